This design comes from an exercise in tuning for small area on the open sky130 flow, not from production work.
Only simulation tests tie the RTL to the original design; equivalence was not proved.
Runs are listed by start time; runs that overlapped did not see each other's results, and the first one shown may already differ from the original design.
Not every run is shown, and edits may drop behaviour that the tests do not exercise.

### flow/config.mk
export PLATFORM = sky130hd
export DESIGN_NAME = rs_station_top
export DESIGN_NICKNAME = rs_station_top
export VERILOG_FILES = /design/flow/design.v
export SDC_FILE = /design/flow/constraint.sdc
export NUM_CORES = 8
export LEC_CHECK = 0
export CAP_MARGIN = 20
export CORE_MARGIN = 2
export CORE_UTILIZATION = 40
export SLEW_MARGIN = 20
### flow/constraint.sdc
create_clock -name core_clock -period 7.5 [get_ports {clock}]
set_input_delay 1.5000 -clock core_clock [delete_from_list [all_inputs] [get_ports {clock}]]
set_output_delay 1.5000 -clock core_clock [all_outputs]
set_load 0.01 [all_outputs]
### flow/design.v
`timescale 1ns/1ps
package rs_pkg;
    localparam int XLEN           = 32;   
    localparam int RS_SIZE        = 8;    
    localparam int RS_CNT_BITS    = 4;    
    localparam int ROB_TAG_BITS   = 5;    
    localparam int DISPATCH_WIDTH = 2;    
    localparam int CDB_WIDTH      = 2;    
    localparam int DISPATCH_W = 1 + XLEN + 3 + 3 + 2 * XLEN;                
    localparam int MAP_W      = 2 * ROB_TAG_BITS + 4;                       
    localparam int ROB_W      = ROB_TAG_BITS + 2 * XLEN;                    
    localparam int CDB_W      = 1 + ROB_TAG_BITS + XLEN;                    
    localparam int ENTRY_W    = 1 + XLEN + 3 + 3 + 3 * ROB_TAG_BITS + 2 + 2 * XLEN;   
    localparam int ISSUE_W    = XLEN + 3 + 1 + ROB_TAG_BITS + 2 * XLEN;     
    typedef enum logic [2:0] {
        ALU_ADD = 3'd0,
        ALU_SUB = 3'd1,
        ALU_AND = 3'd2,
        ALU_OR  = 3'd3,
        ALU_XOR = 3'd4,
        ALU_SLL = 3'd5,
        ALU_SRL = 3'd6,
        ALU_SLT = 3'd7
    } alu_op_e;
    typedef enum logic [1:0] {
        SEL_NONE  = 2'd0,   
        SEL_LANE0 = 2'd1,   
        SEL_LANE1 = 2'd2    
    } alloc_sel_e;
    typedef struct packed {
        logic                     en;          
        logic [XLEN-1:0]          pc;
        alu_op_e                  alu_op;
        logic                     rd_mem;      
        logic                     rs1_exist;   
        logic                     rs2_exist;   
        logic [XLEN-1:0]          rs1_value;   
        logic [XLEN-1:0]          rs2_value;
    } dispatch_t;
    typedef struct packed {
        logic [ROB_TAG_BITS-1:0]  tag1;
        logic [ROB_TAG_BITS-1:0]  tag2;
        logic                     tag1_valid;          
        logic                     tag2_valid;          
        logic                     tag1_ready_in_rob;   
        logic                     tag2_ready_in_rob;
    } map_t;
    typedef struct packed {
        logic [ROB_TAG_BITS-1:0]  tag;         
        logic [XLEN-1:0]          rs1_value;   
        logic [XLEN-1:0]          rs2_value;   
    } rob_t;
    typedef struct packed {
        logic                     valid;
        logic [ROB_TAG_BITS-1:0]  tag;
        logic [XLEN-1:0]          value;
    } cdb_t;
    typedef struct packed {
        logic                     busy;
        logic [XLEN-1:0]          pc;
        alu_op_e                  alu_op;
        logic                     rd_mem;
        logic                     rs1_exist;
        logic                     rs2_exist;
        logic [ROB_TAG_BITS-1:0]  tag;          
        logic [ROB_TAG_BITS-1:0]  tag1;         
        logic [ROB_TAG_BITS-1:0]  tag2;         
        logic                     tag1_valid;   
        logic                     tag2_valid;   
        logic [XLEN-1:0]          rs1_value;
        logic [XLEN-1:0]          rs2_value;
    } rs_entry_t;
    typedef struct packed {
        logic [XLEN-1:0]          pc;
        alu_op_e                  alu_op;
        logic                     rd_mem;
        logic [ROB_TAG_BITS-1:0]  tag;
        logic [XLEN-1:0]          rs1_value;
        logic [XLEN-1:0]          rs2_value;
    } issue_t;
    localparam rs_entry_t rs_entry_empty = {
        1'b0,                       
        {XLEN{1'b0}},               
        ALU_ADD,                    
        1'b0,                       
        1'b1,                       
        1'b1,                       
        {ROB_TAG_BITS{1'b0}},       
        {ROB_TAG_BITS{1'b0}},       
        {ROB_TAG_BITS{1'b0}},       
        1'b0,                       
        1'b0,                       
        {XLEN{1'b0}},               
        {XLEN{1'b0}}                
    };
endpackage
`timescale 1ns/1ps
module rs_slot (
    input  logic                                                 clock,
    input  logic                                                 reset,
    input  logic                                                 squash,
    input  logic                                                 shift,              
    input  rs_pkg::rs_entry_t                                    entry_above,
    input  logic [1:0]                                           alloc_sel,          
    input  logic [rs_pkg::DISPATCH_WIDTH*rs_pkg::ENTRY_W-1:0]    new_entry,
    input  logic [rs_pkg::CDB_WIDTH*rs_pkg::CDB_W-1:0]           cdb,
    input  logic                                                 has_ld_from_above,  
    output rs_pkg::rs_entry_t                                    entry,
    output logic                                                 ready,
    output logic                                                 has_ld_incl_self
);
    rs_pkg::rs_entry_t base_entry;    
    rs_pkg::rs_entry_t alloc_entry;   
    rs_pkg::rs_entry_t next_entry;    
    rs_pkg::rs_entry_t new0;          
    rs_pkg::rs_entry_t new1;          
    rs_pkg::cdb_t      bcast;         
    logic              rs1_wait;      
    logic              rs2_wait;      
    logic              ld_blocked;    
    assign base_entry = shift ? entry_above : entry;
    assign new0       = new_entry[0 +: rs_pkg::ENTRY_W];
    assign new1       = new_entry[rs_pkg::ENTRY_W +: rs_pkg::ENTRY_W];
    always_comb begin
        case (alloc_sel)
            rs_pkg::SEL_LANE0: alloc_entry = new0;         
            rs_pkg::SEL_LANE1: alloc_entry = new1;         
            default:           alloc_entry = base_entry;   
        endcase
    end
    always_comb begin
        next_entry = alloc_entry;
        for (int p = rs_pkg::CDB_WIDTH - 1; p >= 0; p--) begin
            bcast = cdb[p*rs_pkg::CDB_W +: rs_pkg::CDB_W];
            if (bcast.valid && alloc_entry.tag1_valid &&
                bcast.tag == alloc_entry.tag1) begin
                next_entry.rs1_value  = bcast.value;   
                next_entry.tag1_valid = 1'b0;          
            end
            if (bcast.valid && alloc_entry.tag2_valid &&
                bcast.tag == alloc_entry.tag2) begin
                next_entry.rs2_value  = bcast.value;
                next_entry.tag2_valid = 1'b0;
            end
        end
    end
    always_ff @(posedge clock) begin
        if (reset || squash) begin
            entry <= rs_pkg::rs_entry_empty;   
        end else begin
            entry <= next_entry;
        end
    end
    assign rs1_wait   = entry.rs1_exist & entry.tag1_valid;
    assign rs2_wait   = entry.rs2_exist & entry.tag2_valid;
    assign ld_blocked = entry.rd_mem & has_ld_from_above;   
    assign ready = entry.busy & ~rs1_wait & ~rs2_wait & ~ld_blocked;
    assign has_ld_incl_self = has_ld_from_above | (entry.busy & entry.rd_mem);
endmodule
`timescale 1ns/1ps
module rs_dispatch_ctrl (
    input  logic [rs_pkg::DISPATCH_WIDTH*rs_pkg::DISPATCH_W-1:0] dispatch,
    input  logic [rs_pkg::DISPATCH_WIDTH*rs_pkg::MAP_W-1:0]      map,
    input  logic [rs_pkg::DISPATCH_WIDTH*rs_pkg::ROB_W-1:0]      rob,
    input  logic [rs_pkg::RS_SIZE-1:0]                           busy,
    input  logic                                                 issue_fire,   
    output logic [rs_pkg::DISPATCH_WIDTH*rs_pkg::ENTRY_W-1:0]    new_entry,
    output logic [rs_pkg::RS_SIZE*2-1:0]                         alloc_sel,    
    output logic [rs_pkg::RS_CNT_BITS-1:0]                       free_count
);
    logic [rs_pkg::RS_CNT_BITS-1:0] busy_count;   
    logic [rs_pkg::RS_CNT_BITS-1:0] base;         
    logic                           lane0_ok;
    logic                           lane1_ok;     
    rs_pkg::dispatch_t              d0;
    rs_pkg::dispatch_t              d1;
    rs_pkg::dispatch_t              d;
    rs_pkg::map_t                   m;
    rs_pkg::rob_t                   r;
    rs_pkg::rs_entry_t              e;
    assign d0 = dispatch[0 +: rs_pkg::DISPATCH_W];
    assign d1 = dispatch[rs_pkg::DISPATCH_W +: rs_pkg::DISPATCH_W];
    always_comb begin
        busy_count = '0;
        for (int i = 0; i < rs_pkg::RS_SIZE; i++) begin
            busy_count = busy_count + {{(rs_pkg::RS_CNT_BITS - 1){1'b0}}, busy[i]};
        end
    end
    assign free_count = rs_pkg::RS_CNT_BITS'(rs_pkg::RS_SIZE) - busy_count;
    assign base       = busy_count - {{(rs_pkg::RS_CNT_BITS - 1){1'b0}}, issue_fire};
    assign lane0_ok   = d0.en;
    assign lane1_ok   = d0.en & d1.en;
    always_comb begin
        for (int i = 0; i < rs_pkg::RS_SIZE; i++) begin
            if (lane0_ok && i == int'(base)) begin
                alloc_sel[i*2 +: 2] = rs_pkg::SEL_LANE0;
            end else if (lane1_ok && i == int'(base) + 1) begin
                alloc_sel[i*2 +: 2] = rs_pkg::SEL_LANE1;
            end else begin
                alloc_sel[i*2 +: 2] = rs_pkg::SEL_NONE;
            end
        end
    end
    always_comb begin
        for (int l = 0; l < rs_pkg::DISPATCH_WIDTH; l++) begin
            d = dispatch[l*rs_pkg::DISPATCH_W +: rs_pkg::DISPATCH_W];
            m = map[l*rs_pkg::MAP_W +: rs_pkg::MAP_W];
            r = rob[l*rs_pkg::ROB_W +: rs_pkg::ROB_W];
            e.busy       = 1'b1;
            e.pc         = d.pc;
            e.alu_op     = d.alu_op;
            e.rd_mem     = d.rd_mem;
            e.rs1_exist  = d.rs1_exist;
            e.rs2_exist  = d.rs2_exist;
            e.tag        = r.tag;           
            e.tag1       = m.tag1;
            e.tag2       = m.tag2;
            e.tag1_valid = m.tag1_valid & ~m.tag1_ready_in_rob;
            e.tag2_valid = m.tag2_valid & ~m.tag2_ready_in_rob;
            e.rs1_value  = m.tag1_ready_in_rob ? r.rs1_value : d.rs1_value;
            e.rs2_value  = m.tag2_ready_in_rob ? r.rs2_value : d.rs2_value;
            new_entry[l*rs_pkg::ENTRY_W +: rs_pkg::ENTRY_W] = e;
        end
    end
endmodule
`timescale 1ns/1ps
module rs_issue_select (
    input  logic [rs_pkg::RS_SIZE-1:0]                ready,
    input  logic [rs_pkg::RS_SIZE*rs_pkg::ENTRY_W-1:0] entries,       
    input  logic                                      fu_ready,      
    output logic                                      issue_valid,
    output rs_pkg::issue_t                            issue,
    output logic                                      issue_fire,    
    output logic [rs_pkg::RS_SIZE-1:0]                shift
);
    logic [rs_pkg::RS_CNT_BITS-1:0] sel_idx;     
    logic                           any_ready;
    rs_pkg::rs_entry_t              sel_entry;
    always_comb begin
        sel_idx   = '0;
        any_ready = 1'b0;
        for (int i = rs_pkg::RS_SIZE - 1; i >= 0; i--) begin
            if (ready[i]) begin
                sel_idx   = i[rs_pkg::RS_CNT_BITS-1:0];
                any_ready = 1'b1;
            end
        end
    end
    assign issue_fire  = any_ready & fu_ready;   
    assign issue_valid = issue_fire;
    assign sel_entry = entries[sel_idx[rs_pkg::RS_CNT_BITS-2:0]*rs_pkg::ENTRY_W +: rs_pkg::ENTRY_W];
    always_comb begin
        issue.pc        = sel_entry.pc;
        issue.alu_op    = sel_entry.alu_op;
        issue.rd_mem    = sel_entry.rd_mem;
        issue.tag       = sel_entry.tag;         
        issue.rs1_value = sel_entry.rs1_value;
        issue.rs2_value = sel_entry.rs2_value;
    end
    always_comb begin
        for (int i = 0; i < rs_pkg::RS_SIZE; i++) begin
            shift[i] = issue_fire & (i >= int'(sel_idx));
        end
    end
endmodule
`timescale 1ns/1ps
module rs_station (
    input  logic                                                 clock,
    input  logic                                                 reset,
    input  logic                                                 squash,       
    input  logic [rs_pkg::DISPATCH_WIDTH*rs_pkg::DISPATCH_W-1:0] dispatch,
    input  logic [rs_pkg::DISPATCH_WIDTH*rs_pkg::MAP_W-1:0]      map,
    input  logic [rs_pkg::DISPATCH_WIDTH*rs_pkg::ROB_W-1:0]      rob,
    input  logic [rs_pkg::CDB_WIDTH*rs_pkg::CDB_W-1:0]           cdb,
    input  logic                                                 fu_ready,
    output logic                                                 issue_valid,
    output rs_pkg::issue_t                                       issue,
    output logic [rs_pkg::RS_CNT_BITS-1:0]                       free_count
);
    logic [rs_pkg::DISPATCH_WIDTH*rs_pkg::ENTRY_W-1:0] new_entry;     
    logic [rs_pkg::RS_SIZE*2-1:0]                      alloc_sel;     
    logic [rs_pkg::RS_SIZE*rs_pkg::ENTRY_W-1:0]        entries;       
    logic [rs_pkg::RS_SIZE-1:0]                        busy;
    logic [rs_pkg::RS_SIZE-1:0]                        ready;
    logic [rs_pkg::RS_SIZE-1:0]                        shift;
    logic [rs_pkg::RS_SIZE-1:0]                        ld_chain;      
    logic                                              issue_fire;
    rs_dispatch_ctrl dispatch_ctrl0 (
        .dispatch   (dispatch),
        .map        (map),
        .rob        (rob),
        .busy       (busy),
        .issue_fire (issue_fire),
        .new_entry  (new_entry),
        .alloc_sel  (alloc_sel),
        .free_count (free_count)
    );
    for (genvar i = 0; i < rs_pkg::RS_SIZE; i++) begin : g_slot
        rs_pkg::rs_entry_t entry_above;   
        rs_pkg::rs_entry_t entry;
        if (i == rs_pkg::RS_SIZE - 1) begin : g_top
            assign entry_above = rs_pkg::rs_entry_empty;   
        end else begin : g_mid
            assign entry_above = entries[(i+1)*rs_pkg::ENTRY_W +: rs_pkg::ENTRY_W];
        end
        assign entries[i*rs_pkg::ENTRY_W +: rs_pkg::ENTRY_W] = entry;
        assign busy[i] = entry.busy;
        rs_slot slot0 (
            .clock             (clock),
            .reset             (reset),
            .squash            (squash),
            .shift             (shift[i]),
            .entry_above       (entry_above),
            .alloc_sel         (alloc_sel[i*2 +: 2]),
            .new_entry         (new_entry),
            .cdb               (cdb),
            .has_ld_from_above ((i == 0) ? 1'b0 : ld_chain[(i == 0) ? 0 : i-1]),
            .entry             (entry),
            .ready             (ready[i]),
            .has_ld_incl_self  (ld_chain[i])
        );
    end
    rs_issue_select issue_select0 (
        .ready       (ready),
        .entries     (entries),
        .fu_ready    (fu_ready),
        .issue_valid (issue_valid),
        .issue       (issue),
        .issue_fire  (issue_fire),
        .shift       (shift)
    );
endmodule
`timescale 1ns/1ps
module rs_station_top (
    input  logic         clock,
    input  logic         reset,
    input  logic         squash,
    input  logic [205:0] dispatch,     
    input  logic [27:0]  map,          
    input  logic [137:0] rob,          
    input  logic [75:0]  cdb,          
    input  logic         fu_ready,
    output logic         issue_valid,
    output logic [104:0] issue,        
    output logic [3:0]   free_count
);
    rs_pkg::issue_t issue_s;
    assign issue = issue_s;
    rs_station station0 (
        .clock       (clock),
        .reset       (reset),
        .squash      (squash),
        .dispatch    (dispatch),
        .map         (map),
        .rob         (rob),
        .cdb         (cdb),
        .fu_ready    (fu_ready),
        .issue_valid (issue_valid),
        .issue       (issue_s),
        .free_count  (free_count)
    );
endmodule
### flow/run.sh
#!/bin/bash
# synth_recipe.tcl (not shown) runs the flow's synth.tcl, then flattens the netlist and writes it again
# the make line also repeats each setting of config.mk as NAME=value (left out here)
make -C /OpenROAD-flow-scripts/flow DESIGN_CONFIG=/design/flow/config.mk WORK_HOME=/design/flow/orfs CLKGATE_MAP_FILE= SYNTH_SCRIPT=/design/flow/synth_recipe.tcl finish
==> summary.txt, run 1 <==
Status: complete, no violations
Final setup fails: 0
Area delta synth->final: 18.0%
CP Capture Type: flop
WL per Instance: 35.0 um
Cell Area, Synth: 67300 um^2
Setup TNS: 0 ns
Die height: 414 um
Slew Limit Fails: 0
Top reg by flops: station0.g_slot.slot0.entry
Biggest regs: station0.g_slot.slot0.entry: 960 flops
Die area: 172000 um^2
Ys flop type: dfxtp_1
Core Region: 167000 um^2
Largest register FFs: 960
CTS tree: built
Worst clock skew: 0.0323 ns
Initial antenna violation count: 35
Least-Margin Pin Slew: 1.30 ns
Vias/cell: 7.41
Worst EP required: 8.15 ns
DP HPWL: 247 mm
FILL cells: 16600
Period Utilization, post-route: 97.2%
Global-route wire length before repair: 576 mm
Max Fclk: 0.137 GHz
Syn_area_per_cell: 7.14 um^2
Vias in the first global route: 81400
TritonCTS Buffers: 116
Crit start category: flop
Clock sink count: 960
Initial Util: 40.3%
WL final: 407 mm
GRT Util Overall: 44.7%
Fraction of layout cells with a size suffix above 1: 8.56%
Library cells used by synthesis: 94
Ports: 562
Commonest non-fill, non-tap cell in the layout: nand2_1
Net count after synthesis: 9886
Num rows: 150
DRC Markers: 0
Setup CP Type: flop to flop
FF+latch count, synth: 960
Worst endpoint data arrival time: 7.94 ns
Clock root cell: clkbuf_16
Antenna-violating nets left: 0
CTS clk-pin slew, worst paths: 0.06 ns
Clk buf depth: 3
Hold Path Stages: 2
H-tree level count: 3
Sequential fraction of the synthesis area: 28.6%
Clk latency of the worst-skew pair: 0.82 ns
Tmin final: 7.29 ns
Hold_buf cts: 0
Pre-antenna DRT Iters: 13
Maximum number of pins on one net before global-route repair: 180
Die Wd: 414 um
Post-synth ARST share: 0%
Global route overflow: 0
Final Hold Violating Endpoints: 0
R2R depth: 21
Port Buffers: 561
Max_cap viols: 0
Gpl congestion: 1.07
Worst hold path class: flop to flop
Unrepaired setup endpoints after global routing: false
Final nets: 9782
Cells after Synth: 9424
Number of synthesis warnings: 3
Worst-path fanout max: 55
Post-synth EDFFs: 0
Most frequent cells in the layout: nand2_1 (1407), o21ai_0 (988), dfxtp_1 (960)
Via count: 86200
Initial DRC count: 16200
Max_slew headroom: 13.3%
==> logic make-up after synthesis <==
kind of cell,share of synthesized area [%]
simple gates,18.2
flops,28.6
mux,4.88
compound gates,39.3
buf+inv,7.63
xor+xnor,1.26
fa+ha+maj,0.231
==> Yosys cell counts (all sizes together), types with 16 or more instances <==
cell type,count,share of area (%)
xnor2,80,1.0
o311ai,39,0.52
o2111ai,31,0.40
mux2,66,1.1
a22oi,356,4.0
buf,147,0.97
nand4,56,0.52
o2111a,31,0.52
nand2b,33,0.31
o2bb2ai,25,0.33
nor2,500,2.8
o221ai,191,2.5
o22ai,233,2.2
nor4,67,0.65
inv,164,0.91
o31ai,41,0.46
or3,36,0.33
o22a,16,0.21
clkbuf,1029,5.7
o21ai,1009,7.5
dfxtp,960,29
nand2,1418,7.9
a211oi,228,2.6
mux2i,254,3.8
a31oi,71,0.68
nor3,127,0.94
a221oi,212,2.8
a222oi,224,3.3
o211ai,299,3.3
nand3,441,3.3
and3,31,0.29
a311o,33,0.49
a21oi,652,4.8
and2,42,0.39
a311oi,49,0.64
==> per-layer routing <==
layer	track usage, %	wire (um)	up-vias
met5	0	303	-
met4	35.9	38800	40
met3	14.7	57400	2204
met2	66.4	168000	7951
met1	52.7	142000	40400
li1	-	-	35600
==> worst max-delay path, cell delays in order, from the launching register on <==
cell and delay [ns]:
dfxtp_1 0.36, fa_1 0.55, inv_1 0.05, fa_1 0.45, fa_1 0.49, inv_1 0.05
ha_1 0.20, fa_1 0.53, xor2_2 0.41, o311ai_2 0.16, buf_4 0.26, nand4_1 0.40
buf_4 0.83, o22ai_1 0.22, or3_1 0.36, o22ai_1 0.24, nor2_1 0.11, xnor2_1 0.17
or4_2 0.55, buf_4 0.33, o21ai_0 0.26, a211oi_1 0.08
==> worst paths after layout <==
check	start	endpoint	slack, ns
setup / recovery	station0.g_slot[7].slot0.entry[119]$_SDFFE_PP0P_	station0.g_slot[4].slot0.entry[37]$_SDFFE_PP0P_	0.21
hold reg to reg	station0.g_slot[0].slot0.entry[21]$_SDFFE_PP0P_	station0.g_slot[0].slot0.entry[21]$_SDFFE_PP0P_	0.47
hold / removal	station0.g_slot[0].slot0.entry[21]$_SDFFE_PP0P_	station0.g_slot[0].slot0.entry[21]$_SDFFE_PP0P_	0.47
setup reg to reg	station0.g_slot[7].slot0.entry[119]$_SDFFE_PP0P_	station0.g_slot[4].slot0.entry[37]$_SDFFE_PP0P_	0.21
==> repair_timing <==
action,4_1_cts,5_1_grt
gates resized for setup,0,3
setup buffers,0,0
hold endpoints to repair,0,0
endpoints found under the setup margin,0,68
==> cell type report <==
cell class                 count  area [um^2]  area share, %
multi-input combinational   7123        43600           54.9
inverter                     165          619          0.780
tap                         2204         2760           3.47
timing repair buffer         954         9010           11.4
clock inverter                53          773          0.974
sequential                   960        19200           24.2
clock buffer                 161         3380           4.26
antenna                       18         45.0         0.0567
==> stage by stage <==
stage	hold WS [ns]	setup WS [ns]	std cells	cell area [um^2]	utilization (%)
global placement	0.446	0.346	11400	75100	45.0
global route	0.484	0.00774	11600	79400	47.5
finish	0.467	0.213	11600	79400	47.5
detailed placement	0.454	0.363	11400	75200	45.0
CTS	0.464	0.324	11600	79300	47.5
floorplan	0.429	0.921	9424	67300	-
Power of run 1 is not shown: the default activity estimate is doubtful for this run.
==> run 2, diff against run 1 <==
==> flow/design.v (replaced) <==
`timescale 1ns/1ps
package rs_pkg;
    localparam int XLEN           = 32;   
    localparam int RS_SIZE        = 8;    
    localparam int RS_CNT_BITS    = 4;    
    localparam int ROB_TAG_BITS   = 5;    
    localparam int DISPATCH_WIDTH = 2;    
    localparam int CDB_WIDTH      = 2;    
    localparam int DISPATCH_W = 1 + XLEN + 3 + 3 + 2 * XLEN;                
    localparam int MAP_W      = 2 * ROB_TAG_BITS + 4;                       
    localparam int ROB_W      = ROB_TAG_BITS + 2 * XLEN;                    
    localparam int CDB_W      = 1 + ROB_TAG_BITS + XLEN;                    
    localparam int ENTRY_W    = 1 + XLEN + 3 + 3 + 3 * ROB_TAG_BITS + 2 + 2 * XLEN;   
    localparam int ISSUE_W    = XLEN + 3 + 1 + ROB_TAG_BITS + 2 * XLEN;     
    typedef enum logic [2:0] {
        ALU_ADD = 3'd0,
        ALU_SUB = 3'd1,
        ALU_AND = 3'd2,
        ALU_OR  = 3'd3,
        ALU_XOR = 3'd4,
        ALU_SLL = 3'd5,
        ALU_SRL = 3'd6,
        ALU_SLT = 3'd7
    } alu_op_e;
    typedef enum logic [1:0] {
        SEL_NONE  = 2'd0,   
        SEL_LANE0 = 2'd1,   
        SEL_LANE1 = 2'd2    
    } alloc_sel_e;
    typedef struct packed {
        logic                     en;          
        logic [XLEN-1:0]          pc;
        alu_op_e                  alu_op;
        logic                     rd_mem;      
        logic                     rs1_exist;   
        logic                     rs2_exist;   
        logic [XLEN-1:0]          rs1_value;   
        logic [XLEN-1:0]          rs2_value;
    } dispatch_t;
    typedef struct packed {
        logic [ROB_TAG_BITS-1:0]  tag1;
        logic [ROB_TAG_BITS-1:0]  tag2;
        logic                     tag1_valid;          
        logic                     tag2_valid;          
        logic                     tag1_ready_in_rob;   
        logic                     tag2_ready_in_rob;
    } map_t;
    typedef struct packed {
        logic [ROB_TAG_BITS-1:0]  tag;         
        logic [XLEN-1:0]          rs1_value;   
        logic [XLEN-1:0]          rs2_value;   
    } rob_t;
    typedef struct packed {
        logic                     valid;
        logic [ROB_TAG_BITS-1:0]  tag;
        logic [XLEN-1:0]          value;
    } cdb_t;
    typedef struct packed {
        logic                     busy;
        logic [XLEN-1:0]          pc;
        alu_op_e                  alu_op;
        logic                     rd_mem;
        logic                     rs1_exist;
        logic                     rs2_exist;
        logic [ROB_TAG_BITS-1:0]  tag;          
        logic [ROB_TAG_BITS-1:0]  tag1;         
        logic [ROB_TAG_BITS-1:0]  tag2;         
        logic                     tag1_valid;   
        logic                     tag2_valid;   
        logic [XLEN-1:0]          rs1_value;
        logic [XLEN-1:0]          rs2_value;
    } rs_entry_t;
    typedef struct packed {
        logic [XLEN-1:0]          pc;
        alu_op_e                  alu_op;
        logic                     rd_mem;
        logic [ROB_TAG_BITS-1:0]  tag;
        logic [XLEN-1:0]          rs1_value;
        logic [XLEN-1:0]          rs2_value;
    } issue_t;
    localparam rs_entry_t rs_entry_empty = {
        1'b0,                       
        {XLEN{1'b0}},               
        ALU_ADD,                    
        1'b0,                       
        1'b1,                       
        1'b1,                       
        {ROB_TAG_BITS{1'b0}},       
        {ROB_TAG_BITS{1'b0}},       
        {ROB_TAG_BITS{1'b0}},       
        1'b0,                       
        1'b0,                       
        {XLEN{1'b0}},               
        {XLEN{1'b0}}                
    };
endpackage
`timescale 1ns/1ps
module rs_slot (
    input  logic                                       clock,
    input  logic                                       reset,
    input  logic                                       squash,
    input  logic                                       fire,       
    input  logic                                       wr0,        
    input  logic                                       wr1,        
    input  rs_pkg::rs_entry_t                          new0,
    input  rs_pkg::rs_entry_t                          new1,
    input  logic [rs_pkg::CDB_WIDTH*rs_pkg::CDB_W-1:0] cdb,
    input  logic                                       ld_older,   
    output logic                                       busy,
    output logic                                       is_ld,
    output logic                                       ready,
    output logic [rs_pkg::ISSUE_W-1:0]                 fields
);
    rs_pkg::rs_entry_t e;
    rs_pkg::rs_entry_t nx;
    rs_pkg::cdb_t      c0, c1;
    logic              wr;
    logic              m10, m11, m20, m21;
    assign c0 = cdb[0 +: rs_pkg::CDB_W];
    assign c1 = cdb[rs_pkg::CDB_W +: rs_pkg::CDB_W];
    assign wr = wr0 | wr1;
    assign m10 = e.tag1_valid & c0.valid & (c0.tag == e.tag1);
    assign m11 = e.tag1_valid & c1.valid & (c1.tag == e.tag1);
    assign m20 = e.tag2_valid & c0.valid & (c0.tag == e.tag2);
    assign m21 = e.tag2_valid & c1.valid & (c1.tag == e.tag2);
    always_comb begin
        nx = (new0 & {rs_pkg::ENTRY_W{wr0}}) | (new1 & {rs_pkg::ENTRY_W{wr1}}) |
             (e & {rs_pkg::ENTRY_W{~wr}});
        nx.busy = wr | (e.busy & ~fire);
        nx.tag1_valid = wr ? (wr0 ? new0.tag1_valid : new1.tag1_valid) : (e.tag1_valid & ~m10 & ~m11);
        nx.tag2_valid = wr ? (wr0 ? new0.tag2_valid : new1.tag2_valid) : (e.tag2_valid & ~m20 & ~m21);
        nx.rs1_value = (new0.rs1_value & {rs_pkg::XLEN{wr0}}) | (new1.rs1_value & {rs_pkg::XLEN{wr1}}) |
                       (c0.value & {rs_pkg::XLEN{~wr & m10}}) |
                       (c1.value & {rs_pkg::XLEN{~wr & ~m10 & m11}}) |
                       (e.rs1_value & {rs_pkg::XLEN{~wr & ~m10 & ~m11}});
        nx.rs2_value = (new0.rs2_value & {rs_pkg::XLEN{wr0}}) | (new1.rs2_value & {rs_pkg::XLEN{wr1}}) |
                       (c0.value & {rs_pkg::XLEN{~wr & m20}}) |
                       (c1.value & {rs_pkg::XLEN{~wr & ~m20 & m21}}) |
                       (e.rs2_value & {rs_pkg::XLEN{~wr & ~m20 & ~m21}});
    end
    always_ff @(posedge clock) begin
        e <= nx;
        if (reset || squash) e.busy <= 1'b0;
    end
    assign busy   = e.busy;
    assign is_ld  = e.busy & e.rd_mem;
    assign ready  = e.busy & ~(e.rs1_exist & e.tag1_valid) & ~(e.rs2_exist & e.tag2_valid) &
                    ~(e.rd_mem & ld_older);
    assign fields = {e.pc, e.alu_op, e.rd_mem, e.tag, e.rs1_value, e.rs2_value};
endmodule
`timescale 1ns/1ps
module rs_dispatch_ctrl (
    input  logic [rs_pkg::DISPATCH_WIDTH*rs_pkg::DISPATCH_W-1:0] dispatch,
    input  logic [rs_pkg::DISPATCH_WIDTH*rs_pkg::MAP_W-1:0]      map,
    input  logic [rs_pkg::DISPATCH_WIDTH*rs_pkg::ROB_W-1:0]      rob,
    input  logic [rs_pkg::CDB_WIDTH*rs_pkg::CDB_W-1:0]           cdb,
    output logic [rs_pkg::DISPATCH_WIDTH*rs_pkg::ENTRY_W-1:0]    new_entry
);
    rs_pkg::dispatch_t d;
    rs_pkg::map_t      m;
    rs_pkg::rob_t      r;
    rs_pkg::rs_entry_t e;
    rs_pkg::cdb_t      c0, c1;
    assign c0 = cdb[0 +: rs_pkg::CDB_W];
    assign c1 = cdb[rs_pkg::CDB_W +: rs_pkg::CDB_W];
    always_comb begin
        for (int l = 0; l < rs_pkg::DISPATCH_WIDTH; l++) begin
            d = dispatch[l*rs_pkg::DISPATCH_W +: rs_pkg::DISPATCH_W];
            m = map[l*rs_pkg::MAP_W +: rs_pkg::MAP_W];
            r = rob[l*rs_pkg::ROB_W +: rs_pkg::ROB_W];
            e.busy       = 1'b1;
            e.pc         = d.pc;
            e.alu_op     = d.alu_op;
            e.rd_mem     = d.rd_mem;
            e.rs1_exist  = d.rs1_exist;
            e.rs2_exist  = d.rs2_exist;
            e.tag        = r.tag;
            e.tag1       = m.tag1;
            e.tag2       = m.tag2;
            e.tag1_valid = m.tag1_valid & ~m.tag1_ready_in_rob;
            e.tag2_valid = m.tag2_valid & ~m.tag2_ready_in_rob;
            e.rs1_value  = m.tag1_ready_in_rob ? r.rs1_value : d.rs1_value;
            e.rs2_value  = m.tag2_ready_in_rob ? r.rs2_value : d.rs2_value;
            if (e.tag1_valid && c0.valid && c0.tag == e.tag1) begin
                e.rs1_value  = c0.value;
                e.tag1_valid = 1'b0;
            end else if (e.tag1_valid && c1.valid && c1.tag == e.tag1) begin
                e.rs1_value  = c1.value;
                e.tag1_valid = 1'b0;
            end
            if (e.tag2_valid && c0.valid && c0.tag == e.tag2) begin
                e.rs2_value  = c0.value;
                e.tag2_valid = 1'b0;
            end else if (e.tag2_valid && c1.valid && c1.tag == e.tag2) begin
                e.rs2_value  = c1.value;
                e.tag2_valid = 1'b0;
            end
            new_entry[l*rs_pkg::ENTRY_W +: rs_pkg::ENTRY_W] = e;
        end
    end
endmodule
`timescale 1ns/1ps
module rs_issue_select (
    input  logic [rs_pkg::RS_SIZE-1:0]                 ready,
    input  logic [rs_pkg::RS_SIZE-1:0]                 is_ld,
    input  logic [rs_pkg::RS_SIZE-1:0]                 busy,
    input  logic [rs_pkg::RS_SIZE*rs_pkg::RS_SIZE-1:0] older,    
    input  logic [rs_pkg::RS_SIZE*rs_pkg::ISSUE_W-1:0] fields,
    input  logic                                       fu_ready,
    input  logic                                       en0,
    input  logic                                       en1,
    output logic                                       issue_valid,
    output rs_pkg::issue_t                             issue,
    output logic [rs_pkg::RS_SIZE-1:0]                 fire,
    output logic [rs_pkg::RS_SIZE-1:0]                 wr0,
    output logic [rs_pkg::RS_SIZE-1:0]                 wr1,
    output logic [rs_pkg::RS_CNT_BITS-1:0]             free_count
);
    localparam int N = rs_pkg::RS_SIZE;
    logic [N-1:0] sel;
    logic [N-1:0] free;
    logic [N-1:0] lo;       
    logic [N-1:0] hi;       
    logic         two;      
    logic [rs_pkg::ISSUE_W-1:0] pkt;
    logic [rs_pkg::RS_CNT_BITS-1:0] cnt;
    always_comb begin
        for (int i = 0; i < N; i++) begin
            sel[i] = ready[i];
            for (int j = 0; j < N; j++) begin
                if (j != i) sel[i] = sel[i] & ~(ready[j] & older[j*N+i]);
            end
        end
    end
    assign issue_valid = fu_ready & (|ready);
    assign fire        = sel & {N{fu_ready}};
    always_comb begin
        pkt = '0;
        for (int i = 0; i < N; i++) begin
            pkt = pkt | (fields[i*rs_pkg::ISSUE_W +: rs_pkg::ISSUE_W] & {rs_pkg::ISSUE_W{sel[i]}});
        end
    end
    assign issue = pkt;
    assign free = ~busy | fire;
    always_comb begin
        logic seen;
        seen = 1'b0;
        two  = 1'b0;
        for (int i = 0; i < N; i++) begin
            lo[i] = free[i] & ~seen;
            two   = two | (free[i] & seen);
            seen  = seen | free[i];
        end
        seen = 1'b0;
        for (int i = N - 1; i >= 0; i--) begin
            hi[i] = free[i] & ~seen;
            seen  = seen | free[i];
        end
    end
    assign wr0 = lo & {N{en0}};
    assign wr1 = hi & {N{en0 & en1 & two}};
    always_comb begin
        cnt = '0;
        for (int i = 0; i < N; i++) begin
            cnt = cnt + {{(rs_pkg::RS_CNT_BITS - 1){1'b0}}, busy[i]};
        end
    end
    assign free_count = rs_pkg::RS_CNT_BITS'(N) - cnt;
endmodule
`timescale 1ns/1ps
module rs_station (
    input  logic                                                 clock,
    input  logic                                                 reset,
    input  logic                                                 squash,       
    input  logic [rs_pkg::DISPATCH_WIDTH*rs_pkg::DISPATCH_W-1:0] dispatch,
    input  logic [rs_pkg::DISPATCH_WIDTH*rs_pkg::MAP_W-1:0]      map,
    input  logic [rs_pkg::DISPATCH_WIDTH*rs_pkg::ROB_W-1:0]      rob,
    input  logic [rs_pkg::CDB_WIDTH*rs_pkg::CDB_W-1:0]           cdb,
    input  logic                                                 fu_ready,
    output logic                                                 issue_valid,
    output rs_pkg::issue_t                                       issue,
    output logic [rs_pkg::RS_CNT_BITS-1:0]                       free_count
);
    localparam int N = rs_pkg::RS_SIZE;
    logic [N-1:0]   busy;
    logic [N-1:0]   ready;
    logic [N-1:0]   wr0;        
    logic [N-1:0]   wr1;        
    logic [N-1:0]   is_ld;      
    logic [N*N-1:0] older;      
    logic [N*rs_pkg::ISSUE_W-1:0] fields;
    logic [N-1:0]   fire;
    rs_pkg::rs_entry_t n0, n1;
    rs_dispatch_ctrl dispatch_ctrl0 (
        .dispatch  (dispatch),
        .map       (map),
        .rob       (rob),
        .cdb       (cdb),
        .new_entry ({n1, n0})
    );
    rs_issue_select issue_select0 (
        .ready       (ready),
        .is_ld       (is_ld),
        .busy        (busy),
        .older       (older),
        .fields      (fields),
        .fu_ready    (fu_ready),
        .en0         (dispatch[rs_pkg::DISPATCH_W-1]),
        .en1         (dispatch[2*rs_pkg::DISPATCH_W-1]),
        .issue_valid (issue_valid),
        .issue       (issue),
        .fire        (fire),
        .wr0         (wr0),
        .wr1         (wr1),
        .free_count  (free_count)
    );
    logic [N-1:0] wr;
    assign wr = wr0 | wr1;
    for (genvar j = 0; j < N; j++) begin : g_age_j
        for (genvar i = 0; i < N; i++) begin : g_age_i
            if (j < i) begin : g_lt
                logic o;
                always_ff @(posedge clock) begin
                    o <= wr[i] | (~wr[j] & o);
                end
                assign older[j*N+i] = o;
                assign older[i*N+j] = ~o;
            end else if (j == i) begin : g_eq
                assign older[j*N+i] = 1'b0;
            end
        end
    end
    for (genvar i = 0; i < N; i++) begin : g_slot
        logic ld_older;
        always_comb begin
            ld_older = 1'b0;
            for (int j = 0; j < N; j++) begin
                if (j != i) ld_older = ld_older | (is_ld[j] & older[j*N+i]);
            end
        end
        rs_slot slot0 (
            .clock    (clock),
            .reset    (reset),
            .squash   (squash),
            .fire     (fire[i]),
            .wr0      (wr0[i]),
            .wr1      (wr1[i]),
            .new0     (n0),
            .new1     (n1),
            .cdb      (cdb),
            .ld_older (ld_older),
            .busy     (busy[i]),
            .is_ld    (is_ld[i]),
            .ready    (ready[i]),
            .fields   (fields[i*rs_pkg::ISSUE_W +: rs_pkg::ISSUE_W])
        );
    end
endmodule
`timescale 1ns/1ps
module rs_station_top (
    input  logic         clock,
    input  logic         reset,
    input  logic         squash,
    input  logic [205:0] dispatch,     
    input  logic [27:0]  map,          
    input  logic [137:0] rob,          
    input  logic [75:0]  cdb,          
    input  logic         fu_ready,
    output logic         issue_valid,
    output logic [104:0] issue,        
    output logic [3:0]   free_count
);
    rs_pkg::issue_t issue_s;
    assign issue = issue_s;
    rs_station station0 (
        .clock       (clock),
        .reset       (reset),
        .squash      (squash),
        .dispatch    (dispatch),
        .map         (map),
        .rob         (rob),
        .cdb         (cdb),
        .fu_ready    (fu_ready),
        .issue_valid (issue_valid),
        .issue       (issue_s),
        .free_count  (free_count)
    );
endmodule
==> run 2 against run 1 <==
Area after synthesis decreased by 15%. Sequential cell count increased by 28. Global-route usage decreased by 8.1 points. Final cell count decreased by 26%. Sequential share of layout area increased by 5.1 points. Fmax increased by 3.8%. Critical endpoint is now issue[26]. Largest cell class unchanged.
==> summary.txt, run 2 <==
Worst r2r src: station0.g_slot[7].slot0.e[119]$_SDFF_PP0_
Port Buffers: 561
Xor/xnor cell area share of the yosys netlist: 3.07%
Hold Path Stages: 1
Max Fclk: 0.142 GHz
Maximum number of pins on one net before global-route repair: 187
Die height: 382 um
Largest register FFs: 960
Top Metal Used: met5
Biggest regs: station0.g_slot.slot0.e: 960 flops, station0.g_age_j.g_age_i.g_lt.o: 28 flops
Simple-Gate Fraction of Synth Area: 12.2%
Vias/cell: 7.05
Setup CP Type: flop to output port
Setup TNS: 0 ns
Gpl congestion: 0.967
Clk buf depth: 3
Fraction of layout cells with a size suffix above 1: 6.91%
Worst clock skew: 0.0601 ns
FF+latch count, synth: 988
Compound-cell area share of the yosys netlist: 29.2%
CP Capture Type: output port
Tmin final: 7.02 ns
Status: complete, no violations
Max_slew headroom: 11.3%
DP HPWL: 156 mm
Mux share of post-synthesis cell area: 14.0%
Num rows: 138
Hold Slack: 0.452 ns
Clock sink count: 988
DRC Markers: 0
Leading area contributor after synthesis: dfxtp_1
H-tree level count: 3
Initial DRC count: 9470
WL final: 282 mm
Syn_area_per_cell: 8.55 um^2
WL per Instance: 32.6 um
Period Utilization, post-route: 93.6%
Cell Area, Synth: 57100 um^2
Global-route wire length before repair: 404 mm
Post-synth EDFFs: 0
Post-synth ARST share: 0%
Pre-antenna DRT Iters: 7
Commonest cells post-synth: dfxtp_1 (988), nand2_1 (744), mux2i_1 (736)
Max_cap viols: 0
Met2 wire len: 121 mm
Ys flop type: dfxtp_1
Net count after synthesis: 7134
Largest cells by area after synthesis: dfxtp_1 (35%), mux2i_1 (13%), o221ai_1 (7.0%)
Crit start category: flop
Top reg by flops: station0.g_slot.slot0.e
Worst hold path class: flop to flop
Final nets: 7127
Via count: 61000
Initial Util: 40.3%
Worst endpoint data arrival time: 5.52 ns
CTS clk-pin slew, worst paths: 0.07 ns
Cells after Synth: 6675
Core Region: 142000 um^2
Antenna-violating nets left: 0
Initial antenna violation count: 12
Ports: 562
Hold path endpoint: station0.g_slot[2].slot0.e[92]$_DFF_P_
Clk latency of the worst-skew pair: 0.78 ns
CTS tree: built
Top-area cell type share of the netlist area: 34.7%
Number of synthesis warnings: 4
R2R Path End: station0.g_slot[4].slot0.e[33]$_DFF_P_
Die area: 146000 um^2
M1 wire length: 110 mm
GRT Util Overall: 36.6%
Post-CTS sizing: 0
Area delta synth->final: 18.2%
Worst EP required: 6.00 ns
Library cells used by synthesis: 74
Vias in the first global route: 57400
Least-Margin Pin Slew: 1.33 ns
Commonest non-fill, non-tap cell in the layout: dfxtp_1
Sequential fraction of the synthesis area: 34.7%
Most frequent cells in the layout: dfxtp_1 (988), nand2_1 (742), mux2i_1 (736)
Die Wd: 382 um
Largest family of logic cells by synthesized area: compound AO/OA/AOI/OAI gates
TritonCTS Buffers: 113
Final setup fails: 0
Final Hold Violating Endpoints: 0
Worst-path fanout max: 34
Post-CTS Setup Inserts: 0
Global route overflow: 0
R2R depth: 12
Adder-cell share of the synthesized area: 0.226%
DR WL met3: 35.8 mm
Count leader, synth: dfxtp_1
Min-delay src: station0.g_slot[2].slot0.e[92]$_DFF_P_
Reg2Reg Setup Slack: 1.71 ns
Unrepaired setup endpoints after global routing: false
Clock root cell: clkbuf_16
Slew Limit Fails: 0
Hold_buf cts: 0
## run 2: worst max-delay path by stage
stage,startpoint,endpoint,slack [ns],cells after the start
after global placement,station0.g_slot[7].slot0.e[119]$_SDFF_PP0_,issue[64],1.44,10
after detailed placement,station0.g_slot[7].slot0.e[119]$_SDFF_PP0_,issue[27],1.53,10
after global routing,station0.g_slot[7].slot0.e[119]$_SDFF_PP0_,issue[26],0.47,10
final,station0.g_slot[7].slot0.e[119]$_SDFF_PP0_,issue[26],0.48,10
after CTS,station0.g_slot[7].slot0.e[119]$_SDFF_PP0_,issue[27],0.70,10
after floorplan,station0.g_slot[7].slot0.e[119]$_SDFF_PP0_,issue[28],3.02,11
## run 2: critical path, cell delays in order, from the launching register on
cell             delay, ns
dfxtp_1               0.54
nand2_1               0.28
o2111ai_1             0.26
o21a_1                0.33
nor3_1                0.09
a2111oi_0             0.80
and2_4                0.81
buf_4                 0.43
a22oi_1               0.12
nand4_1               0.38
clkdlybuf4s50_1       0.62
## run 2: cell type report
type / instances / area (um^2)
multi-input cells: 4702 / 33700
fillers: 13500 / 74100
flip-flops and latches: 988 / 19800
clock inverters: 38 / 539
clock buffers: 168 / 3320
well taps: 1890 / 2360
repair buffers: 740 / 7270
diodes: 3 / 7.51
inverters: 123 / 462
## run 2: layer usage
layer | vias to the layer above | track usage [%]
met3 | 941 | 8.70
met2 | 4889 | 55.3
met5 | - | 0
met1 | 29500 | 48.6
li1 | 25600 | -
met4 | 18 | 18.5
## run 2: cells by family after synthesis
logic type	Yosys count
AO/OA/AOI/OAI	2121
AND/OR/NAND/NOR	1584
flip-flops	988
buffers and inverters	985
multiplexers	789
XOR/XNOR	200
adder cells (fa/ha/maj)	8
## run 2: through the flow
stage                     instances  worst slack (ns)  utilization (%)  cell area (um^2)
final                          8652             0.482             47.6             67400
after global routing           8651             0.467             47.6             67400
after CTS                      8649             0.701             47.6             67400
after detailed placement       8443              1.53             44.9             63600
after global placement         8441              1.44             44.9             63500
after floorplan                6675              3.02                -             57100
Power of run 2 is not shown: the default activity estimate is doubtful for this run.
==> run 3, diff against run 2 <==
==> flow/design.v (replaced) <==
`timescale 1ns/1ps
package rs_pkg;
    localparam int XLEN           = 32;   
    localparam int RS_SIZE        = 8;    
    localparam int RS_CNT_BITS    = 4;    
    localparam int ROB_TAG_BITS   = 5;    
    localparam int DISPATCH_WIDTH = 2;    
    localparam int CDB_WIDTH      = 2;    
    localparam int DISPATCH_W = 1 + XLEN + 3 + 3 + 2 * XLEN;                
    localparam int MAP_W      = 2 * ROB_TAG_BITS + 4;                       
    localparam int ROB_W      = ROB_TAG_BITS + 2 * XLEN;                    
    localparam int CDB_W      = 1 + ROB_TAG_BITS + XLEN;                    
    localparam int ISSUE_W    = XLEN + 3 + 1 + ROB_TAG_BITS + 2 * XLEN;     
    typedef enum logic [2:0] {
        ALU_ADD = 3'd0,
        ALU_SUB = 3'd1,
        ALU_AND = 3'd2,
        ALU_OR  = 3'd3,
        ALU_XOR = 3'd4,
        ALU_SLL = 3'd5,
        ALU_SRL = 3'd6,
        ALU_SLT = 3'd7
    } alu_op_e;
    typedef struct packed {
        logic                     en;          
        logic [XLEN-1:0]          pc;
        alu_op_e                  alu_op;
        logic                     rd_mem;      
        logic                     rs1_exist;   
        logic                     rs2_exist;   
        logic [XLEN-1:0]          rs1_value;   
        logic [XLEN-1:0]          rs2_value;
    } dispatch_t;
    typedef struct packed {
        logic [ROB_TAG_BITS-1:0]  tag1;
        logic [ROB_TAG_BITS-1:0]  tag2;
        logic                     tag1_valid;          
        logic                     tag2_valid;          
        logic                     tag1_ready_in_rob;   
        logic                     tag2_ready_in_rob;
    } map_t;
    typedef struct packed {
        logic [ROB_TAG_BITS-1:0]  tag;         
        logic [XLEN-1:0]          rs1_value;   
        logic [XLEN-1:0]          rs2_value;   
    } rob_t;
    typedef struct packed {
        logic                     valid;
        logic [ROB_TAG_BITS-1:0]  tag;
        logic [XLEN-1:0]          value;
    } cdb_t;
    typedef struct packed {
        logic [XLEN-1:0]          pc;
        alu_op_e                  alu_op;
        logic                     rd_mem;
        logic [ROB_TAG_BITS-1:0]  tag;
        logic [XLEN-1:0]          rs1_value;
        logic [XLEN-1:0]          rs2_value;
    } issue_t;
    localparam int SFIELD_W = XLEN + 3 + 3 + 3 * ROB_TAG_BITS;
    typedef struct packed {
        logic [XLEN-1:0]          pc;
        alu_op_e                  alu_op;
        logic                     rd_mem;
        logic                     rs1_exist;
        logic                     rs2_exist;
        logic [ROB_TAG_BITS-1:0]  tag;
        logic [ROB_TAG_BITS-1:0]  tag1;
        logic [ROB_TAG_BITS-1:0]  tag2;
    } sfield_t;
endpackage
`timescale 1ns/1ps
module rs_sbits #(
    parameter int W = 1
) (
    input  logic         clock,
    input  logic [W-1:0] n_l0,    
    input  logic [W-1:0] n_l1,    
    input  logic         n_w0,    
    input  logic         n_w1,    
    input  logic         hold,
    output logic [W-1:0] q
);
    always_ff @(posedge clock) begin
        q <= ~((n_l0 | {W{n_w0}}) & (n_l1 | {W{n_w1}}) & ~(q & {W{hold}}));
    end
endmodule
module rs_vbits #(
    parameter int W = 1
) (
    input  logic         clock,
    input  logic [W-1:0] n_l0,    
    input  logic [W-1:0] n_l1,    
    input  logic [W-1:0] c0,      
    input  logic [W-1:0] c1,      
    input  logic         n_w0,    
    input  logic         n_w1,    
    input  logic         s_c0,    
    input  logic         s_c1,    
    input  logic         hold,
    output logic [W-1:0] q
);
    always_ff @(posedge clock) begin
        q <= ~((n_l0 | {W{n_w0}}) & (n_l1 | {W{n_w1}}) &
               ~((c0 & {W{s_c0}}) | (c1 & {W{s_c1}}) | (q & {W{hold}})));
    end
endmodule
module rs_sbits0 #(
    parameter int W = 1
) (
    input  logic         clock,
    input  logic [W-1:0] n_l0,    
    input  logic         n_w0,    
    input  logic         hold,
    output logic [W-1:0] q
);
    always_ff @(posedge clock) begin
        q <= ~((n_l0 | {W{n_w0}}) & ~(q & {W{hold}}));
    end
endmodule
module rs_vbits0 #(
    parameter int W = 1
) (
    input  logic         clock,
    input  logic [W-1:0] n_l0,
    input  logic [W-1:0] c0,
    input  logic [W-1:0] c1,
    input  logic         n_w0,
    input  logic         s_c0,
    input  logic         s_c1,
    input  logic         hold,
    output logic [W-1:0] q
);
    always_ff @(posedge clock) begin
        q <= ~((n_l0 | {W{n_w0}}) &
               ~((c0 & {W{s_c0}}) | (c1 & {W{s_c1}}) | (q & {W{hold}})));
    end
endmodule
module rs_tag_match (
    input  logic [4:0] tag,
    input  logic       waiting,
    input  logic [rs_pkg::CDB_WIDTH*rs_pkg::CDB_W-1:0] cdb,
    output logic       m0,        
    output logic       m1         
);
    rs_pkg::cdb_t c0, c1;
    assign c0 = cdb[0 +: rs_pkg::CDB_W];
    assign c1 = cdb[rs_pkg::CDB_W +: rs_pkg::CDB_W];
    assign m0 = waiting & c0.valid & (c0.tag == tag);
    assign m1 = waiting & c1.valid & (c1.tag == tag);
endmodule
module rs_slot #(
    parameter bit LANE1 = 1'b1                                     
) (
    input  logic                                       clock,
    input  logic                                       rst,        
    input  logic                                       fire,       
    input  logic                                       wr0,        
    input  logic                                       wr1_in,     
    input  logic [rs_pkg::SFIELD_W-1:0]                n_s0,       
    input  logic [rs_pkg::SFIELD_W-1:0]                n_s1,
    input  logic [rs_pkg::XLEN-1:0]                    n_v10,      
    input  logic [rs_pkg::XLEN-1:0]                    n_v11,      
    input  logic [rs_pkg::XLEN-1:0]                    n_v20,
    input  logic [rs_pkg::XLEN-1:0]                    n_v21,
    input  logic [3:0]                                 lm0,        
    input  logic [3:0]                                 lm1,        
    input  logic [1:0]                                 lw0,        
    input  logic [1:0]                                 lw1,        
    input  logic [rs_pkg::CDB_WIDTH*rs_pkg::CDB_W-1:0] cdb,
    output logic                                       busy,
    output logic                                       is_ld,
    output logic                                       blocked,    
    output logic [rs_pkg::ISSUE_W-1:0]                 fields
);
    logic [rs_pkg::SFIELD_W-1:0] s;
    logic [rs_pkg::XLEN-1:0]     v1, v2;
    logic                        w1, w2;
    logic                        wr;
    logic                        m10, m11, m20, m21;
    rs_pkg::sfield_t             sf;
    rs_pkg::cdb_t                c0, c1;
    assign c0 = cdb[0 +: rs_pkg::CDB_W];
    assign c1 = cdb[rs_pkg::CDB_W +: rs_pkg::CDB_W];
    logic                        wr1;
    assign wr1 = LANE1 ? wr1_in : 1'b0;
    assign wr  = wr0 | wr1;
    assign sf = s;
    if (LANE1) begin : g_s
        rs_sbits #(.W(rs_pkg::SFIELD_W)) sbits0 (
            .clock (clock), .n_l0 (n_s0), .n_l1 (n_s1),
            .n_w0 (~wr0), .n_w1 (~wr1), .hold (~wr), .q (s)
        );
    end else begin : g_s0
        rs_sbits0 #(.W(rs_pkg::SFIELD_W)) sbits0 (
            .clock (clock), .n_l0 (n_s0), .n_w0 (~wr0), .hold (~wr), .q (s)
        );
    end
    rs_tag_match match1 (.tag (sf.tag1), .waiting (w1), .cdb (cdb), .m0 (m10), .m1 (m11));
    rs_tag_match match2 (.tag (sf.tag2), .waiting (w2), .cdb (cdb), .m0 (m20), .m1 (m21));
    logic n_b10, n_b11, c10, c11, h1, n_b20, n_b21, c20, c21, h2;
    assign n_b10 = ~(wr0 & ~lm0[0] & ~lm0[1]);    
    assign n_b11 = ~(wr1 & ~lm1[0] & ~lm1[1]);
    assign c10   = (wr0 & lm0[0]) | (wr1 & lm1[0]) | (~wr & m10);
    assign c11   = (wr0 & lm0[1]) | (wr1 & lm1[1]) | (~wr & ~m10 & m11);
    assign h1    = ~wr & ~m10 & ~m11;
    assign n_b20 = ~(wr0 & ~lm0[2] & ~lm0[3]);
    assign n_b21 = ~(wr1 & ~lm1[2] & ~lm1[3]);
    assign c20   = (wr0 & lm0[2]) | (wr1 & lm1[2]) | (~wr & m20);
    assign c21   = (wr0 & lm0[3]) | (wr1 & lm1[3]) | (~wr & ~m20 & m21);
    assign h2    = ~wr & ~m20 & ~m21;
    if (LANE1) begin : g_v
        rs_vbits #(.W(rs_pkg::XLEN)) vbits1 (
            .clock (clock), .n_l0 (n_v10), .n_l1 (n_v11), .c0 (c0.value), .c1 (c1.value),
            .n_w0 (n_b10), .n_w1 (n_b11), .s_c0 (c10), .s_c1 (c11), .hold (h1), .q (v1)
        );
        rs_vbits #(.W(rs_pkg::XLEN)) vbits2 (
            .clock (clock), .n_l0 (n_v20), .n_l1 (n_v21), .c0 (c0.value), .c1 (c1.value),
            .n_w0 (n_b20), .n_w1 (n_b21), .s_c0 (c20), .s_c1 (c21), .hold (h2), .q (v2)
        );
    end else begin : g_v0
        rs_vbits0 #(.W(rs_pkg::XLEN)) vbits1 (
            .clock (clock), .n_l0 (n_v10), .c0 (c0.value), .c1 (c1.value),
            .n_w0 (n_b10), .s_c0 (c10), .s_c1 (c11), .hold (h1), .q (v1)
        );
        rs_vbits0 #(.W(rs_pkg::XLEN)) vbits2 (
            .clock (clock), .n_l0 (n_v20), .c0 (c0.value), .c1 (c1.value),
            .n_w0 (n_b20), .s_c0 (c20), .s_c1 (c21), .hold (h2), .q (v2)
        );
    end
    always_ff @(posedge clock) begin
        busy <= ~rst & (wr | (busy & ~fire));
        w1   <= wr ? ((wr0 & lw0[0]) | (wr1 & lw1[0])) : (w1 & ~m10 & ~m11);
        w2   <= wr ? ((wr0 & lw0[1]) | (wr1 & lw1[1])) : (w2 & ~m20 & ~m21);
    end
    assign is_ld   = busy & sf.rd_mem;
    assign blocked = (sf.rs1_exist & w1) | (sf.rs2_exist & w2);
    assign fields  = {sf.pc, sf.alu_op, sf.rd_mem, sf.tag, v1, v2};
endmodule
`timescale 1ns/1ps
module rs_dispatch_ctrl (
    input  logic [rs_pkg::DISPATCH_WIDTH*rs_pkg::DISPATCH_W-1:0] dispatch,
    input  logic [rs_pkg::DISPATCH_WIDTH*rs_pkg::MAP_W-1:0]      map,
    input  logic [rs_pkg::DISPATCH_WIDTH*rs_pkg::ROB_W-1:0]      rob,
    input  logic [rs_pkg::CDB_WIDTH*rs_pkg::CDB_W-1:0]           cdb,
    output logic [rs_pkg::DISPATCH_WIDTH*rs_pkg::SFIELD_W-1:0]   n_s,    
    output logic [rs_pkg::DISPATCH_WIDTH*rs_pkg::XLEN-1:0]       n_v1,   
    output logic [rs_pkg::DISPATCH_WIDTH*rs_pkg::XLEN-1:0]       n_v2,   
    output logic [rs_pkg::DISPATCH_WIDTH*4-1:0]                  lm,     
    output logic [rs_pkg::DISPATCH_WIDTH*2-1:0]                  lw      
);
    for (genvar l = 0; l < rs_pkg::DISPATCH_WIDTH; l++) begin : g_lane
        rs_pkg::dispatch_t d;
        rs_pkg::map_t      m;
        rs_pkg::rob_t      r;
        rs_pkg::sfield_t   sf;
        logic              t1, t2;
        logic              m10, m11, m20, m21;
        assign d = dispatch[l*rs_pkg::DISPATCH_W +: rs_pkg::DISPATCH_W];
        assign m = map[l*rs_pkg::MAP_W +: rs_pkg::MAP_W];
        assign r = rob[l*rs_pkg::ROB_W +: rs_pkg::ROB_W];
        assign sf.pc        = d.pc;
        assign sf.alu_op    = d.alu_op;
        assign sf.rd_mem    = d.rd_mem;
        assign sf.rs1_exist = d.rs1_exist;
        assign sf.rs2_exist = d.rs2_exist;
        assign sf.tag       = r.tag;
        assign sf.tag1      = m.tag1;
        assign sf.tag2      = m.tag2;
        assign t1 = m.tag1_valid & ~m.tag1_ready_in_rob;
        assign t2 = m.tag2_valid & ~m.tag2_ready_in_rob;
        rs_tag_match match1 (.tag (m.tag1), .waiting (t1), .cdb (cdb), .m0 (m10), .m1 (m11));
        rs_tag_match match2 (.tag (m.tag2), .waiting (t2), .cdb (cdb), .m0 (m20), .m1 (m21));
        assign n_s[l*rs_pkg::SFIELD_W +: rs_pkg::SFIELD_W] = ~sf;
        assign n_v1[l*rs_pkg::XLEN +: rs_pkg::XLEN] = ~(m.tag1_ready_in_rob ? r.rs1_value : d.rs1_value);
        assign n_v2[l*rs_pkg::XLEN +: rs_pkg::XLEN] = ~(m.tag2_ready_in_rob ? r.rs2_value : d.rs2_value);
        assign lm[l*4 +: 4] = {~m20 & m21, m20, ~m10 & m11, m10};
        assign lw[l*2 +: 2] = {t2 & ~m20 & ~m21, t1 & ~m10 & ~m11};
    end
endmodule
`timescale 1ns/1ps
module rs_issue_select (
    input  logic                       clock,
    input  logic [rs_pkg::RS_SIZE-1:0] busy,
    input  logic [rs_pkg::RS_SIZE-1:0] blocked,
    input  logic [rs_pkg::RS_SIZE-1:0] is_ld,
    input  logic                       fu_ready,
    input  logic                       en0,
    input  logic                       en1,
    output logic                       issue_valid,
    output logic [rs_pkg::RS_SIZE-1:0] sel,        
    output logic [rs_pkg::RS_SIZE-1:0] fire,
    output logic [rs_pkg::RS_SIZE-1:0] wr0,
    output logic [rs_pkg::RS_SIZE-1:0] wr1,
    output logic [rs_pkg::RS_CNT_BITS-1:0] free_count
);
    localparam int N = rs_pkg::RS_SIZE;
    logic [N*N-1:0] older;      
    logic [N-1:0]   ready;
    logic [N-1:0]   free;
    logic [N-1:0]   lo;         
    logic [N-1:0]   hi;         
    logic           two;        
    logic [N-1:0]   wr;
    logic [rs_pkg::RS_CNT_BITS-1:0] cnt;
    assign wr = wr0 | wr1;
    for (genvar j = 0; j < N; j++) begin : g_age_j
        for (genvar i = 0; i < N; i++) begin : g_age_i
            if (j < i) begin : g_lt
                logic o;
                always_ff @(posedge clock) begin
                    o <= wr[i] | (~wr[j] & o);
                end
                assign older[j*N+i] = o;
                assign older[i*N+j] = ~o;
            end else if (j == i) begin : g_eq
                assign older[j*N+i] = 1'b0;
            end
        end
    end
    always_comb begin
        for (int i = 0; i < N; i++) begin
            logic ld_older;
            ld_older = 1'b0;
            for (int j = 0; j < N; j++) begin
                if (j != i) ld_older = ld_older | (is_ld[j] & older[j*N+i]);
            end
            ready[i] = busy[i] & ~blocked[i] & ~(is_ld[i] & ld_older);
        end
    end
    always_comb begin
        for (int i = 0; i < N; i++) begin
            sel[i] = ready[i];
            for (int j = 0; j < N; j++) begin
                if (j != i) sel[i] = sel[i] & ~(ready[j] & older[j*N+i]);
            end
        end
    end
    assign issue_valid = fu_ready & (|ready);
    assign fire        = sel & {N{fu_ready}};
    assign free        = ~busy | fire;
    always_comb begin
        logic seen;
        seen = 1'b0;
        two  = 1'b0;
        for (int i = 0; i < N; i++) begin
            lo[i] = free[i] & ~seen;
            two   = two | (free[i] & seen);
            seen  = seen | free[i];
        end
        seen = 1'b0;
        for (int i = N - 1; i >= 0; i--) begin
            hi[i] = free[i] & ~seen;
            seen  = seen | free[i];
        end
    end
    assign wr0 = lo & {N{en0}};
    assign wr1 = hi & {N{en0 & en1 & two}};
    always_comb begin
        cnt = '0;
        for (int i = 0; i < N; i++) begin
            cnt = cnt + {{(rs_pkg::RS_CNT_BITS - 1){1'b0}}, busy[i]};
        end
    end
    assign free_count = rs_pkg::RS_CNT_BITS'(N) - cnt;
endmodule
module rs_issue_mux (
    input  logic [rs_pkg::RS_SIZE-1:0]                 sel,
    input  logic [rs_pkg::RS_SIZE*rs_pkg::ISSUE_W-1:0] fields,
    output logic [rs_pkg::ISSUE_W-1:0]                 issue
);
    always_comb begin
        issue = '0;
        for (int i = 0; i < rs_pkg::RS_SIZE; i++) begin
            issue = issue | (fields[i*rs_pkg::ISSUE_W +: rs_pkg::ISSUE_W] & {rs_pkg::ISSUE_W{sel[i]}});
        end
    end
endmodule
`timescale 1ns/1ps
module rs_station (
    input  logic                                                 clock,
    input  logic                                                 reset,
    input  logic                                                 squash,       
    input  logic [rs_pkg::DISPATCH_WIDTH*rs_pkg::DISPATCH_W-1:0] dispatch,
    input  logic [rs_pkg::DISPATCH_WIDTH*rs_pkg::MAP_W-1:0]      map,
    input  logic [rs_pkg::DISPATCH_WIDTH*rs_pkg::ROB_W-1:0]      rob,
    input  logic [rs_pkg::CDB_WIDTH*rs_pkg::CDB_W-1:0]           cdb,
    input  logic                                                 fu_ready,
    output logic                                                 issue_valid,
    output rs_pkg::issue_t                                       issue,
    output logic [rs_pkg::RS_CNT_BITS-1:0]                       free_count
);
    localparam int N = rs_pkg::RS_SIZE;
    logic [N-1:0] busy, blocked, is_ld, sel, fire, wr0, wr1;
    logic [N*rs_pkg::ISSUE_W-1:0] fields;
    logic [rs_pkg::DISPATCH_WIDTH*rs_pkg::SFIELD_W-1:0] n_s;
    logic [rs_pkg::DISPATCH_WIDTH*rs_pkg::XLEN-1:0]     n_v1, n_v2;
    logic [rs_pkg::DISPATCH_WIDTH*4-1:0]                lm;
    logic [rs_pkg::DISPATCH_WIDTH*2-1:0]                lw;
    rs_dispatch_ctrl dispatch_ctrl0 (
        .dispatch (dispatch),
        .map      (map),
        .rob      (rob),
        .cdb      (cdb),
        .n_s      (n_s),
        .n_v1     (n_v1),
        .n_v2     (n_v2),
        .lm       (lm),
        .lw       (lw)
    );
    rs_issue_select issue_select0 (
        .clock       (clock),
        .busy        (busy),
        .blocked     (blocked),
        .is_ld       (is_ld),
        .fu_ready    (fu_ready),
        .en0         (dispatch[rs_pkg::DISPATCH_W-1]),
        .en1         (dispatch[2*rs_pkg::DISPATCH_W-1]),
        .issue_valid (issue_valid),
        .sel         (sel),
        .fire        (fire),
        .wr0         (wr0),
        .wr1         (wr1),
        .free_count  (free_count)
    );
    for (genvar i = 0; i < N; i++) begin : g_slot
        rs_slot #(.LANE1(i != 0)) slot0 (
            .clock   (clock),
            .rst     (reset | squash),
            .fire    (fire[i]),
            .wr0     (wr0[i]),
            .wr1_in  (wr1[i]),
            .n_s0    (n_s[0 +: rs_pkg::SFIELD_W]),
            .n_s1    (n_s[rs_pkg::SFIELD_W +: rs_pkg::SFIELD_W]),
            .n_v10   (n_v1[0 +: rs_pkg::XLEN]),
            .n_v11   (n_v1[rs_pkg::XLEN +: rs_pkg::XLEN]),
            .n_v20   (n_v2[0 +: rs_pkg::XLEN]),
            .n_v21   (n_v2[rs_pkg::XLEN +: rs_pkg::XLEN]),
            .lm0     (lm[3:0]),
            .lm1     (lm[7:4]),
            .lw0     (lw[1:0]),
            .lw1     (lw[3:2]),
            .cdb     (cdb),
            .busy    (busy[i]),
            .is_ld   (is_ld[i]),
            .blocked (blocked[i]),
            .fields  (fields[i*rs_pkg::ISSUE_W +: rs_pkg::ISSUE_W])
        );
    end
    rs_issue_mux issue_mux0 (
        .sel    (sel),
        .fields (fields),
        .issue  (issue)
    );
endmodule
`timescale 1ns/1ps
module rs_station_top (
    input  logic         clock,
    input  logic         reset,
    input  logic         squash,
    input  logic [205:0] dispatch,     
    input  logic [27:0]  map,          
    input  logic [137:0] rob,          
    input  logic [75:0]  cdb,          
    input  logic         fu_ready,
    output logic         issue_valid,
    output logic [104:0] issue,        
    output logic [3:0]   free_count
);
    rs_pkg::issue_t issue_s;
    assign issue = issue_s;
    rs_station station0 (
        .clock       (clock),
        .reset       (reset),
        .squash      (squash),
        .dispatch    (dispatch),
        .map         (map),
        .rob         (rob),
        .cdb         (cdb),
        .fu_ready    (fu_ready),
        .issue_valid (issue_valid),
        .issue       (issue_s),
        .free_count  (free_count)
    );
endmodule
==> flow/flow/run.sh (new file) <==
#!/bin/bash
# Own flow:
#  2. the same ORFS synthesis again on the design with the bit-cell modules
#     hand-mapped (flow/cells.v) and ABC run with an area script; used only if
#     its registers (names, count, cells) match the standard ones;
#  3. the standard layout steps, with buf_1 port buffers and a leaner clock tree.
set -uo pipefail
F=$PWD/flow
R=$PWD/orfs/results/$FLOW_PLATFORM/rs_station_top/base
bash standard.sh synth > std_synth.log 2>&1 || exit 1
cp $R/1_2_yosys.v std_synth_netlist.v

python3 $F/overlay.py design.v $F/cells.v design_mod.v > overlay.log 2>&1
sed "s#ABC_SCRIPT_PATH#$F/abc.script#" $F/my_synth.tcl > my_synth.tcl
sed -e "s#^export VERILOG_FILES.*#export VERILOG_FILES = $PWD/design_mod.v#" config.mk > config_mod.mk
MK=$(grep -o 'make -C .*"\${@' standard.sh | sed 's/ "\${@$//')
MK=${MK/DESIGN_CONFIG=$FLOW_CONFIG/DESIGN_CONFIG=$PWD/config_mod.mk}
MK=${MK/WORK_HOME=$PWD\/orfs/WORK_HOME=$PWD/orfs_mod}
MK=${MK/SYNTH_SCRIPT=$PWD\/synth_recipe.tcl/SYNTH_SCRIPT=$PWD/my_synth.tcl}
echo "$MK synth" > mod_synth.cmd
eval "$MK synth" > mod_synth.log 2>&1
M=$PWD/orfs_mod/results/$FLOW_PLATFORM/rs_station_top/base/1_2_yosys.v
flops() { grep -E '^\s*sky130_fd_sc_hd__(s?e?df|dl)' "$1" | awk '{print $1, $2}' | sort; }
if [[ -f $M ]] && [[ -n "$(flops $M)" ]] && diff <(flops std_synth_netlist.v) <(flops $M) > flop_diff.log; then
  echo "using the re-mapped netlist" > netlist_choice.log
  cp $M $R/1_2_yosys.v
  touch $R/1_2_yosys.v
else
  echo "registers differ: using the standard netlist" > netlist_choice.log
fi

bash standard.sh \
  "BUFFER_PORTS_ARGS=-buffer_cell sky130_fd_sc_hd__buf_1" \
  "CTS_ARGS=-sink_clustering_enable -repair_clock_nets -dont_use_dummy_load -sink_clustering_size 25 -sink_clustering_max_diameter 80" \
  finish > std_layout.log 2>&1
==> flow/flow/abc.script (new file) <==
strash
&get -n
&st
&dch
&nf -a
&put
==> flow/flow/cells.v (new file) <==
// Hand-mapped replacements for the regular bit cells of the RTL, used by
// run.sh in place of the RTL modules of the same names. Same function and
// same registers (q) as the RTL versions.

module rs_sbits #(
    parameter int W = 1
) (
    input  logic         clock,
    input  logic [W-1:0] n_l0,
    input  logic [W-1:0] n_l1,
    input  logic         n_w0,
    input  logic         n_w1,
    input  logic         hold,
    output logic [W-1:0] q
);
    logic [W-1:0] x, d;
    for (genvar b = 0; b < W; b++) begin : g_b
        sky130_fd_sc_hd__nand2_1  u_x (.A(q[b]), .B(hold), .Y(x[b]));
        sky130_fd_sc_hd__o221ai_1 u_d (.A1(n_l0[b]), .A2(n_w0), .B1(n_l1[b]), .B2(n_w1), .C1(x[b]), .Y(d[b]));
    end
    always_ff @(posedge clock) begin
        q <= d;
    end
endmodule

module rs_vbits #(
    parameter int W = 1
) (
    input  logic         clock,
    input  logic [W-1:0] n_l0,
    input  logic [W-1:0] n_l1,
    input  logic [W-1:0] c0,
    input  logic [W-1:0] c1,
    input  logic         n_w0,
    input  logic         n_w1,
    input  logic         s_c0,
    input  logic         s_c1,
    input  logic         hold,
    output logic [W-1:0] q
);
    logic [W-1:0] x, d;
    for (genvar b = 0; b < W; b++) begin : g_b
        sky130_fd_sc_hd__a222oi_1 u_x (.A1(c0[b]), .A2(s_c0), .B1(c1[b]), .B2(s_c1), .C1(q[b]), .C2(hold), .Y(x[b]));
        sky130_fd_sc_hd__o221ai_1 u_d (.A1(n_l0[b]), .A2(n_w0), .B1(n_l1[b]), .B2(n_w1), .C1(x[b]), .Y(d[b]));
    end
    always_ff @(posedge clock) begin
        q <= d;
    end
endmodule

module rs_issue_mux (
    input  logic [7:0]     sel,
    input  logic [839:0]   fields,
    output logic [104:0]   issue
);
    logic [104:0] a, b, c;
    for (genvar k = 0; k < 105; k++) begin : g_k
        sky130_fd_sc_hd__a222oi_1 u_a (.A1(fields[0*105+k]), .A2(sel[0]), .B1(fields[1*105+k]), .B2(sel[1]),
                                       .C1(fields[2*105+k]), .C2(sel[2]), .Y(a[k]));
        sky130_fd_sc_hd__a222oi_1 u_b (.A1(fields[3*105+k]), .A2(sel[3]), .B1(fields[4*105+k]), .B2(sel[4]),
                                       .C1(fields[5*105+k]), .C2(sel[5]), .Y(b[k]));
        sky130_fd_sc_hd__a22oi_1  u_c (.A1(fields[6*105+k]), .A2(sel[6]), .B1(fields[7*105+k]), .B2(sel[7]), .Y(c[k]));
        sky130_fd_sc_hd__nand3_1  u_o (.A(a[k]), .B(b[k]), .C(c[k]), .Y(issue[k]));
    end
endmodule

module rs_tag_match (
    input  logic [4:0]  tag,
    input  logic        waiting,
    input  logic [75:0] cdb,
    output logic        m0,
    output logic        m1
);
    for (genvar p = 0; p < 2; p++) begin : g_p
        logic [4:0] x;
        logic       a, b;
        for (genvar k = 0; k < 5; k++) begin : g_k
            sky130_fd_sc_hd__xnor2_1 u_x (.A(tag[k]), .B(cdb[p*38+32+k]), .Y(x[k]));
        end
        sky130_fd_sc_hd__nand3_1 u_a (.A(x[0]), .B(x[1]), .C(x[2]), .Y(a));
        sky130_fd_sc_hd__nand4_1 u_b (.A(x[3]), .B(x[4]), .C(waiting), .D(cdb[p*38+37]), .Y(b));
        if (p == 0) begin : g_0
            sky130_fd_sc_hd__nor2_1 u_m (.A(a), .B(b), .Y(m0));
        end else begin : g_1
            sky130_fd_sc_hd__nor2_1 u_m (.A(a), .B(b), .Y(m1));
        end
    end
endmodule

module rs_sbits0 #(
    parameter int W = 1
) (
    input  logic         clock,
    input  logic [W-1:0] n_l0,
    input  logic         n_w0,
    input  logic         hold,
    output logic [W-1:0] q
);
    logic [W-1:0] x, d;
    for (genvar b = 0; b < W; b++) begin : g_b
        sky130_fd_sc_hd__nand2_1 u_x (.A(q[b]), .B(hold), .Y(x[b]));
        sky130_fd_sc_hd__o21ai_0 u_d (.A1(n_l0[b]), .A2(n_w0), .B1(x[b]), .Y(d[b]));
    end
    always_ff @(posedge clock) begin
        q <= d;
    end
endmodule

module rs_vbits0 #(
    parameter int W = 1
) (
    input  logic         clock,
    input  logic [W-1:0] n_l0,
    input  logic [W-1:0] c0,
    input  logic [W-1:0] c1,
    input  logic         n_w0,
    input  logic         s_c0,
    input  logic         s_c1,
    input  logic         hold,
    output logic [W-1:0] q
);
    logic [W-1:0] x, d;
    for (genvar b = 0; b < W; b++) begin : g_b
        sky130_fd_sc_hd__a222oi_1 u_x (.A1(c0[b]), .A2(s_c0), .B1(c1[b]), .B2(s_c1), .C1(q[b]), .C2(hold), .Y(x[b]));
        sky130_fd_sc_hd__o21ai_0  u_d (.A1(n_l0[b]), .A2(n_w0), .B1(x[b]), .Y(d[b]));
    end
    always_ff @(posedge clock) begin
        q <= d;
    end
endmodule
==> flow/flow/my_synth.tcl (new file) <==
# synth_recipe.tcl with one change: ABC runs the area script in flow/abc.script
proc synth {args} { yosys synth -nofsm -noshare {*}$args }
proc abc {args} {
  set i [lsearch -exact $args -script]
  if { $i >= 0 } { lset args [expr {$i + 1}] ABC_SCRIPT_PATH }
  puts "own abc: $args"
  yosys abc {*}$args
}
source $::env(SCRIPTS_DIR)/synth.tcl
# left out here: clear keep_hierarchy, flatten, clean up, hide names made inside functions, write 1_2_yosys.v
==> flow/flow/overlay.py (new file) <==
# design.v with the modules that cells.v defines replaced by the cells.v versions
import re, sys
design, cells, out = sys.argv[1:4]
src = open(design).read()
rep = open(cells).read()
names = re.findall(r'^\s*module\s+(\w+)', rep, re.M)
for n in names:
    pat = re.compile(r'^\s*module\s+' + n + r'\b.*?^\s*endmodule\b[^\n]*\n', re.M | re.S)
    src, k = pat.subn('', src)
    if k != 1:
        sys.exit('module %s found %d times' % (n, k))
open(out, 'w').write(src + '\n' + rep)
print('replaced', names)
==> flow/standard.sh (new file) <==
#!/bin/bash
# synth_recipe.tcl (not shown) runs the flow's synth.tcl, then flattens the netlist and writes it again
# the make line also repeats each setting of config.mk as NAME=value (left out here)
make -C /OpenROAD-flow-scripts/flow DESIGN_CONFIG=/design/flow/config.mk WORK_HOME=/design/flow/orfs CLKGATE_MAP_FILE= SYNTH_SCRIPT=/design/flow/synth_recipe.tcl "${@:-finish}"
--- a/flow/config.mk
+++ b/flow/config.mk
@@ -9,3 +9,5 @@
 export CORE_MARGIN = 2
 export CORE_UTILIZATION = 40
 export SLEW_MARGIN = 20
+export SYNTH_HIERARCHICAL = 1
+export SYNTH_MINIMUM_KEEP_SIZE = 0
removed: flow/run.sh
==> run 3 against run 2 <==
Still clean. Non-clock buffer count down 12. Routed wire length fell by 18%. Core utilization is 0.71 points lower. Count of clock-buffer cells in the layout fell by 115. Sequential share of layout area rose by 8.7 points. Critical endpoint is now issue[23]. Highest routed layer unchanged.
==> summary.txt, run 3 <==
Die height: 339 um
Clk buf depth: 3
Commonest non-fill, non-tap cell in the layout: dfxtp_1
Hold Slack: 0.459 ns
FF/Latch Area: 19800 um^2
Pre-antenna DRT Iters: 22
Post-CTS sizing: 0
Reg2Reg Setup Slack: 0.85 ns
R2R depth: 17
Area delta synth->final: 16.1%
Final Core Density: 46.9%
Initial DRC count: 13500
Fraction of layout cells with a size suffix above 1: 6.03%
GRT Util Overall: 37.5%
Antenna-violating nets left: 0
Period Utilization, post-route: 91.0%
Worst path cell trace: and2_0 -> clkinv_1 -> o221ai_1 -> o31ai_1 -> and2_0 -> a22o_1 -> nor3_4 -> buf_4 -> a222oi_1 -> nand3_1 -> buf_1
Largest register FFs: 371
Cells after Synth: 4317
Syn_area_per_cell: 10.4 um^2
Final worst setup slack: 0.676 ns
Die Wd: 339 um
DRC Markers: 0
Max Fclk: 0.147 GHz
Die area: 115000 um^2
Ports: 562
Biggest regs: station0.g_slot.slot0.g_s.sbits0.q: 371 flops, station0.g_slot.slot0.g_v.vbits1.q: 224 flops, station0.g_slot.slot0.g_v.vbits2.q: 224 flops
Cell Area, Synth: 44800 um^2
Crit start category: flop
Max incr delay on CP: 1.08 ns
Vias in the first global route: 49400
DP HPWL: 133 mm
Most used cell along the critical path: and2_0
Min-delay src: station0.g_slot[0].slot0.g_s0.sbits0.q[16]$_DFF_P_
Vias/cell: 7.84
Worst EP required: 6.00 ns
CP delay by family, top: buffers and inverters
H-tree level count: 2
Num rows: 122
Global-route wire length before repair: 331 mm
Setup TNS: 0 ns
Post-CTS Setup Inserts: 0
FILL cells: 10700
CP Capture Type: output port
Setup CP Type: flop to output port
Area of the multi-input gates: 24800 um^2
Net count after synthesis: 4777
Core Region: 111000 um^2
Port Buffers: 561
WL final: 232 mm
Initial Util: 40.4%
Final nets: 5556
Max_cap viols: 0
Clock root cell: clkbuf_16
Slew Limit Fails: 0
Initial antenna violation count: 22
Worst clock skew: 0.105 ns
Number of synthesis warnings: 14
Unrepaired setup endpoints after global routing: false
Most frequent cells in the layout: dfxtp_1 (988), o221ai_1 (825), a222oi_1 (726)
Worst hold path class: flop to flop
Global route overflow: 0
TritonCTS Buffers: 53
Least-Margin Pin Slew: 1.33 ns
Final setup fails: 0
Status: complete, no violations
Buf/Inv on CP: 3
Final Hold Violating Endpoints: 0
Worst endpoint data arrival time: 5.32 ns
CTS clk-pin slew, worst paths: 0.07 ns
WL per Instance: 35.1 um
Worst-path fanout max: 66
Via count: 51700
Hold path endpoint: station0.g_slot[0].slot0.g_s0.sbits0.q[16]$_DFF_P_
Clock sink count: 988
Gpl congestion: 0.948
Hold_buf cts: 0
Tmin final: 6.82 ns
Setup WS pre-CTS: 0.879 ns
CTS tree: built
Worst r2r src: station0.g_slot[3].slot0.busy$_DFF_P_
Slowest-stage cell, CP: buf_4
Clk latency of the worst-skew pair: 0.72 ns
Hold Path Stages: 2
Maximum number of pins on one net before global-route repair: 77
R2R Path End: station0.g_slot[7].slot0.g_v.vbits1.q[24]$_DFF_P_
Top reg by flops: station0.g_slot.slot0.g_s.sbits0.q
Max_slew headroom: 8.47%
[run 3: worst max-delay path by stage]
stage                                                      from                                           endpoint  slack, ns  cells past startpoint
after global routing      station0.g_slot[1].slot0.busy$_DFF_P_  station0.g_slot[7].slot0.g_v.vbits2.q[26]$_DFF_P_       0.38                     17
after CTS                 station0.g_slot[3].slot0.busy$_DFF_P_                                          issue[23]       0.99                     11
final                     station0.g_slot[3].slot0.busy$_DFF_P_                                          issue[23]       0.68                     11
after floorplan           station0.g_slot[2].slot0.busy$_DFF_P_   station0.g_slot[7].slot0.g_v.vbits1.q[0]$_DFF_P_       0.18                     15
after detailed placement                               fu_ready  station0.g_slot[6].slot0.g_s.sbits0.q[47]$_DFF_P_       0.88                     13
after global placement                                 fu_ready  station0.g_slot[6].slot0.g_s.sbits0.q[10]$_DFF_P_       0.92                     13
[run 3: worst reg2reg max path, cell delays in order (launching register included)]
cell and delay [ns]:
dfxtp_1 0.43, and2_0 0.38, clkinv_1 0.18, o221ai_1 0.22, o31ai_1 0.12, and2_0 0.32, a22o_1 0.35, o41ai_1 0.86
clkinv_1 0.34, a31oi_1 0.26, o311ai_1 0.11, buf_4 0.20, nor2b_1 0.69, or2_0 0.80, o21ai_4 0.38, buf_4 0.32
a222oi_1 0.40, o221ai_1 0.20
[run 3: routing by layer]
metal,wire length (um),global-route usage [%],up-vias,part of all wire (%)
met5,200,0,-,0.086
met4,13100,19.6,32,5.7
met3,34100,12.0,929,15
met2,100000,57.1,4759,43
met1,83800,47.3,24900,36
li1,-,-,21000,-
[run 3: stage by stage]
step	std cells	cell area (um^2)
after floorplan	4317	44800
after global placement	6528	50600
after detailed placement	6528	50600
after CTS	6581	52000
after global routing	6584	52000
final	6591	52000
[run 3: layout make-up]
cell class	count	share of cell area, %
sequential	988	38.0
multi-input combinational	3132	47.7
clock buffer	53	2.55
timing repair buffer	728	6.66
antenna	9	0.0433
tap	1488	3.58
inverter	193	1.40
Power of run 3 is not shown: the default activity estimate is doubtful for this run.
==> run 4, diff against run 3 <==
--- a/flow/design.v
+++ b/flow/design.v
@@ -147,7 +147,7 @@
     assign c0 = cdb[0 +: rs_pkg::CDB_W];
     assign c1 = cdb[rs_pkg::CDB_W +: rs_pkg::CDB_W];
     assign m0 = waiting & c0.valid & (c0.tag == tag);
-    assign m1 = waiting & c1.valid & (c1.tag == tag);
+    assign m1 = waiting & c1.valid & (c1.tag == tag) & ~m0;
 endmodule
 module rs_slot #(
     parameter bit LANE1 = 1'b1                                     
@@ -167,6 +167,8 @@
     input  logic [3:0]                                 lm1,        
     input  logic [1:0]                                 lw0,        
     input  logic [1:0]                                 lw1,        
+    input  logic [1:0]                                 la0,        
+    input  logic [1:0]                                 la1,        
     input  logic [rs_pkg::CDB_WIDTH*rs_pkg::CDB_W-1:0] cdb,
     output logic                                       busy,
     output logic                                       is_ld,
@@ -199,16 +201,16 @@
     rs_tag_match match1 (.tag (sf.tag1), .waiting (w1), .cdb (cdb), .m0 (m10), .m1 (m11));
     rs_tag_match match2 (.tag (sf.tag2), .waiting (w2), .cdb (cdb), .m0 (m20), .m1 (m21));
     logic n_b10, n_b11, c10, c11, h1, n_b20, n_b21, c20, c21, h2;
-    assign n_b10 = ~(wr0 & ~lm0[0] & ~lm0[1]);    
-    assign n_b11 = ~(wr1 & ~lm1[0] & ~lm1[1]);
+    assign n_b10 = ~(wr0 & la0[0]);                
+    assign n_b11 = ~(wr1 & la1[0]);
     assign c10   = (wr0 & lm0[0]) | (wr1 & lm1[0]) | (~wr & m10);
-    assign c11   = (wr0 & lm0[1]) | (wr1 & lm1[1]) | (~wr & ~m10 & m11);
-    assign h1    = ~wr & ~m10 & ~m11;
-    assign n_b20 = ~(wr0 & ~lm0[2] & ~lm0[3]);
-    assign n_b21 = ~(wr1 & ~lm1[2] & ~lm1[3]);
+    assign c11   = (wr0 & lm0[1]) | (wr1 & lm1[1]) | (~wr & m11);
+    assign h1    = ~(wr | m10 | m11);
+    assign n_b20 = ~(wr0 & la0[1]);
+    assign n_b21 = ~(wr1 & la1[1]);
     assign c20   = (wr0 & lm0[2]) | (wr1 & lm1[2]) | (~wr & m20);
-    assign c21   = (wr0 & lm0[3]) | (wr1 & lm1[3]) | (~wr & ~m20 & m21);
-    assign h2    = ~wr & ~m20 & ~m21;
+    assign c21   = (wr0 & lm0[3]) | (wr1 & lm1[3]) | (~wr & m21);
+    assign h2    = ~(wr | m20 | m21);
     if (LANE1) begin : g_v
         rs_vbits #(.W(rs_pkg::XLEN)) vbits1 (
             .clock (clock), .n_l0 (n_v10), .n_l1 (n_v11), .c0 (c0.value), .c1 (c1.value),
@@ -230,8 +232,8 @@
     end
     always_ff @(posedge clock) begin
         busy <= ~rst & (wr | (busy & ~fire));
-        w1   <= wr ? ((wr0 & lw0[0]) | (wr1 & lw1[0])) : (w1 & ~m10 & ~m11);
-        w2   <= wr ? ((wr0 & lw0[1]) | (wr1 & lw1[1])) : (w2 & ~m20 & ~m21);
+        w1   <= (wr0 & lw0[0]) | (wr1 & lw1[0]) | (h1 & w1);
+        w2   <= (wr0 & lw0[1]) | (wr1 & lw1[1]) | (h2 & w2);
     end
     assign is_ld   = busy & sf.rd_mem;
     assign blocked = (sf.rs1_exist & w1) | (sf.rs2_exist & w2);
@@ -247,7 +249,8 @@
     output logic [rs_pkg::DISPATCH_WIDTH*rs_pkg::XLEN-1:0]       n_v1,   
     output logic [rs_pkg::DISPATCH_WIDTH*rs_pkg::XLEN-1:0]       n_v2,   
     output logic [rs_pkg::DISPATCH_WIDTH*4-1:0]                  lm,     
-    output logic [rs_pkg::DISPATCH_WIDTH*2-1:0]                  lw      
+    output logic [rs_pkg::DISPATCH_WIDTH*2-1:0]                  lw,     
+    output logic [rs_pkg::DISPATCH_WIDTH*2-1:0]                  la      
 );
     for (genvar l = 0; l < rs_pkg::DISPATCH_WIDTH; l++) begin : g_lane
         rs_pkg::dispatch_t d;
@@ -274,7 +277,8 @@
         assign n_s[l*rs_pkg::SFIELD_W +: rs_pkg::SFIELD_W] = ~sf;
         assign n_v1[l*rs_pkg::XLEN +: rs_pkg::XLEN] = ~(m.tag1_ready_in_rob ? r.rs1_value : d.rs1_value);
         assign n_v2[l*rs_pkg::XLEN +: rs_pkg::XLEN] = ~(m.tag2_ready_in_rob ? r.rs2_value : d.rs2_value);
-        assign lm[l*4 +: 4] = {~m20 & m21, m20, ~m10 & m11, m10};
+        assign lm[l*4 +: 4] = {m21, m20, m11, m10};
+        assign la[l*2 +: 2] = {~(m20 | m21), ~(m10 | m11)};
         assign lw[l*2 +: 2] = {t2 & ~m20 & ~m21, t1 & ~m10 & ~m11};
     end
 endmodule
@@ -396,7 +400,7 @@
     logic [rs_pkg::DISPATCH_WIDTH*rs_pkg::SFIELD_W-1:0] n_s;
     logic [rs_pkg::DISPATCH_WIDTH*rs_pkg::XLEN-1:0]     n_v1, n_v2;
     logic [rs_pkg::DISPATCH_WIDTH*4-1:0]                lm;
-    logic [rs_pkg::DISPATCH_WIDTH*2-1:0]                lw;
+    logic [rs_pkg::DISPATCH_WIDTH*2-1:0]                lw, la;
     rs_dispatch_ctrl dispatch_ctrl0 (
         .dispatch (dispatch),
         .map      (map),
@@ -406,7 +410,8 @@
         .n_v1     (n_v1),
         .n_v2     (n_v2),
         .lm       (lm),
-        .lw       (lw)
+        .lw       (lw),
+        .la       (la)
     );
     rs_issue_select issue_select0 (
         .clock       (clock),
@@ -440,6 +445,8 @@
             .lm1     (lm[7:4]),
             .lw0     (lw[1:0]),
             .lw1     (lw[3:2]),
+            .la0     (la[1:0]),
+            .la1     (la[3:2]),
             .cdb     (cdb),
             .busy    (busy[i]),
             .is_ld   (is_ld[i]),
--- a/flow/flow/cells.v
+++ b/flow/flow/cells.v
@@ -82,7 +82,7 @@
         if (p == 0) begin : g_0
             sky130_fd_sc_hd__nor2_1 u_m (.A(a), .B(b), .Y(m0));
         end else begin : g_1
-            sky130_fd_sc_hd__nor2_1 u_m (.A(a), .B(b), .Y(m1));
+            sky130_fd_sc_hd__nor3_1 u_m (.A(a), .B(b), .C(m0), .Y(m1));
         end
     end
 endmodule
==> run 4 against run 3 <==
Global-route usage fell by 0.30 points. Non-clock buffer count rose by 9. Clock skew rose by 0.017 ns. Register-to-register slack improved by 0.34 ns. Via count fell by 0.84%. Critical path type unchanged. Sequential cell count did not move.
==> summary.txt, run 4 <==
Status: complete, no violations
Final Core Density: 46.8%
Period Utilization, post-route: 87.8%
Final setup fails: 0
Max_slew headroom: 14.8%
Net count after synthesis: 4742
Gpl congestion: 0.957
Area delta synth->final: 16.0%
Worst hold path class: flop to flop
Pre-antenna DRT Iters: 17
Commonest non-fill, non-tap cell in the layout: dfxtp_1
Largest register FFs: 371
Fraction of layout cells with a size suffix above 1: 5.91%
TritonCTS Buffers: 51
Die Wd: 338 um
Die height: 338 um
DRC Markers: 0
Via count: 51200
Initial antenna violation count: 22
CP delay by family, top: simple AND/OR/NAND/NOR gates
Post-Place Cells: 6499
DP HPWL: 130 mm
Max incr delay on CP: 0.83 ns
Syn_area_per_cell: 10.4 um^2
Cells after Synth: 4282
Global route overflow: 0
Final Hold Violating Endpoints: 0
Post-CTS Setup Inserts: 0
Number of synthesis warnings: 14
Num rows: 122
Clock sink count: 988
Non-Filler Instances: 6568
Port Buffers: 561
Biggest regs: station0.g_slot.slot0.g_s.sbits0.q: 371 flops, station0.g_slot.slot0.g_v.vbits1.q: 224 flops, station0.g_slot.slot0.g_v.vbits2.q: 224 flops
Core Region: 111000 um^2
CP Capture Type: output port
Crit start category: flop
Least-Margin Pin Slew: 1.28 ns
Global-route wire length before repair: 328 mm
CTS clk-pin slew, worst paths: 0.07 ns
Maximum number of pins on one net before global-route repair: 106
Unrepaired setup endpoints after global routing: false
Cell Area, Synth: 44700 um^2
Ports: 562
Initial Util: 40.4%
Max_cap viols: 0
Hold_buf cts: 0
Buf/Inv on CP: 4
Vias/cell: 7.80
Slowest-stage cell, CP: nor3_4
Setup CP Type: flop to output port
Max Fclk: 0.152 GHz
Post-CTS sizing: 0
Die area: 114000 um^2
Clk buf depth: 3
H-tree level count: 2
Initial DRC count: 12700
Worst clock skew: 0.122 ns
Worst path cell trace: and2_0 -> clkinv_1 -> o221ai_1 -> o31ai_1 -> and2_0 -> a22o_1 -> nor3_4 -> buf_4 -> buf_4 -> a22oi_1 -> nand3_1 -> buf_1
Antenna-violating nets left: 0
CTS tree: built
Worst-path fanout max: 14
WL final: 228 mm
Vias in the first global route: 48800
GRT Util Overall: 37.2%
WL per Instance: 34.7 um
Worst EP required: 6.00 ns
Top reg by flops: station0.g_slot.slot0.g_s.sbits0.q
Clock root cell: clkbuf_16
Slew Limit Fails: 0
Worst endpoint data arrival time: 5.08 ns
Most frequent cells in the layout: dfxtp_1 (988), o221ai_1 (825), a222oi_1 (726)
Final nets: 5524
Clk latency of the worst-skew pair: 0.73 ns
Tmin final: 6.58 ns
-- run 4: final timing paths --
path | from | end | slack [ns] | cells past startpoint
setup / recovery | station0.g_slot[3].slot0.busy$_DFF_P_ | issue[14] | 0.92 | 12
hold / removal | station0.g_slot[0].slot0.g_s0.sbits0.q[47]$_DFF_P_ | station0.g_slot[0].slot0.g_s0.sbits0.q[47]$_DFF_P_ | 0.46 | 2
setup reg to reg | station0.g_slot[2].slot0.busy$_DFF_P_ | station0.g_slot[2].slot0.g_v.vbits1.q[3]$_DFF_P_ | 1.19 | 20
hold reg to reg | station0.g_slot[0].slot0.g_s0.sbits0.q[47]$_DFF_P_ | station0.g_slot[0].slot0.g_s0.sbits0.q[47]$_DFF_P_ | 0.46 | 2
-- run 4: layer usage --
layer	GRT usage, %	wire [um]
met3	11.4	33200
met1	49.0	86200
met5	0.125	18
met2	55.0	97600
met4	18.1	10900
-- run 4: final cells by class --
class                           instances  area [um^2]
Sequential cell                       988        19800
Antenna cell                           18         45.0
Clock buffer                           51         1280
Inverter                              156          588
Timing Repair Buffer                  737         3630
Tap cell                             1488         1860
Multi-Input combinational cell       3130        24600
Fill cell                           10600        58900
-- run 4: per-stage QoR --
| stage | setup WS, ns | area, um^2 | hold WS [ns] | TNS (ns) |
|---|---|---|---|---|
| after floorplan | -0.0711 | 44800 | 0.424 | -4.55 |
| after CTS | 1.25 | 51700 | 0.461 | 0 |
| after global routing | 0.890 | 51800 | 0.480 | 0 |
| after global placement | 1.38 | 50400 | 0.434 | 0 |
| after detailed placement | 1.33 | 50400 | 0.447 | 0 |
| final | 0.916 | 51800 | 0.457 | 0 |
-- run 4: worst reg2reg max path, cell delays in order (launching register included) --
cell	delay, ns
dfxtp_1	0.36
and2_0	0.36
a222oi_1	0.41
a31oi_1	0.11
or3_1	0.46
or2_0	0.26
o2111ai_1	0.22
o41ai_1	0.16
buf_4	0.18
or4_1	0.61
maj3_1	0.38
o311ai_1	0.77
buf_4	0.29
nor3_2	0.06
buf_4	0.19
buf_4	0.18
a22o_1	0.20
a21o_1	0.15
buf_4	0.29
a222oi_1	0.44
o221ai_1	0.17
Power of run 4 is not shown: the default activity estimate is doubtful for this run.
==> run 5, diff against run 4 <==
--- a/flow/config.mk
+++ b/flow/config.mk
@@ -7,7 +7,9 @@
 export LEC_CHECK = 0
 export CAP_MARGIN = 20
 export CORE_MARGIN = 2
-export CORE_UTILIZATION = 40
+export CORE_UTILIZATION = 60
+export PLACE_DENSITY = 0.8
 export SLEW_MARGIN = 20
 export SYNTH_HIERARCHICAL = 1
 export SYNTH_MINIMUM_KEEP_SIZE = 0
+export TNS_END_PERCENT = 0
==> run 5 against run 4 <==
Routed wire length is 7.8% lower. Largest cell class unchanged. Global-route usage rose by 14 points. Final cell count decreased by 8.1%. Hold slack better by 0.011 ns. Register-to-register slack lost 0.18 ns. Area after synthesis is the same. Synthesized cell count unchanged. Highest routed layer unchanged.
==> summary.txt, run 5 <==
Status: complete, no violations
Biggest regs: station0.g_slot.slot0.g_s.sbits0.q: 371 flops, station0.g_slot.slot0.g_v.vbits1.q: 224 flops, station0.g_slot.slot0.g_v.vbits2.q: 224 flops
Hold_buf cts: 0
Worst Setup SP: station0.g_slot[3].slot0.busy$_DFF_P_
Buf/Inv on CP: 3
Reg2Reg Setup Slack: 1.01 ns
Max Fclk: 0.143 GHz
Number of synthesis warnings: 14
Top reg by flops: station0.g_slot.slot0.g_s.sbits0.q
Final Hold Violating Endpoints: 0
Pre-antenna DRT Iters: 21
Gpl congestion: 0.975
Num rows: 100
H-tree level count: 2
Clk buf depth: 3
Slew Limit Fails: 0
WL per Instance: 34.8 um
GRT Util Overall: 51.1%
CP Capture Type: output port
Global-route wire length before repair: 306 mm
Vias/cell: 8.83
Core Region: 74100 um^2
Min-delay src: station0.g_slot[0].slot0.g_s0.sbits0.q[33]$_DFF_P_
CTS tree: built
Via count: 53300
Initial DRC count: 16400
Initial antenna violation count: 27
WL final: 210 mm
DRC Markers: 0
Post-CTS sizing: 0
Maximum number of pins on one net before global-route repair: 70
TritonCTS Buffers: 47
Most frequent cells in the layout: dfxtp_1 (988), o221ai_1 (825), a222oi_1 (726)
Die area: 76600 um^2
FILL cells: 5984
Post-CTS Setup Inserts: 0
Die Wd: 277 um
Area delta synth->final: 13.6%
Tmin final: 6.98 ns
Fraction of layout cells with a size suffix above 1: 5.37%
Vias in the first global route: 50600
Worst hold path class: flop to flop
Final nets: 5507
Global route overflow: 0
Commonest non-fill, non-tap cell in the layout: dfxtp_1
CTS clk-pin slew, worst paths: 0.10 ns
Clk latency of the worst-skew pair: 0.69 ns
Max_cap viols: 0
Worst endpoint data arrival time: 5.48 ns
Worst r2r src: station0.g_slot[3].slot0.busy$_DFF_P_
Max_slew headroom: 11.6%
Unrepaired setup endpoints after global routing: false
Initial Util: 60.3%
Net count after synthesis: 4742
Period Utilization, post-route: 93.0%
Cells after Synth: 4282
Slowest-stage cell, CP: buf_4
Clock sink count: 988
Largest register FFs: 371
Antenna-violating nets left: 0
Cell Area, Synth: 44700 um^2
CP delay by family, top: simple AND/OR/NAND/NOR gates
Least-Margin Pin Slew: 1.33 ns
Worst path cell trace: and2_0 -> clkinv_1 -> o221ai_1 -> o31a_1 -> nor3_1 -> o21ai_0 -> nor3_4 -> buf_4 -> a222oi_1 -> nand3_1 -> buf_1
Setup CP Type: flop to output port
Worst-path fanout max: 69
Worst clock skew: 0.0867 ns
Max incr delay on CP: 0.85 ns
Syn_area_per_cell: 10.4 um^2
Worst EP required: 6.00 ns
DP HPWL: 118 mm
Crit start category: flop
Die height: 277 um
Port Buffers: 561
Setup TNS: 0 ns
Clock root cell: clkbuf_16
Final setup fails: 0
Ports: 562
==> run 5: worst min-delay path, stage by stage, from the launching register on <==
cell and delay (ns):
dfxtp_1 0.34, nand2_1 0.05, o21ai_0 0.05
==> run 5: routing by layer <==
layer / vias to the layer above / wire length (um) / global-route usage [%]
li1: 20900 / - / -
met1: 24800 / 70100 / 64.5
met2: 6110 / 84500 / 71.6
met3: 1517 / 39300 / 20.7
met4: 20 / 16100 / 33.0
met5: - / 305 / 2.00
==> run 5: final cells by class <==
cell class	instances	area, um^2	share of cell area [%]
repair buffers	724	3410	6.72
inverters	156	587	1.16
well taps	969	1210	2.39
multi-input cells	3130	24500	48.3
clock buffers	47	1180	2.32
flip-flops and latches	988	19800	39.0
diodes	23	57.6	0.113
==> run 5: final timing paths <==
path                                                        end  cells after the start
max                                                   issue[40]                     11
min          station0.g_slot[0].slot0.g_s0.sbits0.q[33]$_DFF_P_                      2
max reg2reg    station0.g_slot[3].slot0.g_v.vbits2.q[9]$_DFF_P_                     18
min reg2reg  station0.g_slot[0].slot0.g_s0.sbits0.q[33]$_DFF_P_                      2
==> run 5: stage by stage <==
step	worst slack (ns)	utilization [%]	area (um^2)	hold slack [ns]	std cells
floorplan	-0.296	-	44700	0.424	4282
global placement	1.55	66.8	49500	0.434	5965
detailed placement	1.30	66.8	49500	0.444	5966
CTS	1.17	68.4	50600	0.466	6013
global route	0.533	68.5	50700	0.485	6034
finish	0.524	68.5	50700	0.468	6037
Power of run 5 is not shown: the default activity estimate is doubtful for this run.
==> run 6, diff against run 5 <==
--- a/flow/flow/run.sh
+++ b/flow/flow/run.sh
@@ -3,7 +3,9 @@
 #  2. the same ORFS synthesis again on the design with the bit-cell modules
 #     hand-mapped (flow/cells.v) and ABC run with an area script; used only if
 #     its registers (names, count, cells) match the standard ones;
-#  3. the standard layout steps, with buf_1 port buffers and a leaner clock tree.
+#  3. the standard layout steps, with buf_1 port buffers, a leaner clock tree
+#     and the timing-driven placement's net reweighting (and its buffering)
+#     done later in placement.
 set -uo pipefail
 F=$PWD/flow
 R=$PWD/orfs/results/$FLOW_PLATFORM/rs_station_top/base
@@ -32,4 +34,5 @@
 bash standard.sh \
   "BUFFER_PORTS_ARGS=-buffer_cell sky130_fd_sc_hd__buf_1" \
   "CTS_ARGS=-sink_clustering_enable -repair_clock_nets -dont_use_dummy_load -sink_clustering_size 25 -sink_clustering_max_diameter 80" \
+  "GLOBAL_PLACEMENT_ARGS=-timing_driven_net_reweight_overflow {40 25 15}" \
   finish > std_layout.log 2>&1
==> flow/flow/abc.script (replaced) <==
strash
&get -n
&st
&synch2
&dch -f
&nf -a -R 1000
&put
--- a/flow/config.mk
+++ b/flow/config.mk
@@ -7,8 +7,8 @@
 export LEC_CHECK = 0
 export CAP_MARGIN = 20
 export CORE_MARGIN = 2
-export CORE_UTILIZATION = 60
-export PLACE_DENSITY = 0.8
+export CORE_UTILIZATION = 50
+export PLACE_DENSITY = 0.7
 export SLEW_MARGIN = 20
 export SYNTH_HIERARCHICAL = 1
 export SYNTH_MINIMUM_KEEP_SIZE = 0
==> run 6 against run 5 <==
Largest cell class unchanged. Sequential share of layout area grew 0.098 points. Final area shrank 0.25%. Core utilization shrank 11 points. Critical endpoint is now issue[27]. Synthesized cell count grew 1.2%. Hold slack lost 0.0046 ns.
==> summary.txt, run 6 <==
Status: complete, no violations
Most frequent cells in the layout: dfxtp_1 (988), o221ai_1 (825), a222oi_1 (740)
Net count after synthesis: 4795
CP endpoint: issue[27]
Hold_buf cts: 0
Worst EP required: 6.00 ns
Buf/Inv on CP: 4
Reg2Reg Setup Slack: 0.71 ns
Met2 usage: 65.0%
H-tree level count: 2
Die area: 91500 um^2
Max_cap viols: 0
Worst clock skew: 0.0909 ns
Die Wd: 302 um
Pre-antenna DRT Iters: 23
Fraction of layout cells with a size suffix above 1: 5.49%
Setup TNS: 0 ns
CP Capture Type: output port
Clk latency of the worst-skew pair: 0.69 ns
Worst-path fanout max: 62
Vias/cell: 8.38
CTS clk-pin slew, worst paths: 0.09 ns
Max_slew headroom: 12.2%
TritonCTS Buffers: 50
Via count: 52100
Least-Margin Pin Slew: 1.28 ns
Commonest non-fill, non-tap cell in the layout: dfxtp_1
Worst hold path class: flop to flop
WL per Instance: 35.7 um
Post-CTS sizing: 0
Crit start category: flop
Syn_area_per_cell: 10.3 um^2
Cell count along the critical path: 13
CTS tree: built
Clock root cell: clkbuf_16
Worst Setup SP: station0.g_slot[2].slot0.busy$_DFF_P_
R2R depth: 23
Antenna-violating nets left: 0
Global-route wire length before repair: 315 mm
Clk buf depth: 3
Port Buffers: 561
Cell Area, Synth: 44500 um^2
Ports: 562
Final Hold Violating Endpoints: 0
Area of the multi-input gates: 24600 um^2
Number of synthesis warnings: 14
Unrepaired setup endpoints after global routing: false
Grt met3 use: 16.9%
Worst path cell trace: and2_0 -> clkinv_1 -> o21ai_0 -> o41ai_1 -> and2_0 -> a22oi_1 -> o221ai_1 -> nor2_4 -> buf_4 -> buf_4 -> a222oi_1 -> nand3_1 -> buf_1
FILL cells: 7973
Clock sink count: 988
Vias in the first global route: 48300
Top reg by flops: station0.g_slot.slot0.g_s.sbits0.q
Biggest regs: station0.g_slot.slot0.g_s.sbits0.q: 371 flops, station0.g_slot.slot0.g_v.vbits1.q: 224 flops, station0.g_slot.slot0.g_v.vbits2.q: 224 flops
Worst r2r src: station0.g_slot[2].slot0.busy$_DFF_P_
Slowest-stage cell, CP: buf_4
Area delta synth->final: 13.6%
Placed Area: 49200 um^2
Maximum number of pins on one net before global-route repair: 106
Global route overflow: 0
Post-CTS Setup Inserts: 0
Initial Util: 50.4%
Largest register FFs: 371
CP delay by family, top: buffers and inverters
Top Usage Layer GRT: met2
DP HPWL: 125 mm
Gpl congestion: 1.02
Met1 GRT Util: 57.5%
Initial antenna violation count: 21
Worst endpoint data arrival time: 5.42 ns
GRT Util Overall: 45.2%
Final worst setup slack: 0.576 ns
Design area: 50600 um^2
Final setup fails: 0
R2R Path End: station0.g_slot[4].slot0.g_v.vbits2.q[6]$_DFF_P_
Max Fclk: 0.144 GHz
Period Utilization, post-route: 92.3%
Num rows: 109
Die height: 302 um
WL final: 221 mm
DRC Markers: 0
Core Region: 88400 um^2
Final nets: 5490
Cells after Synth: 4335
Max incr delay on CP: 0.86 ns
Setup CP Type: flop to output port
FF/Latch Area: 19800 um^2
Setup WS pre-CTS: 1.18 ns
Tmin final: 6.92 ns
Final Core Density: 57.3%
Slew Limit Fails: 0
Initial DRC count: 14200
## run 6: changes by cell type in the layout (fill, tap and decap cells not counted), moves of 12 or more
cell / change
a21o_1: -42
a222oi_1: +14
a22o_1: -54
a22oi_1: +32
buf_4: -73
clkinv_1: +19
nand2_1: +20
nand2_2: +53
nand3_1: +12
nor2_1: +13
## run 6: layout make-up
type / instances / share of cell area (%)
Timing Repair Buffer: 651 / 5.65
Tap cell: 1165 / 2.88
Inverter: 175 / 1.30
Antenna cell: 17 / 0.0841
Sequential cell: 988 / 39.1
Multi-Input combinational cell: 3164 / 48.5
Clock buffer: 50 / 2.47
## run 6: worst min path at each step
stage / from / endpoint / cells after the start
after floorplan: station0.g_slot[0].slot0.g_s0.sbits0.q[10]$_DFF_P_ / station0.g_slot[0].slot0.g_s0.sbits0.q[10]$_DFF_P_ / 2
after global placement: station0.g_slot[0].slot0.g_s0.sbits0.q[47]$_DFF_P_ / station0.g_slot[0].slot0.g_s0.sbits0.q[47]$_DFF_P_ / 2
after detailed placement: station0.g_slot[0].slot0.g_s0.sbits0.q[22]$_DFF_P_ / station0.g_slot[0].slot0.g_s0.sbits0.q[22]$_DFF_P_ / 2
after CTS: station0.g_slot[0].slot0.g_s0.sbits0.q[23]$_DFF_P_ / station0.g_slot[0].slot0.g_s0.sbits0.q[23]$_DFF_P_ / 2
after global routing: station0.g_slot[0].slot0.g_s0.sbits0.q[23]$_DFF_P_ / station0.g_slot[0].slot0.g_s0.sbits0.q[23]$_DFF_P_ / 2
final: station0.g_slot[5].slot0.g_s.sbits0.q[49]$_DFF_P_ / station0.g_slot[5].slot0.g_s.sbits0.q[49]$_DFF_P_ / 2
## run 6: layer usage
layer | wire length (um) | up-vias
met5 | 146 | -
met4 | 16700 | 18
met3 | 39300 | 1226
met2 | 89400 | 5478
met1 | 75900 | 24500
li1 | - | 20800
## run 6: stage by stage
stage / hold slack [ns] / std cells
floorplan: 0.424 / 4335
global placement: 0.433 / 6141
detailed placement: 0.446 / 6141
CTS: 0.464 / 6191
global route: 0.483 / 6203
finish: 0.464 / 6210
## run 6: tightest hold or removal path: cells and delay by family, from the launching register on
family / cells / cell delay [ns]
simple gates: 1 / 0.05
compound gates: 1 / 0.06
flops: 1 / 0.32
Power of run 6 is not shown: the default activity estimate is doubtful for this run.
==> run 7, diff against run 6 <==
--- a/flow/config.mk
+++ b/flow/config.mk
@@ -6,6 +6,8 @@
 export NUM_CORES = 8
 export LEC_CHECK = 0
 export CAP_MARGIN = 20
+export CELL_PAD_IN_SITES_DETAIL_PLACEMENT = 1
+export CELL_PAD_IN_SITES_GLOBAL_PLACEMENT = 1
 export CORE_MARGIN = 2
 export CORE_UTILIZATION = 50
 export PLACE_DENSITY = 0.7
==> run 7 against run 6 <==
Sequential share of layout area decreased by 0.066 points. Global-route usage grew 4.2 points. Non-clock buffer count grew 5. Final area grew 0.17%. Largest cell class unchanged. Routed wire length is 8.2% higher. Still clean on timing, DRC and antenna. Hold slack improved by 0.0046 ns. Worst setup slack lost 0.27 ns. Synthesized cell count is the same. Clock skew down 0.0056 ns. Register-to-register slack got worse by 0.08 ns. Count of clock-buffer cells in the layout up 2.
==> summary.txt, run 7 <==
Status: complete, no violations
Least-Margin Pin Slew: 1.34 ns
Core Region: 88400 um^2
Port Buffers: 561
Via count: 52800
Antenna-violating nets left: 0
Worst Setup SP: station0.g_slot[2].slot0.busy$_DFF_P_
Reg2Reg Setup Slack: 0.63 ns
R2R Path End: station0.g_slot[4].slot0.g_v.vbits1.q[28]$_DFF_P_
Hold_buf cts: 0
Final worst setup slack: 0.311 ns
Commonest non-fill, non-tap cell in the layout: dfxtp_1
CTS tree: built
Top reg by flops: station0.g_slot.slot0.g_s.sbits0.q
Area delta synth->final: 13.8%
Vias in the first global route: 52600
Max_cap viols: 0
Clk latency of the worst-skew pair: 0.68 ns
Buf/Inv on CP: 4
Setup WS pre-CTS: 1.07 ns
Cells after Synth: 4335
CP delay by family, top: buffers and inverters
Period Utilization, post-route: 95.9%
Worst-path fanout max: 54
Worst EP required: 6.00 ns
Die Wd: 302 um
Slowest-stage cell, CP: buf_4
Max incr delay on CP: 0.90 ns
Worst r2r src: station0.g_slot[3].slot0.busy$_DFF_P_
Hold path endpoint: station0.g_slot[0].slot0.g_s0.sbits0.q[27]$_DFF_P_
R2R depth: 23
Global-route wire length before repair: 341 mm
CP Capture Type: output port
Most frequent cells in the layout: dfxtp_1 (988), o221ai_1 (825), a222oi_1 (740)
Pre-antenna DRT Iters: 17
Min-delay src: station0.g_slot[0].slot0.g_s0.sbits0.q[27]$_DFF_P_
Crit start category: flop
Number of synthesis warnings: 14
Die height: 302 um
Worst endpoint data arrival time: 5.69 ns
Initial antenna violation count: 17
TritonCTS Buffers: 52
Setup CP Type: flop to output port
Initial DRC count: 12400
Unrepaired setup endpoints after global routing: false
Die area: 91500 um^2
DP HPWL: 133 mm
Post-CTS sizing: 0
Clk buf depth: 3
Final nets: 5497
Clock sink count: 988
Cell Area, Synth: 44500 um^2
Biggest regs: station0.g_slot.slot0.g_s.sbits0.q: 371 flops, station0.g_slot.slot0.g_v.vbits1.q: 224 flops, station0.g_slot.slot0.g_v.vbits2.q: 224 flops
Worst path cell trace: and2_0 -> clkinv_1 -> o21ai_0 -> o41ai_1 -> and2_0 -> a22oi_1 -> o221ai_1 -> nor2_4 -> buf_4 -> buf_4 -> a222oi_1 -> nand3_1 -> buf_1
Largest register FFs: 371
CTS clk-pin slew, worst paths: 0.10 ns
Gpl congestion: 0.983
Max Fclk: 0.139 GHz
Max_slew headroom: 10.7%
WL per Instance: 38.6 um
Slew Limit Fails: 0
Global route overflow: 0
Fraction of layout cells with a size suffix above 1: 5.64%
Worst hold path class: flop to flop
Maximum number of pins on one net before global-route repair: 106
Num rows: 109
GRT Util Overall: 49.4%
Post-CTS Setup Inserts: 0
Syn_area_per_cell: 10.3 um^2
Worst clock skew: 0.0853 ns
Ports: 562
Initial Util: 50.4%
H-tree level count: 2
Net count after synthesis: 4795
Hold Path Stages: 2
WL final: 240 mm
DRC Markers: 0
Final setup fails: 0
Clock root cell: clkbuf_16
Vias/cell: 8.51
Tmin final: 7.19 ns
Final Hold Violating Endpoints: 0
run 7: worst max path at each step:
stage	to	slack [ns]	cells after the start
2_1_floorplan	station0.g_slot[5].slot0.g_v.vbits1.q[0]$_DFF_P_	-0.17	18
4_1_cts	issue[18]	0.71	13
5_1_grt	issue[26]	0.09	13
3_3_place_gp	station0.g_slot[4].slot0.g_v.vbits2.q[14]$_DFF_P_	1.18	23
6_report	issue[26]	0.31	13
3_5_place_dp	station0.g_slot[4].slot0.g_v.vbits2.q[9]$_DFF_P_	1.07	23
run 7: area by class of cell:
type / instances / area (um^2)
Fill cell: 9983 / 37700
Multi-Input combinational cell: 3164 / 24600
Sequential cell: 988 / 19800
Timing Repair Buffer: 656 / 2890
Inverter: 175 / 671
Tap cell: 1165 / 1460
Antenna cell: 11 / 27.5
Clock buffer: 52 / 1300
run 7: metal layers:
metal,share of wire [%],global-route usage [%]
met1,34,60.2
met2,42,73.7
met3,16,18.1
met4,7.5,31.2
met5,0.052,0.518
run 7: through the flow:
stage / instance area (um^2) / TNS, ns / hold slack, ns / cells / util, %
floorplan: 44600 / -21.98 / 0.424 / 4335 / -
global placement: 49300 / 0 / 0.434 / 6146 / 55.8
detailed placement: 49300 / 0 / 0.445 / 6147 / 55.8
CTS: 50600 / 0 / 0.467 / 6199 / 57.3
global route: 50700 / 0 / 0.494 / 6209 / 57.4
finish: 50700 / 0 / 0.468 / 6211 / 57.4
run 7: tightest hold or removal path, cell delays in order, from the launching register on:
cell,delay [ns]
dfxtp_1,0.34
nand2_1,0.05
o21ai_0,0.06
Power of run 7 is not shown: the default activity estimate is doubtful for this run.
==> run 8, diff against run 7 <==
==> flow/flow/abc.script (replaced) <==
strash
&get -n
&st
&synch2
&if -K 5 -a
&mfs
&st
&dch -f
&nf -a -R 1000
&put
==> run 8 against run 7 <==
Fmax fell by 2.3%. First-iteration DRC count decreased by 1.4%. Routed wire length is 1.3% lower. Clock skew down 0.029 ns. Highest routed layer unchanged. Die area is 0.32% lower. Register-to-register slack improved by 0.21 ns. Via count down 0.53%. Sequential cell count unchanged.
==> summary.txt, run 8 <==
Commonest non-fill, non-tap cell in the layout: dfxtp_1
Crit start category: flop
Antenna-violating nets left: 0
Worst r2r src: station0.g_slot[6].slot0.busy$_DFF_P_
Least-Margin Pin Slew: 1.33 ns
Hold Path Stages: 2
Num rows: 109
Number of synthesis warnings: 14
Post-CTS sizing: 0
Worst path cell trace: and2_0 -> clkinv_1 -> o22ai_1 -> a221oi_1 -> o221ai_1 -> o21ai_0 -> and3b_1 -> a221oi_1 -> nand2_1 -> nor3_4 -> buf_4 -> buf_4 -> a222oi_1 -> nand3_1 -> buf_1
Final nets: 5462
Worst endpoint data arrival time: 5.86 ns
Setup TNS: 0 ns
Initial antenna violation count: 15
Pre-antenna DRT Iters: 17
GRT Util Overall: 48.9%
DP HPWL: 131 mm
Gpl congestion: 0.932
Worst Setup SP: station0.g_slot[3].slot0.busy$_DFF_P_
Core Region: 88200 um^2
Slowest-stage cell, CP: buf_4
TritonCTS Buffers: 52
Worst hold path class: flop to flop
Initial Util: 50.3%
Max_cap viols: 0
WL final: 237 mm
Top reg by flops: station0.g_slot.slot0.g_s.sbits0.q
Initial DRC count: 12200
Largest register FFs: 371
Hold Slack: 0.470 ns
Clock sink count: 988
Area delta synth->final: 13.7%
Syn_area_per_cell: 10.3 um^2
Period Utilization, post-route: 98.1%
Max_slew headroom: 10.8%
Clock root cell: clkbuf_16
DRC Markers: 0
R2R depth: 21
CTS clk-pin slew, worst paths: 0.10 ns
Slew Limit Fails: 0
CTS tree: built
Final Hold Violating Endpoints: 0
Worst EP required: 6.00 ns
Most frequent cells in the layout: dfxtp_1 (988), o221ai_1 (821), a222oi_1 (740)
Die area: 91200 um^2
H-tree level count: 2
Global-route wire length before repair: 338 mm
Final setup fails: 0
Worst clock skew: 0.0566 ns
Placed Area: 49100 um^2
Design area: 50500 um^2
CP delay by family, top: buffers and inverters
Post-CTS Setup Inserts: 0
Buf/Inv on CP: 4
Port Buffers: 561
Clk buf depth: 3
Via count: 52600
Tmin final: 7.36 ns
FILL cells: 9991
Unrepaired setup endpoints after global routing: false
Cell Area, Synth: 44400 um^2
WL per Instance: 38.3 um
Hold path endpoint: station0.g_slot[5].slot0.g_s.sbits0.q[18]$_DFF_P_
Hold_buf cts: 0
Die Wd: 302 um
Status: complete, no violations
Vias in the first global route: 52000
Reg2Reg Setup Slack: 0.84 ns
CP Capture Type: output port
Max Fclk: 0.136 GHz
R2R Path End: station0.g_slot[7].slot0.g_v.vbits1.q[8]$_DFF_P_
Net count after synthesis: 4767
Die height: 302 um
Min-delay src: station0.g_slot[5].slot0.g_s.sbits0.q[18]$_DFF_P_
Ports: 562
Global route overflow: 0
Worst-path fanout max: 63
Max incr delay on CP: 1.06 ns
Maximum number of pins on one net before global-route repair: 106
Biggest regs: station0.g_slot.slot0.g_s.sbits0.q: 371 flops, station0.g_slot.slot0.g_v.vbits1.q: 224 flops, station0.g_slot.slot0.g_v.vbits2.q: 224 flops
Fraction of layout cells with a size suffix above 1: 5.46%
Vias/cell: 8.51
Setup CP Type: flop to output port
Clk latency of the worst-skew pair: 0.67 ns
Cells after Synth: 4307
## run 8: per-stage QoR
| stage | utilization [%] | instances | setup slack (ns) |
|---|---|---|---|
| 2_1_floorplan | - | 4307 | -0.421 |
| 3_3_place_gp | 55.6 | 6109 | 1.32 |
| 3_5_place_dp | 55.6 | 6110 | 1.21 |
| 4_1_cts | 57.1 | 6162 | 0.564 |
| 5_1_grt | 57.2 | 6174 | 0.0878 |
| 6_report | 57.2 | 6176 | 0.143 |
## run 8: worst reg2reg max path, stage by stage (launching register included)
cell	delay, ns
dfxtp_1	0.35
and2_0	0.21
clkinv_1	0.15
o22ai_1	0.10
a221oi_1	0.22
nand2_1	0.09
a21oi_1	0.42
clkinv_1	0.27
a2bb2oi_1	0.18
and4_4	0.22
and2_0	0.18
nor2b_1	0.34
and3_1	0.23
nor2b_1	0.16
nand2_1	0.15
nor3_1	0.25
and3_1	0.72
nor2_4	0.41
a22oi_1	0.30
nand2_2	0.70
a222oi_1	0.66
o221ai_1	0.19
## run 8: area by class of cell
type,count,area (um^2),share of cell area [%]
flip-flops and latches,988,19800,39.2
inverters,163,617,1.22
repair buffers,649,2900,5.75
well taps,1165,1460,2.89
clock buffers,52,1300,2.58
diodes,11,27.5,0.0545
multi-input cells,3148,24400,48.3
## run 8: how the worst max path moves through the flow
| stage | to | slack, ns | cells past startpoint |
|---|---|---|---|
| after floorplan | station0.g_slot[7].slot0.w1$_DFF_P_ | -0.42 | 16 |
| after global placement | issue[33] | 1.32 | 15 |
| after detailed placement | station0.g_slot[7].slot0.g_v.vbits2.q[19]$_DFF_P_ | 1.21 | 19 |
| after CTS | issue[33] | 0.56 | 15 |
| after global routing | issue[33] | 0.09 | 15 |
| final | issue[33] | 0.14 | 15 |
## run 8: per-layer routing
metal  vias to the layer above  GRT usage (%)  share of wire, %
met5                         -              0             0.039
met4                        10           30.1               7.4
met3                      1321           16.7                16
met2                      5084           74.2                42
met1                     25400           59.8                34
li1                      20700              -                 -
Power of run 8 is not shown: the default activity estimate is doubtful for this run.
==> run 9, diff against run 8 <==
--- a/flow/config.mk
+++ b/flow/config.mk
@@ -6,8 +6,6 @@
 export NUM_CORES = 8
 export LEC_CHECK = 0
 export CAP_MARGIN = 20
-export CELL_PAD_IN_SITES_DETAIL_PLACEMENT = 1
-export CELL_PAD_IN_SITES_GLOBAL_PLACEMENT = 1
 export CORE_MARGIN = 2
 export CORE_UTILIZATION = 50
 export PLACE_DENSITY = 0.7
==> run 9 against run 8 <==
Die area is the same. Core utilization is 0.18 points lower. Via count decreased by 1.7%. Area after synthesis is the same. Highest routed layer unchanged. Largest cell class unchanged. Routed wire length decreased by 7.1%. Synthesized cell count unchanged.
==> summary.txt, run 9 <==
Top Metal Used: met5
Worst endpoint data arrival time: 5.58 ns
TritonCTS Buffers: 48
Worst hold path class: flop to flop
Setup CP Type: flop to output port
CP endpoint: issue[9]
Global route overflow: 0
Placed Area: 49000 um^2
Worst r2r src: station0.g_slot[0].slot0.busy$_DFF_P_
Antenna-violating nets left: 0
Vias in the first global route: 48300
Commonest non-fill, non-tap cell in the layout: dfxtp_1
Port Buffers: 561
Syn_area_per_cell: 10.3 um^2
Tmin final: 7.08 ns
Number of synthesis warnings: 14
Net count after synthesis: 4767
Final Hold Violating Endpoints: 0
Die area: 91200 um^2
Initial Util: 50.3%
Least-Margin Pin Slew: 1.38 ns
Slew Limit Fails: 0
CTS tree: built
DP HPWL: 123 mm
WL final: 220 mm
GRT Util Overall: 45.0%
WL per Instance: 35.6 um
Most frequent cells in the layout: dfxtp_1 (988), o221ai_1 (821), a222oi_1 (740)
H-tree level count: 2
R2R Path End: station0.g_slot[6].slot0.g_v.vbits2.q[13]$_DFF_P_
Worst EP required: 6.00 ns
Clock sink count: 988
Period Utilization, post-route: 94.4%
Initial DRC count: 14000
Clock root cell: clkbuf_16
Ports: 562
Die height: 302 um
DR WL met3: 39.4 mm
Top reg by flops: station0.g_slot.slot0.g_s.sbits0.q
Final nets: 5460
Final setup fails: 0
CP Capture Type: output port
Met2 wire len: 89.5 mm
Max Fclk: 0.141 GHz
Core Region: 88200 um^2
Maximum number of pins on one net before global-route repair: 106
Worst-path fanout max: 58
M1 wire length: 74.2 mm
Initial antenna violation count: 25
Via count: 51700
Unrepaired setup endpoints after global routing: false
Num rows: 109
Post-CTS sizing: 0
Hold_buf cts: 0
Design area: 50300 um^2
Max_cap viols: 0
Crit start category: flop
Fraction of layout cells with a size suffix above 1: 5.42%
Setup TNS: 0 ns
Cells after Synth: 4307
Vias/cell: 8.37
Clk buf depth: 3
CTS clk-pin slew, worst paths: 0.09 ns
Pre-antenna DRT Iters: 22
Global-route wire length before repair: 313 mm
Reg2Reg Setup Slack: 0.81 ns
Gpl congestion: 1.01
Status: complete, no violations
DRC Markers: 0
Die Wd: 302 um
Clk latency of the worst-skew pair: 0.69 ns
Largest register FFs: 371
Worst clock skew: 0.0709 ns
Biggest regs: station0.g_slot.slot0.g_s.sbits0.q: 371 flops, station0.g_slot.slot0.g_v.vbits1.q: 224 flops, station0.g_slot.slot0.g_v.vbits2.q: 224 flops
Max_slew headroom: 5.53%
Area delta synth->final: 13.3%
Worst Setup SP: station0.g_slot[3].slot0.busy$_DFF_P_
Final Core Density: 57.0%
R2R depth: 20
Post-CTS Setup Inserts: 0
Cell Area, Synth: 44400 um^2
run 9: how the worst min path moves through the flow:
| stage | cells after the start | slack, ns | end | start |
|---|---|---|---|---|
| floorplan | 2 | 0.42 | station0.g_slot[0].slot0.g_s0.sbits0.q[10]$_DFF_P_ | station0.g_slot[0].slot0.g_s0.sbits0.q[10]$_DFF_P_ |
| global placement | 2 | 0.43 | station0.g_slot[0].slot0.g_s0.sbits0.q[29]$_DFF_P_ | station0.g_slot[0].slot0.g_s0.sbits0.q[29]$_DFF_P_ |
| detailed placement | 2 | 0.45 | station0.g_slot[0].slot0.g_s0.sbits0.q[37]$_DFF_P_ | station0.g_slot[0].slot0.g_s0.sbits0.q[37]$_DFF_P_ |
| CTS | 2 | 0.47 | station0.g_slot[0].slot0.g_s0.sbits0.q[16]$_DFF_P_ | station0.g_slot[0].slot0.g_s0.sbits0.q[16]$_DFF_P_ |
| global route | 2 | 0.48 | station0.g_slot[0].slot0.g_s0.sbits0.q[19]$_DFF_P_ | station0.g_slot[0].slot0.g_s0.sbits0.q[19]$_DFF_P_ |
| finish | 2 | 0.46 | station0.g_slot[0].slot0.g_s0.sbits0.q[16]$_DFF_P_ | station0.g_slot[0].slot0.g_s0.sbits0.q[16]$_DFF_P_ |
run 9: worst max-delay path, cell delays in order (launching register included):
cell and delay, ns:
dfxtp_1 0.41, and2_0 0.38, clkinv_1 0.19, o22ai_1 0.21, a221oi_1 0.07, o221ai_1 0.10
o21ai_0 0.10, and3b_1 0.33, a221oi_1 0.29, o2111ai_1 0.22, a21oi_4 0.16, buf_4 0.73
buf_4 0.95, a22oi_1 0.18, nand3_1 0.35, buf_1 0.22
run 9: final cells by class:
| cell class | instances | area, um^2 |
|---|---|---|
| fill | 7895 | 37900 |
| multi-input combinational | 3148 | 24400 |
| sequential | 988 | 19800 |
| timing repair buffer | 651 | 2820 |
| tap | 1165 | 1460 |
| clock buffer | 48 | 1200 |
| inverter | 163 | 616 |
| antenna | 12 | 30.0 |
run 9: metal layers:
metal | up-vias | track usage (%)
met5 | - | 0.828
met4 | 22 | 28.3
met3 | 1286 | 17.7
met2 | 5509 | 65.0
met1 | 24200 | 56.0
li1 | 20700 | -
run 9: metrics by stage:
step                cells  hold WS [ns]  worst slack (ns)
floorplan            4307         0.424            -0.421
global placement     6114         0.434              1.28
detailed placement   6114         0.446              1.20
CTS                  6162         0.466             0.727
global route         6172         0.481             0.318
finish               6175         0.462             0.420
Power of run 9 is not shown: the default activity estimate is doubtful for this run.
==> run 10, diff against run 9 <==
--- a/flow/flow/run.sh
+++ b/flow/flow/run.sh
@@ -33,6 +33,6 @@
 
 bash standard.sh \
   "BUFFER_PORTS_ARGS=-buffer_cell sky130_fd_sc_hd__buf_1" \
-  "CTS_ARGS=-sink_clustering_enable -repair_clock_nets -dont_use_dummy_load -sink_clustering_size 25 -sink_clustering_max_diameter 80" \
+  "CTS_ARGS=-sink_clustering_enable -repair_clock_nets -dont_use_dummy_load -sink_clustering_size 25 -sink_clustering_max_diameter 100" \
   "GLOBAL_PLACEMENT_ARGS=-timing_driven_net_reweight_overflow {40 25 15}" \
   finish > std_layout.log 2>&1
--- a/flow/config.mk
+++ b/flow/config.mk
@@ -6,6 +6,8 @@
 export NUM_CORES = 8
 export LEC_CHECK = 0
 export CAP_MARGIN = 20
+export CELL_PAD_IN_SITES_DETAIL_PLACEMENT = 1
+export CELL_PAD_IN_SITES_GLOBAL_PLACEMENT = 1
 export CORE_MARGIN = 2
 export CORE_UTILIZATION = 50
 export PLACE_DENSITY = 0.7
==> run 10 against run 9 <==
Register-to-register slack improved by 0.12 ns. Synthesized cell count unchanged. First-iteration DRC count is 14% lower. Via count grew 1.8%. Final cell count down 0.13%. Highest routed layer unchanged. Count of clock-buffer cells in the layout decreased by 2. Hold slack improved by 0.0069 ns. Critical endpoint is now issue[11]. Largest cell class unchanged. Fmax fell by 3.8%. Global-route usage is 3.8 points higher. Worst setup slack lost 0.28 ns. Routed wire length is 7.4% higher. Sequential cell count unchanged.
==> summary.txt, run 10 <==
Crit start category: flop
Maximum number of pins on one net before global-route repair: 106
CTS tree: built
Post-CTS Setup Inserts: 0
Final Hold Violating Endpoints: 0
Worst r2r src: station0.g_slot[3].slot0.busy$_DFF_P_
Max incr delay on CP: 1.06 ns
Slew Limit Fails: 0
Cell Area, Synth: 44400 um^2
Number of synthesis warnings: 14
Top reg by flops: station0.g_slot.slot0.g_s.sbits0.q
Largest register FFs: 371
Slowest-stage cell, CP: buf_4
TritonCTS Buffers: 46
Buf/Inv on CP: 4
Core Region: 88200 um^2
DRC Markers: 0
Worst endpoint data arrival time: 5.86 ns
Max Fclk: 0.136 GHz
Design area: 50300 um^2
R2R depth: 23
Commonest non-fill, non-tap cell in the layout: dfxtp_1
Clock sink count: 988
Reg2Reg Setup Slack: 0.93 ns
Final nets: 5454
Worst clock skew: 0.0724 ns
Worst EP required: 6.00 ns
Global-route wire length before repair: 337 mm
Net count after synthesis: 4767
Tmin final: 7.36 ns
Clk latency of the worst-skew pair: 0.67 ns
DP HPWL: 131 mm
Setup CP Type: flop to output port
Via count: 52600
WL per Instance: 38.3 um
Hold Path Stages: 2
Period Utilization, post-route: 98.1%
Status: complete, no violations
Syn_area_per_cell: 10.3 um^2
Most frequent cells in the layout: dfxtp_1 (988), o221ai_1 (821), a222oi_1 (740)
Die height: 302 um
Worst path cell trace: and2_0 -> clkinv_1 -> o22ai_1 -> a221oi_1 -> o221ai_1 -> o21ai_0 -> and3b_1 -> a221oi_1 -> nand2_1 -> nor3_4 -> buf_4 -> buf_4 -> a222oi_1 -> nand3_1 -> buf_1
Worst-path fanout max: 63
Ports: 562
Clock root cell: clkbuf_16
Post-CTS sizing: 0
Global route overflow: 0
Gpl congestion: 0.932
Port Buffers: 561
Initial Util: 50.3%
CP Capture Type: output port
H-tree level count: 2
Setup WS pre-CTS: 1.21 ns
Die Wd: 302 um
Antenna-violating nets left: 0
Final Core Density: 57.0%
Hold Slack: 0.468 ns
Vias/cell: 8.53
Num rows: 109
Final setup fails: 0
Hold path endpoint: station0.g_slot[7].slot0.g_s.sbits0.q[24]$_DFF_P_
Hold_buf cts: 0
Cells after Synth: 4307
CP delay by family, top: buffers and inverters
WL final: 236 mm
Area delta synth->final: 13.3%
Initial antenna violation count: 14
Max_slew headroom: 10.1%
Biggest regs: station0.g_slot.slot0.g_s.sbits0.q: 371 flops, station0.g_slot.slot0.g_v.vbits1.q: 224 flops, station0.g_slot.slot0.g_v.vbits2.q: 224 flops
Die area: 91200 um^2
Worst hold path class: flop to flop
Min-delay src: station0.g_slot[7].slot0.g_s.sbits0.q[24]$_DFF_P_
Least-Margin Pin Slew: 1.31 ns
CTS clk-pin slew, worst paths: 0.10 ns
FILL cells: 10000
Initial DRC count: 12100
Final worst setup slack: 0.143 ns
Vias in the first global route: 51800
Fraction of layout cells with a size suffix above 1: 5.33%
Max_cap viols: 0
R2R Path End: station0.g_slot[5].slot0.g_v.vbits2.q[26]$_DFF_P_
Pre-antenna DRT Iters: 17
Clk buf depth: 3
GRT Util Overall: 48.9%
Placed Area: 49100 um^2
Unrepaired setup endpoints after global routing: false
## run 10: how the worst max path moves through the flow
stage | startpoint | to | slack, ns | cells past startpoint
floorplan | station0.g_slot[3].slot0.busy$_DFF_P_ | station0.g_slot[7].slot0.w1$_DFF_P_ | -0.42 | 16
global placement | station0.g_slot[3].slot0.busy$_DFF_P_ | issue[33] | 1.32 | 15
detailed placement | station0.g_slot[2].slot0.busy$_DFF_P_ | station0.g_slot[7].slot0.g_v.vbits2.q[19]$_DFF_P_ | 1.21 | 19
CTS | station0.g_slot[3].slot0.busy$_DFF_P_ | issue[33] | 0.56 | 15
global route | station0.g_slot[3].slot0.busy$_DFF_P_ | issue[11] | 0.17 | 15
finish | station0.g_slot[3].slot0.busy$_DFF_P_ | issue[11] | 0.14 | 15
## run 10: per-layer routing
layer	wire length, um	GRT usage [%]	share of wire (%)	vias to the layer above
li1	-	-	-	20700
met2	99800	74.0	42	4975
met4	18200	31.0	7.7	12
met5	109	0	0.046	-
met1	81800	59.4	35	25600
met3	36200	16.9	15	1355
## run 10: cell type report
| type | count | area (um^2) | share of cell area [%] |
|---|---|---|---|
| multi-input cells | 3148 | 24400 | 48.5 |
| clock buffers | 46 | 1150 | 2.29 |
| inverters | 163 | 617 | 1.23 |
| repair buffers | 647 | 2880 | 5.72 |
| diodes | 10 | 25.0 | 0.0497 |
| flip-flops and latches | 988 | 19800 | 39.3 |
| well taps | 1165 | 1460 | 2.90 |
## run 10: worst min-delay path: stages, from the launching register on
cell      delay (ns)
dfxtp_1         0.32
nand2_1         0.05
o221ai_1        0.06
## run 10: per-stage QoR
stage               setup TNS [ns]  instances
CTS                              0       6156
global route                     0       6165
detailed placement               0       6110
floorplan                  -169.21       4307
global placement                 0       6109
finish                           0       6167
Power of run 10 is not shown: the default activity estimate is doubtful for this run.
==> run 11, diff against run 10 <==
--- a/flow/config.mk
+++ b/flow/config.mk
@@ -6,8 +6,6 @@
 export NUM_CORES = 8
 export LEC_CHECK = 0
 export CAP_MARGIN = 20
-export CELL_PAD_IN_SITES_DETAIL_PLACEMENT = 1
-export CELL_PAD_IN_SITES_GLOBAL_PLACEMENT = 1
 export CORE_MARGIN = 2
 export CORE_UTILIZATION = 50
 export PLACE_DENSITY = 0.7
==> run 11 against run 10 <==
Core utilization is 0.067 points lower. Non-clock buffer count is 4 higher. Worst setup slack better by 0.28 ns. Sequential cell count stayed put. Synthesized cell count stayed put.
==> summary.txt, run 11 <==
Syn_area_per_cell: 10.3 um^2
Worst-path fanout max: 59
M1 wire length: 74.9 mm
Period Utilization, post-route: 94.4%
Worst hold path class: flop to flop
Initial Util: 50.3%
Die height: 302 um
Clock sink count: 988
Number of synthesis warnings: 14
Commonest non-fill, non-tap cell in the layout: dfxtp_1
Most frequent cells in the layout: dfxtp_1 (988), o221ai_1 (821), a222oi_1 (740)
Worst clock skew: 0.0831 ns
Max_slew headroom: 11.4%
CP Capture Type: output port
Initial DRC count: 13900
Vias/cell: 8.37
Final setup fails: 0
Worst r2r src: station0.g_slot[2].slot0.busy$_DFF_P_
Slew Limit Fails: 0
Cell count along the critical path: 15
R2R Path End: station0.g_slot[6].slot0.g_v.vbits2.q[1]$_DFF_P_
Placed Area: 49000 um^2
Top Metal Used: met5
Fraction of layout cells with a size suffix above 1: 5.36%
Worst EP required: 6.00 ns
Unrepaired setup endpoints after global routing: false
CP endpoint: issue[9]
Ports: 562
Worst endpoint data arrival time: 5.58 ns
Antenna-violating nets left: 0
Die area: 91200 um^2
Cells after Synth: 4307
Via count: 51600
Post-CTS sizing: 0
Status: complete, no violations
WL final: 220 mm
Core Region: 88200 um^2
WL per Instance: 35.6 um
Slowest-stage cell, CP: buf_4
Clk latency of the worst-skew pair: 0.67 ns
Global-route wire length before repair: 314 mm
Max_cap viols: 0
Final nets: 5458
Max incr delay on CP: 0.92 ns
Num rows: 109
Top reg by flops: station0.g_slot.slot0.g_s.sbits0.q
Setup CP Type: flop to output port
Die Wd: 302 um
Crit start category: flop
Reg2Reg Setup Slack: 0.76 ns
CP delay by family, top: buffers and inverters
Net count after synthesis: 4767
Largest register FFs: 371
Gpl congestion: 1.01
DRC Markers: 0
Initial antenna violation count: 23
DP HPWL: 123 mm
R2R depth: 20
Final worst setup slack: 0.420 ns
GRT Util Overall: 45.1%
Biggest regs: station0.g_slot.slot0.g_s.sbits0.q: 371 flops, station0.g_slot.slot0.g_v.vbits1.q: 224 flops, station0.g_slot.slot0.g_v.vbits2.q: 224 flops
TritonCTS Buffers: 46
Pre-antenna DRT Iters: 22
Area delta synth->final: 13.2%
Cell Area, Synth: 44400 um^2
Max Fclk: 0.141 GHz
H-tree level count: 2
Clk buf depth: 3
DR WL met3: 38.3 mm
Met2 wire len: 89.4 mm
Hold_buf cts: 0
Final Hold Violating Endpoints: 0
Port Buffers: 561
Setup WS pre-CTS: 1.20 ns
Maximum number of pins on one net before global-route repair: 106
Buf/Inv on CP: 4
CTS clk-pin slew, worst paths: 0.10 ns
FILL cells: 7929
Worst path cell trace: and2_0 -> clkinv_1 -> o22ai_1 -> a221oi_1 -> o221ai_1 -> o21ai_0 -> and3b_1 -> a22oi_1 -> nand3_1 -> nor3_4 -> buf_4 -> buf_4 -> a222oi_1 -> nand3_1 -> buf_1
FF/Latch Area: 19800 um^2
Post-CTS Setup Inserts: 0
Design area: 50200 um^2
Least-Margin Pin Slew: 1.32 ns
Tmin final: 7.08 ns
Area of the multi-input gates: 24400 um^2
Worst Setup SP: station0.g_slot[3].slot0.busy$_DFF_P_
Global route overflow: 0
Clock root cell: clkbuf_16
Vias in the first global route: 48300
CTS tree: built
==> run 11: worst reg2reg max path, cell delays in order (launching register included) <==
cell and delay [ns]:
dfxtp_1 0.38, and2_0 0.30, a222oi_1 0.45, a31oi_1 0.12, or3_1 0.49, o22ai_1 0.21, nor2_1 0.08, and4_4 0.19
and2_0 0.16, nor2b_1 0.32, and3_1 0.22, nor2b_1 0.19, nand2_1 0.14, nor2_1 0.17, and3_1 0.64, nor2_4 0.28
buf_4 0.45, a22oi_1 0.27, nand2_2 0.72, a222oi_1 0.60, o221ai_1 0.19
==> run 11: worst min-delay path by stage <==
stage	start	to	slack (ns)	depth (start not counted)
finish	station0.g_slot[0].slot0.g_s0.sbits0.q[35]$_DFF_P_	station0.g_slot[0].slot0.g_s0.sbits0.q[35]$_DFF_P_	0.46	2
global route	station0.g_slot[0].slot0.g_s0.sbits0.q[19]$_DFF_P_	station0.g_slot[0].slot0.g_s0.sbits0.q[19]$_DFF_P_	0.48	2
CTS	station0.g_slot[5].slot0.g_s.sbits0.q[14]$_DFF_P_	station0.g_slot[5].slot0.g_s.sbits0.q[14]$_DFF_P_	0.46	2
detailed placement	station0.g_slot[0].slot0.g_s0.sbits0.q[37]$_DFF_P_	station0.g_slot[0].slot0.g_s0.sbits0.q[37]$_DFF_P_	0.45	2
global placement	station0.g_slot[0].slot0.g_s0.sbits0.q[29]$_DFF_P_	station0.g_slot[0].slot0.g_s0.sbits0.q[29]$_DFF_P_	0.43	2
floorplan	station0.g_slot[0].slot0.g_s0.sbits0.q[10]$_DFF_P_	station0.g_slot[0].slot0.g_s0.sbits0.q[10]$_DFF_P_	0.42	2
==> run 11: layer usage <==
| metal | GRT usage (%) | up-vias |
|---|---|---|
| met5 | 0.207 | - |
| met4 | 28.9 | 20 |
| met3 | 17.2 | 1284 |
| met2 | 65.2 | 5464 |
| met1 | 56.2 | 24200 |
| li1 | - | 20700 |
==> run 11: layout make-up <==
class | instances | share of cell area, %
diodes | 10 | 0.0498
clock buffers | 46 | 2.29
inverters | 163 | 1.23
multi-input cells | 3148 | 48.6
flip-flops and latches | 988 | 39.4
well taps | 1165 | 2.90
repair buffers | 651 | 5.62
==> run 11: stage by stage <==
| step | utilization [%] | hold slack (ns) | setup TNS, ns | cells |
|---|---|---|---|---|
| finish | 56.9 | 0.465 | 0 | 6171 |
| global placement | 55.5 | 0.434 | 0 | 6114 |
| floorplan | - | 0.424 | -169.21 | 4307 |
| detailed placement | 55.5 | 0.446 | 0 | 6114 |
| global route | 56.9 | 0.484 | 0 | 6171 |
| CTS | 56.8 | 0.465 | 0 | 6160 |
Power of run 11 is not shown: the default activity estimate is doubtful for this run.
==> run 12, diff against run 11 <==
--- a/flow/flow/run.sh
+++ b/flow/flow/run.sh
@@ -33,6 +33,6 @@
 
 bash standard.sh \
   "BUFFER_PORTS_ARGS=-buffer_cell sky130_fd_sc_hd__buf_1" \
-  "CTS_ARGS=-sink_clustering_enable -repair_clock_nets -dont_use_dummy_load -sink_clustering_size 25 -sink_clustering_max_diameter 100" \
+  "CTS_ARGS=-sink_clustering_enable -repair_clock_nets -dont_use_dummy_load -sink_clustering_size 27 -sink_clustering_max_diameter 100" \
   "GLOBAL_PLACEMENT_ARGS=-timing_driven_net_reweight_overflow {40 25 15}" \
   finish > std_layout.log 2>&1
==> run 12 against run 11 <==
Final cell count about the same. Fmax fell by 0.73%. Critical path depth unchanged. Area after synthesis stayed put. Synthesized cell count unchanged. Die area is the same. First-iteration DRC count increased by 4.0%. Core utilization shrank 0.065 points. Register-to-register slack improved by 0.07 ns. Global-route usage about the same. Via count fell by 0.18%. Routed wire length hardly changed. Still clean on timing, DRC and antenna.
==> summary.txt, run 12 <==
Initial antenna violation count: 21
Area of the multi-input gates: 24400 um^2
Die Wd: 302 um
CP Capture Type: output port
Most frequent cells in the layout: dfxtp_1 (988), o221ai_1 (821), a222oi_1 (740)
Maximum number of pins on one net before global-route repair: 106
Global-route wire length before repair: 314 mm
TritonCTS Buffers: 44
WL final: 220 mm
FILL cells: 7919
Ports: 562
CTS tree: built
Net count after synthesis: 4767
CTS clk-pin slew, worst paths: 0.10 ns
Slowest-stage cell, CP: buf_4
Worst endpoint data arrival time: 5.63 ns
Hold Slack: 0.465 ns
Initial DRC count: 14500
Post-CTS sizing: 0
Setup WS pre-CTS: 1.20 ns
Worst path cell trace: and2_0 -> clkinv_1 -> o22ai_1 -> a221oi_1 -> o221ai_1 -> o21ai_0 -> and3b_1 -> a22oi_1 -> nand3_1 -> nor3_4 -> buf_4 -> buf_4 -> a222oi_1 -> nand3_1 -> buf_1
Fraction of layout cells with a size suffix above 1: 5.35%
Max incr delay on CP: 0.90 ns
Cells after Synth: 4307
WL per Instance: 35.6 um
Top reg by flops: station0.g_slot.slot0.g_s.sbits0.q
Port Buffers: 561
Final Hold Violating Endpoints: 0
Global route overflow: 0
Syn_area_per_cell: 10.3 um^2
Design area: 50200 um^2
Crit start category: flop
Unrepaired setup endpoints after global routing: false
Least-Margin Pin Slew: 1.31 ns
Core Region: 88200 um^2
DRC Markers: 0
Slew Limit Fails: 0
Max_cap viols: 0
Max Fclk: 0.140 GHz
DP HPWL: 123 mm
Setup CP Type: flop to output port
H-tree level count: 2
Die height: 302 um
Die area: 91200 um^2
Number of synthesis warnings: 14
Hold_buf cts: 0
Clock root cell: clkbuf_16
Biggest regs: station0.g_slot.slot0.g_s.sbits0.q: 371 flops, station0.g_slot.slot0.g_v.vbits1.q: 224 flops, station0.g_slot.slot0.g_v.vbits2.q: 224 flops
Cell Area, Synth: 44400 um^2
Commonest non-fill, non-tap cell in the layout: dfxtp_1
Clock sink count: 988
Clk buf depth: 3
Placed Area: 49000 um^2
Area delta synth->final: 13.1%
Worst EP required: 6.00 ns
Initial Util: 50.3%
FF/Latch Area: 19800 um^2
Vias/cell: 8.35
Clk latency of the worst-skew pair: 0.67 ns
Period Utilization, post-route: 95.1%
Gpl congestion: 1.01
Pre-antenna DRT Iters: 23
Max_slew headroom: 9.92%
GRT Util Overall: 45.1%
Via count: 51500
Setup TNS: 0 ns
Worst clock skew: 0.0792 ns
Final nets: 5455
Antenna-violating nets left: 0
Final worst setup slack: 0.368 ns
Tmin final: 7.13 ns
Final setup fails: 0
Vias in the first global route: 48200
Num rows: 109
Status: complete, no violations
Largest register FFs: 371
Post-CTS Setup Inserts: 0
Worst hold path class: flop to flop
Worst-path fanout max: 59
-- run 12: cell count changes in the layout (fill, tap and decap cells not counted), sizes merged --
cell,previous run,this run
buf,641,640
clkbuf,56,54
-- run 12: critical path: cells and delay by family (launching register included) --
kind	cells	cell delay, ns
buffers and inverters	4	2.00
AO/OA/AOI/OAI	6	1.04
AND/OR/NAND/NOR	5	1.47
flip-flops	1	0.41
-- run 12: cell type report --
| class | count | area share [%] |
|---|---|---|
| Multi-Input combinational cell | 3148 | 48.6 |
| Sequential cell | 988 | 39.4 |
| Inverter | 163 | 1.23 |
| Antenna cell | 10 | 0.0499 |
| Tap cell | 1165 | 2.90 |
| Timing Repair Buffer | 650 | 5.58 |
| Clock buffer | 44 | 2.19 |
-- run 12: per-layer routing --
layer	GRT usage, %	routed length, um
met1	56.3	75300
met2	65.2	89500
met3	17.1	37800
met4	28.7	16900
met5	0.673	172
-- run 12: worst paths after layout --
check                                                         start                                                end  slack [ns]  cells past startpoint
setup / recovery              station0.g_slot[3].slot0.busy$_DFF_P_                                           issue[2]        0.37                     15
hold / removal    station0.g_slot[1].slot0.g_s.sbits0.q[20]$_DFF_P_  station0.g_slot[1].slot0.g_s.sbits0.q[20]$_DFF_P_        0.46                      2
setup reg to reg              station0.g_slot[2].slot0.busy$_DFF_P_  station0.g_slot[6].slot0.g_v.vbits2.q[12]$_DFF_P_        0.83                     20
hold reg to reg   station0.g_slot[1].slot0.g_s.sbits0.q[20]$_DFF_P_  station0.g_slot[1].slot0.g_s.sbits0.q[20]$_DFF_P_        0.46                      2
-- run 12: metrics by stage --
stage / utilization [%] / std cells
3_5_place_dp: 55.5 / 6114
3_3_place_gp: 55.5 / 6114
2_1_floorplan: - / 4307
4_1_cts: 56.8 / 6158
6_report: 56.9 / 6168
5_1_grt: 56.9 / 6167
Power of run 12 is not shown: the default activity estimate is doubtful for this run.

## re-timing with driven ports
No port has a modelled driver above. Below, the same layouts with a new extraction and two added sets of constraints.
Step 1 sets driving cells, clkbuf_16 on the clock port and buf_2 on the other inputs (assumed; they add their load-dependent delay and slew).
Step 2 moves the port delays by t, midway between the first and last clock arrival at a register: inputs arrive t later, outputs are due t later. That takes back most of the time a late clock gives input paths.
Slacks: ideal / step 1 / step 2; pairs: ideal / step 1.
run	t (ns)	slack for setup (ns)	hold slack, ns	pins driven straight from the clock port
run 1	0.894	0.213 / 0.213 / 0.213	0.467 / 0.467 / 0.467	1
run 2	0.834	0.482 / 0.398 / 1.232	0.452 / 0.452 / 0.452	1
run 3	0.738	0.676 / 0.604 / 0.601	0.459 / 0.459 / 0.459	1
run 4	0.741	0.916 / 0.849 / 1.192	0.457 / 0.457 / 0.457	1
run 5	0.722	0.524 / 0.448 / 1.009	0.468 / 0.468 / 0.468	1
run 6	0.704	0.576 / 0.505 / 0.710	0.464 / 0.464 / 0.464	1
run 7	0.720	0.311 / 0.230 / 0.632	0.468 / 0.468 / 0.468	1
run 8	0.715	0.143 / 0.068 / 0.783	0.470 / 0.470 / 0.470	1
run 9	0.728	0.420 / 0.347 / 0.815	0.462 / 0.462 / 0.462	1
run 10	0.712	0.143 / 0.068 / 0.780	0.468 / 0.468 / 0.468	1
run 11	0.706	0.420 / 0.346 / 0.761	0.465 / 0.465 / 0.465	1
run 12	0.707	0.368 / 0.294 / 0.826	0.465 / 0.465 / 0.465	1
After both steps every run listed still meets setup and hold. For run 3, which loses most, drivers alone change the setup slack by -0.072 ns; drivers and shift together by -0.075 ns.
